Background: an optimization exercise with open tools, aiming at small area, a short achievable clock period and few clock cycles. Do not read the settings as production practice. RTL that was checked went through simulation tests only; none was proved equivalent to the original. The runs stand in the order in which they began. Some may have run side by side, so a run need not build on the results above it, and the first need not be the original design. Some runs may be left out. An edit can pass the tests and still lose a function that they never use. Only the layout flow was run in run 2; the RTL was not checked for function there.

[design/flow/config.mk]
export PLATFORM = sky130hd
export DESIGN_NAME = kiss_frame_receiver_core
export DESIGN_NICKNAME = kiss_frame_receiver_core
export VERILOG_FILES = /design/flow/design.v
export SDC_FILE = /design/flow/constraint.sdc
export NUM_CORES = 8
export LEC_CHECK = 0
export CAP_MARGIN = 20
export CORE_MARGIN = 2
export CORE_UTILIZATION = 45
export SLEW_MARGIN = 20
export SYNTH_MEMORY_MAX_BITS = 16384
[design/flow/constraint.sdc]
create_clock -name core_clock -period 8.5 [get_ports {clock}]
set_input_delay 1.7000 -clock core_clock [delete_from_list [all_inputs] [get_ports {clock}]]
set_output_delay 1.7000 -clock core_clock [all_outputs]
set_load 0.01 [all_outputs]
[design/flow/design.v]
`timescale 1ns / 1ps
package kfr_pkg;
   localparam int BUF_DEPTH_DEFAULT = 512;
   localparam int CMD_W   = 2;
   localparam int BYTE_W  = 8;
   localparam int INDEX_W = 9;
   localparam int LEN_W   = 9;
   localparam int EV_W    = 2;
   localparam logic [BYTE_W-1:0] FEND  = 8'hC0;
   localparam logic [BYTE_W-1:0] FESC  = 8'hDB;
   localparam logic [BYTE_W-1:0] TFEND = 8'hDC;
   localparam logic [BYTE_W-1:0] TFESC = 8'hDD;
   localparam logic [BYTE_W-1:0] CMD_NIBBLE_MASK = 8'h0F;
   localparam int                MIN_FRAME_LEN   = 16;
   localparam int                LAST_CHECKED    = 13;
   localparam logic [LEN_W-1:0]  LEN_MAX         = 9'h1FF;
   localparam int             CHK_W   = 4;
   localparam logic [CHK_W-1:0] CHK_LAST = 4'(LAST_CHECKED);
   localparam logic [CHK_W-1:0] CHK_END  = 4'(LAST_CHECKED + 1);
   localparam logic [CMD_W-1:0] CMD_BYTE    = 2'd0;
   localparam logic [CMD_W-1:0] CMD_READ    = 2'd1;
   localparam logic [CMD_W-1:0] CMD_RELEASE = 2'd2;
   localparam logic [EV_W-1:0] EV_NONE    = 2'd0;
   localparam logic [EV_W-1:0] EV_ACCEPT  = 2'd1;
   localparam logic [EV_W-1:0] EV_DISCARD = 2'd2;
   typedef enum logic [2:0] {
      ST_IDLE,
      ST_EXEC,
      ST_REDUCE,
      ST_RD_WAIT,
      ST_ESC,
      ST_CHECK,
      ST_DONE
   } state_type;
   typedef struct packed {
      logic rd_en;
      logic wr_en;
      logic bank;
   } mem_ctl_type;
endpackage
`timescale 1ns / 1ps
import kfr_pkg::*;
module kfr_frame_mem #(
   parameter  int BUF_DEPTH = kfr_pkg::BUF_DEPTH_DEFAULT,
   localparam int AW        = $clog2(BUF_DEPTH)
) (
   input  logic                       clock,
   input  kfr_pkg::mem_ctl_type       ctl,
   input  logic [AW-1:0]              addr,
   input  logic [kfr_pkg::BYTE_W-1:0] wr_data,
   output logic [kfr_pkg::BYTE_W-1:0] rd_data
);
   logic [BYTE_W-1:0] store_a_ff [BUF_DEPTH];
   logic [BYTE_W-1:0] store_b_ff [BUF_DEPTH];
   logic [BYTE_W-1:0] rd_a_ff;
   logic [BYTE_W-1:0] rd_b_ff;
   logic              rd_bank_ff;
   always_ff @(posedge clock) begin
      if (ctl.wr_en && !ctl.bank) begin
         store_a_ff[addr] <= wr_data;
      end
      if (ctl.wr_en && ctl.bank) begin
         store_b_ff[addr] <= wr_data;
      end
   end
   always_ff @(posedge clock) begin
      if (ctl.rd_en) begin
         rd_a_ff    <= store_a_ff[addr];
         rd_b_ff    <= store_b_ff[addr];
         rd_bank_ff <= ctl.bank;
      end
   end
   assign rd_data = rd_bank_ff ? rd_b_ff : rd_a_ff;
endmodule
`timescale 1ns / 1ps
import kfr_pkg::*;
module kiss_frame_receiver_core #(
   parameter  int BUF_DEPTH = kfr_pkg::BUF_DEPTH_DEFAULT,
   localparam int AW        = $clog2(BUF_DEPTH)
) (
   input  logic                        clock,
   input  logic                        reset,
   input  logic                        req_valid,
   output logic                        req_ready,
   input  logic [kfr_pkg::CMD_W-1:0]   req_command,
   input  logic [kfr_pkg::BYTE_W-1:0]  req_rx_byte,
   input  logic [kfr_pkg::INDEX_W-1:0] req_read_index,
   output logic                        rsp_valid,
   input  logic                        rsp_ready,
   output logic                        rsp_frame_ready,
   output logic [kfr_pkg::LEN_W-1:0]   rsp_frame_length,
   output logic [kfr_pkg::BYTE_W-1:0]  rsp_read_data,
   output logic [kfr_pkg::EV_W-1:0]    rsp_event_res
);
   localparam int PW = (INDEX_W + 1 > AW + 1) ? INDEX_W + 1 : AW + 1;
   localparam int LW = (AW > LEN_W) ? AW : LEN_W;
   kfr_pkg::state_type       state_ff, state_in;
   logic [CMD_W-1:0]  cmd_ff, cmd_in;
   logic [BYTE_W-1:0] byte_ff, byte_in;
   logic [PW-1:0]     pos_ff, pos_in;
   logic              bank_ff, bank_in;
   logic [AW-1:0]     main_head_ff, main_head_in;
   logic [AW-1:0]     spare_head_ff, spare_head_in;
   logic              held_ff, held_in;
   logic [CHK_W-1:0]  chk_cnt_ff, chk_cnt_in;
   logic              fail_ff, fail_in;
   logic [EV_W-1:0]   ev_ff, ev_in;
   logic [BYTE_W-1:0] data_ff, data_in;
   logic              rsp_valid_ff, rsp_valid_in;
   logic              rsp_ready_ff, rsp_ready_in;
   logic [LEN_W-1:0]  rsp_len_ff, rsp_len_in;
   logic [BYTE_W-1:0] rsp_data_ff, rsp_data_in;
   logic [EV_W-1:0]   rsp_ev_ff, rsp_ev_in;
   kfr_pkg::mem_ctl_type mem_ctl;
   logic [AW-1:0]     mem_addr;
   logic [BYTE_W-1:0] mem_wr_data;
   logic [BYTE_W-1:0] mem_rd_data;
   logic              req_accept;
   logic              out_free;
   logic              bank_cur;
   logic [AW-1:0]     head_cur;
   logic [AW-1:0]     head_prev;
   logic [AW-1:0]     head_next;
   logic              esc_cand;
   logic              pos_wraps;
   logic              chk_bad;
   logic              chk_fail;
   logic [LW-1:0]     len_wide;
   logic [LEN_W-1:0]  len_sat;
   kfr_frame_mem #(
      .BUF_DEPTH (BUF_DEPTH)
   ) u_mem (
      .clock   (clock),
      .ctl     (mem_ctl),
      .addr    (mem_addr),
      .wr_data (mem_wr_data),
      .rd_data (mem_rd_data)
   );
   assign req_ready  = (state_ff == ST_IDLE);
   assign req_accept = req_valid && req_ready;
   assign out_free   = !rsp_valid_ff || rsp_ready;
   assign bank_cur  = held_ff ? !bank_ff : bank_ff;
   assign head_cur  = held_ff ? spare_head_ff : main_head_ff;
   assign head_prev = head_cur - 1'b1;
   assign head_next = (head_cur == AW'(BUF_DEPTH - 1)) ? '0 : head_cur + 1'b1;
   assign esc_cand  = (head_cur != '0) && ((byte_ff == TFEND) || (byte_ff == TFESC));
   assign pos_wraps = (pos_ff >= PW'(BUF_DEPTH));
   assign chk_bad  = (chk_cnt_ff == 4'd1) ? ((mem_rd_data & CMD_NIBBLE_MASK) != '0)
                                          : mem_rd_data[0];
   assign chk_fail = fail_ff || ((chk_cnt_ff != '0) && chk_bad);
   assign len_wide = LW'(main_head_ff) - 1'b1;
   assign len_sat  = (len_wide > LW'(LEN_MAX)) ? LEN_MAX : len_wide[LEN_W-1:0];
   always_comb begin
      state_in = state_ff;
      unique case (state_ff)
         ST_IDLE: begin
            if (req_accept) begin
               state_in = ST_EXEC;
            end
         end
         ST_EXEC: begin
            if (cmd_ff == CMD_READ) begin
               state_in = ST_REDUCE;
            end else if ((cmd_ff == CMD_BYTE) && (byte_ff == FEND)) begin
               if (!held_ff && (main_head_ff >= AW'(MIN_FRAME_LEN))) begin
                  state_in = ST_CHECK;
               end else begin
                  state_in = ST_DONE;
               end
            end else if ((cmd_ff == CMD_BYTE) && esc_cand) begin
               state_in = ST_ESC;
            end else begin
               state_in = ST_DONE;
            end
         end
         ST_REDUCE: begin
            if (!pos_wraps) begin
               state_in = ST_RD_WAIT;
            end
         end
         ST_RD_WAIT: state_in = ST_DONE;
         ST_ESC:     state_in = ST_DONE;
         ST_CHECK: begin
            if (chk_cnt_ff == CHK_END) begin
               state_in = ST_DONE;
            end
         end
         ST_DONE: begin
            if (out_free) begin
               state_in = ST_IDLE;
            end
         end
         default: state_in = ST_IDLE;
      endcase
   end
   always_comb begin
      cmd_in        = cmd_ff;
      byte_in       = byte_ff;
      pos_in        = pos_ff;
      bank_in       = bank_ff;
      main_head_in  = main_head_ff;
      spare_head_in = spare_head_ff;
      held_in       = held_ff;
      chk_cnt_in    = chk_cnt_ff;
      fail_in       = fail_ff;
      ev_in         = ev_ff;
      data_in       = data_ff;
      rsp_valid_in  = rsp_valid_ff && !rsp_ready;
      rsp_ready_in  = rsp_ready_ff;
      rsp_len_in    = rsp_len_ff;
      rsp_data_in   = rsp_data_ff;
      rsp_ev_in     = rsp_ev_ff;
      mem_ctl       = '0;
      mem_ctl.bank  = bank_cur;
      mem_addr      = head_cur;
      mem_wr_data   = byte_ff;
      unique case (state_ff)
         ST_IDLE: begin
            if (req_accept) begin
               cmd_in  = req_command;
               byte_in = req_rx_byte;
               pos_in  = PW'(req_read_index) + 1'b1;
               ev_in   = EV_NONE;
               data_in = '0;
            end
         end
         ST_EXEC: begin
            if (cmd_ff == CMD_RELEASE) begin
               if (held_ff) begin
                  bank_in       = !bank_ff;
                  main_head_in  = spare_head_ff;
                  spare_head_in = '0;
                  held_in       = 1'b0;
               end
            end else if ((cmd_ff == CMD_BYTE) && (byte_ff == FEND)) begin
               if (held_ff) begin
                  spare_head_in = '0;
               end else if (main_head_ff == '0) begin
                  ev_in = EV_NONE;
               end else if (main_head_ff < AW'(MIN_FRAME_LEN)) begin
                  main_head_in = '0;
                  ev_in        = EV_DISCARD;
               end else begin
                  chk_cnt_in = '0;
                  fail_in    = 1'b0;
               end
            end else if (cmd_ff == CMD_BYTE) begin
               if (esc_cand) begin
                  mem_ctl.rd_en = 1'b1;
                  mem_addr      = head_prev;
               end else begin
                  mem_ctl.wr_en = 1'b1;
                  if (held_ff) begin
                     spare_head_in = head_next;
                  end else begin
                     main_head_in = head_next;
                  end
               end
            end
         end
         ST_ESC: begin
            mem_ctl.wr_en = 1'b1;
            if (mem_rd_data == FESC) begin
               mem_addr    = head_prev;
               mem_wr_data = (byte_ff == TFEND) ? FEND : FESC;
            end else if (held_ff) begin
               spare_head_in = head_next;
            end else begin
               main_head_in = head_next;
            end
         end
         ST_REDUCE: begin
            mem_ctl.bank = bank_ff;
            mem_addr     = pos_ff[AW-1:0];
            if (pos_wraps) begin
               pos_in = pos_ff - PW'(BUF_DEPTH);
            end else begin
               mem_ctl.rd_en = 1'b1;
            end
         end
         ST_RD_WAIT: begin
            data_in = mem_rd_data;
         end
         ST_CHECK: begin
            mem_ctl.bank  = bank_ff;
            mem_ctl.rd_en = (chk_cnt_ff <= CHK_LAST);
            mem_addr      = AW'(chk_cnt_ff);
            chk_cnt_in    = chk_cnt_ff + 1'b1;
            fail_in       = chk_fail;
            if (chk_cnt_ff == CHK_END) begin
               if (chk_fail) begin
                  main_head_in = '0;
                  ev_in        = EV_DISCARD;
               end else begin
                  held_in       = 1'b1;
                  spare_head_in = '0;
                  ev_in         = EV_ACCEPT;
               end
            end
         end
         ST_DONE: begin
            if (out_free) begin
               rsp_valid_in = 1'b1;
               rsp_ready_in = held_ff;
               rsp_len_in   = (held_ff && (main_head_ff != '0)) ? len_sat : '0;
               rsp_data_in  = data_ff;
               rsp_ev_in    = ev_ff;
            end
         end
         default: begin
         end
      endcase
   end
   always_ff @(posedge clock) begin
      if (reset) begin
         state_ff      <= ST_IDLE;
         bank_ff       <= 1'b0;
         main_head_ff  <= '0;
         spare_head_ff <= '0;
         held_ff       <= 1'b0;
         rsp_valid_ff  <= 1'b0;
      end else begin
         state_ff      <= state_in;
         bank_ff       <= bank_in;
         main_head_ff  <= main_head_in;
         spare_head_ff <= spare_head_in;
         held_ff       <= held_in;
         rsp_valid_ff  <= rsp_valid_in;
      end
   end
   always_ff @(posedge clock) begin
      cmd_ff       <= cmd_in;
      byte_ff      <= byte_in;
      pos_ff       <= pos_in;
      chk_cnt_ff   <= chk_cnt_in;
      fail_ff      <= fail_in;
      ev_ff        <= ev_in;
      data_ff      <= data_in;
      rsp_ready_ff <= rsp_ready_in;
      rsp_len_ff   <= rsp_len_in;
      rsp_data_ff  <= rsp_data_in;
      rsp_ev_ff    <= rsp_ev_in;
   end
   assign rsp_valid        = rsp_valid_ff;
   assign rsp_frame_ready  = rsp_ready_ff;
   assign rsp_frame_length = rsp_len_ff;
   assign rsp_read_data    = rsp_data_ff;
   assign rsp_event_res    = rsp_ev_ff;
endmodule
[design/flow/run.sh]
#!/bin/bash
# synth_recipe.tcl (not shown) runs the flow's synth.tcl, then flattens the netlist and writes it again
# the make line also repeats each setting of config.mk as NAME=value (left out here)
make -C /OpenROAD-flow-scripts/flow DESIGN_CONFIG=/design/flow/config.mk WORK_HOME=/design/flow/orfs CLKGATE_MAP_FILE= SYNTH_SCRIPT=/design/flow/synth_recipe.tcl finish
==> run summary, run 1 <==
Floorplanning:
- The die is between 800 and 900 um wide.
- The row count is about 320.
- The die footprint is about 750000 um2.
- Once the floorplan was initialized, standard cells occupied around 45% of the core.
- During I/O placement, the number of pins put on the boundary was 45.
- In this run the standard cell core region covers about 740000 um2.
- From bottom edge to top edge, the die measures slightly below 900 um.

Clocking:
- The H-tree was split into 6 levels.
- The tree is rooted in a sky130_fd_sc_hd__clkbuf_16.
- The sink count of the clock tree is 8288.
- TritonCTS created ~800 clock buffers.
- Clock-pin slew was measured on the worst setup and hold paths at around 0.070 ns.
- The number of setup buffers added after CTS is 0.
- The quantity of hold-fixing buffers added after cts is 0.
- The TritonCTS clock tree is built.
- For the worst-skew pair, the clock arrives at the later sink with an insertion delay of between 1 and 1.5 ns.
- In this run, post-CTS repair resized a total of 0 instances.
- Counting along the longest clock path gives a buffer depth of 4.

Detailed routing:
- The remaining antenna violation count after routing is 0.
- The wire length after detailed routing is 1240000 um.
- The first detailed-routing pass took 10 iterations.
- Dividing the detail-routed via count by the number of cells gives approximately 6.6.
- The number of violations reported at the end of detailed-routing iteration 0 is 41.9k.
- The wire length per cell after detailed routing is between 30 and 40 um.
- The via count is between 200k and 250k.
- The post-route DRC violation count is 0.

Timing:
- The count of final setup violators is 0.
- The final hold violation count is 0.
- The maximum achievable frequency is roughly 0.12 GHz.
- The worst max-slew margin expressed relative to the limit is approximately a tenth.
- The least setup slack across all paths after layout is between 0.2 and 0.3 ns.
- The largest clock skew in the final design is 0.0859 ns.
- The total negative setup slack is 0 ns.
- The worst-margin pin slew is approximately 1.3 ns.
- The final critical path takes up 96.8% of the cycle.
- The number of pins exceeding their max-slew limit in the final report is 0.
- The post-route minimum period is just over 8 ns.
- Setup repair after global routing left no endpoint under its margin.

Synthesis:
- The instance count of the mapped netlist is 23.2k.
- During synthesis, Yosys emitted a total of 2 warnings.
- Synthesis instantiated 103 different standard cells from the library.
- Yosys attributes the largest share of cell area to sky130_fd_sc_hd__edfxtp_1 (74%), sky130_fd_sc_hd__nand2_1 (5.9%), sky130_fd_sc_hd__nand3_1 (2.9%).
- The area share of the leading cell type in the synthesized netlist is 74.1%.
- The number of flops mapped to enable cells by yosys is about 8.3k.
- In the post-synthesis netlist, the cell with the most instances is sky130_fd_sc_hd__edfxtp_1.
- The part of the Yosys area used for sequential elements is between 70% and 80%.
- The total standard cell area after synthesis is ~330000 um2.
- The main flop type after synthesis is sky130_fd_sc_hd__edfxtp_1.
- After synthesis, the share of flip-flops with an asynchronous set or reset is 0%.
- Averaged over all synthesized cells, the footprint is roughly 14 um2.
- The largest total area in the synthesized netlist belongs to sky130_fd_sc_hd__edfxtp_1.
- The number of nets in the synthesized netlist is roughly 23k.
- The commonest cells after synthesis are sky130_fd_sc_hd__edfxtp_1 (8264), sky130_fd_sc_hd__nand2_1 (5266), sky130_fd_sc_hd__nand3_1 (1953).
- Synthesis inferred between 8k and 9k register bits.

Setup path:
- On the worst path, the slowest cell contributes a delay of about 1.1 ns.
- The number of cells on the worst reg-to-reg path is 12.
- The maximum fanout along the worst path is 30.
- The setup path with the least slack is of type flop to flop.
- The library cell appearing most often on the critical path is sky130_fd_sc_hd__buf_4.
- The data required time of the critical path is 9.32 ns.
- The data arrival time of the critical path is about 9.0 ns.
- The worst setup path is launched from a flop.
- Traced cell by cell, the critical path runs through buf_4 -> mux2i_1 -> o221ai_1 -> a22oi_1 -> o221a_4 -> nor2_4 -> nand2_2 -> buf_4 -> nor3_1 -> or4_1 -> nor4_1 -> nand4_1.
- STA classifies the critical path endpoint as a flop.
- The largest individual stage delay along the critical path comes from the cell sky130_fd_sc_hd__nor4_1.

Global route:
- After global routing the overflow that remains totals 0.
- The via count of the first global-routing pass is roughly 200k.
- The initial antenna violation count was around 140.
- The global routing usage summed across all routing layers is between 30% and 40%.
- The first-pass GRT wire length is around 1700000 um.
- Entering global routing, the biggest net connects ~180 pins.

Final layout:
- The layout overhead on the synthesized area is 12.3%.
- The count of fill cells added during filler insertion is slightly above 60k.
- The final non-filler cell total is approximately 34k.
- The post-route netlist has 11.2% of its cells at a drive strength greater than 1.
- The area of all placed cells without fillers is ~380000 um2.
- The multi-input combinational cells in the finished layout cover a total of approximately 80000 um2.
- The combined flip-flop and latch cell area is roughly 250000 um2.
- The total number of nets in the final design is 23.3k.

Hold path:
- The number of cells traversed by the worst hold path is 0.
- The path class of the lowest-slack min-delay path is flop to flop.

Placement:
- The congestion estimate from routability-driven global placement came to roughly 0.96.
- The post-placement worst setup slack is 0.917 ns.
- The placement-stage cell area is approximately 350000 um2.
- The port buffer count is between 40 and 50.
- The sum of net half-perimeters after detailed placement is 768000 um.
- The total placed cells including tap cells is 32.3k.

Status:
- The flow ran to the end and the layout has no timing, DRC or antenna violations.

Run:
- Max-cap violations in this run came to 0.
[final cells by class]
type	instances	area share, %
Timing Repair Buffer	1007	2.74
Tap cell	9858	3.28
Antenna cell	170	0.113
Multi-Input combinational cell	13100	20.9
Sequential cell	8288	66.2
Inverter	14	0.0140
Clock inverter	455	1.10
Clock buffer	1036	5.69
[stage by stage]
| stage | util, % | hold WS, ns |
|---|---|---|
| global route | 50.7 | 0.436 |
| global placement | 47.1 | 0.415 |
| finish | 50.7 | 0.419 |
| floorplan | - | 0.400 |
| CTS | 50.6 | 0.421 |
| detailed placement | 47.2 | 0.410 |
[worst max-delay path, delay by kind of cell (launching register included)]
family | cells | cell delay [ns]
buffers and inverters | 2 | 0.83
multiplexers | 1 | 0.81
flip-flops | 1 | 0.70
AND/OR/NAND/NOR | 6 | 3.62
AO/OA/AOI/OAI | 3 | 1.71
[layout by cell type, fill, tap and decap left out, types with 25 or more instances in the layout]
master and n:
sky130_fd_sc_hd__a22oi_1 76, sky130_fd_sc_hd__a31oi_1 327, sky130_fd_sc_hd__clkbuf_16 821, sky130_fd_sc_hd__buf_4 748, sky130_fd_sc_hd__o211ai_1 57, sky130_fd_sc_hd__mux4_2 355
sky130_fd_sc_hd__o31ai_1 26, sky130_fd_sc_hd__nand4_1 102, sky130_fd_sc_hd__edfxtp_1 8264, sky130_fd_sc_hd__nor4_1 52, sky130_fd_sc_hd__diode_2 170, sky130_fd_sc_hd__o22ai_1 102
sky130_fd_sc_hd__a21oi_1 226, sky130_fd_sc_hd__o211a_1 570, sky130_fd_sc_hd__a221oi_1 25, sky130_fd_sc_hd__nand2_4 32, sky130_fd_sc_hd__nor3_1 111, sky130_fd_sc_hd__nand3_1 1936
sky130_fd_sc_hd__nor2_1 1127, sky130_fd_sc_hd__nand2_2 43, sky130_fd_sc_hd__nand2_1 5189, sky130_fd_sc_hd__o2111ai_1 35, sky130_fd_sc_hd__clkdlybuf4s50_1 44, sky130_fd_sc_hd__and3_1 143
sky130_fd_sc_hd__mux2i_1 442, sky130_fd_sc_hd__buf_12 200, sky130_fd_sc_hd__a2111oi_0 65, sky130_fd_sc_hd__bufinv_16 52, sky130_fd_sc_hd__clkbuf_1 213, sky130_fd_sc_hd__a311oi_1 800
sky130_fd_sc_hd__clkinv_2 128, sky130_fd_sc_hd__clkinv_1 204, sky130_fd_sc_hd__nor3_2 26, sky130_fd_sc_hd__a32oi_1 76, sky130_fd_sc_hd__a211oi_1 569, sky130_fd_sc_hd__o21ai_0 108
[kinds of logic (layout without fill, tap and decap cells)]
| family | count (synthesis) | count (layout) | synth area share [%] |
|---|---|---|---|
| AND/OR/NAND/NOR | 8977 | 8977 | 11.2 |
| flip-flops | 8288 | 8288 | 74.3 |
| AO/OA/AOI/OAI | 3298 | 3298 | 7.88 |
| buffers and inverters | 1828 | 2512 | 2.76 |
| multiplexers | 809 | 809 | 3.75 |
| XOR/XNOR | 20 | 20 | 0.0523 |
| adder cells (fa/ha/maj) | 12 | 12 | 0.0448 |
| other | 0 | 170 | 0 |
[final timing paths]
path | startpoint | to | slack [ns]
hold reg to reg | data_ff[6] | rsp_data_ff[6] | 0.42
hold / removal | data_ff[6] | rsp_data_ff[6] | 0.42
setup reg to reg | held_ff | u_mem.rd_b_ff[0] | 0.27
setup / recovery | held_ff | u_mem.rd_b_ff[0] | 0.27
[sequential cells by signal, summed over array words and instances (netlist names), 3 cells and up]
signal and cells:
byte_ff 8, chk_cnt_ff 4, data_ff 8, main_head_ff 9, pos_ff 10, rsp_data_ff 8
rsp_len_ff 9, spare_head_ff 9, state_ff 3, u_mem.rd_a_ff 8, u_mem.rd_b_ff 8, u_mem.store_a_ff 4096
u_mem.store_b_ff 4096
[routing by layer]
layer	wire [um]	track usage, %
met4	76500	17.0
met2	526000	45.1
met5	735	0.267
met1	453000	43.5
met3	180000	10.7
Testbench counts, summed over its fixed seeds: cycles 145,256.
Power of run 1 is not shown: the default activity estimate is doubtful for this run.
==> run 2: changes to the inputs <==
==> design/flow/design.v (replaced) <==
`timescale 1ns / 1ps
package kfr_pkg;
   localparam int BUF_DEPTH_DEFAULT = 512;
   localparam int CMD_W   = 2;
   localparam int BYTE_W  = 8;
   localparam int INDEX_W = 9;
   localparam int LEN_W   = 9;
   localparam int EV_W    = 2;
   localparam logic [BYTE_W-1:0] FEND  = 8'hC0;
   localparam logic [BYTE_W-1:0] FESC  = 8'hDB;
   localparam logic [BYTE_W-1:0] TFEND = 8'hDC;
   localparam logic [BYTE_W-1:0] TFESC = 8'hDD;
   localparam int MIN_FRAME_LEN = 16;
   localparam int LAST_CHECKED  = 13;
   localparam logic [CMD_W-1:0] CMD_BYTE    = 2'd0;
   localparam logic [CMD_W-1:0] CMD_READ    = 2'd1;
   localparam logic [CMD_W-1:0] CMD_RELEASE = 2'd2;
   localparam logic [EV_W-1:0] EV_NONE    = 2'd0;
   localparam logic [EV_W-1:0] EV_ACCEPT  = 2'd1;
   localparam logic [EV_W-1:0] EV_DISCARD = 2'd2;
endpackage
`timescale 1ns / 1ps
module kfr_frame_mem #(
   localparam int L  = 16,           
   localparam int NR = 32            
) (
   input  logic          clock,
   input  logic          wr_en,      
   input  logic          wr_bank,    
   input  logic [4:0]    wr_ring,    
   input  logic [7:0]    wr_data,
   input  logic          rd_bank,    
   input  logic [4:0]    rd_ring,    
   output logic [7:0]    rd_data
);
   logic [1:0][NR-1:0][L-1:0][7:0] st;     
   logic [1:0][NR-1:0]             ring_we;
   logic [1:0][NR-1:0]             ring_rd;
   for (genvar b = 0; b < 2; b++) begin : g_bank
      for (genvar r = 0; r < NR; r++) begin : g_ring
         assign ring_we[b][r] = wr_en && (wr_bank == 1'(b)) && (wr_ring == 5'(r));
         assign ring_rd[b][r] = (rd_bank == 1'(b)) && (rd_ring == 5'(r));
         always_ff @(posedge clock) begin
            for (int p = 0; p < L - 1; p++) begin
               st[b][r][p] <= st[b][r][p+1];
            end
            st[b][r][L-1] <= ring_we[b][r] ? wr_data : st[b][r][0];
         end
      end
   end
   always_comb begin
      rd_data = '0;
      for (int b = 0; b < 2; b++) begin
         for (int r = 0; r < NR; r++) begin
            rd_data = rd_data | ({8{ring_rd[b][r]}} & st[b][r][L-1]);
         end
      end
   end
endmodule
`timescale 1ns / 1ps
import kfr_pkg::*;
module kiss_frame_receiver_core #(
   parameter  int BUF_DEPTH = kfr_pkg::BUF_DEPTH_DEFAULT,
   localparam int AW        = $clog2(BUF_DEPTH)
) (
   input  logic                        clock,
   input  logic                        reset,
   input  logic                        req_valid,
   output logic                        req_ready,
   input  logic [kfr_pkg::CMD_W-1:0]   req_command,
   input  logic [kfr_pkg::BYTE_W-1:0]  req_rx_byte,
   input  logic [kfr_pkg::INDEX_W-1:0] req_read_index,
   output logic                        rsp_valid,
   input  logic                        rsp_ready,
   output logic                        rsp_frame_ready,
   output logic [kfr_pkg::LEN_W-1:0]   rsp_frame_length,
   output logic [kfr_pkg::BYTE_W-1:0]  rsp_read_data,
   output logic [kfr_pkg::EV_W-1:0]    rsp_event_res
);
   localparam int L  = 16;                           
   localparam int RW = 1 + LEN_W + BYTE_W + EV_W;    
   localparam int NS = 2;                            
   localparam int K  = NS + 1;                       
   typedef struct packed {
      logic              data;       
      logic              fend;       
      logic              read;
      logic              rel;
      logic [BYTE_W-1:0] byte_v;
      logic              tf;         
      logic              tfend;
      logic              fesc;
      logic [AW-1:0]     ridx;       
   } req_t;
   logic       ready_ff;
   logic       acc;
   req_t       req_in;
   logic       a_v_ff, s_v_ff;
   req_t       a_ff, s_ff;
   logic       stall, adv, a_free;
   logic [3:0] t_ff;                 
   assign req_ready = ready_ff;
   assign acc       = req_valid && ready_ff;
   always_comb begin
      req_in.data   = (req_command == CMD_BYTE) && (req_rx_byte != FEND);
      req_in.fend   = (req_command == CMD_BYTE) && (req_rx_byte == FEND);
      req_in.read   = (req_command == CMD_READ);
      req_in.rel    = (req_command == CMD_RELEASE);
      req_in.byte_v = req_rx_byte;
      req_in.tf     = (req_rx_byte == TFEND) || (req_rx_byte == TFESC);
      req_in.tfend  = (req_rx_byte == TFEND);
      req_in.fesc   = (req_rx_byte == FESC);
      req_in.ridx   = AW'(req_read_index) + 1'b1;
   end
   assign adv    = a_v_ff && !stall;
   assign a_free = !a_v_ff || adv;
   always_ff @(posedge clock) begin
      if (reset) begin
         a_v_ff <= 1'b0;
         s_v_ff <= 1'b0;
         t_ff   <= '0;
      end else begin
         t_ff <= t_ff + 1'b1;
         if (a_free) begin
            a_v_ff <= s_v_ff || acc;
            s_v_ff <= s_v_ff && acc;
         end else begin
            s_v_ff <= s_v_ff || acc;
         end
      end
      if (a_free) begin
         a_ff <= s_v_ff ? s_ff : req_in;
      end
      if (acc && !(a_free && !s_v_ff)) begin
         s_ff <= req_in;
      end
   end
   logic              held_ff, bank_ff, escf_ff, head_nz_ff;
   logic [AW-1:0]     head_ff;       
   logic [AW-1:0]     hm1_ff;        
   logic [LEN_W-1:0]  len_ff;        
   logic [1:0][3:0]   hdr0_ff;       
   logic [1:0][13:1]  hdr1_ff;       
   logic [L-1:0]             wq_v_ff;
   logic [L-1:0]             wq_bank_ff;
   logic [L-1:0][4:0]        wq_ring_ff;
   logic [L-1:0][BYTE_W-1:0] wq_data_ff;
   logic [L-1:0]             pb_v_ff;
   logic [L-1:0][BYTE_W-1:0] pb_data_ff;
   logic [AW-1:0]            pb_base_ff;
   logic              is_data, is_fend, is_read, is_rel;
   logic              unesc;
   logic              wr_bank;
   logic [AW-1:0]     wr_addr;
   logic [3:0]        wr_slot;
   logic [4:0]        wr_ring;
   logic [BYTE_W-1:0] wr_data;
   logic              wr_conflict;
   logic              do_write;
   logic [1:0]        hdr_bad;
   logic [AW-1:0]     rd_addr;
   logic [AW-1:0]     rd_off;
   logic              rd_inwin, rd_hit;
   logic [AW-1:0]     wr_off;
   logic              snoop;
   logic [3:0]        cap_slot;
   logic [4:0]        cap_ring;
   logic [BYTE_W-1:0] cap_data;
   logic              held_in, bank_in, escf_in;
   logic [AW-1:0]     head_in;
   logic [LEN_W-1:0]  len_in;
   logic [EV_W-1:0]   ev;
   logic [BYTE_W-1:0] rdata;
   logic              flip;
   assign is_data = a_v_ff && a_ff.data;
   assign is_fend = a_v_ff && a_ff.fend;
   assign is_read = a_v_ff && a_ff.read;
   assign is_rel  = a_v_ff && a_ff.rel;
   assign unesc       = head_nz_ff && escf_ff && a_ff.tf;
   assign wr_bank     = bank_ff ^ held_ff;
   assign wr_addr     = unesc ? hm1_ff : head_ff;
   assign wr_slot     = wr_addr[3:0];
   assign wr_ring     = wr_addr[8:4];
   assign wr_data     = !unesc ? a_ff.byte_v : a_ff.tfend ? FEND : FESC;
   assign wr_conflict = wq_v_ff[wr_slot] && (wr_slot != t_ff) &&
                        ({wq_bank_ff[wr_slot], wq_ring_ff[wr_slot]} != {wr_bank, wr_ring});
   assign do_write    = is_data && !wr_conflict;
   assign rd_addr  = a_ff.ridx;
   assign rd_off   = rd_addr - pb_base_ff;
   assign rd_inwin = (rd_off < AW'(L));
   assign rd_hit   = rd_inwin && pb_v_ff[rd_addr[3:0]];
   assign rdata    = pb_data_ff[rd_addr[3:0]];
   assign stall = (is_data && wr_conflict) || (is_read && !rd_hit);
   assign wr_off = wr_addr - pb_base_ff;
   assign snoop  = do_write && (wr_bank == bank_ff) && (wr_off < AW'(L));
   for (genvar b = 0; b < 2; b++) begin : g_hdr
      assign hdr_bad[b] = (hdr0_ff[b] != '0) || (hdr1_ff[b] != '0);
   end
   always_comb begin
      held_in = held_ff;
      bank_in = bank_ff;
      escf_in = escf_ff;
      head_in = head_ff;
      len_in  = len_ff;
      ev      = EV_NONE;
      flip    = 1'b0;
      if (is_fend) begin
         if (held_ff) begin
            head_in = '0;
         end else if (head_nz_ff) begin
            head_in = '0;
            if ((head_ff >= AW'(MIN_FRAME_LEN)) && !hdr_bad[bank_ff]) begin
               held_in = 1'b1;
               len_in  = LEN_W'(hm1_ff);
               ev      = EV_ACCEPT;
            end else begin
               ev      = EV_DISCARD;
            end
         end
      end else if (do_write) begin
         if (unesc) begin
            escf_in = !a_ff.tfend;
         end else begin
            escf_in = a_ff.fesc;
            head_in = head_ff + 1'b1;
         end
      end else if (is_rel && held_ff) begin
         held_in = 1'b0;
         bank_in = !bank_ff;
         len_in  = '0;
         flip    = 1'b1;
      end
   end
   always_ff @(posedge clock) begin
      if (reset) begin
         held_ff    <= 1'b0;
         bank_ff    <= 1'b0;
         escf_ff    <= 1'b0;
         head_ff    <= '0;
         hm1_ff     <= '1;
         head_nz_ff <= 1'b0;
         len_ff     <= '0;
      end else begin
         held_ff    <= held_in;
         bank_ff    <= bank_in;
         escf_ff    <= escf_in;
         head_ff    <= head_in;
         hm1_ff     <= head_in - 1'b1;
         head_nz_ff <= (head_in != '0);
         len_ff     <= len_in;
      end
      if (do_write && (wr_addr == '0)) begin
         hdr0_ff[wr_bank] <= wr_data[3:0];
      end
      for (int i = 1; i <= 13; i++) begin
         if (do_write && (wr_addr == AW'(i))) begin
            hdr1_ff[wr_bank][i] <= wr_data[0];
         end
      end
   end
   kfr_frame_mem u_mem (
      .clock   (clock),
      .wr_en   (wq_v_ff[t_ff]),
      .wr_bank (wq_bank_ff[t_ff]),
      .wr_ring (wq_ring_ff[t_ff]),
      .wr_data (wq_data_ff[t_ff]),
      .rd_bank (bank_ff),
      .rd_ring (cap_ring),
      .rd_data (cap_data)
   );
   assign cap_slot = t_ff - 1'b1;
   assign cap_ring = pb_base_ff[8:4] + 5'(cap_slot < pb_base_ff[3:0]);
   always_ff @(posedge clock) begin
      if (reset) begin
         wq_v_ff    <= '0;
         pb_v_ff    <= '0;
         pb_base_ff <= AW'(1);
      end else begin
         wq_v_ff[t_ff] <= 1'b0;
         if (do_write) begin
            wq_v_ff[wr_slot] <= 1'b1;
         end
         if (flip) begin
            pb_v_ff    <= '0;
            pb_base_ff <= AW'(1);
         end else if (is_read && !rd_inwin) begin
            pb_v_ff    <= '0;
            pb_base_ff <= rd_addr;
         end else begin
            if (is_read && rd_hit) begin
               for (int k = 0; k < L; k++) begin
                  if (4'(4'(k) - pb_base_ff[3:0]) <= rd_off[3:0]) begin
                     pb_v_ff[k] <= 1'b0;
                  end
               end
               pb_base_ff <= rd_addr + 1'b1;
               if (!wq_v_ff[cap_slot] &&
                   (4'(cap_slot - pb_base_ff[3:0]) > rd_off[3:0])) begin
                  pb_v_ff[cap_slot] <= 1'b1;
               end
            end else if (!wq_v_ff[cap_slot]) begin
               pb_v_ff[cap_slot] <= 1'b1;
            end
            if (snoop) begin
               pb_v_ff[wr_slot] <= 1'b1;
            end
         end
      end
      if (do_write) begin
         wq_bank_ff[wr_slot] <= wr_bank;
         wq_ring_ff[wr_slot] <= wr_ring;
         wq_data_ff[wr_slot] <= wr_data;
      end
      if (snoop) begin
         pb_data_ff[wr_slot] <= wr_data;
      end
      if (!wq_v_ff[cap_slot] && !(snoop && (wr_slot == cap_slot))) begin
         pb_data_ff[cap_slot] <= cap_data;
      end
   end
   logic [RW-1:0]     push_word;
   logic [RW-1:0]     rsp_ff;
   logic              rsp_valid_ff;
   logic [RW-1:0]     sk_ff [NS];
   logic              sk_wp_ff, sk_rp_ff;
   logic [1:0]        sk_cnt_ff;
   logic [1:0]        cnt_ff;        
   logic              pop, take, from_sk, to_sk;
   logic [1:0]        cnt_in;
   logic              s_v_in;
   assign push_word = {held_in, len_in, is_read ? rdata : 8'h00, ev};
   assign pop       = rsp_valid_ff && rsp_ready;
   assign take      = !rsp_valid_ff || rsp_ready;       
   assign from_sk   = take && (sk_cnt_ff != '0);
   assign to_sk     = adv && !(take && (sk_cnt_ff == '0));
   assign cnt_in    = cnt_ff + 2'(acc) - 2'(pop);
   assign s_v_in    = a_free ? (s_v_ff && acc) : (s_v_ff || acc);
   always_ff @(posedge clock) begin
      if (reset) begin
         rsp_valid_ff <= 1'b0;
         sk_wp_ff     <= '0;
         sk_rp_ff     <= '0;
         sk_cnt_ff    <= '0;
         cnt_ff       <= '0;
         ready_ff     <= 1'b1;
      end else begin
         if (take) begin
            rsp_valid_ff <= from_sk || adv;
         end
         if (to_sk) begin
            sk_wp_ff <= !sk_wp_ff;
         end
         if (from_sk) begin
            sk_rp_ff <= !sk_rp_ff;
         end
         sk_cnt_ff <= sk_cnt_ff + 2'(to_sk) - 2'(from_sk);
         cnt_ff    <= cnt_in;
         ready_ff  <= !s_v_in && (cnt_in < 2'(K));
      end
      if (take) begin
         rsp_ff <= from_sk ? sk_ff[sk_rp_ff] : push_word;
      end
      if (to_sk) begin
         sk_ff[sk_wp_ff] <= push_word;
      end
   end
   assign rsp_valid = rsp_valid_ff;
   assign {rsp_frame_ready, rsp_frame_length, rsp_read_data, rsp_event_res} = rsp_ff;
endmodule
--- a/design/flow/config.mk
+++ b/design/flow/config.mk
@@ -5,8 +5,12 @@
 export SDC_FILE = /design/flow/constraint.sdc
 export NUM_CORES = 8
 export LEC_CHECK = 0
+export ABC_CLOCK_PERIOD_IN_PS = 2500
 export CAP_MARGIN = 20
 export CORE_MARGIN = 2
 export CORE_UTILIZATION = 45
+export CTS_CLUSTER_DIAMETER = 60
+export CTS_CLUSTER_SIZE = 24
+export SETUP_SLACK_MARGIN = 5.0
 export SLEW_MARGIN = 20
 export SYNTH_MEMORY_MAX_BITS = 16384
==> run summary, run 2 <==
Detailed routing:
- The remaining antenna violation count after routing is 0 (unchanged).
- The via count is 93.1k (was 224k).
- The number of violations reported at the end of detailed-routing iteration 0 is 7838 (was 41.9k).
- The first-pass detailed-route iteration total is 7 (was 10).
- The wire length after detailed routing was 477000 um (was 1240000 um).
- The detailed-route vias per instance is 4.71 (was 6.60).
- The wire length per cell after detailed routing is 24.1 um (was 36.4 um).
- The post-route DRC violation count is 0 (unchanged).

Timing:
- The final cycle utilization of the critical path is 58.6% (was 96.8%).
- The post-route minimum period is 4.98 ns (was 8.23 ns).
- The largest clock skew in the final design is 0.103 ns (was 0.0859 ns).
- The worst-margin pin slew is 1.20 ns (was 1.34 ns).
- The worst max-slew margin expressed relative to the limit was 19.6% (was 10.3%).
- The total negative setup slack came to 0 ns (unchanged).
- The final hold violation count is 0 (unchanged).
- The worst slack on hold paths was 0.275 ns (was 0.419 ns).
- The count of final setup violators came to 0 (unchanged).
- The maximum achievable frequency is 0.201 GHz (was 0.122 GHz).
- The number of pins exceeding their max-slew limit in the final report is 0 (unchanged).
- RSZ-0062 raised after global routing: true (was false).

Floorplanning:
- The row count is 247 (was 316).
- The number of primary I/O pins is 45 (unchanged).
- The initial core utilization is 45.1% (was 45.2%).
- The chip height was 677 um (was 867 um).
- The placeable core region is 452000 um2 (was 741000 um2).
- The die footprint is 458000 um2 (was 751000 um2).
- The die width is 677 um (was 867 um).

Setup path:
- Sequence of cells on the critical path: clkinv_8 -> ha_4 -> clkinv_8 -> fa_2 -> a21o_1 -> a21oi_4 -> ha_4 -> ha_4 -> nand3_4 -> xor2_4 -> and2_4 -> nand2_8 -> nor2_4 -> a22o_1 -> a221oi_4 -> nand3_2 -> or4_4 -> nor3_4 -> nand2b_4 -> or3_4 -> o22ai_1 (was buf_4 -> mux2i_1 -> o221ai_1 -> a22oi_1 -> o221a_4 -> nor2_4 -> nand2_2 -> buf_4 -> nor3_1 -> or4_1 -> nor4_1 -> nand4_1).
- The delay contributed by the slowest stage of the critical path is 0.46 ns (was 1.05 ns).
- The timing startpoint of the critical path is t_ff[0] (was held_ff).
- The critical register-to-register path endpoint was pb_data_ff[83] (was u_mem.rd_b_ff[0]).
- The reg-to-reg startpoint is t_ff[0] (was held_ff).
- The data arrival time of the critical path came to 5.83 ns (was 9.04 ns).
- The classification of the worst setup path is flop to flop (unchanged).
- The library cell appearing most often on the critical path is sky130_fd_sc_hd__ha_4 (was sky130_fd_sc_hd__buf_4).
- The kind of end point of the critical path is a flop (unchanged).
- The critical path startpoint category was a flop (unchanged).
- The maximum fanout along the worst path is 7 (was 30).
- The number of cells on the worst reg-to-reg path was 21 (was 12).
- The register-to-register setup slack was 3.52 ns (was 0.27 ns).
- The worst-path cell with the longest stage delay was sky130_fd_sc_hd__or4_4 (was sky130_fd_sc_hd__nor4_1).
- The data required time of the critical path is 9.35 ns (was 9.32 ns).
- The critical path endpoint is pb_data_ff[83] (was u_mem.rd_b_ff[0]).

Final layout:
- The combined flip-flop and latch cell area came to 179000 um2 (was 249000 um2).
- The register name with the most flops is u_mem.st.
- The layout cell share with drive strength beyond 1 came to 13.9% (was 11.2%).
- The count of fill cells added during filler insertion is 36.9k (was 61.8k).
- Top flop regs: u_mem.st: 8192 flops, pb_data_ff: 128 flops, wq_data_ff: 128 flops (was u_mem.store_a_ff: 4096 flops, u_mem.store_b_ff: 4096 flops, pos_ff: 10 flops).
- The layout overhead on the synthesized area is 15.1% (was 12.3%).
- The register with the most flip-flops in the layout has 8192 of them.
- The total number of nets in the final design is 13.7k (was 23.3k).
- The most frequent standard cell in the layout excluding fill and tap cells is sky130_fd_sc_hd__dfxtp_1 (was sky130_fd_sc_hd__edfxtp_1).
- The multi-input logic area was 26900 um2 (was 78600 um2).
- Most used cells in the layout excluding fill and tap cells: sky130_fd_sc_hd__dfxtp_1 (8420), sky130_fd_sc_hd__nand2_1 (703), sky130_fd_sc_hd__o21ai_0 (601) (was sky130_fd_sc_hd__edfxtp_1 (8264), sky130_fd_sc_hd__nand2_1 (5189), sky130_fd_sc_hd__nand3_1 (1936)).
- The area of all placed cells without fillers is 235000 um2 (was 376000 um2).

Global route:
- The overflow left after global routing came to 0 (unchanged).
- The global routing usage summed across all routing layers is 20.3% (was 31.8%).
- The initial antenna violation count was 73 (was 135).
- The via count of the first global-routing pass is 86.8k (was 203k).
- The first-pass GRT wire length was 657000 um (was 1690000 um).
- The pin count of the biggest net entering global routing is 65 (was 184).

Synthesis:
- The instance count of the mapped netlist is 12.9k (was 23.2k).
- Top area cells in the synthesized netlist: sky130_fd_sc_hd__dfxtp_1 (83%), sky130_fd_sc_hd__edfxtp_1 (5.0%), sky130_fd_sc_hd__o21ai_0 (1.5%) (was sky130_fd_sc_hd__edfxtp_1 (74%), sky130_fd_sc_hd__nand2_1 (5.9%), sky130_fd_sc_hd__nand3_1 (2.9%)).
- The mux share of post-synthesis cell area is 1.97% (was 3.75%).
- The main flop type after synthesis is sky130_fd_sc_hd__dfxtp_1 (was sky130_fd_sc_hd__edfxtp_1).
- The compound-gate portion of the synthesized area is 4.96% (was 7.88%).
- The number of synthesized register bits is 8773 (was 8288).
- The area share of the leading cell type in the synthesized netlist came to 82.8% (was 74.1%).
- The mean cell area of the mapped netlist is 15.8 um2 (was 14.4 um2).
- The adder and majority gate portion of the synthesized area is 0.557% (was 0.0448%).
- The most frequent cell after synthesis is sky130_fd_sc_hd__dfxtp_1 (was sky130_fd_sc_hd__edfxtp_1).
- The area share of xor/xnor cells in the synthesized design is 0.357% (was 0.0523%).
- The cell accounting for the most synthesized area is sky130_fd_sc_hd__dfxtp_1 (was sky130_fd_sc_hd__edfxtp_1).
- The part of the Yosys area used for sequential elements was 87.8% (was 74.3%).
- The count of warnings emitted by yosys is 2 (unchanged).
- The number of flops mapped to enable cells by yosys is 341 (was 8264).
- The total standard cell area after synthesis is 204000 um2 (was 335000 um2).
- The fraction of the mapped netlist area in simple logic gates is 3.49% (was 11.2%).
- Leading post-synthesis cells by instance count: sky130_fd_sc_hd__dfxtp_1 (8432), sky130_fd_sc_hd__nand2_1 (769), sky130_fd_sc_hd__o21ai_0 (624) (was sky130_fd_sc_hd__edfxtp_1 (8264), sky130_fd_sc_hd__nand2_1 (5266), sky130_fd_sc_hd__nand3_1 (1953)).
- The main combinational cell family by area after synthesis is compound AO/OA/AOI/OAI gates (was simple AND/OR/NAND/NOR gates).
- The async set or reset register ratio after synthesis is 0% (unchanged).
- The unique cell type count in the Yosys netlist is 86 (was 103).
- The total nets after synthesis came to 13.0k (was 23.3k).

Placement:
- The weighted congestion reported at the end of routability-driven placement is 0.942 (was 0.958).
- The placement-stage cell area is 212000 um2 (was 350000 um2).
- The port buffer count was 44 (unchanged).
- The sum of net half-perimeters after detailed placement was 315000 um (was 768000 um).

Clocking:
- The CTS H-tree depth is 5 (was 6).
- The worst-case clock buffer depth was 4 (unchanged).
- The sink count of the clock tree is 8773 (was 8288).
- The TritonCTS clock tree is built (unchanged).
- The clock edge transition at the registers on the reported setup and hold paths is 0.09 ns (was 0.07 ns).
- The insertion delay of the later-clocked pin in the worst-skew pair is 1.05 ns (was 1.25 ns).
- The quantity of hold-fixing buffers added after cts is 0 (unchanged).
- The total clock buffers created by CTS was 456 (was 815).
- The buffer type at the clock tree root is sky130_fd_sc_hd__clkbuf_16 (unchanged).

Hold path:
- The path class of the lowest-slack min-delay path is flop to flop (unchanged).

Run:
- The max-cap violation count is 0 (unchanged).

Status:
- Status: finished clean (unchanged).
[run 2: cell types whose count changed in the layout (fill, tap and decap cells not counted), moves of 569 or more]
| cell | change |
|---|---|
| sky130_fd_sc_hd__a311oi_1 | -800 |
| sky130_fd_sc_hd__dfxtp_1 | +8397 |
| sky130_fd_sc_hd__edfxtp_1 | -7923 |
| sky130_fd_sc_hd__nand2_1 | -4486 |
| sky130_fd_sc_hd__nand3_1 | -1869 |
| sky130_fd_sc_hd__nor2_1 | -815 |
| sky130_fd_sc_hd__o211a_1 | -569 |
[run 2: area by class of cell]
type | count | area share (%)
flip-flops and latches | 8773 | 76.3
multi-input cells | 3689 | 11.5
clock buffers | 489 | 4.98
well taps | 5976 | 3.19
repair buffers | 575 | 2.98
clock inverters | 124 | 0.805
inverters | 85 | 0.166
diodes | 53 | 0.0565
repair inverters | 2 | 0.00640
[run 2: worst min-delay path by stage]
stage                     cells after the start              to           start  slack [ns]
after floorplan                               0     u_mem.st[0]     u_mem.st[8]        0.31
after global placement                        0  u_mem.st[3037]  u_mem.st[3045]        0.31
after detailed placement                      0  u_mem.st[3587]  u_mem.st[3595]        0.31
after CTS                                     0  u_mem.st[8075]  u_mem.st[8083]        0.26
after global routing                          0  u_mem.st[8075]  u_mem.st[8083]        0.28
final                                         0   u_mem.st[336]   u_mem.st[344]        0.28
[run 2: stage by stage]
step                setup WS [ns]  utilization, %  cells
global placement             1.39            47.0  18700
floorplan                    3.09               -  12900
detailed placement           1.48            47.0  18700
CTS                          3.55            51.4  19600
global route                 3.47            51.9  19700
finish                       3.52            51.9  19800
[run 2: repair_timing]
item | in CTS | in global routing
setup endpoints to repair | 1341 | 1255
pin swaps | 116 | 138
setup buffers | 212 | 104
gates resized for setup | 738 | 249
gates cloned | 61 | 9
[run 2: worst max-delay path: cells and delay by family (launching register included)]
| kind | cells | cell delay, ns |
|---|---|---|
| compound gates | 5 | 1.06 |
| flops | 1 | 0.42 |
| fa+ha+maj | 4 | 1.01 |
| buf+inv | 2 | 0.13 |
| xor+xnor | 1 | 0.22 |
| simple gates | 9 | 1.94 |
[run 2: cells by family (layout without fill, tap and decap cells)]
group / count (synthesis) / count (layout)
adders and majority gates: 89 / 89
muxes: 252 / 253
other: 0 / 53
DFF: 8773 / 8773
and+or+nand+nor: 1635 / 1643
AOI/OAI and AO/OA: 1621 / 1621
buffers and inverters: 436 / 1275
xor gates and xnor gates: 83 / 83
[run 2: layer usage]
layer	track usage, %	routed length, um
met5	0	27
met4	9.80	26600
met3	3.37	27100
met2	30.7	204000
met1	28.3	218000
Power of run 2 is not shown: the default activity estimate is doubtful for this run.
==> run 3: changes to the inputs <==
--- a/design/flow/design.v
+++ b/design/flow/design.v
@@ -25,12 +25,11 @@
    localparam int NR = 32            
 ) (
    input  logic          clock,
-   input  logic          wr_en,      
-   input  logic          wr_bank,    
-   input  logic [4:0]    wr_ring,    
+   input  logic [7:0]    wr_hi,      
+   input  logic [7:0]    wr_lo,      
    input  logic [7:0]    wr_data,
-   input  logic          rd_bank,    
-   input  logic [4:0]    rd_ring,    
+   input  logic [7:0]    rd_hi,      
+   input  logic [7:0]    rd_lo,      
    output logic [7:0]    rd_data
 );
    logic [1:0][NR-1:0][L-1:0][7:0] st;     
@@ -38,8 +37,8 @@
    logic [1:0][NR-1:0]             ring_rd;
    for (genvar b = 0; b < 2; b++) begin : g_bank
       for (genvar r = 0; r < NR; r++) begin : g_ring
-         assign ring_we[b][r] = wr_en && (wr_bank == 1'(b)) && (wr_ring == 5'(r));
-         assign ring_rd[b][r] = (rd_bank == 1'(b)) && (rd_ring == 5'(r));
+         assign ring_we[b][r] = wr_hi[4*b + r/8] && wr_lo[r%8];
+         assign ring_rd[b][r] = rd_hi[4*b + r/8] && rd_lo[r%8];
          always_ff @(posedge clock) begin
             for (int p = 0; p < L - 1; p++) begin
                st[b][r][p] <= st[b][r][p+1];
@@ -138,6 +137,7 @@
    logic              held_ff, bank_ff, escf_ff, head_nz_ff;
    logic [AW-1:0]     head_ff;       
    logic [AW-1:0]     hm1_ff;        
+   logic [AW-1:0]     hp1_ff;        
    logic [LEN_W-1:0]  len_ff;        
    logic [1:0][3:0]   hdr0_ff;       
    logic [1:0][13:1]  hdr1_ff;       
@@ -148,6 +148,12 @@
    logic [L-1:0]             pb_v_ff;
    logic [L-1:0][BYTE_W-1:0] pb_data_ff;
    logic [AW-1:0]            pb_base_ff;
+   logic [4:0]               pb_base_hi1_ff;    
+   logic                     dr_v_ff;
+   logic [7:0]               dr_hi_ff, dr_lo_ff;
+   logic [BYTE_W-1:0]        dr_data_ff;
+   logic [3:0]               cap_slot_ff;       
+   logic                     cap_blk_ff;        
    logic              is_data, is_fend, is_read, is_rel;
    logic              unesc;
    logic              wr_bank;
@@ -161,10 +167,8 @@
    logic [AW-1:0]     rd_addr;
    logic [AW-1:0]     rd_off;
    logic              rd_inwin, rd_hit;
-   logic [AW-1:0]     wr_off;
    logic              snoop;
    logic [3:0]        cap_slot;
-   logic [4:0]        cap_ring;
    logic [BYTE_W-1:0] cap_data;
    logic              held_in, bank_in, escf_in;
    logic [AW-1:0]     head_in;
@@ -182,17 +186,23 @@
    assign wr_slot     = wr_addr[3:0];
    assign wr_ring     = wr_addr[8:4];
    assign wr_data     = !unesc ? a_ff.byte_v : a_ff.tfend ? FEND : FESC;
-   assign wr_conflict = wq_v_ff[wr_slot] && (wr_slot != t_ff) &&
-                        ({wq_bank_ff[wr_slot], wq_ring_ff[wr_slot]} != {wr_bank, wr_ring});
+   assign wr_conflict = !unesc && wq_v_ff[head_ff[3:0]] && (head_ff[3:0] != t_ff);
    assign do_write    = is_data && !wr_conflict;
    assign rd_addr  = a_ff.ridx;
-   assign rd_off   = rd_addr - pb_base_ff;
-   assign rd_inwin = (rd_off < AW'(L));
+   assign rd_off   = rd_addr - pb_base_ff;     
+   assign rd_inwin = (((rd_addr[8:4] == pb_base_ff[8:4]) && (rd_addr[3:0] >= pb_base_ff[3:0])) ||
+                      ((rd_addr[8:4] == pb_base_hi1_ff) && (rd_addr[3:0] < pb_base_ff[3:0])));
    assign rd_hit   = rd_inwin && pb_v_ff[rd_addr[3:0]];
    assign rdata    = pb_data_ff[rd_addr[3:0]];
+   logic [AW-1:0] rd_addr_p1;
+   assign rd_addr_p1 = rd_addr + 1'b1;
    assign stall = (is_data && wr_conflict) || (is_read && !rd_hit);
-   assign wr_off = wr_addr - pb_base_ff;
-   assign snoop  = do_write && (wr_bank == bank_ff) && (wr_off < AW'(L));
+   logic win_head, win_hm1;
+   assign win_head = (((head_ff[8:4] == pb_base_ff[8:4]) && (head_ff[3:0] >= pb_base_ff[3:0])) ||
+                      ((head_ff[8:4] == pb_base_hi1_ff) && (head_ff[3:0] < pb_base_ff[3:0])));
+   assign win_hm1  = (((hm1_ff[8:4] == pb_base_ff[8:4]) && (hm1_ff[3:0] >= pb_base_ff[3:0])) ||
+                      ((hm1_ff[8:4] == pb_base_hi1_ff) && (hm1_ff[3:0] < pb_base_ff[3:0])));
+   assign snoop    = do_write && (wr_bank == bank_ff) && (unesc ? win_hm1 : win_head);
    for (genvar b = 0; b < 2; b++) begin : g_hdr
       assign hdr_bad[b] = (hdr0_ff[b] != '0) || (hdr1_ff[b] != '0);
    end
@@ -222,7 +232,7 @@
             escf_in = !a_ff.tfend;
          end else begin
             escf_in = a_ff.fesc;
-            head_in = head_ff + 1'b1;
+            head_in = hp1_ff;
          end
       end else if (is_rel && held_ff) begin
          held_in = 1'b0;
@@ -238,6 +248,7 @@
          escf_ff    <= 1'b0;
          head_ff    <= '0;
          hm1_ff     <= '1;
+         hp1_ff     <= AW'(1);
          head_nz_ff <= 1'b0;
          len_ff     <= '0;
       end else begin
@@ -245,8 +256,15 @@
          bank_ff    <= bank_in;
          escf_ff    <= escf_in;
          head_ff    <= head_in;
-         hm1_ff     <= head_in - 1'b1;
-         head_nz_ff <= (head_in != '0);
+         if (do_write && !unesc) begin
+            hm1_ff     <= head_ff;
+            hp1_ff     <= hp1_ff + 1'b1;
+            head_nz_ff <= (hp1_ff != '0);
+         end else if (is_fend) begin
+            hm1_ff     <= '1;
+            hp1_ff     <= AW'(1);
+            head_nz_ff <= 1'b0;
+         end
          len_ff     <= len_in;
       end
       if (do_write && (wr_addr == '0)) begin
@@ -258,23 +276,78 @@
          end
       end
    end
+   logic [7:0] rd_hi, rd_lo;
    kfr_frame_mem u_mem (
       .clock   (clock),
-      .wr_en   (wq_v_ff[t_ff]),
-      .wr_bank (wq_bank_ff[t_ff]),
-      .wr_ring (wq_ring_ff[t_ff]),
-      .wr_data (wq_data_ff[t_ff]),
-      .rd_bank (bank_ff),
-      .rd_ring (cap_ring),
+      .wr_hi   (dr_hi_ff),
+      .wr_lo   (dr_lo_ff),
+      .wr_data (dr_data_ff),
+      .rd_hi   (rd_hi),
+      .rd_lo   (rd_lo),
       .rd_data (cap_data)
    );
-   assign cap_slot = t_ff - 1'b1;
-   assign cap_ring = pb_base_ff[8:4] + 5'(cap_slot < pb_base_ff[3:0]);
+   logic [7:0] cap_hi_ff, cap_lo_ff;
+   logic       cap_skip_ff;
+   logic [4:0] ring_same, ring_inc;
+   logic [3:0] base_lo_inc;
+   logic [4:0] base_hi_inc, base_hi1_inc;
+   logic       seq_hit;
+   assign cap_slot     = cap_slot_ff;
+   assign base_lo_inc  = pb_base_ff[3:0] + 1'b1;
+   assign base_hi_inc  = (pb_base_ff[3:0] == 4'hf) ? pb_base_hi1_ff : pb_base_ff[8:4];
+   assign base_hi1_inc = base_hi_inc + 1'b1;
+   assign ring_same    = (t_ff < pb_base_ff[3:0]) ? pb_base_hi1_ff : pb_base_ff[8:4];
+   assign ring_inc     = (t_ff < base_lo_inc) ? base_hi1_inc : base_hi_inc;
+   assign seq_hit      = is_read && rd_hit && (rd_addr == pb_base_ff);
+   always_ff @(posedge clock) begin
+      for (int i = 0; i < 8; i++) begin
+         cap_hi_ff[i] <= seq_hit ? ({bank_ff, ring_inc[4:3]} == 3'(i))
+                                 : ({bank_ff, ring_same[4:3]} == 3'(i));
+         cap_lo_ff[i] <= seq_hit ? (ring_inc[2:0] == 3'(i)) : (ring_same[2:0] == 3'(i));
+      end
+      cap_skip_ff <= reset || flip || (is_read && !rd_inwin) || (is_read && rd_hit && !seq_hit);
+   end
+   assign rd_hi = cap_hi_ff;
+   assign rd_lo = cap_lo_ff;
+   logic [3:0]        nx_slot;
+   logic              nx_v, nx_bank;
+   logic [4:0]        nx_ring;
+   logic [BYTE_W-1:0] nx_data;
+   assign nx_slot = t_ff + 1'b1;
+   always_comb begin
+      if (do_write && (wr_slot == nx_slot)) begin
+         nx_v    = 1'b1;
+         nx_bank = wr_bank;
+         nx_ring = wr_ring;
+         nx_data = wr_data;
+      end else begin
+         nx_v    = wq_v_ff[nx_slot];
+         nx_bank = wq_bank_ff[nx_slot];
+         nx_ring = wq_ring_ff[nx_slot];
+         nx_data = wq_data_ff[nx_slot];
+      end
+   end
+   always_ff @(posedge clock) begin
+      if (reset) begin
+         dr_v_ff     <= 1'b0;
+         dr_hi_ff    <= '0;
+         cap_slot_ff <= 4'hf;
+         cap_blk_ff  <= 1'b0;
+      end else begin
+         dr_v_ff     <= nx_v;
+         for (int i = 0; i < 8; i++) dr_hi_ff[i] <= nx_v && ({nx_bank, nx_ring[4:3]} == 3'(i));
+         cap_slot_ff <= t_ff;
+         cap_blk_ff  <= do_write && (wr_slot == t_ff);
+      end
+      for (int i = 0; i < 8; i++) dr_lo_ff[i] <= (nx_ring[2:0] == 3'(i));
+      dr_data_ff <= nx_data;
+   end
    always_ff @(posedge clock) begin
       if (reset) begin
          wq_v_ff    <= '0;
          pb_v_ff    <= '0;
          pb_base_ff <= AW'(1);
+         pb_base_hi1_ff <= 5'd1;
       end else begin
          wq_v_ff[t_ff] <= 1'b0;
          if (do_write) begin
@@ -283,9 +356,11 @@
          if (flip) begin
             pb_v_ff    <= '0;
             pb_base_ff <= AW'(1);
+            pb_base_hi1_ff <= 5'd1;
          end else if (is_read && !rd_inwin) begin
             pb_v_ff    <= '0;
             pb_base_ff <= rd_addr;
+            pb_base_hi1_ff <= rd_addr[8:4] + 1'b1;
          end else begin
             if (is_read && rd_hit) begin
                for (int k = 0; k < L; k++) begin
@@ -293,12 +368,13 @@
                      pb_v_ff[k] <= 1'b0;
                   end
                end
-               pb_base_ff <= rd_addr + 1'b1;
-               if (!wq_v_ff[cap_slot] &&
+               pb_base_ff <= rd_addr_p1;
+               pb_base_hi1_ff <= rd_addr_p1[8:4] + 1'b1;
+               if (!cap_blk_ff && !cap_skip_ff &&
                    (4'(cap_slot - pb_base_ff[3:0]) > rd_off[3:0])) begin
                   pb_v_ff[cap_slot] <= 1'b1;
                end
-            end else if (!wq_v_ff[cap_slot]) begin
+            end else if (!cap_blk_ff && !cap_skip_ff) begin
                pb_v_ff[cap_slot] <= 1'b1;
             end
             if (snoop) begin
@@ -314,7 +390,7 @@
       if (snoop) begin
          pb_data_ff[wr_slot] <= wr_data;
       end
-      if (!wq_v_ff[cap_slot] && !(snoop && (wr_slot == cap_slot))) begin
+      if (!cap_blk_ff && !cap_skip_ff && !(snoop && (wr_slot == cap_slot))) begin
          pb_data_ff[cap_slot] <= cap_data;
       end
    end
@@ -360,7 +436,7 @@
       if (take) begin
          rsp_ff <= from_sk ? sk_ff[sk_rp_ff] : push_word;
       end
-      if (to_sk) begin
+      if (a_v_ff && !(take && (sk_cnt_ff == '0))) begin
          sk_ff[sk_wp_ff] <= push_word;
       end
    end
--- a/design/flow/config.mk
+++ b/design/flow/config.mk
@@ -5,10 +5,9 @@
 export SDC_FILE = /design/flow/constraint.sdc
 export NUM_CORES = 8
 export LEC_CHECK = 0
-export ABC_CLOCK_PERIOD_IN_PS = 2500
 export CAP_MARGIN = 20
 export CORE_MARGIN = 2
-export CORE_UTILIZATION = 45
+export CORE_UTILIZATION = 55
 export CTS_CLUSTER_DIAMETER = 60
 export CTS_CLUSTER_SIZE = 24
 export SETUP_SLACK_MARGIN = 5.0
==> run summary, run 3 <==
Status:
- Status: finished clean (unchanged).

Placement:
- The port buffer count came to 44 (unchanged).
- The sum of net half-perimeters after detailed placement is 282000 um (was 315000 um).
- The total placed cells including tap cells is 17.1k (was 18.7k).
- The placement-stage cell area is 213000 um2 (was 212000 um2).
- The weighted congestion reported at the end of routability-driven placement is 0.870 (was 0.942).

Setup path:
- Sequence of cells on the critical path: buf_4 -> buf_4 -> nand3_1 -> nand4_1 -> nor4_1 -> o2111ai_1 -> nor4b_4 -> buf_4 -> or2_2 -> o22ai_1 (was clkinv_8 -> ha_4 -> clkinv_8 -> fa_2 -> a21o_1 -> a21oi_4 -> ha_4 -> ha_4 -> nand3_4 -> xor2_4 -> and2_4 -> nand2_8 -> nor2_4 -> a22o_1 -> a221oi_4 -> nand3_2 -> or4_4 -> nor3_4 -> nand2b_4 -> or3_4 -> o22ai_1).
- The critical path startpoint category is a flop (unchanged).
- The library cell appearing most often on the critical path is sky130_fd_sc_hd__buf_4 (was sky130_fd_sc_hd__ha_4).
- The classification of the worst setup path is flop to flop (unchanged).
- The worst-path cell with the longest stage delay is sky130_fd_sc_hd__nor4b_4 (was sky130_fd_sc_hd__or4_4).
- The critical register-to-register path endpoint is pb_data_ff[61] (was pb_data_ff[83]).
- The data arrival time of the critical path is 4.36 ns (was 5.83 ns).
- The count of buffer and inverter cells on the critical path is 3 (was 2).
- The critical path depth in cells is 10 (was 21).
- The number of cells on the worst reg-to-reg path is 10 (was 21).
- The register-to-register setup slack is 5.00 ns (was 3.52 ns).
- The reg-to-reg startpoint was cap_hi_ff[4] (was t_ff[0]).
- The data required time of the critical path came to 9.35 ns (about the same).
- The delay contributed by the slowest stage of the critical path is 0.55 ns (was 0.46 ns).
- The maximum fanout along the worst path is 13 (was 7).
- The dominant delay contributor by cell family on the critical path is simple AND/OR/NAND/NOR gates (unchanged).
- The kind of end point of the critical path is a flop (unchanged).

Hold path:
- The hold path endpoint was u_mem.st[773] (was u_mem.st[336]).
- The path class of the lowest-slack min-delay path is flop to flop (unchanged).
- The number of cells traversed by the worst hold path was 0 (unchanged).
- The start point of the worst hold path is u_mem.st[781] (was u_mem.st[344]).

Final layout:
- The layout overhead on the synthesized area is 11.8% (was 15.1%).
- The total number of nets in the final design came to 12.8k (was 13.7k).
- The area of all placed cells without fillers was 230000 um2 (was 235000 um2).
- Top flop regs: u_mem.st: 8192 flops, pb_data_ff: 128 flops, wq_data_ff: 128 flops (unchanged).
- The register name with the most flops is u_mem.st (unchanged).
- The final non-filler cell total is 17.9k (was 19.8k).
- Most used cells in the layout excluding fill and tap cells: sky130_fd_sc_hd__dfxtp_1 (8455), sky130_fd_sc_hd__mux2_2 (550), sky130_fd_sc_hd__clkbuf_16 (479) (was sky130_fd_sc_hd__dfxtp_1 (8420), sky130_fd_sc_hd__nand2_1 (703), sky130_fd_sc_hd__o21ai_0 (601)).
- The flip-flop count of the largest register, all copies and words added is 8192 (unchanged).
- The most frequent standard cell in the layout excluding fill and tap cells is sky130_fd_sc_hd__dfxtp_1 (unchanged).
- The layout cell share with drive strength beyond 1 is 14.7% (was 13.9%).

Synthesis:
- The count of warnings emitted by yosys came to 2 (unchanged).
- The part of the Yosys area used for sequential elements is 87.5% (was 87.8%).
- The instance count of the mapped netlist is 12.2k (was 12.9k).
- The async set or reset register ratio after synthesis was 0% (unchanged).
- The total standard cell area after synthesis is 206000 um2 (was 204000 um2).
- The unique cell type count in the Yosys netlist is 90 (was 86).
- Top area cells in the synthesized netlist: sky130_fd_sc_hd__dfxtp_1 (83%), sky130_fd_sc_hd__edfxtp_1 (5.0%), sky130_fd_sc_hd__mux2_2 (3.0%) (was sky130_fd_sc_hd__dfxtp_1 (83%), sky130_fd_sc_hd__edfxtp_1 (5.0%), sky130_fd_sc_hd__o21ai_0 (1.5%)).
- The cell accounting for the most synthesized area is sky130_fd_sc_hd__dfxtp_1 (unchanged).
- The number of synthesized register bits was 8833 (was 8773).
- The area share of the leading cell type in the synthesized netlist is 82.5% (was 82.8%).
- Leading post-synthesis cells by instance count: sky130_fd_sc_hd__dfxtp_1 (8492), sky130_fd_sc_hd__mux2_2 (550), sky130_fd_sc_hd__nand2_1 (392) (was sky130_fd_sc_hd__dfxtp_1 (8432), sky130_fd_sc_hd__nand2_1 (769), sky130_fd_sc_hd__o21ai_0 (624)).
- The total nets after synthesis is 12.4k (was 13.0k).
- The number of flops mapped to enable cells by yosys was 341 (unchanged).
- The most frequent cell after synthesis is sky130_fd_sc_hd__dfxtp_1 (unchanged).
- The main flop type after synthesis is sky130_fd_sc_hd__dfxtp_1 (unchanged).
- The mean cell area of the mapped netlist came to 16.8 um2 (was 15.8 um2).

Global route:
- The via count of the first global-routing pass is 87.7k (was 86.8k).
- The overflow left after global routing is 0 (unchanged).
- The initial antenna violation count is 48 (was 73).
- The first-pass GRT wire length is 632000 um (was 657000 um).
- The global routing usage summed across all routing layers was 23.2% (was 20.3%).
- The pin count of the biggest net entering global routing is 88 (was 65).

Detailed routing:
- The wire length per cell after detailed routing is 24.9 um (was 24.1 um).
- The detailed-route vias per instance is 4.95 (was 4.71).
- The via count is 88.7k (was 93.1k).
- The number of violations reported at the end of detailed-routing iteration 0 came to 6820 (was 7838).
- The wire length after detailed routing is 446000 um (was 477000 um).
- The post-route DRC violation count is 0 (unchanged).
- The first-pass detailed-route iteration total is 7 (unchanged).
- The remaining antenna violation count after routing is 0 (unchanged).

Clocking:
- The CTS H-tree depth is 5 (unchanged).
- The sink count of the clock tree is 8833 (was 8773).
- The TritonCTS clock tree is built (unchanged).
- The clock edge transition at the registers on the reported setup and hold paths was 0.09 ns (about the same).
- The buffer type at the clock tree root is sky130_fd_sc_hd__clkbuf_16 (unchanged).
- The total clock buffers created by CTS came to 474 (was 456).
- The worst-case clock buffer depth is 4 (unchanged).
- The quantity of hold-fixing buffers added after cts came to 0 (unchanged).
- The insertion delay of the later-clocked pin in the worst-skew pair is 1.06 ns (was 1.05 ns).

Timing:
- The final hold violation count is 0 (unchanged).
- The total negative setup slack was 0 ns (unchanged).
- The maximum achievable frequency was 0.285 GHz (was 0.201 GHz).
- The post-route minimum period is 3.50 ns (was 4.98 ns).
- The number of pins exceeding their max-slew limit in the final report is 0 (unchanged).
- RSZ-0062 raised after global routing: true (unchanged).
- The count of final setup violators is 0 (unchanged).
- The worst slack on hold paths is 0.298 ns (was 0.275 ns).
- The worst-margin pin slew is 1.25 ns (was 1.20 ns).
- The worst max-slew margin expressed relative to the limit was 16.9% (was 19.6%).
- The final cycle utilization of the critical path came to 41.2% (was 58.6%).
- The largest clock skew in the final design is 0.0756 ns (was 0.103 ns).

Floorplanning:
- The chip height is 616 um (was 677 um).
- The die width was 616 um (was 677 um).
- The die footprint was 379000 um2 (was 458000 um2).
- The placeable core region is 372000 um2 (was 452000 um2).
- The row count came to 224 (was 247).
- The number of primary I/O pins is 45 (unchanged).
- The initial core utilization is 55.3% (was 45.1%).

Run:
- The max-cap violation count is 0 (unchanged).
==> run 3: changes by cell type in the layout (fill, tap and decap cells not counted), moves of 44 or more <==
cell	before	now
sky130_fd_sc_hd__buf_4	272	188
sky130_fd_sc_hd__o21ai_0	601	222
sky130_fd_sc_hd__nand2_1	703	366
sky130_fd_sc_hd__a21oi_1	247	95
sky130_fd_sc_hd__nor2_4	89	24
sky130_fd_sc_hd__buf_12	66	12
sky130_fd_sc_hd__buf_16	48	4
sky130_fd_sc_hd__buf_6	113	14
sky130_fd_sc_hd__nand3_1	67	149
sky130_fd_sc_hd__mux2_2	44	550
sky130_fd_sc_hd__nor2_1	312	137
==> run 3: routing by layer <==
metal	vias up	routed length (um)	GRT usage, %
met5	-	29	0
met4	6	14800	7.08
met3	665	25300	3.93
met2	2397	193000	35.0
met1	44000	213000	34.3
li1	41600	-	-
==> run 3: worst max-delay path by stage <==
stage | start | end | slack (ns)
floorplan | t_ff[0] | dr_lo_ff[6] | 5.00
global placement | pb_base_ff[3] | pb_data_ff[115] | 3.38
detailed placement | pb_base_ff[3] | pb_data_ff[88] | 3.51
CTS | rsp_ff[5] | rsp_read_data[3] | 4.99
global route | pb_base_ff[2] | pb_data_ff[34] | 4.88
finish | cap_hi_ff[4] | pb_data_ff[61] | 5.00
==> run 3: repair_timing <==
item,in CTS,in global routing
cloned,8,1
resized for setup,237,78
pin swaps,21,21
setup buffers,49,16
endpoints found under the setup margin,599,402
==> run 3: per-stage QoR <==
step	setup slack, ns	util (%)
final	5.00	61.8
after global routing	4.88	61.8
after CTS	4.99	61.7
after detailed placement	3.51	57.1
after global placement	3.38	57.1
after floorplan	5.00	-
==> run 3: worst reg2reg max path, stage by stage, from the launching register on <==
cell and delay, ns:
sky130_fd_sc_hd__dfxtp_4 0.41, sky130_fd_sc_hd__buf_4 0.20, sky130_fd_sc_hd__buf_4 0.25, sky130_fd_sc_hd__nand3_1 0.14, sky130_fd_sc_hd__nand4_1 0.49, sky130_fd_sc_hd__nor4_1 0.49
sky130_fd_sc_hd__o2111ai_1 0.26, sky130_fd_sc_hd__nor4b_4 0.55, sky130_fd_sc_hd__buf_4 0.27, sky130_fd_sc_hd__or2_2 0.19, sky130_fd_sc_hd__o22ai_1 0.09
==> run 3: cells by family (layout without fill, tap and decap cells) <==
logic type / after synthesis / after routing / share of synthesized area (%)
xor+xnor: 92 / 92 / 0.391
mux: 767 / 767 / 4.81
fa+ha+maj: 94 / 94 / 0.581
simple gates: 993 / 995 / 2.27
other cells: 0 / 15 / 0
buf+inv: 419 / 1114 / 0.849
compound gates: 1050 / 1050 / 3.58
flops: 8833 / 8833 / 87.5
==> run 3: final cells by class <==
class                      count  area, um2
tap                         4972       6220
inverter                      80        333
fill                       27000     142000
sequential                  8833     180000
timing repair inverter         1       7.51
antenna                       15       37.5
clock buffer                 561      12700
clock inverter               201       3050
timing repair buffer         271       2530
multi-input combinational   2998      25000
Testbench counts for the RTL of run 3, summed over its fixed seeds: cycles 36,226.
Power of run 3 is not shown: the default activity estimate is doubtful for this run.
==> run 4: changes to the inputs <==
==> design/flow/design.v (replaced) <==
`timescale 1ns / 1ps
package kfr_pkg;
   localparam int BUF_DEPTH_DEFAULT = 512;
   localparam int CMD_W   = 2;
   localparam int BYTE_W  = 8;
   localparam int INDEX_W = 9;
   localparam int LEN_W   = 9;
   localparam int EV_W    = 2;
   localparam logic [BYTE_W-1:0] FEND  = 8'hC0;
   localparam logic [BYTE_W-1:0] FESC  = 8'hDB;
   localparam logic [BYTE_W-1:0] TFEND = 8'hDC;
   localparam logic [BYTE_W-1:0] TFESC = 8'hDD;
   localparam int MIN_FRAME_LEN = 16;
   localparam int LAST_CHECKED  = 13;
   localparam logic [CMD_W-1:0] CMD_BYTE    = 2'd0;
   localparam logic [CMD_W-1:0] CMD_READ    = 2'd1;
   localparam logic [CMD_W-1:0] CMD_RELEASE = 2'd2;
   localparam logic [EV_W-1:0] EV_NONE    = 2'd0;
   localparam logic [EV_W-1:0] EV_ACCEPT  = 2'd1;
   localparam logic [EV_W-1:0] EV_DISCARD = 2'd2;
endpackage
`timescale 1ns / 1ps
module kfr_frame_mem #(
   localparam int L  = 16,           
   localparam int NR = 32            
) (
   input  logic          clock,
   input  logic [7:0]    wr_hi,      
   input  logic [7:0]    wr_lo,      
   input  logic [7:0]    wr_data,
   input  logic [NR-1:0] rd_ring,    
   input  logic          rd_bank,    
   output logic [7:0]    rd_data
);
   logic [1:0][NR-1:0][L-1:0][7:0] st;     
   logic [1:0][NR-1:0]             ring_we;
   logic [1:0][7:0]                rd_bank_data;
   for (genvar b = 0; b < 2; b++) begin : g_bank
      for (genvar r = 0; r < NR; r++) begin : g_ring
         assign ring_we[b][r] = wr_hi[4*b + r/8] && wr_lo[r%8];
         always_ff @(posedge clock) begin
            for (int p = 0; p < L - 1; p++) begin
               st[b][r][p] <= st[b][r][p+1];
            end
            st[b][r][L-1] <= ring_we[b][r] ? wr_data : st[b][r][0];
         end
      end
   end
   always_comb begin
      for (int b = 0; b < 2; b++) begin
         rd_bank_data[b] = '0;
         for (int r = 0; r < NR; r++) begin
            rd_bank_data[b] = rd_bank_data[b] | ({8{rd_ring[r]}} & st[b][r][L-1]);
         end
      end
   end
   assign rd_data = rd_bank ? rd_bank_data[1] : rd_bank_data[0];
endmodule
`timescale 1ns / 1ps
import kfr_pkg::*;
module kiss_frame_receiver_core #(
   parameter  int BUF_DEPTH = kfr_pkg::BUF_DEPTH_DEFAULT,
   localparam int AW        = $clog2(BUF_DEPTH)
) (
   input  logic                        clock,
   input  logic                        reset,
   input  logic                        req_valid,
   output logic                        req_ready,
   input  logic [kfr_pkg::CMD_W-1:0]   req_command,
   input  logic [kfr_pkg::BYTE_W-1:0]  req_rx_byte,
   input  logic [kfr_pkg::INDEX_W-1:0] req_read_index,
   output logic                        rsp_valid,
   input  logic                        rsp_ready,
   output logic                        rsp_frame_ready,
   output logic [kfr_pkg::LEN_W-1:0]   rsp_frame_length,
   output logic [kfr_pkg::BYTE_W-1:0]  rsp_read_data,
   output logic [kfr_pkg::EV_W-1:0]    rsp_event_res
);
   localparam int L  = 16;                           
   localparam int NR = 32;                           
   localparam int RW = 1 + LEN_W + BYTE_W + EV_W;    
   localparam int NS = 2;                            
   localparam int K  = NS + 1;                       
   typedef struct packed {
      logic              data;       
      logic              fend;       
      logic              read;
      logic              rel;
      logic [BYTE_W-1:0] byte_v;
      logic              tf;         
      logic              tfend;
      logic              fesc;
      logic [AW-1:0]     ridx;       
   } req_t;
   function automatic logic [L-1:0] dec16(input logic [3:0] v);
      dec16 = '0;
      dec16[v] = 1'b1;
   endfunction
   function automatic logic [NR-1:0] dec32(input logic [4:0] v);
      dec32 = '0;
      dec32[v] = 1'b1;
   endfunction
   function automatic logic [L-1:0] ge16(input logic [3:0] v);    
      for (int j = 0; j < L; j++) ge16[j] = (4'(j) >= v);
   endfunction
   logic       ready_ff;
   logic       acc;
   req_t       req_in;
   logic       a_v_ff, s_v_ff;
   req_t       a_ff, s_ff;
   logic [L-1:0]  a_rlo_ff;          
   logic [NR-1:0] a_rhi_ff;          
   req_t          a_in;
   logic       stall, adv, a_free;
   assign req_ready = ready_ff;
   assign acc       = req_valid && ready_ff;
   always_comb begin
      req_in.data   = (req_command == CMD_BYTE) && (req_rx_byte != FEND);
      req_in.fend   = (req_command == CMD_BYTE) && (req_rx_byte == FEND);
      req_in.read   = (req_command == CMD_READ);
      req_in.rel    = (req_command == CMD_RELEASE);
      req_in.byte_v = req_rx_byte;
      req_in.tf     = (req_rx_byte == TFEND) || (req_rx_byte == TFESC);
      req_in.tfend  = (req_rx_byte == TFEND);
      req_in.fesc   = (req_rx_byte == FESC);
      req_in.ridx   = AW'(req_read_index) + 1'b1;
   end
   assign a_in   = s_v_ff ? s_ff : req_in;
   assign adv    = a_v_ff && !stall;
   assign a_free = !a_v_ff || adv;
   always_ff @(posedge clock) begin
      if (reset) begin
         a_v_ff <= 1'b0;
         s_v_ff <= 1'b0;
      end else if (a_free) begin
         a_v_ff <= s_v_ff || acc;
         s_v_ff <= s_v_ff && acc;
      end else begin
         s_v_ff <= s_v_ff || acc;
      end
      if (a_free) begin
         a_ff     <= a_in;
         a_rlo_ff <= dec16(a_in.ridx[3:0]);
         a_rhi_ff <= dec32(a_in.ridx[8:4]);
      end
      if (acc && !(a_free && !s_v_ff)) begin
         s_ff <= req_in;
      end
   end
   logic              held_ff, bank_ff, escf_ff, head_nz_ff;
   logic [AW-1:0]     head_ff;       
   logic [AW-1:0]     hm1_ff;        
   logic [AW-1:0]     hp1_ff;        
   logic [LEN_W-1:0]  len_ff;        
   logic [1:0][3:0]   hdr0_ff;       
   logic [1:0][13:1]  hdr1_ff;       
   logic [L-1:0]      t_oh_ff;       
   logic [L-1:0]      cap_oh, nx_oh;
   assign cap_oh = {t_oh_ff[0], t_oh_ff[L-1:1]};
   assign nx_oh  = {t_oh_ff[L-2:0], t_oh_ff[L-1]};
   logic [L-1:0]             wq_v_ff;
   logic [L-1:0]             wq_bank_ff;
   logic [L-1:0][4:0]        wq_ring_ff;
   logic [L-1:0][BYTE_W-1:0] wq_data_ff;
   logic [L-1:0]             pb_v_ff;
   logic [L-1:0][BYTE_W-1:0] pb_data_ff;
   logic [NR-1:0]            pb_hi_ff;
   logic [L-1:0]             pb_lo_ff;
   logic [L-1:0]             pb_ge_ff;
   logic [NR-1:0]            pb_hi1;       
   assign pb_hi1 = {pb_hi_ff[NR-2:0], pb_hi_ff[NR-1]};
   function automatic logic in_win(input logic [AW-1:0] a, input logic [NR-1:0] hi,
                                   input logic [NR-1:0] hi1, input logic [L-1:0] ge);
      in_win = (hi[a[8:4]] && ge[a[3:0]]) || (hi1[a[8:4]] && !ge[a[3:0]]);
   endfunction
   logic              is_data, is_fend, is_read, is_rel;
   logic              unesc;
   logic              wr_bank;
   logic [AW-1:0]     wr_addr;
   logic [L-1:0]      wr_oh;
   logic [4:0]        wr_ring;
   logic [BYTE_W-1:0] wr_data;
   logic [L-1:0]      wq_pend;
   logic              wr_conflict;
   logic              do_write;
   logic [1:0]        hdr_bad;
   logic [AW-1:0]     rd_addr, rd_addr_p1;
   logic              rd_inwin, rd_hit, seq_hit, win_move;
   logic              win_head, win_hm1, snoop;
   logic [BYTE_W-1:0] rdata;
   logic [BYTE_W-1:0] cap_data;
   logic              held_in, bank_in, escf_in;
   logic [AW-1:0]     head_in;
   logic [LEN_W-1:0]  len_in;
   logic [EV_W-1:0]   ev;
   logic              flip;
   assign is_data = a_v_ff && a_ff.data;
   assign is_fend = a_v_ff && a_ff.fend;
   assign is_read = a_v_ff && a_ff.read;
   assign is_rel  = a_v_ff && a_ff.rel;
   assign unesc   = head_nz_ff && escf_ff && a_ff.tf;
   assign wr_bank = bank_ff ^ held_ff;
   assign wr_addr = unesc ? hm1_ff : head_ff;
   assign wr_oh   = unesc ? dec16(hm1_ff[3:0]) : dec16(head_ff[3:0]);
   assign wr_ring = wr_addr[8:4];
   assign wr_data = !unesc ? a_ff.byte_v : a_ff.tfend ? FEND : FESC;
   assign wq_pend     = wq_v_ff & ~t_oh_ff;
   assign wr_conflict = !unesc && wq_pend[head_ff[3:0]];
   assign do_write    = is_data && !wr_conflict;
   assign rd_addr    = a_ff.ridx;
   assign rd_addr_p1 = rd_addr + 1'b1;
   logic rd_hi_eq, rd_hi_eq1, rd_ge, rd_lo_eq, rd_v;
   assign rd_hi_eq   = |(a_rhi_ff & pb_hi_ff);
   assign rd_hi_eq1  = |(a_rhi_ff & pb_hi1);
   assign rd_ge      = |(a_rlo_ff & pb_ge_ff);
   assign rd_lo_eq   = |(a_rlo_ff & pb_lo_ff);
   assign rd_v       = |(a_rlo_ff & pb_v_ff);
   assign rd_inwin   = (rd_hi_eq && rd_ge) || (rd_hi_eq1 && !rd_ge);
   assign rd_hit     = rd_inwin && rd_v;
   assign seq_hit    = is_read && rd_v && rd_hi_eq && rd_lo_eq;
   assign win_move   = flip || (is_read && !rd_inwin) || (is_read && rd_hit && !seq_hit);
   always_comb begin
      rdata = '0;
      for (int k = 0; k < L; k++) rdata = rdata | ({BYTE_W{a_rlo_ff[k]}} & pb_data_ff[k]);
   end
   assign stall = (is_data && wr_conflict) || (is_read && !rd_hit);
   assign win_head = in_win(head_ff, pb_hi_ff, pb_hi1, pb_ge_ff);
   assign win_hm1  = in_win(hm1_ff, pb_hi_ff, pb_hi1, pb_ge_ff);
   assign snoop    = do_write && !held_ff && (unesc ? win_hm1 : win_head);
   for (genvar b = 0; b < 2; b++) begin : g_hdr
      assign hdr_bad[b] = (hdr0_ff[b] != '0) || (hdr1_ff[b] != '0);
   end
   always_comb begin
      held_in = held_ff;
      bank_in = bank_ff;
      escf_in = escf_ff;
      head_in = head_ff;
      len_in  = len_ff;
      ev      = EV_NONE;
      flip    = 1'b0;
      if (is_fend) begin
         if (held_ff) begin
            head_in = '0;
         end else if (head_nz_ff) begin
            head_in = '0;
            if ((head_ff >= AW'(MIN_FRAME_LEN)) && !hdr_bad[bank_ff]) begin
               held_in = 1'b1;
               len_in  = LEN_W'(hm1_ff);
               ev      = EV_ACCEPT;
            end else begin
               ev      = EV_DISCARD;
            end
         end
      end else if (do_write) begin
         if (unesc) begin
            escf_in = !a_ff.tfend;
         end else begin
            escf_in = a_ff.fesc;
            head_in = hp1_ff;
         end
      end else if (is_rel && held_ff) begin
         held_in = 1'b0;
         bank_in = !bank_ff;
         len_in  = '0;
         flip    = 1'b1;
      end
   end
   always_ff @(posedge clock) begin
      if (reset) begin
         held_ff    <= 1'b0;
         bank_ff    <= 1'b0;
         escf_ff    <= 1'b0;
         head_ff    <= '0;
         hm1_ff     <= '1;
         hp1_ff     <= AW'(1);
         head_nz_ff <= 1'b0;
         len_ff     <= '0;
         t_oh_ff    <= L'(1);
      end else begin
         held_ff    <= held_in;
         bank_ff    <= bank_in;
         escf_ff    <= escf_in;
         head_ff    <= head_in;
         if (do_write && !unesc) begin
            hm1_ff     <= head_ff;
            hp1_ff     <= hp1_ff + 1'b1;
            head_nz_ff <= (hp1_ff != '0);
         end else if (is_fend) begin
            hm1_ff     <= '1;
            hp1_ff     <= AW'(1);
            head_nz_ff <= 1'b0;
         end
         len_ff     <= len_in;
         t_oh_ff    <= nx_oh;
      end
      if (do_write && (wr_addr == '0)) begin
         hdr0_ff[wr_bank] <= wr_data[3:0];
      end
      for (int i = 1; i <= 13; i++) begin
         if (do_write && (wr_addr == AW'(i))) begin
            hdr1_ff[wr_bank][i] <= wr_data[0];
         end
      end
   end
   logic [7:0]        dr_hi_ff, dr_lo_ff;     
   logic [BYTE_W-1:0] dr_data_ff;
   logic [NR-1:0]     cap_ring_ff;            
   logic              cap_skip_ff;            
   logic              cap_blk_ff;             
   kfr_frame_mem u_mem (
      .clock   (clock),
      .wr_hi   (dr_hi_ff),
      .wr_lo   (dr_lo_ff),
      .wr_data (dr_data_ff),
      .rd_ring (cap_ring_ff),
      .rd_bank (bank_ff),
      .rd_data (cap_data)
   );
   logic ge_t, lo_t;
   assign ge_t = |(pb_ge_ff & t_oh_ff);
   assign lo_t = |(pb_lo_ff & t_oh_ff);
   logic              nx_w, nx_v, nx_bank;
   logic [4:0]        nx_ring;
   logic [BYTE_W-1:0] nx_data;
   always_comb begin
      nx_w    = do_write && ((wr_oh & nx_oh) != '0);
      nx_v    = nx_w || ((wq_v_ff & nx_oh) != '0);
      nx_bank = 1'b0;
      nx_ring = '0;
      nx_data = '0;
      for (int k = 0; k < L; k++) begin
         if (nx_oh[k]) begin
            nx_bank = nx_bank | wq_bank_ff[k];
            nx_ring = nx_ring | wq_ring_ff[k];
            nx_data = nx_data | wq_data_ff[k];
         end
      end
      if (nx_w) begin
         nx_bank = wr_bank;
         nx_ring = wr_ring;
         nx_data = wr_data;
      end
   end
   always_ff @(posedge clock) begin
      if (reset) begin
         dr_hi_ff   <= '0;
         cap_blk_ff <= 1'b0;
      end else begin
         for (int i = 0; i < 8; i++) dr_hi_ff[i] <= nx_v && ({nx_bank, nx_ring[4:3]} == 3'(i));
         cap_blk_ff <= do_write && ((wr_oh & t_oh_ff) != '0);
      end
      for (int i = 0; i < 8; i++) dr_lo_ff[i] <= (nx_ring[2:0] == 3'(i));
      dr_data_ff  <= nx_data;
      cap_ring_ff <= (seq_hit ? (ge_t && !lo_t && !pb_lo_ff[L-1]) : ge_t) ? pb_hi_ff : pb_hi1;
      cap_skip_ff <= reset || win_move;
   end
   logic [L-1:0] cap_set;
   assign cap_set = (cap_blk_ff || cap_skip_ff) ? '0 : (cap_oh & ~(seq_hit ? pb_lo_ff : '0));
   always_ff @(posedge clock) begin
      if (reset) begin
         wq_v_ff  <= '0;
         pb_v_ff  <= '0;
         pb_hi_ff <= NR'(1);
         pb_lo_ff <= L'(2);
         pb_ge_ff <= 16'hfffe;
      end else begin
         wq_v_ff <= (wq_v_ff & ~t_oh_ff) | (do_write ? wr_oh : '0);
         if (flip) begin
            pb_v_ff  <= '0;
            pb_hi_ff <= NR'(1);
            pb_lo_ff <= L'(2);
            pb_ge_ff <= 16'hfffe;
         end else if (is_read && !rd_inwin) begin
            pb_v_ff  <= '0;
            pb_hi_ff <= dec32(rd_addr[8:4]);
            pb_lo_ff <= dec16(rd_addr[3:0]);
            pb_ge_ff <= ge16(rd_addr[3:0]);
         end else if (is_read && rd_hit && !seq_hit) begin
            pb_v_ff  <= '0;
            pb_hi_ff <= dec32(rd_addr_p1[8:4]);
            pb_lo_ff <= dec16(rd_addr_p1[3:0]);
            pb_ge_ff <= ge16(rd_addr_p1[3:0]);
         end else begin
            if (seq_hit) begin
               if (pb_lo_ff[L-1]) begin
                  pb_hi_ff <= pb_hi1;
                  pb_ge_ff <= '1;
               end else begin
                  pb_ge_ff <= pb_ge_ff & ~pb_lo_ff;
               end
               pb_lo_ff <= {pb_lo_ff[L-2:0], pb_lo_ff[L-1]};
            end
            pb_v_ff <= (pb_v_ff & ~(seq_hit ? pb_lo_ff : '0)) | cap_set | (snoop ? wr_oh : '0);
         end
      end
      for (int k = 0; k < L; k++) begin
         if (do_write && wr_oh[k]) begin
            wq_bank_ff[k] <= wr_bank;
            wq_ring_ff[k] <= wr_ring;
            wq_data_ff[k] <= wr_data;
         end
         if (snoop && wr_oh[k]) begin
            pb_data_ff[k] <= wr_data;
         end else if (cap_oh[k] && !cap_blk_ff && !cap_skip_ff) begin
            pb_data_ff[k] <= cap_data;
         end
      end
   end
   logic [RW-1:0]     push_word;
   logic [RW-1:0]     rsp_ff;
   logic              rsp_valid_ff;
   logic [RW-1:0]     sk_ff [NS];
   logic              sk_wp_ff, sk_rp_ff;
   logic [1:0]        sk_cnt_ff;
   logic [1:0]        cnt_ff;        
   logic              pop, take, from_sk, to_sk;
   logic [1:0]        cnt_in;
   logic              s_v_in;
   assign push_word = {held_in, len_in, is_read ? rdata : 8'h00, ev};
   assign pop       = rsp_valid_ff && rsp_ready;
   assign take      = !rsp_valid_ff || rsp_ready;       
   assign from_sk   = take && (sk_cnt_ff != '0);
   assign to_sk     = adv && !(take && (sk_cnt_ff == '0));
   assign cnt_in    = cnt_ff + 2'(acc) - 2'(pop);
   assign s_v_in    = a_free ? (s_v_ff && acc) : (s_v_ff || acc);
   always_ff @(posedge clock) begin
      if (reset) begin
         rsp_valid_ff <= 1'b0;
         sk_wp_ff     <= '0;
         sk_rp_ff     <= '0;
         sk_cnt_ff    <= '0;
         cnt_ff       <= '0;
         ready_ff     <= 1'b1;
      end else begin
         if (take) begin
            rsp_valid_ff <= from_sk || adv;
         end
         if (to_sk) begin
            sk_wp_ff <= !sk_wp_ff;
         end
         if (from_sk) begin
            sk_rp_ff <= !sk_rp_ff;
         end
         sk_cnt_ff <= sk_cnt_ff + 2'(to_sk) - 2'(from_sk);
         cnt_ff    <= cnt_in;
         ready_ff  <= !s_v_in && (cnt_in < 2'(K));
      end
      if (take) begin
         rsp_ff <= from_sk ? sk_ff[sk_rp_ff] : push_word;
      end
      if (a_v_ff && !(take && (sk_cnt_ff == '0))) begin
         sk_ff[sk_wp_ff] <= push_word;
      end
   end
   assign rsp_valid = rsp_valid_ff;
   assign {rsp_frame_ready, rsp_frame_length, rsp_read_data, rsp_event_res} = rsp_ff;
endmodule
--- a/design/flow/config.mk
+++ b/design/flow/config.mk
@@ -7,9 +7,8 @@
 export LEC_CHECK = 0
 export CAP_MARGIN = 20
 export CORE_MARGIN = 2
-export CORE_UTILIZATION = 55
-export CTS_CLUSTER_DIAMETER = 60
-export CTS_CLUSTER_SIZE = 24
+export CORE_UTILIZATION = 65
+export CTS_CLUSTER_DIAMETER = 70
+export CTS_CLUSTER_SIZE = 32
 export SETUP_SLACK_MARGIN = 5.0
 export SLEW_MARGIN = 20
-export SYNTH_MEMORY_MAX_BITS = 16384
==> run summary, run 4 <==
Setup path:
- The register-to-register setup slack is 4.88 ns (was 5.00 ns).
- The data arrival time of the critical path is 4.29 ns (was 4.36 ns).
- The data required time of the critical path is 9.17 ns (was 9.35 ns).
- The library cell appearing most often on the critical path is sky130_fd_sc_hd__buf_4 (unchanged).
- The reg-to-reg startpoint was cap_ring_ff[25] (was cap_hi_ff[4]).
- The critical path depth in cells came to 11 (was 10).
- The worst-path cell with the longest stage delay is sky130_fd_sc_hd__a221oi_4 (was sky130_fd_sc_hd__nor4b_4).
- The kind of end point of the critical path is a flop (unchanged).
- The maximum fanout along the worst path is 11 (was 13).
- The number of cells on the worst reg-to-reg path is 11 (was 10).
- The critical path startpoint category is a flop (unchanged).
- Sequence of cells on the critical path: buf_4 -> buf_4 -> a22o_1 -> a221oi_4 -> nand3_1 -> nor2_4 -> nand4_1 -> o21ai_4 -> buf_6 -> clkbuf_16 -> mux2i_1 (was buf_4 -> buf_4 -> nand3_1 -> nand4_1 -> nor4_1 -> o2111ai_1 -> nor4b_4 -> buf_4 -> or2_2 -> o22ai_1).
- The count of buffer and inverter cells on the critical path is 4 (was 3).
- The delay contributed by the slowest stage of the critical path was 0.41 ns (was 0.55 ns).
- The dominant delay contributor by cell family on the critical path is compound AO/OA/AOI/OAI gates (was simple AND/OR/NAND/NOR gates).
- The classification of the worst setup path is flop to flop (unchanged).
- The critical register-to-register path endpoint is pb_data_ff[97] (was pb_data_ff[61]).

Status:
- Status: finished clean (unchanged).

Synthesis:
- Leading post-synthesis cells by instance count: sky130_fd_sc_hd__dfxtp_1 (8438), sky130_fd_sc_hd__mux2_2 (591), sky130_fd_sc_hd__edfxtp_1 (517) (was sky130_fd_sc_hd__dfxtp_1 (8492), sky130_fd_sc_hd__mux2_2 (550), sky130_fd_sc_hd__nand2_1 (392)).
- Top area cells in the synthesized netlist: sky130_fd_sc_hd__dfxtp_1 (81%), sky130_fd_sc_hd__edfxtp_1 (7.5%), sky130_fd_sc_hd__mux2_2 (3.2%) (was sky130_fd_sc_hd__dfxtp_1 (83%), sky130_fd_sc_hd__edfxtp_1 (5.0%), sky130_fd_sc_hd__mux2_2 (3.0%)).
- The mean cell area of the mapped netlist came to 17.0 um2 (was 16.8 um2).
- The main combinational cell family by area after synthesis was multiplexers (unchanged).
- The unique cell type count in the Yosys netlist is 72 (was 90).
- The number of flops mapped to enable cells by yosys is 517 (was 341).
- The compound-gate portion of the synthesized area came to 3.43% (was 3.58%).
- The mux share of post-synthesis cell area is 4.42% (was 4.81%).
- The async set or reset register ratio after synthesis is 0% (unchanged).
- The area share of xor/xnor cells in the synthesized design came to 0.206% (was 0.391%).
- The cell accounting for the most synthesized area is sky130_fd_sc_hd__dfxtp_1 (unchanged).
- The part of the Yosys area used for sequential elements is 88.7% (was 87.5%).
- The area share of the leading cell type in the synthesized netlist is 81.3% (was 82.5%).
- The total standard cell area after synthesis is 208000 um2 (was 206000 um2).
- The main flop type after synthesis was sky130_fd_sc_hd__dfxtp_1 (unchanged).
- The count of warnings emitted by yosys is 2 (unchanged).
- The adder and majority gate portion of the synthesized area is 0.167% (was 0.581%).
- The instance count of the mapped netlist was 12.2k (about the same).
- The number of synthesized register bits is 8955 (was 8833).
- The total nets after synthesis is 12.3k (was 12.4k).
- The fraction of the mapped netlist area in simple logic gates came to 2.22% (was 2.27%).
- The most frequent cell after synthesis is sky130_fd_sc_hd__dfxtp_1 (unchanged).

Detailed routing:
- The number of violations reported at the end of detailed-routing iteration 0 is 7348 (was 6820).
- The first-pass detailed-route iteration total was 6 (was 7).
- The detailed-route vias per instance is 5.26 (was 4.95).
- The wire length after detailed routing is 442000 um (was 446000 um).
- The remaining antenna violation count after routing is 0 (unchanged).
- The wire length per cell after detailed routing is 26.4 um (was 24.9 um).
- The post-route DRC violation count came to 0 (unchanged).
- The via count is 88.1k (was 88.7k).

Timing:
- The largest clock skew in the final design is 0.0938 ns (was 0.0756 ns).
- The post-route minimum period is 3.62 ns (was 3.50 ns).
- The worst max-slew margin expressed relative to the limit was 20.8% (was 16.9%).
- The count of final setup violators was 0 (unchanged).
- RSZ-0062 raised after global routing: true (unchanged).
- The maximum achievable frequency is 0.277 GHz (was 0.285 GHz).
- The least setup slack across all paths after layout was 4.88 ns (was 5.00 ns).
- The final hold violation count came to 0 (unchanged).
- The worst-margin pin slew is 1.19 ns (was 1.25 ns).
- The number of pins exceeding their max-slew limit in the final report was 0 (unchanged).
- The final cycle utilization of the critical path is 42.5% (was 41.2%).
- The total negative setup slack is 0 ns (unchanged).

Floorplanning:
- The initial core utilization is 65.3% (was 55.3%).
- The row count is 207 (was 224).
- The die width is 569 um (was 616 um).
- The chip height is 569 um (was 616 um).
- The number of primary I/O pins is 45 (unchanged).
- The placeable core region is 318000 um2 (was 372000 um2).
- The die footprint is 324000 um2 (was 379000 um2).

Global route:
- The global routing usage summed across all routing layers came to 26.8% (was 23.2%).
- The via count of the first global-routing pass is 88.0k (was 87.7k).
- The overflow left after global routing is 0 (unchanged).
- The first-pass GRT wire length is 623000 um (was 632000 um).
- The initial antenna violation count is 38 (was 48).
- The pin count of the biggest net entering global routing is 76 (was 88).

Final layout:
- The multi-input logic area came to 22800 um2 (was 25000 um2).
- The most frequent standard cell in the layout excluding fill and tap cells is sky130_fd_sc_hd__dfxtp_1 (unchanged).
- The count of fill cells added during filler insertion is 19.3k (was 27.0k).
- The layout cell share with drive strength beyond 1 is 12.0% (was 14.7%).
- Top flop regs: u_mem.st: 8192 flops, pb_data_ff: 128 flops, wq_data_ff: 128 flops (unchanged).
- The layout overhead on the synthesized area is 8.32% (was 11.8%).
- Most used cells in the layout excluding fill and tap cells: sky130_fd_sc_hd__dfxtp_1 (8388), sky130_fd_sc_hd__mux2_2 (591), sky130_fd_sc_hd__edfxtp_1 (517) (was sky130_fd_sc_hd__dfxtp_1 (8455), sky130_fd_sc_hd__mux2_2 (550), sky130_fd_sc_hd__clkbuf_16 (479)).
- The combined flip-flop and latch cell area came to 185000 um2 (was 180000 um2).
- The register name with the most flops is u_mem.st (unchanged).
- The total number of nets in the final design is 12.5k (was 12.8k).
- The flip-flop count of the largest register, all copies and words added is 8192 (unchanged).

Clocking:
- The TritonCTS clock tree is built (unchanged).
- The sink count of the clock tree came to 8955 (was 8833).
- The total clock buffers created by CTS was 335 (was 474).
- The buffer type at the clock tree root is sky130_fd_sc_hd__clkbuf_16 (unchanged).
- The insertion delay of the later-clocked pin in the worst-skew pair is 0.98 ns (was 1.06 ns).
- The worst-case clock buffer depth is 4 (unchanged).
- The clock edge transition at the registers on the reported setup and hold paths is 0.11 ns (was 0.09 ns).
- The CTS H-tree depth is 5 (unchanged).

Hold path:
- The number of cells traversed by the worst hold path is 0 (unchanged).
- The start point of the worst hold path is u_mem.st[4819] (was u_mem.st[781]).
- The path class of the lowest-slack min-delay path is flop to flop (unchanged).
- The hold path endpoint is u_mem.st[4811] (was u_mem.st[773]).

Placement:
- The weighted congestion reported at the end of routability-driven placement came to 0.850 (was 0.870).
- The port buffer count is 44 (unchanged).
- The post-placement worst setup slack is 3.81 ns (was 3.51 ns).
- The sum of net half-perimeters after detailed placement is 271000 um (was 282000 um).

Run:
- The max-cap violation count was 0 (unchanged).
## run 4: kinds of logic after synthesis
group,count (synthesis)
simple gates,951
buf+inv,436
mux,800
xor+xnor,49
compound gates,988
fa+ha+maj,28
flops,8955
## run 4: layout make-up
class,count,share of cell area [%]
inverter,76,0.136
sequential,8955,82.0
tap,4180,2.32
multi-input combinational,2818,10.1
clock buffer,349,3.78
clock inverter,59,0.509
antenna,20,0.0222
timing repair buffer,293,1.14
## run 4: how the worst max path moves through the flow
stage | end | from | slack, ns
4_1_cts | pb_data_ff[69] | head_ff[0] | 4.88
6_report | pb_data_ff[97] | cap_ring_ff[25] | 4.88
2_1_floorplan | s_ff[0] | a_rlo_ff[4] | 4.20
3_5_place_dp | sk_ff[0][15] | rsp_ready | 3.81
5_1_grt | pb_data_ff[120] | cap_ring_ff[22] | 4.90
3_3_place_gp | a_rhi_ff[22] | req_read_index[0] | 3.81
## run 4: repair_timing
action,4_1_cts,5_1_grt
setup buffers,44,31
setup endpoints to repair,834,501
hold buffers,0,0
cloned,1,2
resized for setup,198,92
pin swaps,18,22
## run 4: layer usage
metal  vias up  GRT usage, %  share of wire (%)
met5         -             0             0.0093
met1     44100          39.3                 47
met4         8          8.20                3.4
li1      41000             -                  -
met3       657          2.99                4.9
met2      2386          42.4                 45
## run 4: per-stage QoR
stage / hold WS (ns) / cell area, um2 / instances / util [%]
finish: 0.271 / 225000 / 16800 / 70.8
detailed placement: 0.312 / 214000 / 16200 / 67.2
global placement: 0.310 / 214000 / 16200 / 67.2
floorplan: 0.310 / 208000 / 12200 / -
CTS: 0.269 / 224000 / 16700 / 70.5
global route: 0.265 / 225000 / 16700 / 70.8
Testbench counts for the RTL of run 4, summed over its fixed seeds: cycles 36,226.
Power of run 4 is not shown: the default activity estimate is doubtful for this run.
==> run 5: changes to the inputs <==
--- a/design/flow/design.v
+++ b/design/flow/design.v
@@ -445,7 +445,9 @@
          cnt_ff    <= cnt_in;
          ready_ff  <= !s_v_in && (cnt_in < 2'(K));
       end
-      if (take) begin
+      if (reset) begin
+         rsp_ff <= '0;
+      end else if (take) begin
          rsp_ff <= from_sk ? sk_ff[sk_rp_ff] : push_word;
       end
       if (a_v_ff && !(take && (sk_cnt_ff == '0))) begin
--- a/design/flow/config.mk
+++ b/design/flow/config.mk
@@ -8,7 +8,7 @@
 export CAP_MARGIN = 20
 export CORE_MARGIN = 2
 export CORE_UTILIZATION = 65
-export CTS_CLUSTER_DIAMETER = 70
-export CTS_CLUSTER_SIZE = 32
+export CTS_CLUSTER_DIAMETER = 60
+export CTS_CLUSTER_SIZE = 24
 export SETUP_SLACK_MARGIN = 5.0
 export SLEW_MARGIN = 20
==> run summary, run 5 <==
Status:
- Status: finished clean (unchanged).

Clocking:
- The quantity of hold-fixing buffers added after cts is 0 (unchanged).
- The sink count of the clock tree is 8955 (unchanged).
- The TritonCTS clock tree is built (unchanged).
- The insertion delay of the later-clocked pin in the worst-skew pair came to 1.01 ns (was 0.98 ns).
- The buffer type at the clock tree root is sky130_fd_sc_hd__clkbuf_16 (unchanged).
- The CTS H-tree depth is 5 (unchanged).
- The total clock buffers created by CTS came to 447 (was 335).
- The worst-case clock buffer depth is 4 (unchanged).
- The clock edge transition at the registers on the reported setup and hold paths is 0.09 ns (was 0.11 ns).

Setup path:
- The register-to-register setup slack is 4.98 ns (was 4.88 ns).
- The dominant delay contributor by cell family on the critical path is compound AO/OA/AOI/OAI gates (unchanged).
- The delay contributed by the slowest stage of the critical path came to 0.96 ns (was 0.41 ns).
- The worst-path cell with the longest stage delay is sky130_fd_sc_hd__a222oi_1 (was sky130_fd_sc_hd__a221oi_4).
- The critical path depth in cells is 7 (was 11).
- Sequence of cells on the critical path: buf_4 -> buf_4 -> a222oi_1 -> nand4_1 -> o21ai_4 -> buf_12 -> mux2i_1 (was buf_4 -> buf_4 -> a22o_1 -> a221oi_4 -> nand3_1 -> nor2_4 -> nand4_1 -> o21ai_4 -> buf_6 -> clkbuf_16 -> mux2i_1).
- The kind of end point of the critical path is a flop (unchanged).
- The critical path endpoint is pb_data_ff[58] (was pb_data_ff[97]).
- The data arrival time of the critical path is 4.22 ns (was 4.29 ns).
- The maximum fanout along the worst path was 16 (was 11).
- The reg-to-reg startpoint is cap_ring_ff[27] (was cap_ring_ff[25]).
- The data required time of the critical path is 9.20 ns (was 9.17 ns).
- The count of buffer and inverter cells on the critical path is 3 (was 4).
- The critical register-to-register path endpoint is pb_data_ff[58] (was pb_data_ff[97]).
- The critical path startpoint category is a flop (unchanged).
- The timing startpoint of the critical path is cap_ring_ff[27] (was cap_ring_ff[25]).
- The library cell appearing most often on the critical path was sky130_fd_sc_hd__buf_4 (unchanged).
- The number of cells on the worst reg-to-reg path is 7 (was 11).
- The classification of the worst setup path is flop to flop (unchanged).

Placement:
- The weighted congestion reported at the end of routability-driven placement came to 0.860 (was 0.850).
- The sum of net half-perimeters after detailed placement is 268000 um (was 271000 um).
- The post-placement worst setup slack is 3.97 ns (was 3.81 ns).
- The port buffer count is 44 (unchanged).
- The placement-stage cell area is 214000 um2 (about the same).
- The total placed cells including tap cells is 16.2k (about the same).

Final layout:
- The most frequent standard cell in the layout excluding fill and tap cells was sky130_fd_sc_hd__dfxtp_1 (unchanged).
- The area of all placed cells without fillers is 228000 um2 (was 225000 um2).
- The count of fill cells added during filler insertion came to 19.2k (was 19.3k).
- The layout overhead on the synthesized area is 9.56% (was 8.32%).
- The flip-flop count of the largest register, all copies and words added came to 8192 (unchanged).
- The register name with the most flops is u_mem.st (unchanged).
- The total number of nets in the final design is 12.6k (was 12.5k).
- The final non-filler cell total is 16.9k (was 16.8k).
- The combined flip-flop and latch cell area came to 184000 um2 (was 185000 um2).
- Most used cells in the layout excluding fill and tap cells: sky130_fd_sc_hd__dfxtp_1 (8414), sky130_fd_sc_hd__mux2_2 (576), sky130_fd_sc_hd__edfxtp_1 (497) (was sky130_fd_sc_hd__dfxtp_1 (8388), sky130_fd_sc_hd__mux2_2 (591), sky130_fd_sc_hd__edfxtp_1 (517)).
- The layout cell share with drive strength beyond 1 came to 12.6% (was 12.0%).
- The multi-input logic area is 23000 um2 (was 22800 um2).
- Top flop regs: u_mem.st: 8192 flops, pb_data_ff: 128 flops, wq_data_ff: 128 flops (unchanged).

Synthesis:
- The total standard cell area after synthesis is 208000 um2 (about the same).
- The number of flops mapped to enable cells by yosys came to 497 (was 517).
- The main flop type after synthesis is sky130_fd_sc_hd__dfxtp_1 (unchanged).
- The number of synthesized register bits is 8955 (unchanged).
- The most frequent cell after synthesis is sky130_fd_sc_hd__dfxtp_1 (unchanged).
- The total nets after synthesis is 12.3k (about the same).
- The instance count of the mapped netlist is 12.2k (about the same).
- Top area cells in the synthesized netlist: sky130_fd_sc_hd__dfxtp_1 (81%), sky130_fd_sc_hd__edfxtp_1 (7.2%), sky130_fd_sc_hd__mux2_2 (3.1%) (was sky130_fd_sc_hd__dfxtp_1 (81%), sky130_fd_sc_hd__edfxtp_1 (7.5%), sky130_fd_sc_hd__mux2_2 (3.2%)).
- Leading post-synthesis cells by instance count: sky130_fd_sc_hd__dfxtp_1 (8458), sky130_fd_sc_hd__mux2_2 (576), sky130_fd_sc_hd__edfxtp_1 (497) (was sky130_fd_sc_hd__dfxtp_1 (8438), sky130_fd_sc_hd__mux2_2 (591), sky130_fd_sc_hd__edfxtp_1 (517)).
- The cell accounting for the most synthesized area is sky130_fd_sc_hd__dfxtp_1 (unchanged).
- The async set or reset register ratio after synthesis is 0% (unchanged).
- The count of warnings emitted by yosys is 2 (unchanged).
- The part of the Yosys area used for sequential elements came to 88.4% (was 88.7%).
- The unique cell type count in the Yosys netlist is 101 (was 72).
- The area share of the leading cell type in the synthesized netlist came to 81.2% (was 81.3%).
- The mean cell area of the mapped netlist is 17.1 um2 (was 17.0 um2).

Timing:
- The count of final setup violators is 0 (unchanged).
- The least setup slack across all paths after layout is 4.98 ns (was 4.88 ns).
- The number of pins exceeding their max-slew limit in the final report is 0 (unchanged).
- The final cycle utilization of the critical path came to 41.4% (was 42.5%).
- The largest clock skew in the final design is 0.0794 ns (was 0.0938 ns).
- The post-route minimum period was 3.52 ns (was 3.62 ns).
- The maximum achievable frequency is 0.284 GHz (was 0.277 GHz).
- The total negative setup slack is 0 ns (unchanged).
- RSZ-0062 raised after global routing: true (unchanged).
- The final hold violation count is 0 (unchanged).
- The worst-margin pin slew came to 1.17 ns (was 1.19 ns).
- The worst max-slew margin expressed relative to the limit was 21.3% (was 20.8%).

Hold path:
- The path class of the lowest-slack min-delay path is flop to flop (unchanged).

Floorplanning:
- The placeable core region is 319000 um2 (was 318000 um2).
- The number of primary I/O pins was 45 (unchanged).
- The row count is 207 (unchanged).
- The die width is 570 um (was 569 um).
- The chip height is 570 um (was 569 um).
- The initial core utilization was 65.4% (was 65.3%).
- The die footprint is 325000 um2 (was 324000 um2).

Detailed routing:
- The remaining antenna violation count after routing came to 0 (unchanged).
- The detailed-route vias per instance is 5.27 (was 5.26).
- The first-pass detailed-route iteration total came to 6 (unchanged).
- The wire length after detailed routing is 439000 um (was 442000 um).
- The wire length on met3 is 20700 um (was 21600 um).
- The wire length per cell after detailed routing is 26.0 um (was 26.4 um).
- The via count is 89.1k (was 88.1k).
- The number of violations reported at the end of detailed-routing iteration 0 is 7793 (was 7348).
- The post-route DRC violation count is 0 (unchanged).
- The routed metal-1 wire length is 210000 um (was 206000 um).
- The uppermost metal layer occupied by signal nets was met5 (unchanged).
- The sum of met2 wire segment lengths after detailed routing is 197000 um (was 200000 um).

Global route:
- The via count of the first global-routing pass is 90.5k (was 88.0k).
- The pin count of the biggest net entering global routing was 60 (was 76).
- The global routing usage summed across all routing layers is 26.8% (about the same).
- The initial antenna violation count is 38 (unchanged).
- The first-pass GRT wire length was 629000 um (was 623000 um).
- The overflow left after global routing is 0 (unchanged).

Run:
- The max-cap violation count is 0 (unchanged).
-- run 5: cell types whose count changed after synthesis, sizes merged, moves of 18 or more --
| cell | before | now |
|---|---|---|
| clkbuf | 305 | 283 |
| dfxtp | 8438 | 8458 |
| buf | 55 | 77 |
| o211a | 0 | 18 |
| a311oi | 3 | 22 |
| edfxtp | 517 | 497 |
| a221oi | 152 | 127 |
| o21ai | 116 | 78 |
| nand2 | 272 | 236 |
| a21oi | 161 | 129 |
-- run 5: cells by family (layout without fill, tap and decap cells) --
group | Yosys count | in the layout | share of synthesized area [%]
AOI/OAI and AO/OA | 1002 | 1002 | 3.61
xor gates and xnor gates | 37 | 37 | 0.155
adders and majority gates | 28 | 28 | 0.167
buffers and inverters | 436 | 921 | 0.851
DFF | 8955 | 8955 | 88.4
muxes | 801 | 801 | 4.43
other | 0 | 11 | 0
and+or+nand+nor | 956 | 957 | 2.39
-- run 5: layout make-up --
class / count / area share, %
Antenna cell: 11 / 0.0121
Tap cell: 4180 / 2.29
Sequential cell: 8955 / 80.7
Inverter: 76 / 0.147
Timing Repair Buffer: 255 / 1.00
Clock inverter: 102 / 0.648
Clock buffer: 488 / 5.08
Multi-Input combinational cell: 2825 / 10.1
-- run 5: stage by stage --
stage,util (%),hold slack [ns]
3_5_place_dp,67.1,0.312
2_1_floorplan,-,0.310
3_3_place_gp,67.1,0.309
5_1_grt,71.7,0.271
6_report,71.7,0.275
4_1_cts,71.5,0.270
-- run 5: what timing repair did --
action / in CTS / in global routing
setup endpoints to repair: 734 / 534
cloned: 3 / 1
gates resized for setup: 108 / 62
pin swaps: 20 / 13
setup buffers: 42 / 27
-- run 5: metal layers --
metal / global-route usage [%] / up-vias
met5: 0 / -
met4: 6.97 / 4
met3: 3.26 / 614
met2: 41.5 / 2401
met1: 40.2 / 44700
li1: - / 41400
-- run 5: worst min path at each step --
stage | end | start | slack (ns) | cells after the start
2_1_floorplan | u_mem.st[0] | u_mem.st[8] | 0.31 | 0
3_3_place_gp | u_mem.st[4204] | u_mem.st[4212] | 0.31 | 0
3_5_place_dp | u_mem.st[17] | u_mem.st[25] | 0.31 | 0
4_1_cts | u_mem.st[783] | u_mem.st[791] | 0.27 | 0
5_1_grt | u_mem.st[783] | u_mem.st[791] | 0.27 | 0
6_report | u_mem.st[783] | u_mem.st[791] | 0.27 | 0
-- run 5: worst reg2reg max path, stage by stage, from the launching register on --
cell and delay, ns:
sky130_fd_sc_hd__dfxtp_1 0.30, sky130_fd_sc_hd__buf_4 0.28, sky130_fd_sc_hd__buf_4 0.35, sky130_fd_sc_hd__a222oi_1 0.96
sky130_fd_sc_hd__nand4_1 0.73, sky130_fd_sc_hd__o21ai_4 0.25, sky130_fd_sc_hd__buf_12 0.21, sky130_fd_sc_hd__mux2i_1 0.15
Testbench counts for the RTL of run 5, summed over its fixed seeds: cycles 36,226.
Power of run 5 is not shown: the default activity estimate is doubtful for this run.
==> run 6: changes to the inputs <==
--- a/design/flow/design.v
+++ b/design/flow/design.v
@@ -100,8 +100,21 @@
       dec32 = '0;
       dec32[v] = 1'b1;
    endfunction
-   function automatic logic [L-1:0] ge16(input logic [3:0] v);    
-      for (int j = 0; j < L; j++) ge16[j] = (4'(j) >= v);
+   function automatic logic [L-1:0] rotl16(input logic [L-1:0] v);
+      rotl16 = {v[L-2:0], v[L-1]};
+   endfunction
+   function automatic logic [L-1:0] rotr16(input logic [L-1:0] v);
+      rotr16 = {v[0], v[L-1:1]};
+   endfunction
+   function automatic logic [NR-1:0] rotl32(input logic [NR-1:0] v);
+      rotl32 = {v[NR-2:0], v[NR-1]};
+   endfunction
+   function automatic logic [NR-1:0] rotr32(input logic [NR-1:0] v);
+      rotr32 = {v[0], v[NR-1:1]};
+   endfunction
+   function automatic logic [L-1:0] ge_oh(input logic [L-1:0] v);
+      ge_oh[0] = v[0];
+      for (int j = 1; j < L; j++) ge_oh[j] = ge_oh[j-1] | v[j];
    endfunction
    logic       ready_ff;
    logic       acc;
@@ -125,6 +138,12 @@
       req_in.fesc   = (req_rx_byte == FESC);
       req_in.ridx   = AW'(req_read_index) + 1'b1;
    end
+   logic [L-1:0]  a_rlo_in;
+   logic [NR-1:0] a_rhi_in;
+   assign a_rlo_in = s_v_ff ? dec16(s_ff.ridx[3:0]) : rotl16(dec16(req_read_index[3:0]));
+   assign a_rhi_in = s_v_ff ? dec32(s_ff.ridx[8:4])
+                   : (req_read_index[3:0] == 4'hf) ? rotl32(dec32(req_read_index[8:4]))
+                                                  : dec32(req_read_index[8:4]);
    assign a_in   = s_v_ff ? s_ff : req_in;
    assign adv    = a_v_ff && !stall;
    assign a_free = !a_v_ff || adv;
@@ -140,8 +159,8 @@
       end
       if (a_free) begin
          a_ff     <= a_in;
-         a_rlo_ff <= dec16(a_in.ridx[3:0]);
-         a_rhi_ff <= dec32(a_in.ridx[8:4]);
+         a_rlo_ff <= a_rlo_in;
+         a_rhi_ff <= a_rhi_in;
       end
       if (acc && !(a_free && !s_v_ff)) begin
          s_ff <= req_in;
@@ -151,6 +170,10 @@
    logic [AW-1:0]     head_ff;       
    logic [AW-1:0]     hm1_ff;        
    logic [AW-1:0]     hp1_ff;        
+   logic [L-1:0]      hlo_ff;        
+   logic [NR-1:0]     hhi_ff;        
+   logic [L-1:0]      mlo;           
+   logic [NR-1:0]     mhi;           
    logic [LEN_W-1:0]  len_ff;        
    logic [1:0][3:0]   hdr0_ff;       
    logic [1:0][13:1]  hdr1_ff;       
@@ -169,10 +192,6 @@
    logic [L-1:0]             pb_ge_ff;
    logic [NR-1:0]            pb_hi1;       
    assign pb_hi1 = {pb_hi_ff[NR-2:0], pb_hi_ff[NR-1]};
-   function automatic logic in_win(input logic [AW-1:0] a, input logic [NR-1:0] hi,
-                                   input logic [NR-1:0] hi1, input logic [L-1:0] ge);
-      in_win = (hi[a[8:4]] && ge[a[3:0]]) || (hi1[a[8:4]] && !ge[a[3:0]]);
-   endfunction
    logic              is_data, is_fend, is_read, is_rel;
    logic              unesc;
    logic              wr_bank;
@@ -184,7 +203,7 @@
    logic              wr_conflict;
    logic              do_write;
    logic [1:0]        hdr_bad;
-   logic [AW-1:0]     rd_addr, rd_addr_p1;
+   logic [AW-1:0]     rd_addr;
    logic              rd_inwin, rd_hit, seq_hit, win_move;
    logic              win_head, win_hm1, snoop;
    logic [BYTE_W-1:0] rdata;
@@ -201,14 +220,15 @@
    assign unesc   = head_nz_ff && escf_ff && a_ff.tf;
    assign wr_bank = bank_ff ^ held_ff;
    assign wr_addr = unesc ? hm1_ff : head_ff;
-   assign wr_oh   = unesc ? dec16(hm1_ff[3:0]) : dec16(head_ff[3:0]);
+   assign mlo     = rotr16(hlo_ff);
+   assign mhi     = hlo_ff[0] ? rotr32(hhi_ff) : hhi_ff;
+   assign wr_oh   = unesc ? mlo : hlo_ff;
    assign wr_ring = wr_addr[8:4];
    assign wr_data = !unesc ? a_ff.byte_v : a_ff.tfend ? FEND : FESC;
    assign wq_pend     = wq_v_ff & ~t_oh_ff;
-   assign wr_conflict = !unesc && wq_pend[head_ff[3:0]];
+   assign wr_conflict = !unesc && ((wq_pend & hlo_ff) != '0);
    assign do_write    = is_data && !wr_conflict;
    assign rd_addr    = a_ff.ridx;
-   assign rd_addr_p1 = rd_addr + 1'b1;
    logic rd_hi_eq, rd_hi_eq1, rd_ge, rd_lo_eq, rd_v;
    assign rd_hi_eq   = |(a_rhi_ff & pb_hi_ff);
    assign rd_hi_eq1  = |(a_rhi_ff & pb_hi1);
@@ -224,8 +244,10 @@
       for (int k = 0; k < L; k++) rdata = rdata | ({BYTE_W{a_rlo_ff[k]}} & pb_data_ff[k]);
    end
    assign stall = (is_data && wr_conflict) || (is_read && !rd_hit);
-   assign win_head = in_win(head_ff, pb_hi_ff, pb_hi1, pb_ge_ff);
-   assign win_hm1  = in_win(hm1_ff, pb_hi_ff, pb_hi1, pb_ge_ff);
+   assign win_head = (|(pb_hi_ff & hhi_ff) && |(pb_ge_ff & hlo_ff)) ||
+                     (|(pb_hi1 & hhi_ff) && !(|(pb_ge_ff & hlo_ff)));
+   assign win_hm1  = (|(pb_hi_ff & mhi) && |(pb_ge_ff & mlo)) ||
+                     (|(pb_hi1 & mhi) && !(|(pb_ge_ff & mlo)));
    assign snoop    = do_write && !held_ff && (unesc ? win_hm1 : win_head);
    for (genvar b = 0; b < 2; b++) begin : g_hdr
       assign hdr_bad[b] = (hdr0_ff[b] != '0) || (hdr1_ff[b] != '0);
@@ -276,6 +298,8 @@
          head_nz_ff <= 1'b0;
          len_ff     <= '0;
          t_oh_ff    <= L'(1);
+         hlo_ff     <= L'(1);
+         hhi_ff     <= NR'(1);
       end else begin
          held_ff    <= held_in;
          bank_ff    <= bank_in;
@@ -285,10 +309,14 @@
             hm1_ff     <= head_ff;
             hp1_ff     <= hp1_ff + 1'b1;
             head_nz_ff <= (hp1_ff != '0);
+            hlo_ff     <= rotl16(hlo_ff);
+            hhi_ff     <= hlo_ff[L-1] ? rotl32(hhi_ff) : hhi_ff;
          end else if (is_fend) begin
             hm1_ff     <= '1;
             hp1_ff     <= AW'(1);
             head_nz_ff <= 1'b0;
+            hlo_ff     <= L'(1);
+            hhi_ff     <= NR'(1);
          end
          len_ff     <= len_in;
          t_oh_ff    <= nx_oh;
@@ -354,8 +382,25 @@
       cap_ring_ff <= (seq_hit ? (ge_t && !lo_t && !pb_lo_ff[L-1]) : ge_t) ? pb_hi_ff : pb_hi1;
       cap_skip_ff <= reset || win_move;
    end
-   logic [L-1:0] cap_set;
-   assign cap_set = (cap_blk_ff || cap_skip_ff) ? '0 : (cap_oh & ~(seq_hit ? pb_lo_ff : '0));
+   logic              cd_v_ff;
+   logic [L-1:0]      cd_oh_ff;
+   logic [BYTE_W-1:0] cd_data_ff;
+   logic              cap_ok, cd_ok;
+   logic [L-1:0]      inval;         
+   assign inval  = seq_hit ? pb_lo_ff : '0;
+   assign cap_ok = !cap_blk_ff && !cap_skip_ff && !win_move &&
+                   ((cap_oh & inval) == '0) && !(snoop && ((wr_oh & cap_oh) != '0));
+   assign cd_ok  = cd_v_ff && !win_move &&
+                   ((cd_oh_ff & inval) == '0) && !(snoop && ((wr_oh & cd_oh_ff) != '0));
+   always_ff @(posedge clock) begin
+      if (reset) begin
+         cd_v_ff <= 1'b0;
+      end else begin
+         cd_v_ff <= cap_ok;
+      end
+      cd_oh_ff   <= cap_oh;
+      cd_data_ff <= cap_data;
+   end
    always_ff @(posedge clock) begin
       if (reset) begin
          wq_v_ff  <= '0;
@@ -372,14 +417,14 @@
             pb_ge_ff <= 16'hfffe;
          end else if (is_read && !rd_inwin) begin
             pb_v_ff  <= '0;
-            pb_hi_ff <= dec32(rd_addr[8:4]);
-            pb_lo_ff <= dec16(rd_addr[3:0]);
-            pb_ge_ff <= ge16(rd_addr[3:0]);
+            pb_hi_ff <= a_rhi_ff;
+            pb_lo_ff <= a_rlo_ff;
+            pb_ge_ff <= ge_oh(a_rlo_ff);
          end else if (is_read && rd_hit && !seq_hit) begin
             pb_v_ff  <= '0;
-            pb_hi_ff <= dec32(rd_addr_p1[8:4]);
-            pb_lo_ff <= dec16(rd_addr_p1[3:0]);
-            pb_ge_ff <= ge16(rd_addr_p1[3:0]);
+            pb_hi_ff <= a_rlo_ff[L-1] ? rotl32(a_rhi_ff) : a_rhi_ff;
+            pb_lo_ff <= rotl16(a_rlo_ff);
+            pb_ge_ff <= a_rlo_ff[L-1] ? '1 : ge_oh(rotl16(a_rlo_ff));
          end else begin
             if (seq_hit) begin
                if (pb_lo_ff[L-1]) begin
@@ -390,7 +435,7 @@
                end
                pb_lo_ff <= {pb_lo_ff[L-2:0], pb_lo_ff[L-1]};
             end
-            pb_v_ff <= (pb_v_ff & ~(seq_hit ? pb_lo_ff : '0)) | cap_set | (snoop ? wr_oh : '0);
+            pb_v_ff <= (pb_v_ff & ~inval) | (cd_ok ? cd_oh_ff : '0) | (snoop ? wr_oh : '0);
          end
       end
       for (int k = 0; k < L; k++) begin
@@ -401,8 +446,8 @@
          end
          if (snoop && wr_oh[k]) begin
             pb_data_ff[k] <= wr_data;
-         end else if (cap_oh[k] && !cap_blk_ff && !cap_skip_ff) begin
-            pb_data_ff[k] <= cap_data;
+         end else if (cd_oh_ff[k] && cd_v_ff) begin
+            pb_data_ff[k] <= cd_data_ff;
          end
       end
    end
==> run summary, run 6 <==
Placement:
- The total placed cells including tap cells came to 16.5k (was 16.2k).
- The weighted congestion reported at the end of routability-driven placement is 0.879 (was 0.860).
- The placement-stage cell area was 216000 um2 (was 214000 um2).
- The sum of net half-perimeters after detailed placement came to 268000 um (about the same).
- The port buffer count is 44 (unchanged).

Timing:
- The post-route minimum period is 3.49 ns (was 3.52 ns).
- The worst-margin pin slew is 1.20 ns (was 1.17 ns).
- The final cycle utilization of the critical path is 41.1% (was 41.4%).
- The number of pins exceeding their max-slew limit in the final report is 0 (unchanged).
- The count of final setup violators is 0 (unchanged).
- The final hold violation count is 0 (unchanged).
- The maximum achievable frequency is 0.286 GHz (was 0.284 GHz).
- The total negative setup slack is 0 ns (unchanged).
- The largest clock skew in the final design is 0.0873 ns (was 0.0794 ns).
- The worst max-slew margin expressed relative to the limit was 20.0% (was 21.3%).
- RSZ-0062 raised after global routing: true (unchanged).

Floorplanning:
- The number of primary I/O pins was 45 (unchanged).
- The die footprint came to 328000 um2 (was 325000 um2).
- The die width is 573 um (was 570 um).
- The placeable core region was 321000 um2 (was 319000 um2).
- The initial core utilization is 65.4% (about the same).
- The row count came to 208 (was 207).
- The chip height is 573 um (was 570 um).

Setup path:
- The maximum fanout along the worst path is 25 (was 16).
- The data required time of the critical path came to 9.07 ns (was 9.20 ns).
- The classification of the worst setup path was flop to flop (unchanged).
- The critical path startpoint category is a flop (unchanged).
- The kind of end point of the critical path is a flop (unchanged).
- The data arrival time of the critical path is 4.06 ns (was 4.22 ns).

Clocking:
- The total clock buffers created by CTS is 450 (was 447).
- The insertion delay of the later-clocked pin in the worst-skew pair is 1.00 ns (was 1.01 ns).
- The worst-case clock buffer depth is 4 (unchanged).
- The CTS H-tree depth is 5 (unchanged).
- The buffer type at the clock tree root is sky130_fd_sc_hd__clkbuf_16 (unchanged).
- The quantity of hold-fixing buffers added after cts is 0 (unchanged).
- The TritonCTS clock tree is built (unchanged).
- The clock edge transition at the registers on the reported setup and hold paths is 0.09 ns (about the same).
- The sink count of the clock tree is 9019 (was 8955).

Final layout:
- Top flop regs: u_mem.st: 8192 flops, pb_data_ff: 128 flops, wq_data_ff: 128 flops (unchanged).
- The total number of nets in the final design came to 12.8k (was 12.6k).
- The flip-flop count of the largest register, all copies and words added came to 8192 (unchanged).
- The layout cell share with drive strength beyond 1 is 12.3% (was 12.6%).
- The area of all placed cells without fillers is 230000 um2 (was 228000 um2).
- The final non-filler cell total came to 17.2k (was 16.9k).
- The count of fill cells added during filler insertion is 19.3k (was 19.2k).
- The layout overhead on the synthesized area is 9.29% (was 9.56%).
- Most used cells in the layout excluding fill and tap cells: sky130_fd_sc_hd__dfxtp_1 (8505), sky130_fd_sc_hd__mux2_2 (697), sky130_fd_sc_hd__edfxtp_1 (488) (was sky130_fd_sc_hd__dfxtp_1 (8414), sky130_fd_sc_hd__mux2_2 (576), sky130_fd_sc_hd__edfxtp_1 (497)).
- The most frequent standard cell in the layout excluding fill and tap cells is sky130_fd_sc_hd__dfxtp_1 (unchanged).
- The register name with the most flops is u_mem.st (unchanged).

Synthesis:
- The cell accounting for the most synthesized area is sky130_fd_sc_hd__dfxtp_1 (unchanged).
- The async set or reset register ratio after synthesis came to 0% (unchanged).
- The count of warnings emitted by yosys is 2 (unchanged).
- Leading post-synthesis cells by instance count: sky130_fd_sc_hd__dfxtp_1 (8531), sky130_fd_sc_hd__mux2_2 (697), sky130_fd_sc_hd__edfxtp_1 (488) (was sky130_fd_sc_hd__dfxtp_1 (8458), sky130_fd_sc_hd__mux2_2 (576), sky130_fd_sc_hd__edfxtp_1 (497)).
- The unique cell type count in the Yosys netlist is 80 (was 101).
- The main flop type after synthesis is sky130_fd_sc_hd__dfxtp_1 (unchanged).
- The instance count of the mapped netlist came to 12.4k (was 12.2k).
- The total standard cell area after synthesis came to 210000 um2 (was 208000 um2).
- Top area cells in the synthesized netlist: sky130_fd_sc_hd__dfxtp_1 (81%), sky130_fd_sc_hd__edfxtp_1 (7.0%), sky130_fd_sc_hd__mux2_2 (3.7%) (was sky130_fd_sc_hd__dfxtp_1 (81%), sky130_fd_sc_hd__edfxtp_1 (7.2%), sky130_fd_sc_hd__mux2_2 (3.1%)).
- The mean cell area of the mapped netlist came to 16.9 um2 (was 17.1 um2).
- The area share of the leading cell type in the synthesized netlist is 81.3% (was 81.2%).
- The number of synthesized register bits is 9019 (was 8955).
- The most frequent cell after synthesis was sky130_fd_sc_hd__dfxtp_1 (unchanged).
- The part of the Yosys area used for sequential elements was 88.2% (was 88.4%).
- The number of flops mapped to enable cells by yosys was 488 (was 497).
- The total nets after synthesis was 12.5k (was 12.3k).

Global route:
- The global routing usage summed across all routing layers came to 26.6% (was 26.8%).
- The first-pass GRT wire length is 633000 um (was 629000 um).
- The overflow left after global routing is 0 (unchanged).
- The pin count of the biggest net entering global routing is 88 (was 60).
- The initial antenna violation count was 42 (was 38).
- The via count of the first global-routing pass is 91.3k (was 90.5k).

Status:
- Status: finished clean (unchanged).

Detailed routing:
- The post-route DRC violation count was 0 (unchanged).
- The via count is 90.6k (was 89.1k).
- The wire length per cell after detailed routing is 25.8 um (was 26.0 um).
- The detailed-route vias per instance is 5.28 (was 5.27).
- The first-pass detailed-route iteration total is 9 (was 6).
- The wire length after detailed routing is 443000 um (was 439000 um).
- The remaining antenna violation count after routing is 0 (unchanged).
- The number of violations reported at the end of detailed-routing iteration 0 came to 7553 (was 7793).

Run:
- The max-cap violation count is 0 (unchanged).

Hold path:
- The path class of the lowest-slack min-delay path is flop to flop (unchanged).
-- run 6: cell count changes after synthesis, moves of 31 or more --
| cell | change |
|---|---|
| sky130_fd_sc_hd__dfxtp_1 | +73 |
| sky130_fd_sc_hd__a21o_1 | +31 |
| sky130_fd_sc_hd__a221oi_1 | +64 |
| sky130_fd_sc_hd__clkbuf_1 | +65 |
| sky130_fd_sc_hd__mux2_1 | +75 |
| sky130_fd_sc_hd__mux2i_1 | -163 |
| sky130_fd_sc_hd__nand2_1 | +144 |
| sky130_fd_sc_hd__nor2_1 | -79 |
| sky130_fd_sc_hd__a22o_1 | +83 |
| sky130_fd_sc_hd__mux2_2 | +121 |
-- run 6: metal layers --
| layer | up-vias | part of all wire, % | GRT usage, % |
|---|---|---|---|
| met2 | 2413 | 45 | 41.7 |
| li1 | 42100 | - | - |
| met5 | - | 0 | 0 |
| met1 | 45400 | 48 | 40.0 |
| met3 | 679 | 4.6 | 2.83 |
| met4 | 0 | 2.6 | 7.02 |
-- run 6: worst paths after layout --
path                   from             end  slack (ns)  depth (start not counted)
max             t_oh_ff[10]  wq_data_ff[36]        5.01                          6
min          u_mem.st[8108]  u_mem.st[8100]        0.29                          0
max reg2reg     t_oh_ff[10]  wq_data_ff[36]        5.01                          6
min reg2reg  u_mem.st[8108]  u_mem.st[8100]        0.29                          0
-- run 6: cells by family after synthesis --
logic type | share of synthesized area [%]
AO/OA/AOI/OAI | 4.09
XOR/XNOR | 0.117
adder cells (fa/ha/maj) | 0.125
buffers and inverters | 0.841
flip-flops | 88.2
multiplexers | 4.26
AND/OR/NAND/NOR | 2.34
-- run 6: critical path: stages, from the launching register on --
cell and delay, ns:
sky130_fd_sc_hd__dfxtp_1 0.37, sky130_fd_sc_hd__buf_12 0.21, sky130_fd_sc_hd__nand3b_1 0.15, sky130_fd_sc_hd__nand4_1 0.20
sky130_fd_sc_hd__or4_4 0.65, sky130_fd_sc_hd__a21boi_2 0.53, sky130_fd_sc_hd__and2_1 0.96
-- run 6: layout make-up --
type | count | area, um2 | share of cell area, %
Sequential cell | 9019 | 186000 | 80.7
Multi-Input combinational cell | 2978 | 23500 | 10.2
Clock buffer | 499 | 11800 | 5.13
Tap cell | 4305 | 5390 | 2.34
Timing Repair Buffer | 226 | 2030 | 0.885
Clock inverter | 92 | 1370 | 0.595
Inverter | 43 | 163 | 0.0708
Antenna cell | 11 | 27.5 | 0.0120
-- run 6: stage by stage --
| stage | utilization (%) | hold WS, ns | setup WS (ns) |
|---|---|---|---|
| after floorplan | - | 0.310 | 5.01 |
| after global routing | 71.5 | 0.280 | 4.97 |
| final | 71.5 | 0.289 | 5.01 |
| after CTS | 71.3 | 0.288 | 5.00 |
| after detailed placement | 67.1 | 0.312 | 3.72 |
| after global placement | 67.1 | 0.310 | 3.79 |
-- run 6: timing repair --
action | 4_1_cts | 5_1_grt
gates cloned | 2 | 8
resized for setup | 91 | 66
setup buffers | 6 | 9
pin swaps | 4 | 9
setup endpoints to repair | 816 | 442
Testbench counts for the RTL of run 6, summed over its fixed seeds: cycles 36,233.
Power of run 6 is not shown: the default activity estimate is doubtful for this run.
==> run 7: changes to the inputs <==
==> design/flow/flow/run.sh (new file) <==
#!/bin/bash
set -euo pipefail
bash standard.sh SETUP_SLACK_MARGIN=5.6 finish > flow_make.log 2>&1
==> design/flow/standard.sh (new file) <==
#!/bin/bash
# synth_recipe.tcl (not shown) runs the flow's synth.tcl, then flattens the netlist and writes it again
# the make line also repeats each setting of config.mk as NAME=value (left out here)
make -C /OpenROAD-flow-scripts/flow DESIGN_CONFIG=/design/flow/config.mk WORK_HOME=/design/flow/orfs CLKGATE_MAP_FILE= SYNTH_SCRIPT=/design/flow/synth_recipe.tcl "${@:-finish}"
--- a/design/flow/config.mk
+++ b/design/flow/config.mk
@@ -10,5 +10,4 @@
 export CORE_UTILIZATION = 65
 export CTS_CLUSTER_DIAMETER = 60
 export CTS_CLUSTER_SIZE = 24
-export SETUP_SLACK_MARGIN = 5.0
 export SLEW_MARGIN = 20
removed: design/flow/run.sh
==> run summary, run 7 <==
Floorplanning:
- The die footprint is 328000 um2 (unchanged).
- The placeable core region is 321000 um2 (unchanged).
- The die width is 573 um (unchanged).
- The initial core utilization is 65.4% (unchanged).
- The chip height is 573 um (unchanged).
- The number of primary I/O pins is 45 (unchanged).
- The row count is 208 (unchanged).

Setup path:
- The reg-to-reg startpoint is hlo_ff[0] (was t_oh_ff[10]).
- The number of cells on the worst reg-to-reg path came to 11 (was 6).
- The classification of the worst setup path is flop to flop (unchanged).
- The critical register-to-register path endpoint is pb_data_ff[50] (was wq_data_ff[36]).
- The worst-path cell with the longest stage delay is sky130_fd_sc_hd__nor4b_4 (was sky130_fd_sc_hd__and2_1).
- The maximum fanout along the worst path came to 8 (was 25).
- The critical path startpoint category is a flop (unchanged).
- The data required time of the critical path came to 9.20 ns (was 9.07 ns).
- Sequence of cells on the critical path: buf_12 -> buf_16 -> mux2_4 -> a222oi_1 -> nand2_4 -> nor4b_4 -> nor4_4 -> buf_12 -> buf_16 -> nand3_4 -> mux2_4 (was buf_12 -> nand3b_1 -> nand4_1 -> or4_4 -> a21boi_2 -> and2_1).
- The data arrival time of the critical path is 3.94 ns (was 4.06 ns).
- The kind of end point of the critical path is a flop (unchanged).
- The delay contributed by the slowest stage of the critical path is 0.50 ns (was 0.96 ns).
- The register-to-register setup slack is 5.26 ns (was 5.01 ns).

Detailed routing:
- The number of violations reported at the end of detailed-routing iteration 0 came to 7809 (was 7553).
- The post-route DRC violation count is 0 (unchanged).
- The via count is 93.0k (was 90.6k).
- The wire length per cell after detailed routing is 26.4 um (was 25.8 um).
- The wire length after detailed routing is 461000 um (was 443000 um).
- The remaining antenna violation count after routing is 0 (unchanged).
- The first-pass detailed-route iteration total is 6 (was 9).
- The detailed-route vias per instance came to 5.32 (was 5.28).

Synthesis:
- The most frequent cell after synthesis is sky130_fd_sc_hd__dfxtp_1 (unchanged).
- The total standard cell area after synthesis is 210000 um2 (unchanged).
- Top area cells in the synthesized netlist: sky130_fd_sc_hd__dfxtp_1 (81%), sky130_fd_sc_hd__edfxtp_1 (7.0%), sky130_fd_sc_hd__mux2_2 (3.7%) (unchanged).
- The area share of the leading cell type in the synthesized netlist is 81.3% (unchanged).
- The number of flops mapped to enable cells by yosys came to 488 (unchanged).
- The number of synthesized register bits is 9019 (unchanged).
- The async set or reset register ratio after synthesis was 0% (unchanged).
- The mean cell area of the mapped netlist is 16.9 um2 (unchanged).
- The cell accounting for the most synthesized area is sky130_fd_sc_hd__dfxtp_1 (unchanged).
- The instance count of the mapped netlist was 12.4k (unchanged).
- The count of warnings emitted by yosys is 2 (unchanged).
- The unique cell type count in the Yosys netlist is 80 (unchanged).
- The main flop type after synthesis is sky130_fd_sc_hd__dfxtp_1 (unchanged).
- The part of the Yosys area used for sequential elements is 88.2% (unchanged).
- The total nets after synthesis is 12.5k (unchanged).
- Leading post-synthesis cells by instance count: sky130_fd_sc_hd__dfxtp_1 (8531), sky130_fd_sc_hd__mux2_2 (697), sky130_fd_sc_hd__edfxtp_1 (488) (unchanged).

Timing:
- The post-route minimum period is 3.24 ns (was 3.49 ns).
- The final hold violation count is 0 (unchanged).
- The worst max-slew margin expressed relative to the limit is 16.9% (was 20.0%).
- The number of pins exceeding their max-slew limit in the final report is 0 (unchanged).
- The worst-margin pin slew is 1.25 ns (was 1.20 ns).
- The final cycle utilization of the critical path is 38.1% (was 41.1%).
- The largest clock skew in the final design is 0.0927 ns (was 0.0873 ns).
- The total negative setup slack came to 0 ns (unchanged).
- RSZ-0062 raised after global routing: true (unchanged).
- The maximum achievable frequency is 0.309 GHz (was 0.286 GHz).
- The count of final setup violators is 0 (unchanged).

Clocking:
- The clock edge transition at the registers on the reported setup and hold paths is 0.09 ns (about the same).
- The TritonCTS clock tree was built (unchanged).
- The CTS H-tree depth is 5 (unchanged).
- The quantity of hold-fixing buffers added after cts is 0 (unchanged).
- The total clock buffers created by CTS is 449 (was 450).
- The worst-case clock buffer depth was 4 (unchanged).
- The insertion delay of the later-clocked pin in the worst-skew pair is 1.00 ns (about the same).
- The buffer type at the clock tree root is sky130_fd_sc_hd__clkbuf_16 (unchanged).
- The sink count of the clock tree came to 9019 (unchanged).

Placement:
- The sum of net half-perimeters after detailed placement is 265000 um (was 268000 um).
- The weighted congestion reported at the end of routability-driven placement is 0.872 (was 0.879).
- The port buffer count was 44 (unchanged).
- The total placed cells including tap cells is 16.5k (about the same).

Status:
- Status: finished clean (unchanged).

Final layout:
- The final non-filler cell total was 17.5k (was 17.2k).
- The combined flip-flop and latch cell area is 186000 um2 (about the same).
- The count of fill cells added during filler insertion is 18.8k (was 19.3k).
- The multi-input logic area is 25900 um2 (was 23500 um2).
- Top flop regs: u_mem.st: 8192 flops, pb_data_ff: 128 flops, wq_data_ff: 128 flops (unchanged).
- The register name with the most flops is u_mem.st (unchanged).
- The layout overhead on the synthesized area is 12.4% (was 9.29%).
- The most frequent standard cell in the layout excluding fill and tap cells is sky130_fd_sc_hd__dfxtp_1 (unchanged).
- The total number of nets in the final design is 13.1k (was 12.8k).
- The flip-flop count of the largest register, all copies and words added is 8192 (unchanged).
- The layout cell share with drive strength beyond 1 came to 17.2% (was 12.3%).
- Most used cells in the layout excluding fill and tap cells: sky130_fd_sc_hd__dfxtp_1 (8442), sky130_fd_sc_hd__mux2_2 (641), sky130_fd_sc_hd__edfxtp_1 (488) (was sky130_fd_sc_hd__dfxtp_1 (8505), sky130_fd_sc_hd__mux2_2 (697), sky130_fd_sc_hd__edfxtp_1 (488)).

Global route:
- The initial antenna violation count came to 27 (was 42).
- The pin count of the biggest net entering global routing is 86 (was 88).
- The global routing usage summed across all routing layers is 27.7% (was 26.6%).
- The first-pass GRT wire length came to 655000 um (was 633000 um).
- The via count of the first global-routing pass is 93.9k (was 91.3k).
- The overflow left after global routing is 0 (unchanged).

Run:
- The max-cap violation count came to 0 (unchanged).

Hold path:
- The number of cells traversed by the worst hold path is 0 (unchanged).
- The path class of the lowest-slack min-delay path was flop to flop (unchanged).
- The hold path endpoint is u_mem.st[6869] (was u_mem.st[8100]).
- The start point of the worst hold path is u_mem.st[6877] (was u_mem.st[8108]).
-- run 7: worst max path at each step --
stage	cells past startpoint	slack (ns)	end	from
global route	14	5.20	pb_data_ff[121]	hlo_ff[0]
finish	11	5.26	pb_data_ff[50]	hlo_ff[0]
CTS	12	5.26	pb_data_ff[108]	hlo_ff[0]
floorplan	11	5.41	sk_cnt_ff[1]	rsp_ready
detailed placement	9	3.69	sk_cnt_ff[1]	rsp_ready
global placement	9	3.58	sk_cnt_ff[1]	rsp_ready
-- run 7: what timing repair did --
action | in CTS | in global routing
setup buffers | 179 | 89
gates cloned | 61 | 24
endpoints found under the setup margin | 964 | 650
resized for setup | 623 | 304
pin swaps | 75 | 146
-- run 7: cell type report --
cell class	instances	share of cell area, %
sequential	9019	78.5
tap	4305	2.28
inverter	43	0.0731
antenna	10	0.0106
clock inverter	93	0.542
clock buffer	498	4.95
multi-input combinational	2996	11.0
timing repair buffer	533	2.64
-- run 7: cells by family after synthesis --
kind of cell               count (synthesis)  share of synthesized area, %
AOI/OAI and AO/OA                       1146                          4.09
xor gates and xnor gates                  28                         0.117
adders and majority gates                 21                         0.125
buffers and inverters                    450                         0.841
DFF                                     9019                          88.2
muxes                                    798                          4.26
and+or+nand+nor                          980                          2.34
-- run 7: per-stage QoR --
step	instance area (um2)	hold slack [ns]	setup WS, ns	utilization, %
floorplan	211000	0.310	5.41	-
global placement	216000	0.309	3.58	67.2
detailed placement	216000	0.312	3.69	67.2
CTS	234000	0.261	5.26	72.7
global route	236000	0.272	5.20	73.5
finish	236000	0.270	5.26	73.5
-- run 7: layer usage --
metal	part of all wire (%)	GRT usage (%)
met1	46	41.0
met2	45	42.5
met3	5.6	3.98
met4	3.4	8.56
met5	0.0028	0
-- run 7: critical path: cells and delay by family, from the launching register on --
kind / cells / cell delay (ns)
and+or+nand+nor: 4 / 0.84
buffers and inverters: 4 / 0.65
muxes: 2 / 0.64
AOI/OAI and AO/OA: 1 / 0.45
DFF: 1 / 0.40
Power of run 7 is not shown: the default activity estimate is doubtful for this run.
==> run 8: changes to the inputs <==
==> design/flow/flow/run.sh (replaced) <==
#!/bin/bash
set -euo pipefail
bash standard.sh SETUP_SLACK_MARGIN=5.3 finish > flow_make.log 2>&1
==> run summary, run 8 <==
Status:
- Status: finished clean (unchanged).

Hold path:
- The number of cells traversed by the worst hold path was 0 (unchanged).
- The hold path endpoint was u_mem.st[6059] (was u_mem.st[6869]).
- The start point of the worst hold path is u_mem.st[6067] (was u_mem.st[6877]).
- The path class of the lowest-slack min-delay path is flop to flop (unchanged).

Floorplanning:
- The chip height is 573 um (unchanged).
- The row count came to 208 (unchanged).
- The die footprint was 328000 um2 (unchanged).
- The placeable core region is 321000 um2 (unchanged).
- The initial core utilization is 65.4% (unchanged).
- The number of primary I/O pins is 45 (unchanged).
- The die width came to 573 um (unchanged).

Clocking:
- The clock edge transition at the registers on the reported setup and hold paths is 0.09 ns (about the same).
- The TritonCTS clock tree is built (unchanged).
- The total clock buffers created by CTS came to 451 (was 449).
- The insertion delay of the later-clocked pin in the worst-skew pair came to 1.00 ns (about the same).
- The worst-case clock buffer depth came to 4 (unchanged).
- The buffer type at the clock tree root is sky130_fd_sc_hd__clkbuf_16 (unchanged).
- The CTS H-tree depth came to 5 (unchanged).
- The sink count of the clock tree is 9019 (unchanged).

Synthesis:
- The mean cell area of the mapped netlist is 16.9 um2 (unchanged).
- The compound-gate portion of the synthesized area is 4.09% (unchanged).
- Leading post-synthesis cells by instance count: sky130_fd_sc_hd__dfxtp_1 (8531), sky130_fd_sc_hd__mux2_2 (697), sky130_fd_sc_hd__edfxtp_1 (488) (unchanged).
- The total standard cell area after synthesis is 210000 um2 (unchanged).
- The most frequent cell after synthesis was sky130_fd_sc_hd__dfxtp_1 (unchanged).
- The cell accounting for the most synthesized area is sky130_fd_sc_hd__dfxtp_1 (unchanged).
- The area share of xor/xnor cells in the synthesized design is 0.117% (unchanged).
- The number of synthesized register bits is 9019 (unchanged).
- The area share of the leading cell type in the synthesized netlist is 81.3% (unchanged).
- The part of the Yosys area used for sequential elements is 88.2% (unchanged).
- The fraction of the mapped netlist area in simple logic gates was 2.34% (unchanged).
- The number of flops mapped to enable cells by yosys was 488 (unchanged).
- The unique cell type count in the Yosys netlist came to 80 (unchanged).
- The main flop type after synthesis is sky130_fd_sc_hd__dfxtp_1 (unchanged).
- The total nets after synthesis is 12.5k (unchanged).
- The main combinational cell family by area after synthesis was multiplexers (unchanged).
- The instance count of the mapped netlist is 12.4k (unchanged).
- The mux share of post-synthesis cell area is 4.26% (unchanged).
- The async set or reset register ratio after synthesis was 0% (unchanged).
- Top area cells in the synthesized netlist: sky130_fd_sc_hd__dfxtp_1 (81%), sky130_fd_sc_hd__edfxtp_1 (7.0%), sky130_fd_sc_hd__mux2_2 (3.7%) (unchanged).
- The adder and majority gate portion of the synthesized area is 0.125% (unchanged).
- The count of warnings emitted by yosys is 2 (unchanged).

Run:
- The max-cap violation count is 0 (unchanged).

Timing:
- The worst-margin pin slew was 1.21 ns (was 1.25 ns).
- The total negative setup slack is 0 ns (unchanged).
- The worst slack on hold paths is 0.284 ns (was 0.270 ns).
- The final hold violation count is 0 (unchanged).
- The final cycle utilization of the critical path is 38.4% (was 38.1%).
- The worst max-slew margin expressed relative to the limit is 19.2% (was 16.9%).
- The count of final setup violators is 0 (unchanged).
- The post-route minimum period came to 3.26 ns (was 3.24 ns).
- RSZ-0062 raised after global routing: true (unchanged).
- The number of pins exceeding their max-slew limit in the final report is 0 (unchanged).
- The maximum achievable frequency is 0.307 GHz (was 0.309 GHz).
- The largest clock skew in the final design was 0.109 ns (was 0.0927 ns).

Placement:
- The sum of net half-perimeters after detailed placement is 265000 um (about the same).
- The weighted congestion reported at the end of routability-driven placement is 0.865 (was 0.872).
- The port buffer count is 44 (unchanged).

Setup path:
- The number of cells on the worst reg-to-reg path came to 13 (was 11).
- The count of buffer and inverter cells on the critical path is 5 (was 4).
- The dominant delay contributor by cell family on the critical path was simple AND/OR/NAND/NOR gates (unchanged).
- The data arrival time of the critical path is 3.98 ns (was 3.94 ns).
- The delay contributed by the slowest stage of the critical path is 0.43 ns (was 0.50 ns).
- Sequence of cells on the critical path: buf_6 -> buf_16 -> mux2_4 -> buf_6 -> a22oi_2 -> nand3_1 -> or3b_4 -> nor4_4 -> buf_6 -> nor2_4 -> clkbuf_16 -> nand3_4 -> mux2_4 (was buf_12 -> buf_16 -> mux2_4 -> a222oi_1 -> nand2_4 -> nor4b_4 -> nor4_4 -> buf_12 -> buf_16 -> nand3_4 -> mux2_4).
- The worst-path cell with the longest stage delay is sky130_fd_sc_hd__dfxtp_4 (was sky130_fd_sc_hd__nor4b_4).
- The maximum fanout along the worst path is 8 (unchanged).
- The data required time of the critical path was 9.22 ns (was 9.20 ns).
- The critical register-to-register path endpoint is pb_data_ff[51] (was pb_data_ff[50]).
- The register-to-register setup slack is 5.24 ns (was 5.26 ns).
- The classification of the worst setup path is flop to flop (unchanged).
- The reg-to-reg startpoint is hlo_ff[0] (unchanged).
- The kind of end point of the critical path is a flop (unchanged).
- The library cell appearing most often on the critical path is sky130_fd_sc_hd__buf_6.
- The critical path startpoint category was a flop (unchanged).

Final layout:
- The most frequent standard cell in the layout excluding fill and tap cells is sky130_fd_sc_hd__dfxtp_1 (unchanged).
- The flip-flop count of the largest register, all copies and words added came to 8192 (unchanged).
- The layout overhead on the synthesized area was 10.5% (was 12.4%).
- Most used cells in the layout excluding fill and tap cells: sky130_fd_sc_hd__dfxtp_1 (8449), sky130_fd_sc_hd__mux2_2 (635), sky130_fd_sc_hd__edfxtp_1 (488) (was sky130_fd_sc_hd__dfxtp_1 (8442), sky130_fd_sc_hd__mux2_2 (641), sky130_fd_sc_hd__edfxtp_1 (488)).
- Top flop regs: u_mem.st: 8192 flops, pb_data_ff: 128 flops, wq_data_ff: 128 flops (unchanged).
- The register name with the most flops was u_mem.st (unchanged).
- The total number of nets in the final design came to 12.9k (was 13.1k).
- The layout cell share with drive strength beyond 1 came to 14.6% (was 17.2%).

Detailed routing:
- The first-pass detailed-route iteration total is 8 (was 6).
- The via count came to 91.8k (was 93.0k).
- The wire length per cell after detailed routing is 26.0 um (was 26.4 um).
- The post-route DRC violation count came to 0 (unchanged).
- The remaining antenna violation count after routing is 0 (unchanged).
- The number of violations reported at the end of detailed-routing iteration 0 is 7882 (was 7809).
- The wire length after detailed routing is 449000 um (was 461000 um).
- The detailed-route vias per instance is 5.31 (was 5.32).

Global route:
- The first-pass GRT wire length is 639000 um (was 655000 um).
- The overflow left after global routing was 0 (unchanged).
- The global routing usage summed across all routing layers came to 27.0% (was 27.7%).
- The pin count of the biggest net entering global routing is 88 (was 86).
- The via count of the first global-routing pass is 91.9k (was 93.9k).
- The initial antenna violation count is 35 (was 27).
run 8: through the flow:
stage / worst slack [ns] / util (%) / area, um2 / cells
detailed placement: 3.75 / 67.1 / 216000 / 16500
global route: 5.18 / 72.3 / 232000 / 17300
floorplan: 5.30 / - / 210000 / 12400
CTS: 5.16 / 71.9 / 231000 / 17200
global placement: 3.67 / 67.1 / 216000 / 16500
finish: 5.24 / 72.3 / 232000 / 17300
run 8: worst max path at each step:
stage | startpoint | endpoint | slack, ns | cells past startpoint
final | hlo_ff[0] | pb_data_ff[51] | 5.24 | 13
after global routing | t_oh_ff[4] | sk_cnt_ff[1] | 5.18 | 14
after CTS | t_oh_ff[3] | sk_cnt_ff[1] | 5.16 | 14
after detailed placement | rsp_ready | sk_cnt_ff[1] | 3.75 | 9
after global placement | rsp_ready | sk_cnt_ff[1] | 3.67 | 9
after floorplan | req_read_index[4] | a_rhi_ff[23] | 5.30 | 7
run 8: layout make-up:
cell class,instances,area (um2)
Timing Repair Buffer,303,3290
Multi-Input combinational cell,2990,24600
Fill cell,19200,89100
Clock inverter,102,1500
Tap cell,4305,5390
Inverter,43,165
Sequential cell,9019,186000
Antenna cell,10,25.0
Clock buffer,493,11700
run 8: layer usage:
layer	global-route usage, %	up-vias	wire length [um]
met5	0	-	27
met4	7.39	4	12900
met3	3.44	772	25200
met2	41.7	2813	201000
met1	40.5	45800	210000
li1	-	42300	-
run 8: logic make-up (layout without fill, tap and decap cells):
logic type | count (synthesis) | after routing
AO/OA/AOI/OAI | 1146 | 1146
XOR/XNOR | 28 | 28
adder cells (fa/ha/maj) | 21 | 21
buffers and inverters | 450 | 941
flip-flops | 9019 | 9019
multiplexers | 798 | 798
other | 0 | 10
AND/OR/NAND/NOR | 980 | 997
run 8: what timing repair did:
| action | CTS | global route |
|---|---|---|
| hold buffers | 0 | 0 |
| setup buffers | 35 | 36 |
| cloned | 34 | 9 |
| hold endpoints to repair | 0 | 0 |
| endpoints found under the setup margin | 851 | 619 |
| resized for setup | 385 | 190 |
| pin swaps | 33 | 46 |
Power of run 8 is not shown: the default activity estimate is doubtful for this run.
==> run 9: changes to the inputs <==
--- a/design/flow/design.v
+++ b/design/flow/design.v
@@ -386,20 +386,29 @@
    logic [L-1:0]      cd_oh_ff;
    logic [BYTE_W-1:0] cd_data_ff;
    logic              cap_ok, cd_ok;
+   logic              sn_v_ff;
+   logic [L-1:0]      sn_oh_ff;
+   logic [BYTE_W-1:0] sn_data_ff;
+   logic              sn_ok;
    logic [L-1:0]      inval;         
    assign inval  = seq_hit ? pb_lo_ff : '0;
    assign cap_ok = !cap_blk_ff && !cap_skip_ff && !win_move &&
                    ((cap_oh & inval) == '0) && !(snoop && ((wr_oh & cap_oh) != '0));
    assign cd_ok  = cd_v_ff && !win_move &&
                    ((cd_oh_ff & inval) == '0) && !(snoop && ((wr_oh & cd_oh_ff) != '0));
+   assign sn_ok  = sn_v_ff && !win_move && ((sn_oh_ff & inval) == '0);
    always_ff @(posedge clock) begin
       if (reset) begin
          cd_v_ff <= 1'b0;
+         sn_v_ff <= 1'b0;
       end else begin
          cd_v_ff <= cap_ok;
+         sn_v_ff <= snoop;
       end
       cd_oh_ff   <= cap_oh;
       cd_data_ff <= cap_data;
+      sn_oh_ff   <= wr_oh;
+      sn_data_ff <= wr_data;
    end
    always_ff @(posedge clock) begin
       if (reset) begin
@@ -435,7 +444,8 @@
                end
                pb_lo_ff <= {pb_lo_ff[L-2:0], pb_lo_ff[L-1]};
             end
-            pb_v_ff <= (pb_v_ff & ~inval) | (cd_ok ? cd_oh_ff : '0) | (snoop ? wr_oh : '0);
+            pb_v_ff <= ((pb_v_ff & ~inval) | (cd_ok ? cd_oh_ff : '0) | (sn_ok ? sn_oh_ff : '0))
+                       & ~(snoop ? wr_oh : '0);
          end
       end
       for (int k = 0; k < L; k++) begin
@@ -444,8 +454,8 @@
             wq_ring_ff[k] <= wr_ring;
             wq_data_ff[k] <= wr_data;
          end
-         if (snoop && wr_oh[k]) begin
-            pb_data_ff[k] <= wr_data;
+         if (sn_v_ff && sn_oh_ff[k]) begin
+            pb_data_ff[k] <= sn_data_ff;
          end else if (cd_oh_ff[k] && cd_v_ff) begin
             pb_data_ff[k] <= cd_data_ff;
          end
@@ -456,24 +466,27 @@
    logic              rsp_valid_ff;
    logic [RW-1:0]     sk_ff [NS];
    logic              sk_wp_ff, sk_rp_ff;
-   logic [1:0]        sk_cnt_ff;
-   logic [1:0]        cnt_ff;        
+   logic [NS-1:0]     sk_v_ff;       
+   logic [K-1:0]      cnt_ff;        
    logic              pop, take, from_sk, to_sk;
-   logic [1:0]        cnt_in;
+   logic [K-1:0]      cnt_in;
+   logic              sk_empty;
    logic              s_v_in;
    assign push_word = {held_in, len_in, is_read ? rdata : 8'h00, ev};
    assign pop       = rsp_valid_ff && rsp_ready;
    assign take      = !rsp_valid_ff || rsp_ready;       
-   assign from_sk   = take && (sk_cnt_ff != '0);
-   assign to_sk     = adv && !(take && (sk_cnt_ff == '0));
-   assign cnt_in    = cnt_ff + 2'(acc) - 2'(pop);
+   assign sk_empty  = (sk_v_ff == '0);
+   assign from_sk   = take && !sk_empty;
+   assign to_sk     = adv && !(take && sk_empty);
+   assign cnt_in    = (acc && !pop) ? {cnt_ff[K-2:0], 1'b1} :
+                      (pop && !acc) ? {1'b0, cnt_ff[K-1:1]} : cnt_ff;
    assign s_v_in    = a_free ? (s_v_ff && acc) : (s_v_ff || acc);
    always_ff @(posedge clock) begin
       if (reset) begin
          rsp_valid_ff <= 1'b0;
          sk_wp_ff     <= '0;
          sk_rp_ff     <= '0;
-         sk_cnt_ff    <= '0;
+         sk_v_ff      <= '0;
          cnt_ff       <= '0;
          ready_ff     <= 1'b1;
       end else begin
@@ -486,16 +499,22 @@
          if (from_sk) begin
             sk_rp_ff <= !sk_rp_ff;
          end
-         sk_cnt_ff <= sk_cnt_ff + 2'(to_sk) - 2'(from_sk);
+         for (int i = 0; i < NS; i++) begin
+            if (to_sk && (sk_wp_ff == 1'(i))) begin
+               sk_v_ff[i] <= 1'b1;
+            end else if (from_sk && (sk_rp_ff == 1'(i))) begin
+               sk_v_ff[i] <= 1'b0;
+            end
+         end
          cnt_ff    <= cnt_in;
-         ready_ff  <= !s_v_in && (cnt_in < 2'(K));
+         ready_ff  <= !s_v_in && !cnt_in[K-1];
       end
       if (reset) begin
          rsp_ff <= '0;
       end else if (take) begin
          rsp_ff <= from_sk ? sk_ff[sk_rp_ff] : push_word;
       end
-      if (a_v_ff && !(take && (sk_cnt_ff == '0))) begin
+      if (a_v_ff && !(take && sk_empty)) begin
          sk_ff[sk_wp_ff] <= push_word;
       end
    end
==> design/flow/flow/run.sh (replaced) <==
#!/bin/bash
set -euo pipefail
bash standard.sh SETUP_SLACK_MARGIN=5.5 finish > flow_make.log 2>&1
==> run summary, run 9 <==
Status:
- Status: finished clean (unchanged).

Detailed routing:
- The detailed-route vias per instance is 5.31 (about the same).
- The first-pass detailed-route iteration total is 6 (was 8).
- The remaining antenna violation count after routing is 0 (unchanged).
- The via count is 92.6k (was 91.8k).
- The number of violations reported at the end of detailed-routing iteration 0 is 7902 (was 7882).
- The uppermost metal layer occupied by signal nets is met5 (unchanged).
- The wire length per cell after detailed routing is 26.1 um (was 26.0 um).
- The routed metal-1 wire length came to 214000 um (was 210000 um).
- The wire length on met3 is 24200 um (was 25200 um).
- The wire length after detailed routing was 456000 um (was 449000 um).
- The post-route DRC violation count is 0 (unchanged).
- The sum of met2 wire segment lengths after detailed routing was 206000 um (was 201000 um).

Timing:
- The final hold violation count is 0 (unchanged).
- The worst-margin pin slew is 1.23 ns (was 1.21 ns).
- The worst max-slew margin expressed relative to the limit is 17.8% (was 19.2%).
- The maximum achievable frequency was 0.314 GHz (was 0.307 GHz).
- The number of pins exceeding their max-slew limit in the final report was 0 (unchanged).
- The worst slack on hold paths came to 0.287 ns (was 0.284 ns).
- The final cycle utilization of the critical path is 37.4% (was 38.4%).
- The post-route minimum period is 3.18 ns (was 3.26 ns).
- The largest clock skew in the final design is 0.0753 ns (was 0.109 ns).
- RSZ-0062 raised after global routing: true (unchanged).
- The count of final setup violators was 0 (unchanged).
- The total negative setup slack is 0 ns (unchanged).

Floorplanning:
- The placeable core region is 324000 um2 (was 321000 um2).
- The chip height was 574 um (was 573 um).
- The number of primary I/O pins is 45 (unchanged).
- The die width is 574 um (was 573 um).
- The die footprint is 330000 um2 (was 328000 um2).
- The initial core utilization is 65.2% (was 65.4%).
- The row count came to 209 (was 208).

Synthesis:
- The area share of the leading cell type in the synthesized netlist is 81.1% (was 81.3%).
- The main flop type after synthesis is sky130_fd_sc_hd__dfxtp_1 (unchanged).
- The instance count of the mapped netlist is 12.6k (was 12.4k).
- The part of the Yosys area used for sequential elements was 88.0% (was 88.2%).
- The unique cell type count in the Yosys netlist is 79 (was 80).
- The number of flops mapped to enable cells by yosys is 488 (unchanged).
- The count of warnings emitted by yosys is 2 (unchanged).
- Leading post-synthesis cells by instance count: sky130_fd_sc_hd__dfxtp_1 (8557), sky130_fd_sc_hd__mux2_2 (767), sky130_fd_sc_hd__edfxtp_1 (488) (was sky130_fd_sc_hd__dfxtp_1 (8531), sky130_fd_sc_hd__mux2_2 (697), sky130_fd_sc_hd__edfxtp_1 (488)).
- Top area cells in the synthesized netlist: sky130_fd_sc_hd__dfxtp_1 (81%), sky130_fd_sc_hd__edfxtp_1 (6.9%), sky130_fd_sc_hd__mux2_2 (4.1%) (was sky130_fd_sc_hd__dfxtp_1 (81%), sky130_fd_sc_hd__edfxtp_1 (7.0%), sky130_fd_sc_hd__mux2_2 (3.7%)).
- The mean cell area of the mapped netlist was 16.8 um2 (was 16.9 um2).
- The most frequent cell after synthesis is sky130_fd_sc_hd__dfxtp_1 (unchanged).
- The total nets after synthesis is 12.6k (was 12.5k).
- The number of synthesized register bits came to 9045 (was 9019).
- The async set or reset register ratio after synthesis came to 0% (unchanged).
- The total standard cell area after synthesis was 211000 um2 (was 210000 um2).
- The cell accounting for the most synthesized area was sky130_fd_sc_hd__dfxtp_1 (unchanged).

Final layout:
- The total number of nets in the final design is 13.0k (was 12.9k).
- Top flop regs: u_mem.st: 8192 flops, pb_data_ff: 128 flops, wq_data_ff: 128 flops (unchanged).
- The most frequent standard cell in the layout excluding fill and tap cells was sky130_fd_sc_hd__dfxtp_1 (unchanged).
- The layout overhead on the synthesized area is 10.4% (was 10.5%).
- The flip-flop count of the largest register, all copies and words added is 8192 (unchanged).
- The core utilization of the finished layout is 72.1% (was 72.3%).
- The layout cell share with drive strength beyond 1 came to 15.0% (was 14.6%).
- The final non-filler cell total came to 17.4k (was 17.3k).
- Most used cells in the layout excluding fill and tap cells: sky130_fd_sc_hd__dfxtp_1 (8494), sky130_fd_sc_hd__mux2_2 (760), sky130_fd_sc_hd__edfxtp_1 (488) (was sky130_fd_sc_hd__dfxtp_1 (8449), sky130_fd_sc_hd__mux2_2 (635), sky130_fd_sc_hd__edfxtp_1 (488)).
- The register name with the most flops is u_mem.st (unchanged).

Setup path:
- Sequence of cells on the critical path: buf_6 (was buf_6 -> buf_16 -> mux2_4 -> buf_6 -> a22oi_2 -> nand3_1 -> or3b_4 -> nor4_4 -> buf_6 -> nor2_4 -> clkbuf_16 -> nand3_4 -> mux2_4).
- The maximum fanout along the worst path is 2 (was 8).
- The dominant delay contributor by cell family on the critical path is flip-flops (was simple AND/OR/NAND/NOR gates).
- The worst-path cell with the longest stage delay was sky130_fd_sc_hd__dfxtp_4 (unchanged).
- The data required time of the critical path is 6.80 ns (was 9.22 ns).
- The number of cells on the worst reg-to-reg path came to 12 (was 13).
- The delay contributed by the slowest stage of the critical path came to 0.37 ns (was 0.43 ns).
- The timing startpoint of the critical path is rsp_ff[2] (was hlo_ff[0]).
- The register-to-register setup slack is 5.41 ns (was 5.24 ns).
- The critical path startpoint category was a flop (unchanged).
- The reg-to-reg startpoint is a_rlo_ff[3] (was hlo_ff[0]).
- The classification of the worst setup path is flop to output pin (was flop to flop).
- The count of buffer and inverter cells on the critical path is 1 (was 5).
- The data arrival time of the critical path is 1.48 ns (was 3.98 ns).
- The critical register-to-register path endpoint is pb_lo_ff[0] (was pb_data_ff[51]).
- The kind of end point of the critical path is an output pin (was flop).

Clocking:
- The CTS H-tree depth is 5 (unchanged).
- The total clock buffers created by CTS is 452 (was 451).
- The buffer type at the clock tree root is sky130_fd_sc_hd__clkbuf_16 (unchanged).
- The worst-case clock buffer depth is 4 (unchanged).
- The clock edge transition at the registers on the reported setup and hold paths was 0.09 ns (about the same).
- The TritonCTS clock tree is built (unchanged).
- The sink count of the clock tree is 9045 (was 9019).
- The insertion delay of the later-clocked pin in the worst-skew pair is 1.00 ns (about the same).

Hold path:
- The start point of the worst hold path is u_mem.st[6970] (was u_mem.st[6067]).
- The path class of the lowest-slack min-delay path is flop to flop (unchanged).
- The number of cells traversed by the worst hold path is 0 (unchanged).
- The hold path endpoint was u_mem.st[6962] (was u_mem.st[6059]).

Global route:
- The first-pass GRT wire length is 648000 um (was 639000 um).
- The pin count of the biggest net entering global routing is 59 (was 88).
- The initial antenna violation count is 34 (was 35).
- The global routing usage summed across all routing layers was 27.0% (about the same).
- The overflow left after global routing is 0 (unchanged).
- The via count of the first global-routing pass is 93.2k (was 91.9k).

Run:
- The max-cap violation count is 0 (unchanged).

Placement:
- The total placed cells including tap cells is 16.7k (was 16.5k).
- The port buffer count is 44 (unchanged).
- The sum of net half-perimeters after detailed placement is 271000 um (was 265000 um).
- The weighted congestion reported at the end of routability-driven placement is 0.902 (was 0.865).
## run 9: metal layers
layer  vias up  GRT usage, %
li1      42800             -
met5         -             0
met2      2712          42.3
met3       711          3.34
met4         6          6.74
met1     46400          40.3
## run 9: through the flow
| stage | area, um2 | setup slack [ns] |
|---|---|---|
| 6_report | 233000 | 5.32 |
| 5_1_grt | 233000 | 5.25 |
| 4_1_cts | 232000 | 5.23 |
| 3_5_place_dp | 217000 | 4.11 |
| 3_3_place_gp | 217000 | 4.08 |
| 2_1_floorplan | 211000 | 4.56 |
## run 9: final cells by class
cell class                      count  area [um2]
Multi-Input combinational cell   3063       24800
Clock buffer                      491       11700
Clock inverter                    105        1520
Fill cell                       19500       90500
Antenna cell                       13        32.5
Inverter                           60         239
Sequential cell                  9045      186000
Tap cell                         4325        5410
Timing Repair Buffer              336        3500
## run 9: kinds of logic after synthesis
group | after synthesis | synth area share [%]
muxes | 819 | 4.34
buffers and inverters | 467 | 0.895
xor gates and xnor gates | 18 | 0.0746
and+or+nand+nor | 999 | 2.28
DFF | 9045 | 88.0
AOI/OAI and AO/OA | 1195 | 4.24
adders and majority gates | 22 | 0.129
## run 9: timing repair
| item | CTS | global route |
|---|---|---|
| pin swaps | 24 | 90 |
| hold buffers | 0 | 0 |
| gates resized for setup | 319 | 207 |
| endpoints found under the setup margin | 586 | 253 |
| cloned | 13 | 17 |
| setup buffers | 56 | 65 |
## run 9: how the worst max path moves through the flow
stage / endpoint / slack (ns) / depth (start not counted)
6_report: rsp_read_data[0] / 5.32 / 1
5_1_grt: pb_v_ff[5] / 5.25 / 13
4_1_cts: rsp_read_data[4] / 5.23 / 1
3_5_place_dp: pb_hi_ff[25] / 4.11 / 10
3_3_place_gp: pb_hi_ff[20] / 4.08 / 10
2_1_floorplan: s_ff[0] / 4.56 / 9
Testbench counts for the RTL of run 9, summed over its fixed seeds: cycles 36,233.
Power of run 9 is not shown: the default activity estimate is doubtful for this run.
==> run 10: changes to the inputs <==
--- a/design/flow/config.mk
+++ b/design/flow/config.mk
@@ -7,7 +7,7 @@
 export LEC_CHECK = 0
 export CAP_MARGIN = 20
 export CORE_MARGIN = 2
-export CORE_UTILIZATION = 65
+export CORE_UTILIZATION = 58
 export CTS_CLUSTER_DIAMETER = 60
 export CTS_CLUSTER_SIZE = 24
 export SLEW_MARGIN = 20
==> run summary, run 10 <==
Setup path:
- The critical path startpoint category is a flop (unchanged).
- The maximum fanout along the worst path came to 2 (unchanged).
- The worst-path cell with the longest stage delay is sky130_fd_sc_hd__dfxtp_4 (unchanged).
- The delay contributed by the slowest stage of the critical path is 0.36 ns (was 0.37 ns).
- The kind of end point of the critical path is an output pin (unchanged).
- The data arrival time of the critical path came to 1.48 ns (about the same).
- The data required time of the critical path is 6.80 ns (about the same).
- The count of buffer and inverter cells on the critical path is 1 (unchanged).
- Sequence of cells on the critical path: buf_6 (unchanged).
- The dominant delay contributor by cell family on the critical path is flip-flops (unchanged).
- The classification of the worst setup path is flop to output pin (unchanged).

Clocking:
- The TritonCTS clock tree was built (unchanged).
- The total clock buffers created by CTS was 468 (was 452).
- The clock edge transition at the registers on the reported setup and hold paths came to 0.09 ns (about the same).
- The insertion delay of the later-clocked pin in the worst-skew pair is 1.01 ns (was 1.00 ns).
- The sink count of the clock tree is 9045 (unchanged).
- The CTS H-tree depth came to 5 (unchanged).
- The worst-case clock buffer depth was 4 (unchanged).
- The buffer type at the clock tree root is sky130_fd_sc_hd__clkbuf_16 (unchanged).

Synthesis:
- The unique cell type count in the Yosys netlist is 79 (unchanged).
- The area share of the leading cell type in the synthesized netlist is 81.1% (unchanged).
- The number of synthesized register bits was 9045 (unchanged).
- Leading post-synthesis cells by instance count: sky130_fd_sc_hd__dfxtp_1 (8557), sky130_fd_sc_hd__mux2_2 (767), sky130_fd_sc_hd__edfxtp_1 (488) (unchanged).
- The total standard cell area after synthesis is 211000 um2 (unchanged).
- The main flop type after synthesis was sky130_fd_sc_hd__dfxtp_1 (unchanged).
- The most frequent cell after synthesis is sky130_fd_sc_hd__dfxtp_1 (unchanged).
- The instance count of the mapped netlist came to 12.6k (unchanged).
- The count of warnings emitted by yosys is 2 (unchanged).
- Top area cells in the synthesized netlist: sky130_fd_sc_hd__dfxtp_1 (81%), sky130_fd_sc_hd__edfxtp_1 (6.9%), sky130_fd_sc_hd__mux2_2 (4.1%) (unchanged).
- The cell accounting for the most synthesized area is sky130_fd_sc_hd__dfxtp_1 (unchanged).
- The total nets after synthesis came to 12.6k (unchanged).
- The part of the Yosys area used for sequential elements is 88.0% (unchanged).
- The mean cell area of the mapped netlist is 16.8 um2 (unchanged).
- The number of flops mapped to enable cells by yosys is 488 (unchanged).
- The async set or reset register ratio after synthesis was 0% (unchanged).

Timing:
- The maximum achievable frequency was 0.315 GHz (was 0.314 GHz).
- The worst slack on hold paths is 0.292 ns (was 0.287 ns).
- The final cycle utilization of the critical path is 37.4% (about the same).
- The total negative setup slack is 0 ns (unchanged).
- RSZ-0062 raised after global routing: true (unchanged).
- The worst-margin pin slew was 1.24 ns (was 1.23 ns).
- The count of final setup violators came to 0 (unchanged).
- The largest clock skew in the final design is 0.113 ns (was 0.0753 ns).
- The post-route minimum period is 3.18 ns (about the same).
- The worst max-slew margin expressed relative to the limit came to 17.3% (was 17.8%).
- The final hold violation count came to 0 (unchanged).
- The number of pins exceeding their max-slew limit in the final report is 0 (unchanged).

Final layout:
- The layout cell share with drive strength beyond 1 is 16.2% (was 15.0%).
- The layout overhead on the synthesized area is 11.8% (was 10.4%).
- The count of fill cells added during filler insertion was 25.1k (was 19.5k).
- The multi-input logic area was 24700 um2 (was 24800 um2).
- The total number of nets in the final design is 13.1k (was 13.0k).
- The combined flip-flop and latch cell area is 186000 um2 (about the same).
- Most used cells in the layout excluding fill and tap cells: sky130_fd_sc_hd__dfxtp_1 (8476), sky130_fd_sc_hd__mux2_2 (761), sky130_fd_sc_hd__edfxtp_1 (488) (was sky130_fd_sc_hd__dfxtp_1 (8494), sky130_fd_sc_hd__mux2_2 (760), sky130_fd_sc_hd__edfxtp_1 (488)).
- The register name with the most flops is u_mem.st (unchanged).
- The flip-flop count of the largest register, all copies and words added is 8192 (unchanged).
- Top flop regs: u_mem.st: 8192 flops, pb_data_ff: 128 flops, wq_data_ff: 128 flops (unchanged).
- The most frequent standard cell in the layout excluding fill and tap cells is sky130_fd_sc_hd__dfxtp_1 (unchanged).

Detailed routing:
- The wire length after detailed routing is 468000 um (was 456000 um).
- The first-pass detailed-route iteration total came to 6 (unchanged).
- The post-route DRC violation count came to 0 (unchanged).
- The via count was 92.6k (about the same).
- The remaining antenna violation count after routing came to 0 (unchanged).
- The detailed-route vias per instance is 5.12 (was 5.31).
- The number of violations reported at the end of detailed-routing iteration 0 is 7243 (was 7902).
- The wire length per cell after detailed routing is 25.9 um (was 26.1 um).

Floorplanning:
- The row count is 221 (was 209).
- The die width came to 607 um (was 574 um).
- The die footprint is 369000 um2 (was 330000 um2).
- The chip height is 607 um (was 574 um).
- The placeable core region is 363000 um2 (was 324000 um2).
- The number of primary I/O pins was 45 (unchanged).
- The initial core utilization was 58.3% (was 65.2%).

Run:
- The max-cap violation count is 0 (unchanged).

Placement:
- The port buffer count is 44 (unchanged).
- The sum of net half-perimeters after detailed placement is 292000 um (was 271000 um).
- The weighted congestion reported at the end of routability-driven placement was 0.885 (was 0.902).

Global route:
- The first-pass GRT wire length is 660000 um (was 648000 um).
- The pin count of the biggest net entering global routing is 67 (was 59).
- The initial antenna violation count is 48 (was 34).
- The global routing usage summed across all routing layers is 24.8% (was 27.0%).
- The via count of the first global-routing pass is 91.4k (was 93.2k).
- The overflow left after global routing is 0 (unchanged).

Status:
- Status: finished clean (unchanged).

Hold path:
- The path class of the lowest-slack min-delay path is flop to flop (unchanged).
## run 10: cell counts after synthesis
No cell type changed its count.
## run 10: timing repair
| item | in CTS | in global routing |
|---|---|---|
| pin swaps | 36 | 94 |
| setup endpoints to repair | 581 | 348 |
| hold buffers | 0 | 0 |
| gates resized for setup | 366 | 205 |
| setup buffers | 73 | 83 |
| cloned | 13 | 11 |
## run 10: cells by family (layout without fill, tap and decap cells)
group                      Yosys count  in the layout  share of synthesized area [%]
adders and majority gates           22             22                          0.129
xor gates and xnor gates            18             18                         0.0746
and+or+nand+nor                    999           1000                           2.28
DFF                               9045           9045                           88.0
other                                0             10                              0
AOI/OAI and AO/OA                 1195           1197                           4.24
buffers and inverters              467           1167                          0.895
muxes                              819            819                           4.34
## run 10: area by class of cell
type	instances	share of cell area, %
multi-input cells	3056	10.5
diodes	10	0.0106
well taps	4794	2.54
inverters	60	0.0996
clock buffers	541	5.24
flip-flops and latches	9045	78.8
clock inverters	144	0.974
repair buffers	422	1.85
## run 10: layer usage
metal  up-vias  share of wire (%)  global-route usage, %
met1     46400                 48                   36.8
li1      43100                  -                      -
met4         2                2.5                   6.15
met2      2448                 45                   38.6
met3       665                4.8                   3.38
met5         -             0.0043                      0
## run 10: worst paths after layout
| path | cells after the start | from | end | slack (ns) |
|---|---|---|---|---|
| max reg2reg | 10 | a_rhi_ff[16] | pb_lo_ff[1] | 5.33 |
| min | 0 | u_mem.st[1615] | u_mem.st[1607] | 0.29 |
| min reg2reg | 0 | u_mem.st[1615] | u_mem.st[1607] | 0.29 |
| max | 1 | rsp_ff[8] | rsp_read_data[6] | 5.32 |
## run 10: per-stage QoR
stage          util, %  area (um2)  worst slack (ns)  std cells
2_1_floorplan        -      211000              4.56      12600
3_3_place_gp      60.1      218000              4.03      17200
3_5_place_dp      60.1      218000              4.05      17200
4_1_cts           64.6      234000              5.23      18000
5_1_grt           65.1      236000              5.26      18100
6_report          65.1      236000              5.32      18100
Power of run 10 is not shown: the default activity estimate is doubtful for this run.
==> run 11: changes to the inputs <==
==> design/flow/flow/run.sh (replaced) <==
#!/bin/bash
set -euo pipefail
bash standard.sh SETUP_SLACK_MARGIN=5.8 finish > flow_make.log 2>&1
--- a/design/flow/config.mk
+++ b/design/flow/config.mk
@@ -7,7 +7,7 @@
 export LEC_CHECK = 0
 export CAP_MARGIN = 20
 export CORE_MARGIN = 2
-export CORE_UTILIZATION = 58
+export CORE_UTILIZATION = 65
 export CTS_CLUSTER_DIAMETER = 60
 export CTS_CLUSTER_SIZE = 24
 export SLEW_MARGIN = 20
==> run summary, run 11 <==
Status:
- Status: finished clean (unchanged).

Final layout:
- The count of fill cells added during filler insertion came to 19.1k (was 25.1k).
- The flip-flop count of the largest register, all copies and words added is 8192 (unchanged).
- The layout overhead on the synthesized area is 11.8% (about the same).
- Most used cells in the layout excluding fill and tap cells: sky130_fd_sc_hd__dfxtp_1 (8472), sky130_fd_sc_hd__mux2_2 (752), sky130_fd_sc_hd__edfxtp_1 (488) (was sky130_fd_sc_hd__dfxtp_1 (8476), sky130_fd_sc_hd__mux2_2 (761), sky130_fd_sc_hd__edfxtp_1 (488)).
- The most frequent standard cell in the layout excluding fill and tap cells is sky130_fd_sc_hd__dfxtp_1 (unchanged).
- The combined flip-flop and latch cell area was 186000 um2 (unchanged).
- Top flop regs: u_mem.st: 8192 flops, pb_data_ff: 128 flops, wq_data_ff: 128 flops (unchanged).
- The layout cell share with drive strength beyond 1 is 17.3% (was 16.2%).
- The multi-input logic area is 25900 um2 (was 24700 um2).
- The register name with the most flops is u_mem.st (unchanged).
- The total number of nets in the final design is 13.1k (about the same).

Timing:
- The maximum achievable frequency is 0.316 GHz (was 0.315 GHz).
- The final hold violation count came to 0 (unchanged).
- The final cycle utilization of the critical path is 37.2% (was 37.4%).
- The count of final setup violators came to 0 (unchanged).
- The post-route minimum period is 3.16 ns (was 3.18 ns).
- The largest clock skew in the final design is 0.0582 ns (was 0.113 ns).
- The total negative setup slack is 0 ns (unchanged).
- The worst max-slew margin expressed relative to the limit is 20.4% (was 17.3%).
- The worst-margin pin slew was 1.19 ns (was 1.24 ns).
- The number of pins exceeding their max-slew limit in the final report came to 0 (unchanged).
- RSZ-0062 raised after global routing: true (unchanged).

Setup path:
- The number of cells on the worst reg-to-reg path is 11 (was 10).
- Sequence of cells on the critical path: buf_6 (unchanged).
- The kind of end point of the critical path is an output pin (unchanged).
- The count of buffer and inverter cells on the critical path came to 1 (unchanged).
- The classification of the worst setup path is flop to output pin (unchanged).
- The critical path startpoint category is a flop (unchanged).
- The worst-path cell with the longest stage delay is sky130_fd_sc_hd__dfxtp_2 (was sky130_fd_sc_hd__dfxtp_4).
- The delay contributed by the slowest stage of the critical path came to 0.37 ns (was 0.36 ns).
- The data arrival time of the critical path is 1.46 ns (was 1.48 ns).
- The data required time of the critical path is 6.80 ns (about the same).
- The critical path depth in cells is 1 (unchanged).
- The maximum fanout along the worst path is 2 (unchanged).
- The dominant delay contributor by cell family on the critical path is flip-flops (unchanged).

Floorplanning:
- The initial core utilization is 65.2% (was 58.3%).
- The placeable core region is 324000 um2 (was 363000 um2).
- The row count came to 209 (was 221).
- The die width came to 574 um (was 607 um).
- The chip height is 574 um (was 607 um).
- The die footprint is 330000 um2 (was 369000 um2).
- The number of primary I/O pins is 45 (unchanged).

Synthesis:
- The number of flops mapped to enable cells by yosys was 488 (unchanged).
- The compound-gate portion of the synthesized area is 4.24% (unchanged).
- The total standard cell area after synthesis is 211000 um2 (unchanged).
- The unique cell type count in the Yosys netlist came to 79 (unchanged).
- The part of the Yosys area used for sequential elements is 88.0% (unchanged).
- Leading post-synthesis cells by instance count: sky130_fd_sc_hd__dfxtp_1 (8557), sky130_fd_sc_hd__mux2_2 (767), sky130_fd_sc_hd__edfxtp_1 (488) (unchanged).
- Top area cells in the synthesized netlist: sky130_fd_sc_hd__dfxtp_1 (81%), sky130_fd_sc_hd__edfxtp_1 (6.9%), sky130_fd_sc_hd__mux2_2 (4.1%) (unchanged).
- The number of synthesized register bits is 9045 (unchanged).
- The instance count of the mapped netlist is 12.6k (unchanged).
- The most frequent cell after synthesis was sky130_fd_sc_hd__dfxtp_1 (unchanged).
- The main combinational cell family by area after synthesis is multiplexers (unchanged).
- The total nets after synthesis came to 12.6k (unchanged).
- The count of warnings emitted by yosys is 2 (unchanged).
- The area share of the leading cell type in the synthesized netlist is 81.1% (unchanged).
- The mean cell area of the mapped netlist is 16.8 um2 (unchanged).
- The adder and majority gate portion of the synthesized area is 0.129% (unchanged).
- The mux share of post-synthesis cell area came to 4.34% (unchanged).
- The async set or reset register ratio after synthesis is 0% (unchanged).
- The fraction of the mapped netlist area in simple logic gates is 2.28% (unchanged).
- The cell accounting for the most synthesized area was sky130_fd_sc_hd__dfxtp_1 (unchanged).
- The area share of xor/xnor cells in the synthesized design is 0.0746% (unchanged).
- The main flop type after synthesis is sky130_fd_sc_hd__dfxtp_1 (unchanged).

Clocking:
- The clock edge transition at the registers on the reported setup and hold paths is 0.10 ns (was 0.09 ns).
- The buffer type at the clock tree root is sky130_fd_sc_hd__clkbuf_16 (unchanged).
- The quantity of hold-fixing buffers added after cts came to 0 (unchanged).
- The CTS H-tree depth is 5 (unchanged).
- The total clock buffers created by CTS was 452 (was 468).
- The insertion delay of the later-clocked pin in the worst-skew pair came to 1.01 ns (about the same).
- The worst-case clock buffer depth came to 4 (unchanged).
- The sink count of the clock tree is 9045 (unchanged).
- The TritonCTS clock tree is built (unchanged).

Detailed routing:
- The detailed-route vias per instance was 5.35 (was 5.12).
- The remaining antenna violation count after routing is 0 (unchanged).
- The post-route DRC violation count is 0 (unchanged).
- The wire length after detailed routing was 481000 um (was 468000 um).
- The first-pass detailed-route iteration total was 7 (was 6).
- The number of violations reported at the end of detailed-routing iteration 0 is 8495 (was 7243).
- The wire length per cell after detailed routing is 27.3 um (was 25.9 um).
- The via count is 94.1k (was 92.6k).

Placement:
- The port buffer count is 44 (unchanged).
- The weighted congestion reported at the end of routability-driven placement is 0.904 (was 0.885).
- The sum of net half-perimeters after detailed placement is 281000 um (was 292000 um).

Global route:
- The overflow left after global routing is 0 (unchanged).
- The global routing usage summed across all routing layers was 28.6% (was 24.8%).
- The pin count of the biggest net entering global routing is 63 (was 67).
- The initial antenna violation count is 47 (was 48).
- The first-pass GRT wire length is 680000 um (was 660000 um).
- The via count of the first global-routing pass came to 94.6k (was 91.4k).

Hold path:
- The number of cells traversed by the worst hold path came to 0 (unchanged).
- The path class of the lowest-slack min-delay path is flop to flop (unchanged).

Run:
- The max-cap violation count is 0 (unchanged).
[run 11: final cells by class]
type	count	area share, %
antenna	12	0.0127
inverter	60	0.109
timing repair buffer	484	2.22
tap	4325	2.29
sequential	9045	78.8
multi-input combinational	3062	10.9
clock buffer	488	4.92
clock inverter	111	0.724
[run 11: repair_timing]
| item | CTS | global route |
|---|---|---|
| gates cloned | 33 | 8 |
| pin swaps | 114 | 113 |
| gates resized for setup | 578 | 197 |
| setup buffers | 144 | 94 |
| endpoints found under the hold margin | 0 | 0 |
| setup endpoints to repair | 604 | 410 |
[run 11: through the flow]
| stage | util (%) | hold slack (ns) | setup slack (ns) | instances | instance area [um2] |
|---|---|---|---|---|---|
| after floorplan | - | 0.310 | 4.56 | 12600 | 212000 |
| after global placement | 67.1 | 0.309 | 4.09 | 16700 | 217000 |
| after detailed placement | 67.1 | 0.312 | 4.23 | 16700 | 217000 |
| after CTS | 72.4 | 0.265 | 5.30 | 17500 | 234000 |
| after global routing | 73.0 | 0.269 | 5.31 | 17600 | 236000 |
| final | 73.0 | 0.275 | 5.34 | 17600 | 236000 |
[run 11: path summary, 6_finish.rpt]
path	slack [ns]	to	from
max	5.34	rsp_frame_length[3]	rsp_ff[13]
min	0.27	u_mem.st[845]	u_mem.st[853]
max reg2reg	5.38	pb_hi_ff[23]	a_rlo_ff[7]
min reg2reg	0.27	u_mem.st[845]	u_mem.st[853]
[run 11: cells by family after synthesis]
group / Yosys count
fa+ha+maj: 22
xor+xnor: 18
mux: 819
compound gates: 1195
buf+inv: 467
flops: 9045
simple gates: 999
[run 11: metal layers]
metal | share of wire, % | global-route usage (%)
met5 | 0.0027 | 0
met4 | 3.7 | 9.66
met3 | 5.9 | 4.39
met2 | 44 | 43.7
met1 | 46 | 42.2
Power of run 11 is not shown: the default activity estimate is doubtful for this run.
==> run 12: changes to the inputs <==
==> design/flow/flow/run.sh (replaced) <==
#!/bin/bash
set -euo pipefail
bash standard.sh SETUP_SLACK_MARGIN=5.5 finish > flow_make.log 2>&1
--- a/design/flow/config.mk
+++ b/design/flow/config.mk
@@ -10,4 +10,5 @@
 export CORE_UTILIZATION = 65
 export CTS_CLUSTER_DIAMETER = 60
 export CTS_CLUSTER_SIZE = 24
+export PLACE_DENSITY = 0.75
 export SLEW_MARGIN = 20
==> run summary, run 12 <==
Setup path:
- The kind of end point of the critical path is an output pin (unchanged).
- The delay contributed by the slowest stage of the critical path is 0.37 ns (about the same).
- The maximum fanout along the worst path is 2 (unchanged).
- The timing startpoint of the critical path was rsp_valid_ff (was rsp_ff[13]).
- The worst-path cell with the longest stage delay is sky130_fd_sc_hd__dfxtp_4 (was sky130_fd_sc_hd__dfxtp_2).
- The count of buffer and inverter cells on the critical path came to 1 (unchanged).
- The data arrival time of the critical path is 1.49 ns (was 1.46 ns).
- The reg-to-reg startpoint is cap_ring_ff[8] (was a_rlo_ff[7]).
- The critical path startpoint category was a flop (unchanged).
- Sequence of cells on the critical path: buf_6 (unchanged).
- The classification of the worst setup path is flop to output pin (unchanged).
- The data required time of the critical path came to 6.80 ns (about the same).
- The dominant delay contributor by cell family on the critical path is flip-flops (unchanged).

Synthesis:
- The instance count of the mapped netlist is 12.6k (unchanged).
- The number of synthesized register bits is 9045 (unchanged).
- The part of the Yosys area used for sequential elements is 88.0% (unchanged).
- Leading post-synthesis cells by instance count: sky130_fd_sc_hd__dfxtp_1 (8557), sky130_fd_sc_hd__mux2_2 (767), sky130_fd_sc_hd__edfxtp_1 (488) (unchanged).
- The main flop type after synthesis is sky130_fd_sc_hd__dfxtp_1 (unchanged).
- The number of flops mapped to enable cells by yosys is 488 (unchanged).
- The total standard cell area after synthesis came to 211000 um2 (unchanged).
- Top area cells in the synthesized netlist: sky130_fd_sc_hd__dfxtp_1 (81%), sky130_fd_sc_hd__edfxtp_1 (6.9%), sky130_fd_sc_hd__mux2_2 (4.1%) (unchanged).
- The async set or reset register ratio after synthesis is 0% (unchanged).
- The count of warnings emitted by yosys is 2 (unchanged).
- The most frequent cell after synthesis is sky130_fd_sc_hd__dfxtp_1 (unchanged).
- The cell accounting for the most synthesized area was sky130_fd_sc_hd__dfxtp_1 (unchanged).
- The unique cell type count in the Yosys netlist came to 79 (unchanged).
- The mean cell area of the mapped netlist was 16.8 um2 (unchanged).
- The area share of the leading cell type in the synthesized netlist is 81.1% (unchanged).
- The total nets after synthesis is 12.6k (unchanged).

Detailed routing:
- The detailed-route vias per instance is 5.35 (about the same).
- The wire length after detailed routing is 473000 um (was 481000 um).
- The remaining antenna violation count after routing was 0 (unchanged).
- The first-pass detailed-route iteration total came to 6 (was 7).
- The via count is 93.4k (was 94.1k).
- The number of violations reported at the end of detailed-routing iteration 0 is 7518 (was 8495).
- The wire length per cell after detailed routing is 27.1 um (was 27.3 um).
- The post-route DRC violation count was 0 (unchanged).

Final layout:
- The register name with the most flops is u_mem.st (unchanged).
- The total number of nets in the final design came to 13.0k (was 13.1k).
- The layout overhead on the synthesized area was 10.5% (was 11.8%).
- The combined flip-flop and latch cell area is 186000 um2 (about the same).
- The flip-flop count of the largest register, all copies and words added is 8192 (unchanged).
- The count of fill cells added during filler insertion is 18.9k (was 19.1k).
- Top flop regs: u_mem.st: 8192 flops, pb_data_ff: 128 flops, wq_data_ff: 128 flops (unchanged).
- The most frequent standard cell in the layout excluding fill and tap cells is sky130_fd_sc_hd__dfxtp_1 (unchanged).
- Most used cells in the layout excluding fill and tap cells: sky130_fd_sc_hd__dfxtp_1 (8475), sky130_fd_sc_hd__mux2_2 (759), sky130_fd_sc_hd__edfxtp_1 (488) (was sky130_fd_sc_hd__dfxtp_1 (8472), sky130_fd_sc_hd__mux2_2 (752), sky130_fd_sc_hd__edfxtp_1 (488)).
- The final non-filler cell total is 17.4k (was 17.6k).
- The layout cell share with drive strength beyond 1 is 15.1% (was 17.3%).
- The core utilization of the finished layout is 72.1% (was 73.0%).
- The multi-input logic area came to 24600 um2 (was 25900 um2).

Global route:
- The pin count of the biggest net entering global routing came to 59 (was 63).
- The global routing usage summed across all routing layers is 28.1% (was 28.6%).
- The via count of the first global-routing pass was 96.4k (was 94.6k).
- The initial antenna violation count came to 34 (was 47).
- The overflow left after global routing is 0 (unchanged).
- The first-pass GRT wire length is 674000 um (was 680000 um).

Timing:
- The count of final setup violators is 0 (unchanged).
- The maximum achievable frequency is 0.313 GHz (was 0.316 GHz).
- The post-route minimum period is 3.19 ns (was 3.16 ns).
- The worst max-slew margin expressed relative to the limit is 12.2% (was 20.4%).
- The largest clock skew in the final design is 0.102 ns (was 0.0582 ns).
- The total negative setup slack is 0 ns (unchanged).
- The worst-margin pin slew came to 1.31 ns (was 1.19 ns).
- The final cycle utilization of the critical path is 37.6% (was 37.2%).
- The final hold violation count is 0 (unchanged).
- RSZ-0062 raised after global routing: true (unchanged).
- The number of pins exceeding their max-slew limit in the final report is 0 (unchanged).
- The worst slack on hold paths is 0.293 ns (was 0.275 ns).

Placement:
- The sum of net half-perimeters after detailed placement is 270000 um (was 281000 um).
- The total placed cells including tap cells is 16.7k (about the same).
- The weighted congestion reported at the end of routability-driven placement was 0.893 (was 0.904).
- The port buffer count is 44 (unchanged).

Clocking:
- The TritonCTS clock tree is built (unchanged).
- The quantity of hold-fixing buffers added after cts was 0 (unchanged).
- The CTS H-tree depth is 5 (unchanged).
- The total clock buffers created by CTS is 452 (unchanged).
- The clock edge transition at the registers on the reported setup and hold paths is 0.09 ns (was 0.10 ns).
- The buffer type at the clock tree root was sky130_fd_sc_hd__clkbuf_16 (unchanged).
- The sink count of the clock tree is 9045 (unchanged).
- The insertion delay of the later-clocked pin in the worst-skew pair was 1.01 ns (about the same).
- The worst-case clock buffer depth is 4 (unchanged).

Status:
- Status: finished clean (unchanged).

Floorplanning:
- The initial core utilization is 65.2% (unchanged).
- The chip height is 574 um (unchanged).
- The row count is 209 (unchanged).
- The placeable core region was 324000 um2 (unchanged).
- The die width is 574 um (unchanged).
- The number of primary I/O pins is 45 (unchanged).
- The die footprint is 330000 um2 (unchanged).

Hold path:
- The path class of the lowest-slack min-delay path is flop to flop (unchanged).
- The start point of the worst hold path is u_mem.st[7136] (was u_mem.st[853]).

Run:
- The max-cap violation count was 0 (unchanged).
-- run 12: cell types whose count changed in the layout (fill, tap and decap cells not counted), sizes merged, moves of 2 or more --
cell | before | now
clkdlybuf4s50 | 13 | 18
bufinv | 16 | 5
bufbuf | 13 | 9
clkinv | 44 | 42
nor2 | 203 | 200
buf | 444 | 332
clkinvlp | 13 | 9
clkbuf | 497 | 494
nor2b | 58 | 56
dlygate4sd2 | 3 | 1
-- run 12: cells by family (layout without fill, tap and decap cells) --
group	Yosys count	count (layout)	synth area share [%]
simple gates	999	1000	2.28
compound gates	1195	1197	4.24
mux	819	819	4.34
xor+xnor	18	18	0.0746
flops	9045	9045	88.0
buf+inv	467	1010	0.895
other cells	0	12	0
fa+ha+maj	22	22	0.129
-- run 12: area by class of cell --
class,instances,area share [%]
Sequential cell,9045,79.8
Clock inverter,94,0.573
Inverter,60,0.101
Multi-Input combinational cell,3056,10.6
Clock buffer,483,4.99
Timing Repair Buffer,373,1.69
Tap cell,4325,2.32
Antenna cell,12,0.0129
-- run 12: worst reg2reg max path, cell delays in order (launching register included) --
cell and delay, ns:
sky130_fd_sc_hd__dfxtp_1 0.30, sky130_fd_sc_hd__buf_4 0.32, sky130_fd_sc_hd__a222oi_1 1.28, sky130_fd_sc_hd__nand4_1 0.31, sky130_fd_sc_hd__nor3_2 0.39, sky130_fd_sc_hd__a21oi_1 0.14, sky130_fd_sc_hd__buf_4 0.23
-- run 12: stage by stage --
stage | worst slack (ns) | instance area (um2)
floorplan | 4.56 | 211000
global placement | 4.26 | 217000
detailed placement | 4.23 | 217000
CTS | 5.22 | 231000
global route | 5.25 | 233000
finish | 5.31 | 233000
-- run 12: worst paths after layout --
path,depth (start not counted),slack [ns],endpoint
setup / recovery,1,5.31,rsp_valid
hold / removal,0,0.29,u_mem.st[7128]
setup reg to reg,6,5.37,cd_data_ff[7]
hold reg to reg,0,0.29,u_mem.st[7128]
-- run 12: timing repair --
item | CTS | global route
cloned | 13 | 14
pin swaps | 23 | 53
gates resized for setup | 345 | 169
endpoints found under the setup margin | 604 | 270
setup buffers | 53 | 106
-- run 12: routing by layer --
metal / global-route usage, % / share of wire, % / vias to the layer above
li1: - / - / 42800
met1: 40.0 / 45 / 47300
met2: 45.5 / 47 / 2519
met3: 3.24 / 4.6 / 745
met4: 8.75 / 3.2 / 2
met5: 0 / 0.016 / -
Power of run 12 is not shown: the default activity estimate is doubtful for this run.

static timing again, ports no longer ideal:
The results above use ideal ports. As a check the final layouts listed here were re-extracted and re-timed, cells and wires unchanged. Step 1: set_driving_cell puts a clkbuf_16 on clock and a buf_2 on each other input, an assumption about the parent block. Step 2 times the ports against the registers' clock, not the clock port: input delays grow and output delays shrink by t, the midpoint of the rising clock arrivals with the driver on. Three values: ideal, step 1, step 2; two values: the first two.
run	t (ns)	setup slack, ns	hold slack, ns	worst setup path at the end
run 1	1.373	0.272 / 0.272 / 0.272	0.419 / 0.419 / 0.419	register to register
run 2	1.110	3.521 / 3.521 / 3.521	0.275 / 0.275 / 0.275	register to register
run 3	1.111	4.996 / 4.958 / 4.176	0.298 / 0.298 / 0.298	input to register
run 4	1.048	4.884 / 4.884 / 4.150	0.271 / 0.271 / 0.271	input to register
run 5	1.075	4.983 / 4.983 / 4.123	0.275 / 0.275 / 0.275	input to register
run 6	1.062	5.009 / 5.009 / 4.189	0.289 / 0.289 / 0.289	input to register
run 7	1.062	5.260 / 5.231 / 4.503	0.270 / 0.270 / 0.270	input to register
run 8	1.050	5.240 / 5.240 / 4.287	0.284 / 0.284 / 0.284	input to register
run 9	1.071	5.320 / 5.214 / 4.533	0.287 / 0.287 / 0.287	input to register
run 10	1.058	5.321 / 5.217 / 4.539	0.292 / 0.292 / 0.292	input to register
run 11	1.088	5.337 / 5.230 / 4.673	0.275 / 0.275 / 0.275	input to register
run 12	1.072	5.308 / 5.199 / 4.515	0.293 / 0.293 / 0.293	input to register
After both steps setup and hold are still met in every run listed. For run 8, which loses most, drivers alone change the setup slack by 0.000 ns; drivers and shift together by -0.953 ns.
